Context: an optimization exercise on an open-source flow, tuned for small area, a short achievable clock period and few clock cycles per item. The choices shown serve that exercise and are no tape-out recipe. In this exercise RTL edits were held to simulation tests only and were not proved equivalent to the original. The runs stand in the order in which they began. Some may have run side by side, so a run need not build on the results above it, and the first need not be the original design. Not every run is shown, and edits may drop behaviour that the tests do not exercise.

===== flow/flow/run.sh =====
#!/bin/bash
# Own flow: the standard layout (standard.sh) with three changes:
# - synthesis maps the logic with the area-oriented ABC script
#   flow/map_area.abc in place of ORFS's speed script (the rest of the standard flow's
#   synthesis script synth_recipe.tcl is unchanged: registers, flattening and
#   renaming are the standard ones);
# - each module is mapped on its own (SYNTH_HIERARCHICAL, then flattened by
#   synth_recipe.tcl), which keeps the RTL's grouping of the XOR trees;
# - every input and output port still gets a buffer, a buf_2.
# Each step's full log is under orfs/logs; make's output is in flow_make.log.
set -euo pipefail
W=$PWD
{
  # replace the -script of ORFS's ABC call, and drop its -D delay target
  echo "proc abc {args} {"
  echo "  set i [lsearch -exact \$args -script]"
  echo "  set a [lreplace \$args \$i [expr {\$i + 1}] -script {$W/flow/map_area.abc}]"
  echo "  set j [lsearch -exact \$a -D]"
  echo "  if {\$j >= 0} { set a [lreplace \$a \$j [expr {\$j + 1}]] }"
  echo "  yosys abc {*}\$a"
  echo "}"
  cat "$W/synth_recipe.tcl"
} > "$W/flow_synth.tcl"
bash "$W/standard.sh" SYNTH_SCRIPT="$W/flow_synth.tcl" SYNTH_HIERARCHICAL=1 SYNTH_MINIMUM_KEEP_SIZE=0 \
  "BUFFER_PORTS_ARGS=-buffer_cell sky130_fd_sc_hd__buf_2" finish > "$W/flow_make.log" 2>&1

===== flow/flow/map_area.abc =====
strash
&get -n
&st
&dch
&nf -R 1000
&put
topo
stime -c
buffer -c
upsize -c
dnsize -c

===== flow/standard.sh =====
#!/bin/bash
# synth_recipe.tcl (not shown) runs the flow's synth.tcl, then flattens the netlist and writes it again
# the make line also repeats each setting of config.mk as NAME=value (left out here)
make -C /OpenROAD-flow-scripts/flow DESIGN_CONFIG=/design/flow/config.mk WORK_HOME=/design/flow/orfs CLKGATE_MAP_FILE= SYNTH_SCRIPT=/design/flow/synth_recipe.tcl "${@:-finish}"

===== flow/config.mk =====
export PLATFORM = sky130hd
export DESIGN_NAME = aes_top
export DESIGN_NICKNAME = aes_top
export VERILOG_FILES = /design/flow/design.v
export SDC_FILE = /design/flow/constraint.sdc
export NUM_CORES = 4
export LEC_CHECK = 0
export CAP_MARGIN = 20
export CORE_MARGIN = 2
export CORE_UTILIZATION = 40
export SLEW_MARGIN = 20

===== flow/constraint.sdc =====
create_clock -name core_clock -period 6.0 [get_ports {clk}]
set_input_delay 1.2000 -clock core_clock [delete_from_list [all_inputs] [get_ports {clk}]]
set_output_delay 1.2000 -clock core_clock [all_outputs]
set_load 0.01 [all_outputs]

===== flow/design.v =====
`default_nettype none
package aes_pkg;
  typedef logic [7:0]   byte_t;
  typedef logic [127:0] block_t;   
  typedef logic [31:0]  word_t;
  typedef logic [3:0]   round_t;
  localparam int unsigned NUM_ROUNDS = 10;
  localparam byte_t       GF_POLY    = 8'h1b;
  function automatic logic [7:0] xtime(input logic [7:0] b);
    xtime = b[7] ? ({b[6:0], 1'b0} ^ GF_POLY) : {b[6:0], 1'b0};
  endfunction
  function automatic logic [7:0] rcon_of(input logic [3:0] r);
    rcon_of = {r == 4'd8,
               r == 4'd7,
               r == 4'd6 || r == 4'd10,
               r == 4'd5 || r == 4'd9 || r == 4'd10,
               r == 4'd4 || r == 4'd9,
               r == 4'd3 || r == 4'd10,
               r == 4'd2 || r == 4'd9 || r == 4'd10,
               r == 4'd1 || r == 4'd9};
  endfunction
endpackage
`default_nettype wire
`timescale 1ns/1ps
`default_nettype none
module aes_ctrl_fsm (
  input  logic            clk,
  input  logic            rst,
  input  logic            start_i,
  output logic            load_o,      
  output logic            busy_o,      
  output logic            last_o,      
  output aes_pkg::round_t round_o,
  output logic            done_o
);
  logic            busy_q;
  aes_pkg::round_t round_q;
  assign load_o  = start_i && !busy_q;
  assign busy_o  = busy_q;
  assign round_o = round_q;
  assign last_o  = (round_q == aes_pkg::round_t'(aes_pkg::NUM_ROUNDS));
  always_ff @(posedge clk) begin
    if (rst) begin
      busy_q <= 1'b0;
      done_o <= 1'b0;
    end else begin
      done_o <= busy_q && last_o;
      if (load_o) busy_q <= 1'b1;
      else if (last_o) busy_q <= 1'b0;
    end
  end
  always_ff @(posedge clk) begin
    if (load_o) round_q <= 4'd1;
    else if (busy_q) round_q <= round_q + 4'd1;
  end
endmodule
`default_nettype wire
`timescale 1ns/1ps
`default_nettype none
module aes_key_late_xor (
  input  logic [31:0] a_i,
  input  logic [31:0] b_i,
  input  logic [31:0] t_i,
  output logic [31:0] a_o,
  output logic [31:0] b_o
);
  assign a_o = a_i ^ t_i;
  assign b_o = b_i ^ t_i;
endmodule
module aes_key_expand (
  input  logic            clk,
  input  logic            busy_i,
  input  aes_pkg::round_t round_i,
  input  aes_pkg::block_t key_i,
  output aes_pkg::block_t round_key_o
);
  aes_pkg::block_t key_q;
  aes_pkg::block_t w;       
  aes_pkg::block_t kin;     
  aes_pkg::word_t  sub_word;
  aes_pkg::word_t  t;
  aes_pkg::word_t  q0, q2;
  aes_pkg::byte_t  rc;
  assign w[127:96] = key_q[127:96];
  assign w[95:64]  = key_q[95:64] ^ key_q[127:96];
  assign w[63:32]  = key_q[63:32] ^ key_q[95:64];
  assign w[31:0]   = key_q[31:0] ^ key_q[63:32];
  assign round_key_o = w;
  assign kin = busy_i ? w : key_i;
  assign rc  = busy_i ? aes_pkg::rcon_of(round_i + 4'd1) : 8'h01;
  aes_sbox_rom sb0 (.u(kin[23:16]), .s(sub_word[31:24]));
  aes_sbox_rom sb1 (.u(kin[15:8]),  .s(sub_word[23:16]));
  aes_sbox_rom sb2 (.u(kin[7:0]),   .s(sub_word[15:8]));
  aes_sbox_rom sb3 (.u(kin[31:24]), .s(sub_word[7:0]));
  assign t = sub_word ^ {rc, 24'h000000};
  aes_key_late_xor lx (
    .a_i(kin[127:96]), .b_i(kin[127:96] ^ kin[63:32]), .t_i(t), .a_o(q0), .b_o(q2)
  );
  always_ff @(posedge clk) begin
    key_q <= {q0, kin[95:64], q2, kin[95:64] ^ kin[31:0]};
  end
endmodule
`default_nettype wire
`timescale 1ns/1ps
`default_nettype none
module aes_mix_column (
  input  logic [31:0] a_i,     
  input  logic [31:0] ak_i,
  input  logic        mix_en_i,
  output logic [31:0] out_o
);
  logic [7:0] a [4];
  logic [7:0] p [4];
  logic [7:0] tt;
  always_comb begin
    for (int r = 0; r < 4; r++) a[r] = a_i[8*(3-r) +: 8];
    for (int r = 0; r < 4; r++) p[r] = a[r] ^ a[(r+1)%4];
    tt = p[0] ^ p[2];
    for (int r = 0; r < 4; r++) begin
      out_o[8*(3-r) +: 8] = ((aes_pkg::xtime(p[r]) ^ tt) & {8{mix_en_i}}) ^ ak_i[8*(3-r) +: 8];
    end
  end
endmodule
module aes_state_path (
  input  logic            clk,
  input  logic            start_i,
  input  logic            busy_i,
  input  logic            last_i,
  input  aes_pkg::block_t plaintext_i,
  input  aes_pkg::block_t key_i,
  input  aes_pkg::block_t round_key_i,
  output aes_pkg::block_t state_o
);
  aes_pkg::block_t state_q;
  aes_pkg::block_t sub;
  aes_pkg::block_t shifted;
  aes_pkg::block_t inject;
  aes_pkg::block_t ak;
  aes_pkg::block_t next;
  assign state_o = state_q;
  for (genvar i = 0; i < 16; i++) begin : g_sb
    aes_sbox_rom sb (.u(state_q[8*i +: 8]), .s(sub[8*i +: 8]));
  end
  always_comb begin
    for (int c = 0; c < 4; c++) begin
      for (int r = 0; r < 4; r++) begin
        shifted[8*(15-(4*c+r)) +: 8] = sub[8*(15-(4*((c+r)%4)+r)) +: 8];
      end
    end
  end
  assign inject = busy_i ? round_key_i : start_i ? (plaintext_i ^ key_i) : state_q;
  assign ak     = (shifted & {128{busy_i}}) ^ inject;
  for (genvar c = 0; c < 4; c++) begin : g_mc
    aes_mix_column mc (
      .a_i(shifted[32*(3-c) +: 32]), .ak_i(ak[32*(3-c) +: 32]), .mix_en_i(busy_i && !last_i),
      .out_o(next[32*(3-c) +: 32])
    );
  end
  always_ff @(posedge clk) begin
    state_q <= next;
  end
endmodule
`default_nettype wire
`timescale 1ns/1ps
`default_nettype none
module aes_core (
  input  logic            clk,
  input  logic            rst,
  input  logic            start_i,
  input  aes_pkg::block_t plaintext_i,
  input  aes_pkg::block_t key_i,
  output aes_pkg::block_t ciphertext_o,
  output logic            done_o
);
  logic            load;
  logic            busy;
  logic            last;
  aes_pkg::round_t round;
  aes_pkg::block_t round_key;
  aes_ctrl_fsm fsm0 (
    .clk(clk), .rst(rst), .start_i(start_i), .load_o(load), .busy_o(busy), .last_o(last),
    .round_o(round), .done_o(done_o)
  );
  aes_key_expand key0 (
    .clk(clk), .busy_i(busy), .round_i(round), .key_i(key_i), .round_key_o(round_key)
  );
  aes_state_path state0 (
    .clk(clk), .start_i(start_i), .busy_i(busy), .last_i(last), .plaintext_i(plaintext_i),
    .key_i(key_i), .round_key_i(round_key), .state_o(ciphertext_o)
  );
endmodule
`default_nettype wire
`timescale 1ns/1ps
`default_nettype none
module aes_sbox_rom (
  input  logic [7:0] u,
  output logic [7:0] s
);
  logic T1, T2, T3, T4, T5, T6, T7, T8, T9, T10, T11, T12, T13, T14, T15, T16, T17, T18, T19, T20, T21, T22, T23, T24, T25, T26, T27, M1, M2, M3, M4, M5, M6, M7, M8, M9, M10, M11, M12, M13, M14, M15, M16, M17, M18, M19, M20, M21, M22, M23, M24, M25, M26, M27, M28, M29, M30, M31, M32, M33, M34, M35, M36, M37, M38, M39, M40, M41, M42, M43, M44, M45, M46, M47, M48, M49, M50, M51, M52, M53, M54, M55, M56, M57, M58, M59, M60, M61, M62, M63, L0, L1, L2, L3, L4, L5, L6, L7, L8, L9, L10, L11, L12, L13, L14, L15, L16, L17, L18, L19, L20, L21, L22, L23, L24, L25, L26, L27, L28, L29;
  logic U0, U1, U2, U3, U4, U5, U6, U7;
  assign {U0, U1, U2, U3, U4, U5, U6, U7} = u;
  assign T1 = U0 ^ U3;
  assign T2 = U0 ^ U5;
  assign T3 = U0 ^ U6;
  assign T4 = U3 ^ U5;
  assign T5 = U4 ^ U6;
  assign T6 = T1 ^ T5;
  assign T7 = U1 ^ U2;
  assign T8 = U7 ^ T6;
  assign T9 = U7 ^ T7;
  assign T10 = T6 ^ T7;
  assign T11 = U1 ^ U5;
  assign T12 = U2 ^ U5;
  assign T13 = T3 ^ T4;
  assign T14 = T6 ^ T11;
  assign T15 = T5 ^ T11;
  assign T16 = T5 ^ T12;
  assign T17 = T9 ^ T16;
  assign T18 = U3 ^ U7;
  assign T19 = T7 ^ T18;
  assign T20 = T1 ^ T19;
  assign T21 = U6 ^ U7;
  assign T22 = T7 ^ T21;
  assign T23 = T2 ^ T22;
  assign T24 = T2 ^ T10;
  assign T25 = T20 ^ T17;
  assign T26 = T3 ^ T16;
  assign T27 = T1 ^ T12;
  assign M1 = T13 & T6;
  assign M2 = T23 & T8;
  assign M3 = T14 ^ M1;
  assign M4 = T19 & U7;
  assign M5 = M4 ^ M1;
  assign M6 = T3 & T16;
  assign M7 = T22 & T9;
  assign M8 = T26 ^ M6;
  assign M9 = T20 & T17;
  assign M10 = M9 ^ M6;
  assign M11 = T1 & T15;
  assign M12 = T4 & T27;
  assign M13 = M12 ^ M11;
  assign M14 = T2 & T10;
  assign M15 = M14 ^ M11;
  assign M16 = M3 ^ M2;
  assign M17 = M5 ^ T24;
  assign M18 = M8 ^ M7;
  assign M19 = M10 ^ M15;
  assign M20 = M16 ^ M13;
  assign M21 = M17 ^ M15;
  assign M22 = M18 ^ M13;
  assign M23 = M19 ^ T25;
  assign M24 = M22 ^ M23;
  assign M25 = M22 & M20;
  assign M26 = M21 ^ M25;
  assign M27 = M20 ^ M21;
  assign M28 = M23 ^ M25;
  assign M29 = M28 & M27;
  assign M30 = M26 & M24;
  assign M31 = M20 & M23;
  assign M32 = M27 & M31;
  assign M33 = M27 ^ M25;
  assign M34 = M21 & M22;
  assign M35 = M24 & M34;
  assign M36 = M24 ^ M25;
  assign M37 = M21 ^ M29;
  assign M38 = M32 ^ M33;
  assign M39 = M23 ^ M30;
  assign M40 = M35 ^ M36;
  assign M41 = M38 ^ M40;
  assign M42 = M37 ^ M39;
  assign M43 = M37 ^ M38;
  assign M44 = M39 ^ M40;
  assign M45 = M42 ^ M41;
  assign M46 = M44 & T6;
  assign M47 = M40 & T8;
  assign M48 = M39 & U7;
  assign M49 = M43 & T16;
  assign M50 = M38 & T9;
  assign M51 = M37 & T17;
  assign M52 = M42 & T15;
  assign M53 = M45 & T27;
  assign M54 = M41 & T10;
  assign M55 = M44 & T13;
  assign M56 = M40 & T23;
  assign M57 = M39 & T19;
  assign M58 = M43 & T3;
  assign M59 = M38 & T22;
  assign M60 = M37 & T20;
  assign M61 = M42 & T1;
  assign M62 = M45 & T4;
  assign M63 = M41 & T2;
  assign L0 = M61 ^ M62;
  assign L1 = M50 ^ M56;
  assign L2 = M46 ^ M48;
  assign L3 = M47 ^ M55;
  assign L4 = M54 ^ M58;
  assign L5 = M49 ^ M61;
  assign L6 = M62 ^ L5;
  assign L7 = M46 ^ L3;
  assign L8 = M51 ^ M59;
  assign L9 = M52 ^ M53;
  assign L10 = M53 ^ L4;
  assign L11 = M60 ^ L2;
  assign L12 = M48 ^ M51;
  assign L13 = M50 ^ L0;
  assign L14 = M52 ^ M61;
  assign L15 = M55 ^ L1;
  assign L16 = M56 ^ L0;
  assign L17 = M57 ^ L1;
  assign L18 = M58 ^ L8;
  assign L19 = M63 ^ L4;
  assign L20 = L0 ^ L1;
  assign L21 = L1 ^ L7;
  assign L22 = L3 ^ L12;
  assign L23 = L18 ^ L2;
  assign L24 = L15 ^ L9;
  assign L25 = L6 ^ L10;
  assign L26 = L7 ^ L9;
  assign L27 = L8 ^ L10;
  assign L28 = L11 ^ L14;
  assign L29 = L11 ^ L17;
  assign s[7] = L6 ^ L24;
  assign s[6] = ~(L16 ^ L26);
  assign s[5] = ~(L19 ^ L28);
  assign s[4] = L6 ^ L21;
  assign s[3] = L20 ^ L22;
  assign s[2] = L25 ^ L29;
  assign s[1] = ~(L13 ^ L27);
  assign s[0] = ~(L6 ^ L23);
endmodule
`default_nettype wire
`timescale 1ns/1ps
`default_nettype none
module aes_top (
  input  logic         clk,
  input  logic         rst,
  input  logic         start_i,
  input  logic [127:0] plaintext_i,
  input  logic [127:0] key_i,
  output logic [127:0] ciphertext_o,
  output logic         done_o
);
  aes_core core0 (
    .clk(clk), .rst(rst), .start_i(start_i), .plaintext_i(plaintext_i), .key_i(key_i),
    .ciphertext_o(ciphertext_o), .done_o(done_o)
  );
endmodule
`default_nettype wire

==> results of run 1 <==
==> logic make-up (layout without fill, tap and decap cells) <==
kind of cell             Yosys count  after routing  share of synthesized area
AND/OR/NAND/NOR                 1327           1327                      0.137
AO/OA/AOI/OAI                    634            634                     0.0932
buffers and inverters            370           1011                     0.0449
adder cells (fa/ha/maj)           42             42                     0.0125
other                              0              2                          0
XOR/XNOR                        2369           2369                      0.571
flip-flops                       262            262                      0.125
multiplexers                      64             64                     0.0162
==> Yosys cell counts, types with 21 or more instances <==
library cell and number:
a21oi_1 297, a21oi_2 32, buf_2 58, buf_4 65, buf_6 24, clkbuf_1 30
dfxtp_1 262, ha_1 42, inv_1 183, mux2_2 32, mux2i_1 32, nand2_1 514
nand2b_1 40, nor2_1 569, nor2_2 47, nor2b_1 21, o21ai_0 133, o21ai_1 44
xnor2_1 1482, xnor2_2 125, xnor2_4 60, xor2_1 590, xor2_2 84, xor2_4 28
==> worst reg2reg max path: cells and delay by family, from the launching register on <==
| family | cells | cell delay, ns |
|---|---|---|
| adder cells (fa/ha/maj) | 1 | 0.28 |
| XOR/XNOR | 15 | 3.36 |
| AO/OA/AOI/OAI | 2 | 0.35 |
| buffers and inverters | 3 | 0.60 |
| flip-flops | 1 | 0.44 |
| AND/OR/NAND/NOR | 3 | 0.60 |
==> area by class of cell <==
class / instances / area, um2 / area share
Inverter: 185 / 694 / 0.0142
Clock buffer: 47 / 982 / 0.0201
Multi-Input combinational cell: 4436 / 35200 / 0.720
Antenna cell: 2 / 5.00 / 0.000102
Tap cell: 1380 / 1730 / 0.0353
Sequential cell: 262 / 5260 / 0.107
Clock inverter: 16 / 205 / 0.00419
Timing Repair Buffer: 763 / 4810 / 0.0984
==> path summary, 6_finish.rpt <==
check	startpoint	to	slack [ns]	cells after the start
worst max register to register	core0.state0.state_q[53]	core0.state0.state_q[86]	0.26	24
worst min-delay path	core0.fsm0.round_q[2]	core0.fsm0.round_q[2]	0.62	1
worst min register to register	core0.fsm0.round_q[2]	core0.fsm0.round_q[2]	0.62	1
worst max-delay path	core0.state0.state_q[53]	core0.state0.state_q[86]	0.26	24
==> per-layer routing <==
metal	track usage	routed length, um	vias to the layer above	share of wire
li1	-	-	17100	-
met5	0	0	-	0
met3	0.0353	11200	218	0.071
met2	0.461	71400	1261	0.45
met1	0.383	67900	16800	0.43
met4	0.116	7540	0	0.048
==> state kept, by name, summed over array words and instances, names as in the netlist <==
name                  count
core0.key0.key_q        128
core0.state0.state_q    128
core0.fsm0.round_q        4
core0.fsm0.busy_q         1
core0.fsm0.done_o         1
==> modules after synthesis (local to each module, per instance), a selection <==
module	cells	copies in the design
aes_key_late_xor	64	1
aes_ctrl_fsm	28	1
aes_mix_column	155	4
aes_state_path	1209	1
aes_sbox_rom	126	20
aes_key_expand	627	1
==> stage by stage <==
step | hold slack (ns) | utilization | instance area [um2] | setup slack, ns | TNS (ns)
global route | 0.664 | 0.471 | 48900 | -0.0226 | -0.0226
CTS | 0.623 | 0.467 | 48500 | 0.0690 | 0
global placement | 0.590 | 0.456 | 47300 | -0.0324 | -0.0324
floorplan | 0.495 | - | 42000 | 0.666 | 0
finish | 0.621 | 0.471 | 48900 | 0.264 | 0
detailed placement | 0.611 | 0.456 | 47300 | 0.0182 | 0
==> what timing repair did <==
item	4_1_cts	5_1_grt
endpoints found under the setup margin	1	115
setup buffers	0	5
pin swaps	0	3
gates resized for setup	1	54
==> flow_metrics.env, run 1 <==
export IMPL_fin_crit_ns=5.74
export IMPL_hold_violations=0
export IMPL_slowest_stage="dfxtp_1"
export IMPL_syn_avg_cell_area_um2=8.28
export IMPL_fmax_ghz=0.174
export IMPL_synth_edf_count=0
export IMPL_drtPass1Iterations=5
export IMPL_ys_async_sr_fraction=0
export IMPL_outcome="timing/DRC/antenna clean"
export IMPL_synth_area_leaders="xnor2_1, dfxtp_1, xor2_1"
export IMPL_crit_family="XOR/XNOR gates"
export IMPL_tightest_slew_ns=1.26
export IMPL_relSlewSlack=0.157
export IMPL_grt_setup_unrepaired="true"
export IMPL_grt_max_degree=103
export IMPL_synth_nets=5369
export IMPL_path_buf_inv=3
export IMPL_grt_pass1_vias=34300
export IMPL_critPathArrivalTime_ns=6.18
export IMPL_cts_tree="done"
export IMPL_yosysSeqAreaShare=0.125
export IMPL_routed_wl_mm=158
export IMPL_crit_type="register to register"
export IMPL_ioPinCount=388
export IMPL_synth_seq_cells=262
export IMPL_fin_skew_ns=0.0274
export IMPL_dp_hpwl_mm=136
export IMPL_syn_area_um2=42000
export IMPL_drc=0
export IMPL_required_ns=6.45
export IMPL_nets=5984
export IMPL_hp_class="register to register"
export IMPL_cp_end_kind="register"
export IMPL_die_y_um=328
export IMPL_antenna_found_initial=4
export IMPL_dr_total_vias=35300
export IMPL_fp_dieArea_um2=108000
export IMPL_nFillCells=10300
export IMPL_stdcell_count=7091
export IMPL_drive_above_1_share=0.247
export IMPL_crit_top_cell="xnor2_1"
export IMPL_synth_largest_area_cell="xnor2_1"
export IMPL_cts_sinks=262
export IMPL_synthCells=5068
export IMPL_gp_congestion=1.01
export IMPL_clkTransAtPathRegs_ns=0.06
export IMPL_path_max_fanout=5
export IMPL_h_tree_depth=2
export IMPL_grtUsageTotal=0.285
export IMPL_num_rows=118
export IMPL_start_kind="register"
export IMPL_fin_crit_sh=0.956
export IMPL_ctsHoldBuffers=0
export IMPL_final_common_cell="xnor2_1"
export IMPL_finalSetupViolations=0
export IMPL_synth_distinct_cells=51
export IMPL_cts_buffer_depth=3
export IMPL_viasPerCell=4.98
export IMPL_drv_slew=0
export IMPL_grt_overflow=0
export IMPL_start_util=0.405
export IMPL_dp_cells=7021
export IMPL_clkLatencyLatePin_ns=0.57
export IMPL_layout_common_cells="xnor2_1, xor2_1, nor2_1"
export IMPL_ant_nets=0
export IMPL_drt_iter0_drc=2957
export IMPL_ys_warn_count=12
export IMPL_numCtsBuffers=35
export IMPL_core_um2=104000
export IMPL_path_cells="buf_4 > xor2_1 > xnor2_2 > xnor2_1 > ha_1 > xnor2_1 > xnor2_1 > xnor2_1 > nand2b_1 > o21ai_1 > a21o_1 > xnor2_2 > xnor2_1 > or2b_1 > xor2_1 > xor2_1 > xnor2_1 > buf_4 > xor2_1 > xnor2_1 > buf_4 > xnor2_1 > nand2_1 > xnor2_1"
export IMPL_yosys_area_top_type_share=0.309
export IMPL_grt_pass1_wl_mm=227
export IMPL_area_delta_synth_final_pct=16.5
export IMPL_synth_ff_type="dfxtp_1"
export IMPL_wl_per_cell_um=22.3
export IMPL_clockRootBuffer="clkbuf_16"
export IMPL_slowest_delay_ns=0.44
export IMPL_dieWidth_um=328
export IMPL_numPortBuffers=387
export IMPL_maxCapViolations=0
Testbench counts, summed over its fixed seeds: cycles 3,528, blocks 320.
Power of run 1 is left out: the tool's default activity adds up to more than one toggle a clock period on the data nets, which glitch-free logic cannot reach.
==> inputs of run 2 (changes only) <==
--- a/flow/config.mk
+++ b/flow/config.mk
@@ -8,4 +8,4 @@
 export CAP_MARGIN = 20
 export CORE_MARGIN = 2
-export CORE_UTILIZATION = 40
+export CORE_UTILIZATION = 55
 export SLEW_MARGIN = 20
==> run 2 against run 1 <==
Against the previous run:
- synthesized area is the same
- critical path depth is the same
- first-iteration DRC count shrank 3.8%
- clock skew grew 0.013 ns
- register-to-register slack gained 0.05 ns
- flip-flop and latch count is the same
- clock-buffer cell count shrank 2
- critical path type unchanged
- critical endpoint is now core0.state0.state_q[14]
==> flow_metrics.env, run 2 <==
export IMPL_outcome="timing/DRC/antenna clean"
export IMPL_critPathArrivalTime_ns=6.14
export IMPL_synth_nets=5369
export IMPL_core_um2=75700
export IMPL_required_ns=6.45
export IMPL_routed_wl_mm=152
export IMPL_r2r_setup_slack_ns=0.31
export IMPL_synthMuxAreaShare=0.0162
export IMPL_start_util=0.555
export IMPL_hp_class="register to register"
export IMPL_clkLatencyLatePin_ns=0.58
export IMPL_reg2reg_from="core0.state0.state_q[35]"
export IMPL_numCtsBuffers=36
export IMPL_hold_violations=0
export IMPL_num_rows=101
export IMPL_yosys_area_top_type_share=0.309
export IMPL_numPortBuffers=387
export IMPL_relSlewSlack=0.342
export IMPL_min_to="core0.fsm0.round_q[2]"
export IMPL_synthCells=5068
export IMPL_clockRootBuffer="clkbuf_16"
export IMPL_crit_type="register to register"
export IMPL_drc=0
export IMPL_clkTransAtPathRegs_ns=0.06
export IMPL_netlist_top_cells_count="xnor2_1, xor2_1, nor2_1"
export IMPL_startpoint="core0.state0.state_q[35]"
export IMPL_viasPerCell=5.26
export IMPL_ys_async_sr_fraction=0
export IMPL_yosysSeqAreaShare=0.125
export IMPL_synth_edf_count=0
export IMPL_ioPinCount=388
export IMPL_synth_seq_cells=262
export IMPL_drv_slew=0
export IMPL_grt_overflow=0
export IMPL_fin_skew_ns=0.0399
export IMPL_synth_area_leaders="xnor2_1, dfxtp_1, xor2_1"
export IMPL_r2r_end="core0.state0.state_q[14]"
export IMPL_grt_pass1_wl_mm=219
export IMPL_area_delta_synth_final_pct=15.6
export IMPL_antenna_found_initial=6
export IMPL_gp_congestion=1.02
export IMPL_fmax_ghz=0.176
export IMPL_synth_compound_area_share=0.0932
export IMPL_h_tree_depth=2
export IMPL_layout_common_cells="xnor2_1, xor2_1, nor2_1"
export IMPL_wl_per_cell_um=22.5
export IMPL_ant_nets=0
export IMPL_grt_pass1_vias=34100
export IMPL_cp_end_kind="register"
export IMPL_nFillCells=6873
export IMPL_start_kind="register"
export IMPL_yosysMostFrequentCell="xnor2_1"
export IMPL_synthSimpleGateAreaFrac=0.137
export IMPL_drtPass1Iterations=6
export IMPL_synth_largest_area_cell="xnor2_1"
export IMPL_detailed_place_area_um2=47200
export IMPL_die_y_um=280
export IMPL_drt_iter0_drc=2846
export IMPL_stdcell_area_um2=48500
export IMPL_ff2ff_path_depth=24
export IMPL_synth_ff_type="dfxtp_1"
export IMPL_synth_distinct_cells=51
export IMPL_cts_buffer_depth=3
export IMPL_dp_hpwl_mm=130
export IMPL_whs_path_depth=1
export IMPL_synthXorXnorAreaFrac=0.571
export IMPL_fin_crit_ns=5.69
export IMPL_maxCapViolations=0
export IMPL_syn_avg_cell_area_um2=8.28
export IMPL_cts_tree="done"
export IMPL_ys_warn_count=12
export IMPL_syn_area_um2=42000
export IMPL_fp_dieArea_um2=78600
export IMPL_tightest_slew_ns=0.980
export IMPL_grt_max_degree=120
export IMPL_path_max_fanout=8
export IMPL_final_common_cell="xnor2_1"
export IMPL_top_regs="core0.key0.key_q: 128 flops, core0.state0.state_q: 128 flops, core0.fsm0.round_q: 4 flops"
export IMPL_nets=6028
export IMPL_synth_comb_area_leader="XOR/XNOR gates"
export IMPL_synthAdderAreaFrac=0.0125
export IMPL_hp_start="core0.fsm0.round_q[2]"
export IMPL_fin_crit_sh=0.948
export IMPL_drive_above_1_share=0.249
export IMPL_dieWidth_um=280
export IMPL_cts_sinks=262
export IMPL_grtUsageTotal=0.376
export IMPL_finalSetupViolations=0
export IMPL_setup_tns_final_ns=0
export IMPL_dr_total_vias=35400
==> run 2: cell counts after synthesis <==
No cell type changed its count.
==> run 2: timing repair <==
action | in CTS | in global routing
setup endpoints to repair | 0 | 97
hold buffers | 0 | 0
setup buffers | 0 | 4
gates resized for setup | 0 | 30
==> run 2: modules after synthesis, one instance, submodules excluded, excerpt <==
module,flip-flops and latches,area [um2],copies in the design,cells
aes_state_path,128,7800,1,1209
aes_key_expand,128,6200,1,627
aes_mix_column,0,1230,4,155
aes_sbox_rom,0,1110,20,126
aes_key_late_xor,0,561,1,64
aes_ctrl_fsm,6,264,1,28
==> run 2: worst max path at each step <==
stage,end,slack (ns),cells after the start
2_1_floorplan,core0.key0.key_q[122],0.67,21
3_3_place_gp,core0.key0.key_q[38],0.08,20
5_1_grt,core0.state0.state_q[5],-0.03,23
6_report,core0.state0.state_q[14],0.31,24
4_1_cts,core0.state0.state_q[69],0.04,23
3_5_place_dp,core0.key0.key_q[38],-0.03,20
==> run 2: kinds of logic after synthesis <==
group,Yosys count
simple gates,1327
buf+inv,370
flops,262
xor+xnor,2369
fa+ha+maj,42
compound gates,634
mux,64
==> run 2: routing by layer <==
metal | wire length [um] | vias to the layer above | share of wire | track usage
met5 | 36 | - | 0.00024 | 0
met3 | 10700 | 257 | 0.070 | 0.0495
met2 | 68400 | 1291 | 0.45 | 0.606
met4 | 8110 | 6 | 0.054 | 0.171
met1 | 64400 | 16700 | 0.42 | 0.500
li1 | - | 17200 | - | -
==> run 2: critical path, cell delays in order (launching register included) <==
cell and delay (ns):
dfxtp_1 0.55, xnor2_4 0.16, xnor2_1 0.34, xnor2_1 0.19
ha_1 0.27, xnor2_1 0.21, xnor2_1 0.16, xnor2_1 0.14
buf_4 0.17, nand2b_1 0.14, o21ai_1 0.09, a21o_1 0.25
xnor2_2 0.22, xnor2_1 0.16, or2b_1 0.28, xor2_1 0.26
buf_4 0.16, xor2_1 0.17, xnor2_1 0.10, buf_4 0.18
xnor2_2 0.35, xnor2_2 0.20, xnor2_1 0.31, nand2_1 0.28
xnor2_1 0.21
==> run 2: through the flow <==
step	worst slack, ns	hold slack (ns)	instances	utilization
2_1_floorplan	0.666	0.495	5068	-
3_3_place_gp	0.0829	0.590	6663	0.623
5_1_grt	-0.0343	0.680	6730	0.641
6_report	0.310	0.620	6732	0.641
4_1_cts	0.0403	0.610	6726	0.638
3_5_place_dp	-0.0256	0.602	6663	0.623
==> run 2: final cells by class <==
| type | count | area [um2] | area share |
|---|---|---|---|
| antenna | 2 | 5.00 | 0.000103 |
| clock buffer | 45 | 986 | 0.0203 |
| clock inverter | 18 | 151 | 0.00312 |
| inverter | 185 | 694 | 0.0143 |
| multi-input combinational | 4436 | 35100 | 0.723 |
| sequential | 262 | 5250 | 0.108 |
| tap | 978 | 1220 | 0.0252 |
| timing repair buffer | 806 | 5150 | 0.106 |
Power of run 2 is left out for the same reason.
==> inputs of run 3 (changes only) <==
--- a/flow/flow/run.sh
+++ b/flow/flow/run.sh
@@ -5,6 +5,5 @@
 #   synthesis script synth_recipe.tcl is unchanged: registers, flattening and
 #   renaming are the standard ones);
-# - each module is mapped on its own (SYNTH_HIERARCHICAL, then flattened by
-#   synth_recipe.tcl), which keeps the RTL's grouping of the XOR trees;
+# - (flat synthesis, as in the standard flow)
 # - every input and output port still gets a buffer, a buf_2.
 # Each step's full log is under orfs/logs; make's output is in flow_make.log.
@@ -22,4 +21,4 @@
   cat "$W/synth_recipe.tcl"
 } > "$W/flow_synth.tcl"
-bash "$W/standard.sh" SYNTH_SCRIPT="$W/flow_synth.tcl" SYNTH_HIERARCHICAL=1 SYNTH_MINIMUM_KEEP_SIZE=0 \
+bash "$W/standard.sh" SYNTH_SCRIPT="$W/flow_synth.tcl" \
   "BUFFER_PORTS_ARGS=-buffer_cell sky130_fd_sc_hd__buf_2" finish > "$W/flow_make.log" 2>&1
==> run 3 against run 2 <==
Against the previous run:
- non-clock buffer count decreased by 15
- register-to-register slack lost 0.07 ns
- clock skew decreased by 0.0036 ns
- critical path type unchanged
- still clean
- via count down 3.2%
==> flow_metrics.env, run 3 <==
export IMPL_synth_distinct_cells=72
export IMPL_top_regs="core0.key0.key_q: 128 flops, core0.state0.state_q: 128 flops, core0.fsm0.round_q: 4 flops"
export IMPL_grt_pass1_wl_mm=204
export IMPL_h_tree_depth=2
export IMPL_clkLatencyLatePin_ns=0.60
export IMPL_relSlewSlack=0.248
export IMPL_fp_dieArea_um2=71300
export IMPL_dieWidth_um=267
export IMPL_synthSimpleGateAreaFrac=0.123
export IMPL_nFillCells=6118
export IMPL_fin_skew_ns=0.0363
export IMPL_routed_wl_mm=143
export IMPL_area_delta_synth_final_pct=19.7
export IMPL_fmax_ghz=0.174
export IMPL_synthAdderAreaFrac=0.0148
export IMPL_synthXorXnorAreaFrac=0.585
export IMPL_hp_class="register to register"
export IMPL_multi_input_area_um2=32500
export IMPL_maxCapViolations=0
export IMPL_whs_path_depth=2
export IMPL_numPortBuffers=387
export IMPL_route_met2_wl_mm=61.2
export IMPL_nets=5691
export IMPL_dr_max_layer_used="met5"
export IMPL_drtPass1Iterations=6
export IMPL_ant_nets=0
export IMPL_viasPerCell=5.40
export IMPL_setup_tns_final_ns=0
export IMPL_die_y_um=267
export IMPL_grt_overflow=0
export IMPL_ff2ff_path_depth=22
export IMPL_yosys_area_top_type_share=0.366
export IMPL_syn_area_um2=38100
export IMPL_cts_buffer_depth=3
export IMPL_synth_area_leaders="xnor2_1, dfxtp_1, xor2_1"
export IMPL_drc=0
export IMPL_setup_slack_ns=0.243
export IMPL_drv_slew=0
export IMPL_grt_pass1_vias=31900
export IMPL_post_place_ws_ns=-0.0590
export IMPL_wl_per_cell_um=22.5
export IMPL_ioPinCount=388
export IMPL_final_common_cell="xnor2_1"
export IMPL_start_kind="register"
export IMPL_num_rows=96
export IMPL_synth_nets=5023
export IMPL_yosysSeqAreaShare=0.138
export IMPL_ff_latch_area_um2=5260
export IMPL_crit_type="register to register"
export IMPL_synthCells=4719
export IMPL_cp_end_kind="register"
export IMPL_finalSetupViolations=0
export IMPL_cts_tree="done"
export IMPL_dr_total_vias=34300
export IMPL_core_um2=68600
export IMPL_ys_async_sr_fraction=0
export IMPL_required_ns=6.46
export IMPL_clkTransAtPathRegs_ns=0.06
export IMPL_fin_crit_sh=0.960
export IMPL_critPathArrivalTime_ns=6.21
export IMPL_grt_max_degree=112
export IMPL_tightest_slew_ns=1.12
export IMPL_synth_seq_cells=262
export IMPL_synth_ff_type="dfxtp_1"
export IMPL_drt_iter0_drc=3190
export IMPL_synth_edf_count=0
export IMPL_gp_congestion=1.04
export IMPL_drive_above_1_share=0.217
export IMPL_hold_violations=0
export IMPL_numCtsBuffers=35
export IMPL_ys_warn_count=6
export IMPL_synth_comb_area_leader="XOR/XNOR gates"
export IMPL_grtUsageTotal=0.389
export IMPL_synth_largest_area_cell="xnor2_1"
export IMPL_clockRootBuffer="clkbuf_16"
export IMPL_layout_common_cells="xnor2_1, nor2_1, xor2_1"
export IMPL_antenna_found_initial=7
export IMPL_synth_compound_area_share=0.112
export IMPL_wl_met3_mm=11.4
export IMPL_path_max_fanout=7
export IMPL_cts_sinks=262
export IMPL_syn_avg_cell_area_um2=8.06
export IMPL_yosysMostFrequentCell="xnor2_1"
export IMPL_dp_hpwl_mm=121
export IMPL_outcome="timing/DRC/antenna clean"
export IMPL_start_util=0.555
export IMPL_synthMuxAreaShare=0.00112
export IMPL_netlist_top_cells_count="xnor2_1, xor2_1, nor2_1"
export IMPL_route_layer_met1_wl_mm=61.9
export IMPL_fin_crit_ns=5.76
-- run 3: cell count changes after synthesis, moves of 37 or more --
cell,delta
a211oi_1,+46
a21oi_1,-66
a31oi_1,+78
buf_4,-55
clkbuf_1,+70
inv_1,-113
nand2_1,-197
nand2b_1,+50
o21ai_0,+103
xnor2_1,+108
xnor2_4,-37
xor2_2,-47
-- run 3: kinds of logic (layout without fill, tap and decap cells) --
| logic type | Yosys count | count (layout) |
|---|---|---|
| adders and majority gates | 45 | 45 |
| and+or+nand+nor | 1104 | 1104 |
| muxes | 4 | 4 |
| AOI/OAI and AO/OA | 727 | 727 |
| other | 0 | 3 |
| buffers and inverters | 233 | 926 |
| DFF | 262 | 262 |
| xor gates and xnor gates | 2344 | 2344 |
-- run 3: per-stage QoR --
stage	hold WS [ns]	area [um2]	std cells	util
3_3_place_gp	0.482	43400	6266	0.633
3_5_place_dp	0.482	43400	6266	0.633
2_1_floorplan	0.459	38100	4719	-
5_1_grt	0.548	45500	6344	0.664
6_report	0.492	45500	6346	0.664
4_1_cts	0.492	44700	6328	0.652
-- run 3: path summary, 6_finish.rpt --
path	start	end	slack, ns
hold reg to reg	core0.fsm0.round_q[3]	core0.fsm0.round_q[3]	0.49
hold / removal	core0.fsm0.round_q[3]	core0.fsm0.round_q[3]	0.49
setup reg to reg	core0.state0.state_q[109]	core0.state0.state_q[40]	0.24
setup / recovery	core0.state0.state_q[109]	core0.state0.state_q[40]	0.24
-- run 3: layout make-up --
cell class	instances	area share
clock inverters	21	0.00648
multi-input cells	4224	0.715
well taps	931	0.0256
clock buffers	41	0.0211
inverters	73	0.00602
diodes	3	0.000165
flip-flops and latches	262	0.116
repair buffers	791	0.110
-- run 3: what timing repair did --
action                     in CTS  in global routing
pin swaps                       0                 10
hold buffers                    0                  0
setup endpoints to repair       5                120
gates resized for setup         5                 94
setup buffers                   0                 15
-- run 3: critical path, cell delays in order, from the launching register on --
cell and delay, ns:
dfxtp_1 0.58, xor2_1 0.35, xnor2_2 0.21, xnor2_1 0.29, ha_1 0.29, xnor2_1 0.17, xnor2_1 0.17, xnor2_1 0.09
buf_4 0.16, o21ai_0 0.48, xnor2_1 0.23, xnor2_1 0.25, nand2b_1 0.17, xnor2_4 0.30, xnor2_2 0.17, buf_4 0.20
xnor2_1 0.14, buf_4 0.18, xor2_1 0.36, xnor2_1 0.23, xor2_1 0.21, nor2_1 0.28, xnor2_1 0.13
-- run 3: routing by layer --
layer,track usage,vias to the layer above
met4,0.184,6
met2,0.603,1516
met3,0.0447,291
li1,-,16400
met1,0.536,16100
met5,0,-
Power of run 3 is left out for the same reason.
==> inputs of run 4 (changes only) <==
--- a/flow/config.mk
+++ b/flow/config.mk
@@ -9,3 +9,4 @@
 export CORE_MARGIN = 2
 export CORE_UTILIZATION = 55
+export SETUP_SLACK_MARGIN = 0.3
 export SLEW_MARGIN = 20
==> run 4 against run 3 <==
Against the previous run:
- routed wire length up 1.6%
- global-route usage grew 0.066 points
- still clean
- via count increased by 1.3%
- critical path depth rose by 1
- die area is the same
- register-to-register slack better by 0.17 ns
==> flow_metrics.env, run 4 <==
export IMPL_yosys_area_top_type_share=0.366
export IMPL_synth_ff_type="dfxtp_1"
export IMPL_outcome="timing/DRC/antenna clean"
export IMPL_start_kind="register"
export IMPL_crit_type="register to register"
export IMPL_synthCells=4719
export IMPL_synth_edf_count=0
export IMPL_fp_dieArea_um2=71300
export IMPL_crit_top_cell="xnor2_1"
export IMPL_startpoint="core0.state0.state_q[94]"
export IMPL_cts_sinks=262
export IMPL_die_y_um=267
export IMPL_synth_nets=5023
export IMPL_layout_common_cells="xnor2_1, nor2_1, xor2_1"
export IMPL_fin_crit_ns=5.58
export IMPL_area_delta_synth_final_pct=24.3
export IMPL_clkTransAtPathRegs_ns=0.06
export IMPL_slowest_stage="dfxtp_1"
export IMPL_cp_end_kind="register"
export IMPL_nets=5749
export IMPL_num_rows=96
export IMPL_grt_max_degree=112
export IMPL_syn_avg_cell_area_um2=8.06
export IMPL_reg2reg_from="core0.state0.state_q[94]"
export IMPL_ff_latch_area_um2=5300
export IMPL_start_util=0.555
export IMPL_yosysMostFrequentCell="xnor2_1"
export IMPL_drt_iter0_drc=3282
export IMPL_maxCapViolations=0
export IMPL_antenna_found_initial=4
export IMPL_synth_distinct_cells=72
export IMPL_setup_tns_final_ns=0
export IMPL_numPortBuffers=387
export IMPL_multi_input_area_um2=33800
export IMPL_ant_nets=0
export IMPL_dr_total_vias=34700
export IMPL_nFillCells=5896
export IMPL_slowest_delay_ns=0.49
export IMPL_netlist_top_cells_count="xnor2_1, xor2_1, nor2_1"
export IMPL_clkLatencyLatePin_ns=0.60
export IMPL_final_util=0.689
export IMPL_cts_tree="done"
export IMPL_routed_wl_mm=145
export IMPL_yosysSeqAreaShare=0.138
export IMPL_core_um2=68600
export IMPL_top_regs="core0.key0.key_q: 128 flops, core0.state0.state_q: 128 flops, core0.fsm0.round_q: 4 flops"
export IMPL_dp_hpwl_mm=121
export IMPL_ys_warn_count=6
export IMPL_h_tree_depth=2
export IMPL_hp_start="core0.fsm0.round_q[3]"
export IMPL_fin_crit_sh=0.931
export IMPL_synth_area_leaders="xnor2_1, dfxtp_1, xor2_1"
export IMPL_ioPinCount=388
export IMPL_path_max_fanout=6
export IMPL_dieWidth_um=267
export IMPL_syn_area_um2=38100
export IMPL_final_common_cell="xnor2_1"
export IMPL_crit_family="XOR/XNOR gates"
export IMPL_clockRootBuffer="clkbuf_16"
export IMPL_grt_overflow=0
export IMPL_synth_largest_area_cell="xnor2_1"
export IMPL_required_ns=6.47
export IMPL_wl_per_cell_um=22.7
export IMPL_viasPerCell=5.42
export IMPL_drv_slew=0
export IMPL_synth_seq_cells=262
export IMPL_grtUsageTotal=0.389
export IMPL_hold_violations=0
export IMPL_path_cells="xor2_2 > xnor2_4 > xnor2_1 > ha_1 > xor2_1 > xnor2_1 > xnor2_2 > nand2_1 > o21ai_0 > nor2_1 > xnor2_2 > xnor2_1 > nor2_1 > xnor2_2 > buf_4 > xor2_1 > xnor2_1 > buf_4 > xor2_1 > xor2_2 > xnor2_1 > nor2_1 > xor2_1"
export IMPL_grt_setup_unrepaired="true"
export IMPL_drc=0
export IMPL_drive_above_1_share=0.250
export IMPL_relSlewSlack=0.356
export IMPL_fmax_ghz=0.179
export IMPL_fin_skew_ns=0.0350
export IMPL_drtPass1Iterations=9
export IMPL_path_buf_inv=2
export IMPL_critPathArrivalTime_ns=6.06
export IMPL_cts_buffer_depth=3
export IMPL_gp_congestion=1.04
export IMPL_grt_pass1_vias=32100
export IMPL_numCtsBuffers=35
export IMPL_hp_class="register to register"
export IMPL_grt_pass1_wl_mm=204
export IMPL_tightest_slew_ns=0.956
export IMPL_ys_async_sr_fraction=0
export IMPL_ctsHoldBuffers=0
export IMPL_finalSetupViolations=0
[run 4: cell counts after synthesis]
No cell type changed its count.
[run 4: final timing paths]
check                             end  slack (ns)  depth (start not counted)
max reg2reg  core0.state0.state_q[81]        0.42                         23
max          core0.state0.state_q[81]        0.42                         23
min reg2reg     core0.fsm0.round_q[3]        0.49                          2
min             core0.fsm0.round_q[3]        0.49                          2
[run 4: metrics by stage]
| stage | hold slack, ns | worst slack, ns | area, um2 | cells |
|---|---|---|---|---|
| after floorplan | 0.459 | 0.431 | 38100 | 4719 |
| after global placement | 0.482 | -0.108 | 43400 | 6266 |
| after detailed placement | 0.482 | -0.0590 | 43400 | 6266 |
| after CTS | 0.492 | 0.252 | 45100 | 6336 |
| after global routing | 0.548 | 0.109 | 47300 | 6401 |
| final | 0.493 | 0.416 | 47300 | 6403 |
[run 4: repair_timing]
item / CTS / global route
resized for setup: 46 / 230
pin swaps: 8 / 67
setup buffers: 8 / 65
setup endpoints to repair: 90 / 165
[run 4: cell type report]
class / count / share of cell area
repair buffers: 849 / 0.117
flip-flops and latches: 262 / 0.112
clock inverters: 21 / 0.00625
diodes: 2 / 0.000106
clock buffers: 41 / 0.0203
well taps: 931 / 0.0246
multi-input cells: 4224 / 0.714
inverters: 73 / 0.00580
[run 4: cells by family after synthesis]
kind of cell / after synthesis / share of synthesized area
and+or+nand+nor: 1104 / 0.123
muxes: 4 / 0.00112
xor gates and xnor gates: 2344 / 0.585
DFF: 262 / 0.138
buffers and inverters: 233 / 0.0257
adders and majority gates: 45 / 0.0148
AOI/OAI and AO/OA: 727 / 0.112
[run 4: routing by layer]
| layer | global-route usage | wire (um) | up-vias |
|---|---|---|---|
| met1 | 0.534 | 62400 | 16400 |
| met4 | 0.189 | 8360 | 4 |
| met3 | 0.0484 | 11500 | 299 |
| li1 | - | - | 16500 |
| met2 | 0.603 | 62900 | 1531 |
| met5 | 0 | 32 | - |
[run 4: worst reg2reg max path, cell delays in order, from the launching register on]
cell and delay [ns]:
dfxtp_1 0.49, xor2_2 0.31, xnor2_4 0.15, xnor2_1 0.28, ha_1 0.30, xor2_1 0.16, xnor2_1 0.24, xnor2_2 0.20
nand2_1 0.13, o21ai_0 0.31, nor2_1 0.17, xnor2_2 0.28, xnor2_1 0.17, nor2_1 0.10, xnor2_2 0.25, buf_4 0.18
xor2_1 0.19, xnor2_1 0.15, buf_4 0.18, xor2_1 0.30, xor2_2 0.33, xnor2_1 0.18, nor2_1 0.16, xor2_1 0.26
Power of run 4 is left out for the same reason.
==> inputs of run 5 (changes only) <==
==> flow/flow/map_area.abc (replaced) <==
strash
dch
map -a
topo
stime -c
buffer -c
upsize -c
dnsize -c
--- a/flow/config.mk
+++ b/flow/config.mk
@@ -8,5 +8,4 @@
 export CAP_MARGIN = 20
 export CORE_MARGIN = 2
-export CORE_UTILIZATION = 55
-export SETUP_SLACK_MARGIN = 0.3
+export CORE_UTILIZATION = 40
 export SLEW_MARGIN = 20
==> run 5 against run 4 <==
Against the previous run:
- critical path depth rose by 4
- largest cell class unchanged
- design area is 0.63% lower
- still clean
- flip-flop and latch count is the same
- maximum frequency decreased by 1.6%
- routed wire length rose by 15%
- utilization is 21 points lower
- worst setup slack worse by 0.091 ns
- highest routed layer unchanged
- critical endpoint is now core0.state0.state_q[50]
- clock skew fell by 0.015 ns
- die area increased by 42%
- non-clock buffer count shrank 125
- synthesized area up 3.5%
- global-route usage decreased by 7.2 points
==> flow_metrics.env, run 5 <==
export IMPL_slowest_delay_ns=0.43
export IMPL_outcome="timing/DRC/antenna clean"
export IMPL_crit_type="register to register"
export IMPL_clockRootBuffer="clkbuf_16"
export IMPL_dieWidth_um=318
export IMPL_fin_crit_ns=5.67
export IMPL_fmax_ghz=0.176
export IMPL_cts_sinks=262
export IMPL_ys_warn_count=6
export IMPL_fp_dieArea_um2=101000
export IMPL_cp_end_kind="register"
export IMPL_required_ns=6.49
export IMPL_min_to="core0.fsm0.round_q[3]"
export IMPL_start_kind="register"
export IMPL_drc=0
export IMPL_synth_area_leaders="xor2_1, xnor2_1, dfxtp_1"
export IMPL_clkTransAtPathRegs_ns=0.06
export IMPL_whs_path_depth=2
export IMPL_ant_nets=0
export IMPL_drt_iter0_drc=3675
export IMPL_r2r_setup_slack_ns=0.33
export IMPL_core_um2=98000
export IMPL_hp_start="core0.fsm0.round_q[3]"
export IMPL_top_regs="core0.key0.key_q: 128 flops, core0.state0.state_q: 128 flops, core0.fsm0.round_q: 4 flops"
export IMPL_synthCells=5971
export IMPL_grtUsageTotal=0.317
export IMPL_nFillCells=10200
export IMPL_dr_total_vias=40600
export IMPL_dp_hpwl_mm=143
export IMPL_synth_largest_area_cell="xor2_1"
export IMPL_synth_seq_cells=262
export IMPL_path_max_fanout=7
export IMPL_crit_family="XOR/XNOR gates"
export IMPL_h_tree_depth=2
export IMPL_drtPass1Iterations=6
export IMPL_path_buf_inv=2
export IMPL_critPathArrivalTime_ns=6.16
export IMPL_antenna_found_initial=10
export IMPL_nets=6924
export IMPL_grt_pass1_vias=37800
export IMPL_yosysMostFrequentCell="nand2_1"
export IMPL_drive_above_1_share=0.180
export IMPL_maxCapViolations=0
export IMPL_syn_area_um2=39400
export IMPL_synth_nets=6275
export IMPL_syn_avg_cell_area_um2=6.60
export IMPL_netlist_top_cells_count="nand2_1, xor2_1, xnor2_1"
export IMPL_slowest_stage="dfxtp_1"
export IMPL_viasPerCell=5.12
export IMPL_setup_tns_final_ns=0
export IMPL_routed_wl_mm=168
export IMPL_ff_latch_area_um2=5280
export IMPL_yosys_area_top_type_share=0.232
export IMPL_start_util=0.402
export IMPL_reg2reg_from="core0.state0.state_q[60]"
export IMPL_synth_distinct_cells=51
export IMPL_die_y_um=318
export IMPL_yosysSeqAreaShare=0.133
export IMPL_r2r_end="core0.state0.state_q[50]"
export IMPL_wl_per_cell_um=21.1
export IMPL_clkLatencyLatePin_ns=0.57
export IMPL_numPortBuffers=387
export IMPL_drv_slew=0
export IMPL_ff2ff_path_depth=27
export IMPL_finalSetupViolations=0
export IMPL_relSlewSlack=0.217
export IMPL_hold_violations=0
export IMPL_ys_async_sr_fraction=0
export IMPL_crit_top_cell="nand2_1"
export IMPL_hp_class="register to register"
export IMPL_cts_tree="done"
export IMPL_ioPinCount=388
export IMPL_grt_max_degree=93
export IMPL_synth_ff_type="dfxtp_1"
export IMPL_synth_edf_count=0
export IMPL_grt_pass1_wl_mm=240
export IMPL_startpoint="core0.state0.state_q[60]"
export IMPL_grt_overflow=0
export IMPL_num_rows=115
export IMPL_area_delta_synth_final_pct=19.3
export IMPL_grt_setup_unrepaired="true"
export IMPL_cts_buffer_depth=3
export IMPL_gp_congestion=1.03
export IMPL_fin_crit_sh=0.946
export IMPL_fin_skew_ns=0.0197
export IMPL_tightest_slew_ns=1.16
export IMPL_layout_common_cells="nand2_1, xor2_1, xnor2_1"
export IMPL_multi_input_area_um2=31900
export IMPL_final_common_cell="nand2_1"
export IMPL_numCtsBuffers=36
## run 5: changes by cell type after synthesis, sizes merged, moves of 48 or more
cell    before   now
nand2      318  1189
o21ai      268   409
a21oi      235   480
o21a        35   103
inv         72   643
a211oi      54     6
a31oi       80     2
xor2       624  1097
nand2b      91     0
nand3       25   129
or2          4   125
xnor2     1719   689
## run 5: worst min-delay path: cells and delay by family (launching register included)
family,cells,cell delay (ns)
simple gates,1,0.08
compound gates,1,0.07
flops,1,0.33
## run 5: kinds of logic (layout without fill, tap and decap cells)
logic type      Yosys count  in the layout  synth area share
buf+inv                 759           1434            0.0742
compound gates         1068           1068             0.150
fa+ha+maj                45             45            0.0143
flops                   262            262             0.133
xor+xnor               1786           1786             0.414
other cells               0              1                 0
simple gates           2051           2051             0.214
## run 5: routing by layer
layer,GRT usage,vias to the layer above,part of all wire
li1,-,20000,-
met1,0.423,18700,0.43
met2,0.510,1655,0.44
met3,0.0408,288,0.081
met4,0.143,4,0.051
met5,0,-,0.00017
## run 5: worst max path at each step
stage                                           end  slack (ns)  cells after the start
after global placement     core0.state0.state_q[42]       -0.01                     27
after detailed placement   core0.state0.state_q[58]       -0.07                     27
after CTS                  core0.state0.state_q[58]        0.11                     27
after global routing      core0.state0.state_q[118]       -0.12                     29
final                      core0.state0.state_q[50]        0.33                     27
after floorplan                core0.key0.key_q[58]        0.57                     26
## run 5: timing repair
action | in CTS | in global routing
setup endpoints to repair | 3 | 130
pin swaps | 1 | 17
setup buffers | 1 | 19
resized for setup | 1 | 129
hold buffers | 0 | 0
gates cloned | 0 | 0
## run 5: cell type report
type / count / area share
Inverter: 646 / 0.0519
Timing Repair Buffer: 724 / 0.0957
Antenna cell: 1 / 0.0000533
Tap cell: 1287 / 0.0343
Multi-Input combinational cell: 4950 / 0.679
Clock buffer: 49 / 0.0219
Clock inverter: 15 / 0.00426
Sequential cell: 262 / 0.112
## run 5: metrics by stage
| step | util | instance area (um2) | cells | hold WS, ns | setup slack (ns) |
|---|---|---|---|---|---|
| floorplan | - | 39400 | 5971 | 0.478 | 0.569 |
| detailed placement | 0.458 | 44900 | 7849 | 0.516 | -0.0680 |
| global placement | 0.458 | 44900 | 7849 | 0.509 | -0.0144 |
| finish | 0.479 | 47000 | 7934 | 0.531 | 0.325 |
| global route | 0.479 | 47000 | 7934 | 0.591 | -0.124 |
| CTS | 0.471 | 46100 | 7914 | 0.525 | 0.106 |
Power of run 5 is left out for the same reason.
==> inputs of run 6 (changes only) <==
==> flow/flow/map_area.abc (replaced) <==
strash
&get -n
&st
&dch
&nf -R 1000
&put
topo
stime -c
buffer -c
upsize -c
dnsize -c
==> run 6 against run 5 <==
Against the previous run:
- first-iteration DRC count down 19%
- die area fell by 3.4%
- still clean on timing, DRC and antenna
- worst setup slack lost 0.061 ns
==> flow_metrics.env, run 6 <==
export IMPL_outcome="timing/DRC/antenna clean"
export IMPL_numPortBuffers=387
export IMPL_synth_comb_area_leader="XOR/XNOR gates"
export IMPL_required_ns=6.48
export IMPL_fin_crit_sh=0.956
export IMPL_layout_common_cells="xnor2_1, nor2_1, xor2_1"
export IMPL_stdcell_area_um2=46000
export IMPL_die_y_um=312
export IMPL_nets=5706
export IMPL_grtUsageTotal=0.297
export IMPL_dieWidth_um=312
export IMPL_routed_wl_mm=151
export IMPL_cts_buffer_depth=3
export IMPL_crit_type="register to register"
export IMPL_synthXorXnorAreaFrac=0.585
export IMPL_ctsHoldBuffers=0
export IMPL_dp_hpwl_mm=129
export IMPL_synth_seq_cells=262
export IMPL_ant_nets=0
export IMPL_viasPerCell=5.07
export IMPL_path_cells="xor2_4 > xor2_2 > xor2_1 > inv_1 > ha_1 > xor2_1 > xnor2_1 > xnor2_2 > o21ai_1 > xnor2_1 > xor2_1 > xor2_1 > nor2_4 > xor2_4 > xnor2_4 > xor2_1 > xnor2_1 > xnor2_2 > nor2_1 > a211oi_1 > xnor2_1"
export IMPL_dr_total_vias=33900
export IMPL_drtPass1Iterations=7
export IMPL_synth_ff_type="dfxtp_1"
export IMPL_drt_iter0_drc=2981
export IMPL_synthMuxAreaShare=0.00112
export IMPL_ys_warn_count=6
export IMPL_h_tree_depth=2
export IMPL_tightest_slew_ns=1.05
export IMPL_num_rows=113
export IMPL_slowest_stage="dfxtp_1"
export IMPL_synth_edf_count=0
export IMPL_hold_violations=0
export IMPL_clockRootBuffer="clkbuf_16"
export IMPL_timing_hold_ws_ns=0.486
export IMPL_cts_tree="done"
export IMPL_top_regs="core0.key0.key_q: 128 flops, core0.state0.state_q: 128 flops, core0.fsm0.round_q: 4 flops"
export IMPL_ioPinCount=388
export IMPL_crit_top_cell="xor2_1"
export IMPL_area_delta_synth_final_pct=21.0
export IMPL_synth_compound_area_share=0.112
export IMPL_clkLatencyLatePin_ns=0.56
export IMPL_synth_area_leaders="xnor2_1, dfxtp_1, xor2_1"
export IMPL_yosysSeqAreaShare=0.138
export IMPL_fin_crit_ns=5.74
export IMPL_cts_sinks=262
export IMPL_start_util=0.402
export IMPL_grt_overflow=0
export IMPL_syn_avg_cell_area_um2=8.06
export IMPL_wl_per_cell_um=22.5
export IMPL_yosysMostFrequentCell="xnor2_1"
export IMPL_antenna_found_initial=7
export IMPL_cp_end_kind="register"
export IMPL_synth_largest_area_cell="xnor2_1"
export IMPL_fp_dieArea_um2=97600
export IMPL_whs_path_depth=2
export IMPL_grt_pass1_wl_mm=214
export IMPL_core_um2=94600
export IMPL_path_max_fanout=5
export IMPL_ff2ff_path_depth=21
export IMPL_gp_congestion=1.01
export IMPL_drv_slew=0
export IMPL_syn_area_um2=38100
export IMPL_grt_pass1_vias=32100
export IMPL_synthCells=4719
export IMPL_ys_async_sr_fraction=0
export IMPL_maxCapViolations=0
export IMPL_synthSimpleGateAreaFrac=0.123
export IMPL_yosys_area_top_type_share=0.366
export IMPL_critPathArrivalTime_ns=6.22
export IMPL_drc=0
export IMPL_finalSetupViolations=0
export IMPL_grt_max_degree=233
export IMPL_fmax_ghz=0.174
export IMPL_detailed_place_area_um2=43900
export IMPL_synthAdderAreaFrac=0.0148
export IMPL_drive_above_1_share=0.220
export IMPL_netlist_top_cells_count="xnor2_1, xor2_1, nor2_1"
export IMPL_clkTransAtPathRegs_ns=0.06
export IMPL_start_kind="register"
export IMPL_synth_distinct_cells=72
export IMPL_synth_nets=5023
export IMPL_slowest_delay_ns=0.46
export IMPL_final_common_cell="xnor2_1"
export IMPL_relSlewSlack=0.293
export IMPL_numCtsBuffers=36
export IMPL_hp_class="register to register"
export IMPL_fin_skew_ns=0.0163
[run 6: changes by cell type in the layout (fill, tap and decap cells not counted), moves of 82 or more]
cell	previous run	this run
a21oi_1	462	231
inv_1	585	69
nand2_1	1146	317
nand2b_1	0	90
nand3_1	127	25
o21ai_0	317	235
xnor2_1	631	1534
xnor2_2	52	161
xor2_1	1005	556
[run 6: cell type report]
cell class | instances | area (um2)
fillers | 9375 | 48500
clock inverters | 21 | 342
well taps | 1265 | 1580
diodes | 3 | 7.51
clock buffers | 42 | 986
inverters | 73 | 274
flip-flops and latches | 262 | 5260
multi-input cells | 4224 | 32400
repair buffers | 805 | 5150
[run 6: cell families after synthesis]
group / count (synthesis)
flip-flops: 262
AND/OR/NAND/NOR: 1104
XOR/XNOR: 2344
buffers and inverters: 233
adder cells (fa/ha/maj): 45
AO/OA/AOI/OAI: 727
multiplexers: 4
[run 6: through the flow]
stage               std cells   util  setup slack [ns]  setup TNS (ns)
global placement         6604  0.464            0.0449               0
CTS                      6667  0.478            0.0227               0
global route             6692  0.487           -0.0637          -0.250
detailed placement       6604  0.464            0.0348               0
floorplan                4719      -             0.431               0
finish                   6695  0.487             0.264               0
[run 6: worst paths after layout]
| kind | slack (ns) | from | endpoint |
|---|---|---|---|
| max reg2reg | 0.26 | core0.state0.state_q[44] | core0.state0.state_q[120] |
| min | 0.49 | core0.fsm0.round_q[3] | core0.fsm0.round_q[3] |
| min reg2reg | 0.49 | core0.fsm0.round_q[3] | core0.fsm0.round_q[3] |
| max | 0.26 | core0.state0.state_q[44] | core0.state0.state_q[120] |
[run 6: critical path: cells and delay by family, from the launching register on]
family                   cells  cell delay (ns)
XOR/XNOR                    15             4.37
flip-flops                   1             0.46
AO/OA/AOI/OAI                2             0.41
adder cells (fa/ha/maj)      1             0.19
AND/OR/NAND/NOR              2             0.15
buffers and inverters        1             0.07
[run 6: what timing repair did]
item / CTS / global route
setup buffers: 0 / 25
resized for setup: 4 / 86
pin swaps: 0 / 17
setup endpoints to repair: 3 / 133
[run 6: layer usage]
layer	track usage	vias up	wire (um)
li1	-	16400	-
met1	0.409	15900	65200
met2	0.465	1341	66100
met3	0.0358	240	11900
met4	0.125	2	7370
met5	0	-	10
Power of run 6 is left out for the same reason.
==> inputs of run 7 (changes only) <==
==> flow/flow/map_area.abc (replaced) <==
strash
&get -n
&st
&dch
&nf -R 1000
&put
==> run 7 against run 6 <==
Against the previous run:
- sequential share of layout area grew 0.088 points
- register-to-register slack got worse by 0.05 ns
- global-route usage down 0.68 points
- critical path type unchanged
- first-iteration DRC count is 8.7% lower
- routed wire length is 9.5% lower
- still clean on timing, DRC and antenna
==> flow_metrics.env, run 7 <==
export IMPL_fin_skew_ns=0.0280
export IMPL_grt_setup_unrepaired="true"
export IMPL_maxCapViolations=0
export IMPL_cts_buffer_depth=3
export IMPL_fp_dieArea_um2=90900
export IMPL_ioPinCount=388
export IMPL_drtPass1Iterations=7
export IMPL_syn_area_um2=35400
export IMPL_final_common_cell="xnor2_1"
export IMPL_synth_seq_cells=262
export IMPL_numPortBuffers=387
export IMPL_cts_sinks=262
export IMPL_synth_largest_area_cell="xnor2_1"
export IMPL_startpoint="core0.state0.state_q[32]"
export IMPL_synth_comb_area_leader="XOR/XNOR gates"
export IMPL_synthAdderAreaFrac=0.0159
export IMPL_wl_per_cell_um=20.3
export IMPL_critPathArrivalTime_ns=6.24
export IMPL_layout_common_cells="xnor2_1, nor2_1, xor2_1"
export IMPL_dieWidth_um=301
export IMPL_gp_congestion=1.05
export IMPL_clkLatencyLatePin_ns=0.57
export IMPL_synth_compound_area_share=0.116
export IMPL_hp_class="register to register"
export IMPL_num_rows=109
export IMPL_cp_end_kind="register"
export IMPL_nets=5819
export IMPL_viasPerCell=5.07
export IMPL_drv_slew=0
export IMPL_start_kind="register"
export IMPL_grt_pass1_vias=32300
export IMPL_yosysSeqAreaShare=0.148
export IMPL_required_ns=6.45
export IMPL_hold_violations=0
export IMPL_synth_area_leaders="xnor2_1, xor2_1, dfxtp_1"
export IMPL_dp_hpwl_mm=115
export IMPL_drive_above_1_share=0.217
export IMPL_syn_avg_cell_area_um2=7.76
export IMPL_synth_distinct_cells=40
export IMPL_dr_total_vias=34000
export IMPL_synthMuxAreaShare=0.00120
export IMPL_fin_crit_ns=5.79
export IMPL_netlist_top_cells_count="xnor2_1, xor2_1, nor2_1"
export IMPL_start_util=0.402
export IMPL_reg2reg_from="core0.state0.state_q[32]"
export IMPL_antenna_cells=0
export IMPL_top_regs="core0.key0.key_q: 128 flops, core0.state0.state_q: 128 flops, core0.fsm0.round_q: 4 flops"
export IMPL_detailed_place_area_um2=43000
export IMPL_path_max_fanout=6
export IMPL_synthSimpleGateAreaFrac=0.130
export IMPL_die_y_um=301
export IMPL_synth_ff_type="dfxtp_1"
export IMPL_drc=0
export IMPL_drt_iter0_drc=2722
export IMPL_outcome="timing/DRC/antenna clean"
export IMPL_synth_edf_count=0
export IMPL_synthCells=4559
export IMPL_ant_nets=0
export IMPL_synth_nets=4863
export IMPL_routed_wl_mm=136
export IMPL_crit_end="core0.state0.state_q[19]"
export IMPL_relSlewSlack=0.308
export IMPL_fin_crit_sh=0.965
export IMPL_crit_type="register to register"
export IMPL_ys_warn_count=6
export IMPL_core_um2=88000
export IMPL_grtUsageTotal=0.290
export IMPL_ff2ff_path_depth=22
export IMPL_finalSetupViolations=0
export IMPL_area_delta_synth_final_pct=29.2
export IMPL_grt_pass1_wl_mm=199
export IMPL_h_tree_depth=2
export IMPL_ys_async_sr_fraction=0
export IMPL_clockRootBuffer="clkbuf_16"
export IMPL_setup_tns_final_ns=0
export IMPL_yosysMostFrequentCell="xnor2_1"
export IMPL_numCtsBuffers=35
export IMPL_antenna_found_initial=0
export IMPL_grt_max_degree=121
export IMPL_yosys_area_top_type_share=0.425
export IMPL_grt_overflow=0
export IMPL_clkTransAtPathRegs_ns=0.06
export IMPL_ctsHoldBuffers=0
export IMPL_tightest_slew_ns=1.03
export IMPL_stdcell_area_um2=45700
export IMPL_cts_tree="done"
export IMPL_synthXorXnorAreaFrac=0.581
export IMPL_r2r_end="core0.state0.state_q[19]"
export IMPL_fmax_ghz=0.173
export IMPL_r2r_setup_slack_ns=0.21
[run 7: cell count changes in the layout (fill, tap and decap cells not counted), sizes merged]
cell,delta
and2b,-3
clkinvlp,-1
nand2b,+1
nor2b,+3
clkinv,+71
or2b,-1
inv,-73
diode,-3
clkbuf,+4
buf,+115
bufinv,-3
[run 7: kinds of logic (layout without fill, tap and decap cells)]
| family | Yosys count | in the layout |
|---|---|---|
| mux | 4 | 4 |
| fa+ha+maj | 45 | 45 |
| simple gates | 1104 | 1104 |
| compound gates | 727 | 727 |
| buf+inv | 73 | 1054 |
| xor+xnor | 2344 | 2344 |
| flops | 262 | 262 |
[run 7: area by class of cell]
| class | instances | area (um2) |
|---|---|---|
| Inverter | 73 | 275 |
| Tap cell | 1165 | 1460 |
| Timing Repair Buffer | 919 | 5990 |
| Clock buffer | 47 | 1020 |
| Clock inverter | 15 | 230 |
| Sequential cell | 262 | 5260 |
| Fill cell | 8523 | 42300 |
| Multi-Input combinational cell | 4224 | 31500 |
[run 7: worst min-delay path by stage]
stage / startpoint / endpoint / slack (ns) / cells past startpoint
6_report: core0.fsm0.round_q[3] / core0.fsm0.round_q[3] / 0.49 / 2
5_1_grt: core0.fsm0.round_q[3] / core0.fsm0.round_q[3] / 0.53 / 2
4_1_cts: core0.fsm0.round_q[3] / core0.fsm0.round_q[3] / 0.49 / 2
3_5_place_dp: core0.fsm0.round_q[3] / core0.fsm0.round_q[3] / 0.48 / 2
3_3_place_gp: core0.fsm0.round_q[3] / core0.fsm0.round_q[3] / 0.48 / 2
2_1_floorplan: core0.fsm0.round_q[3] / core0.fsm0.round_q[3] / 0.46 / 2
[run 7: critical path, stage by stage (launching register included)]
cell and delay (ns):
dfxtp_1 0.69, xnor2_2 0.25, xor2_1 0.22, ha_1 0.30
xor2_1 0.15, xnor2_1 0.24, xnor2_2 0.19, o21ai_0 0.16
xnor2_1 0.38, xor2_1 0.33, xnor2_1 0.19, nor2_1 0.08
xnor2_1 0.32, buf_4 0.20, xor2_1 0.08, xnor2_1 0.44
xor2_1 0.35, xnor2_1 0.16, xnor2_1 0.37, nor2_1 0.07
a211oi_1 0.22, buf_4 0.17, xnor2_1 0.06
[run 7: repair_timing]
action | in CTS | in global routing
setup buffers | 1 | 14
pin swaps | 2 | 16
resized for setup | 18 | 171
setup endpoints to repair | 27 | 125
[run 7: metal layers]
| metal | track usage | vias to the layer above | part of all wire |
|---|---|---|---|
| met1 | 0.400 | 15900 | 0.44 |
| met5 | 0 | - | 0 |
| li1 | - | 16700 | - |
| met2 | 0.456 | 1227 | 0.44 |
| met4 | 0.111 | 0 | 0.045 |
| met3 | 0.0379 | 199 | 0.073 |
[run 7: metrics by stage]
| step | hold WS, ns | instances | worst slack [ns] | util |
|---|---|---|---|---|
| finish | 0.489 | 6705 | 0.209 | 0.520 |
| global route | 0.525 | 6705 | -0.0819 | 0.520 |
| CTS | 0.493 | 6691 | -0.0642 | 0.505 |
| detailed placement | 0.484 | 6628 | -0.433 | 0.489 |
| global placement | 0.477 | 6628 | -0.382 | 0.489 |
| floorplan | 0.459 | 4559 | -1.43 | - |
Power of run 7 is left out for the same reason.
==> inputs of run 8 (changes only) <==
--- a/flow/flow/run.sh
+++ b/flow/flow/run.sh
@@ -6,5 +6,5 @@
 #   renaming are the standard ones);
 # - (flat synthesis, as in the standard flow)
-# - every input and output port still gets a buffer, a buf_2.
+# - every input and output port still gets a buffer, a buf_1.
 # Each step's full log is under orfs/logs; make's output is in flow_make.log.
 set -euo pipefail
@@ -22,3 +22,3 @@
 } > "$W/flow_synth.tcl"
 bash "$W/standard.sh" SYNTH_SCRIPT="$W/flow_synth.tcl" \
-  "BUFFER_PORTS_ARGS=-buffer_cell sky130_fd_sc_hd__buf_2" finish > "$W/flow_make.log" 2>&1
+  "BUFFER_PORTS_ARGS=-buffer_cell sky130_fd_sc_hd__buf_1" finish > "$W/flow_make.log" 2>&1
==> flow/flow/map_area.abc (replaced) <==
strash
&get -n
&st
&dch
&nf -R 1000
&put
topo
stime -c
buffer -c
upsize -c
dnsize -c
==> run 8 against run 7 <==
Against the previous run:
- hold slack worse by 0.0026 ns
- highest routed layer is now met5
- sequential share of layout area up 0.083 points
- critical path depth down 1
- still clean
- register-to-register slack about the same
==> flow_metrics.env, run 8 <==
export IMPL_hold_violations=0
export IMPL_yosysSeqAreaShare=0.138
export IMPL_ys_async_sr_fraction=0
export IMPL_dieWidth_um=312
export IMPL_ant_nets=0
export IMPL_slowest_delay_ns=0.55
export IMPL_path_buf_inv=2
export IMPL_numPortBuffers=387
export IMPL_synth_edf_count=0
export IMPL_grt_overflow=0
export IMPL_final_common_cell="xnor2_1"
export IMPL_crit_type="register to register"
export IMPL_cts_tree="done"
export IMPL_top_regs="core0.key0.key_q: 128 flops, core0.state0.state_q: 128 flops, core0.fsm0.round_q: 4 flops"
export IMPL_grtUsageTotal=0.294
export IMPL_critPathArrivalTime_ns=6.19
export IMPL_synth_largest_area_cell="xnor2_1"
export IMPL_crit_top_cell="xnor2_1"
export IMPL_fin_skew_ns=0.0294
export IMPL_crit_family="XOR/XNOR gates"
export IMPL_drt_iter0_drc=3222
export IMPL_finalSetupViolations=0
export IMPL_drtPass1Iterations=6
export IMPL_antenna_found_initial=6
export IMPL_synthAdderAreaFrac=0.0148
export IMPL_h_tree_depth=2
export IMPL_layout_common_cells="xnor2_1, nor2_1, xor2_1"
export IMPL_nets=5677
export IMPL_synth_area_leaders="xnor2_1, dfxtp_1, xor2_1"
export IMPL_clockRootBuffer="clkbuf_16"
export IMPL_numCtsBuffers=36
export IMPL_path_cells="xnor2_1 > xnor2_1 > buf_4 > nor2_1 > xnor2_1 > xnor2_1 > inv_1 > or2_4 > xnor2_1 > a21oi_2 > xor2_2 > xor2_1 > nor2_2 > xnor2_4 > xor2_4 > xnor2_2 > xnor2_1 > xnor2_2 > xor2_1 > nor2_1 > xnor2_1"
export IMPL_routed_wl_mm=149
export IMPL_start_kind="register"
export IMPL_num_rows=113
export IMPL_dr_total_vias=34000
export IMPL_wl_per_cell_um=22.3
export IMPL_synth_comb_area_leader="XOR/XNOR gates"
export IMPL_clkLatencyLatePin_ns=0.57
export IMPL_clkTransAtPathRegs_ns=0.06
export IMPL_synth_distinct_cells=72
export IMPL_core_um2=94600
export IMPL_drive_above_1_share=0.144
export IMPL_required_ns=6.41
export IMPL_ioPinCount=388
export IMPL_dp_hpwl_mm=128
export IMPL_cp_end_kind="register"
export IMPL_fmax_ghz=0.173
export IMPL_fp_dieArea_um2=97600
export IMPL_path_max_fanout=6
export IMPL_grt_max_degree=236
export IMPL_tightest_slew_ns=1.00
export IMPL_die_y_um=312
export IMPL_yosys_area_top_type_share=0.366
export IMPL_grt_pass1_vias=32400
export IMPL_drc=0
export IMPL_area_delta_synth_final_pct=19.1
export IMPL_fin_crit_ns=5.78
export IMPL_maxCapViolations=0
export IMPL_synthSimpleGateAreaFrac=0.123
export IMPL_hp_class="register to register"
export IMPL_netlist_top_cells_count="xnor2_1, xor2_1, nor2_1"
export IMPL_synthXorXnorAreaFrac=0.585
export IMPL_synth_nets=5023
export IMPL_outcome="timing/DRC/antenna clean"
export IMPL_drv_slew=0
export IMPL_ys_warn_count=6
export IMPL_slowest_stage="dfxtp_1"
export IMPL_relSlewSlack=0.324
export IMPL_syn_area_um2=38100
export IMPL_synth_compound_area_share=0.112
export IMPL_syn_avg_cell_area_um2=8.06
export IMPL_ctsHoldBuffers=0
export IMPL_gp_congestion=1.02
export IMPL_cts_buffer_depth=3
export IMPL_viasPerCell=5.10
export IMPL_start_util=0.402
export IMPL_setup_tns_final_ns=0
export IMPL_synth_seq_cells=262
export IMPL_synthMuxAreaShare=0.00112
export IMPL_synth_ff_type="dfxtp_1"
export IMPL_yosysMostFrequentCell="xnor2_1"
export IMPL_cts_sinks=262
export IMPL_synthCells=4719
export IMPL_antenna_cells=0
export IMPL_fin_crit_sh=0.964
export IMPL_grt_pass1_wl_mm=213
## run 8: changes by cell type in the layout (fill, tap and decap cells not counted), sizes merged
cell / change
inv: +70
buf: -143
or2b: +1
clkbuf: +2
clkinv: -67
nor2b: -3
nand2b: -1
clkinvlp: -2
and2b: +3
## run 8: routing by layer
layer  global-route usage  up-vias  part of all wire
li1                     -    16300                 -
met1                0.392    16000              0.42
met2                0.464     1376              0.44
met3               0.0469      262             0.082
met4                0.136        6             0.054
met5                    0        -           0.00030
## run 8: through the flow
stage	instance area, um2	utilization	cells	setup slack [ns]	hold slack (ns)
5_1_grt	45300	0.479	6665	-0.0234	0.519
3_3_place_gp	43200	0.457	6574	-0.0749	0.472
2_1_floorplan	38100	-	4719	0.431	0.459
6_report	45300	0.479	6665	0.216	0.487
4_1_cts	44500	0.471	6639	0.00414	0.491
3_5_place_dp	43200	0.457	6574	-0.109	0.483
## run 8: area by class of cell
cell class                 instances  area (um2)
clock inverter                    16         231
timing repair buffer             776        4440
sequential                       262        5260
tap                             1265        1580
clock buffer                      49        1070
fill                            9342       49300
inverter                          73         274
multi-input combinational       4224       32500
## run 8: what timing repair did
| item | CTS | global route |
|---|---|---|
| gates resized for setup | 5 | 85 |
| setup endpoints to repair | 9 | 114 |
| pin swaps | 0 | 20 |
| setup buffers | 0 | 26 |
## run 8: path summary, 6_finish.rpt
path / from / end / slack [ns] / cells past startpoint
worst max-delay path: core0.state0.state_q[26] / core0.state0.state_q[12] / 0.22 / 21
worst min register to register: core0.fsm0.round_q[3] / core0.fsm0.round_q[3] / 0.49 / 2
worst max register to register: core0.state0.state_q[26] / core0.state0.state_q[12] / 0.22 / 21
worst min-delay path: core0.fsm0.round_q[3] / core0.fsm0.round_q[3] / 0.49 / 2
## run 8: tightest hold or removal path, delay by kind of cell, from the launching register on
kind | cells | cell delay (ns)
flops | 1 | 0.33
simple gates | 2 | 0.12
## run 8: logic make-up after synthesis
| group | after synthesis |
|---|---|
| and+or+nand+nor | 1104 |
| xor gates and xnor gates | 2344 |
| adders and majority gates | 45 |
| AOI/OAI and AO/OA | 727 |
| buffers and inverters | 233 |
| DFF | 262 |
| muxes | 4 |
Power of run 8 is left out for the same reason.
==> inputs of run 9 (changes only) <==
--- a/flow/flow/run.sh
+++ b/flow/flow/run.sh
@@ -7,4 +7,5 @@
 # - (flat synthesis, as in the standard flow)
 # - every input and output port still gets a buffer, a buf_1.
+# - no half-adder extraction (ADDER_MAP_FILE empty): the S-box XOR/AND pairs stay separate gates.
 # Each step's full log is under orfs/logs; make's output is in flow_make.log.
 set -euo pipefail
@@ -22,3 +23,3 @@
 } > "$W/flow_synth.tcl"
 bash "$W/standard.sh" SYNTH_SCRIPT="$W/flow_synth.tcl" \
-  "BUFFER_PORTS_ARGS=-buffer_cell sky130_fd_sc_hd__buf_1" finish > "$W/flow_make.log" 2>&1
+  "BUFFER_PORTS_ARGS=-buffer_cell sky130_fd_sc_hd__buf_1" ADDER_MAP_FILE= finish > "$W/flow_make.log" 2>&1
--- a/flow/config.mk
+++ b/flow/config.mk
@@ -9,3 +9,4 @@
 export CORE_MARGIN = 2
 export CORE_UTILIZATION = 40
+export SETUP_SLACK_MARGIN = 0.1
 export SLEW_MARGIN = 20
==> run 9 against run 8 <==
Against the previous run:
- still clean
- global-route usage up 1.6 points
- clock-buffer cell count down 6
- hold slack better by 0.15 ns
==> flow_metrics.env, run 9 <==
export IMPL_outcome="timing/DRC/antenna clean"
export IMPL_ff2ff_path_depth=24
export IMPL_netlist_top_cells_count="xnor2_1, nor2_1, xor2_1"
export IMPL_cts_buffer_depth=3
export IMPL_hp_class="register to register"
export IMPL_routed_wl_mm=151
export IMPL_tightest_slew_ns=0.998
export IMPL_synth_largest_area_cell="xnor2_1"
export IMPL_die_y_um=307
export IMPL_yosysSeqAreaShare=0.143
export IMPL_setup_tns_final_ns=0
export IMPL_crit_type="register to register"
export IMPL_antenna_found_initial=14
export IMPL_synth_edf_count=0
export IMPL_synthCells=4722
export IMPL_fp_dieArea_um2=94000
export IMPL_grt_max_degree=128
export IMPL_grt_overflow=0
export IMPL_ys_warn_count=6
export IMPL_dieWidth_um=307
export IMPL_clockRootBuffer="clkbuf_16"
export IMPL_drt_iter0_drc=3324
export IMPL_r2r_setup_slack_ns=0.30
export IMPL_syn_avg_cell_area_um2=7.76
export IMPL_clkTransAtPathRegs_ns=0.07
export IMPL_fmax_ghz=0.175
export IMPL_reg2reg_from="core0.state0.state_q[115]"
export IMPL_dr_total_vias=34100
export IMPL_synth_area_leaders="xnor2_1, dfxtp_1, xor2_1"
export IMPL_grtUsageTotal=0.310
export IMPL_clkLatencyLatePin_ns=0.59
export IMPL_hp_start="core0.fsm0.round_q[2]"
export IMPL_min_to="core0.fsm0.round_q[2]"
export IMPL_fin_crit_ns=5.70
export IMPL_fin_crit_sh=0.950
export IMPL_critPathArrivalTime_ns=6.19
export IMPL_grt_setup_unrepaired="true"
export IMPL_ys_async_sr_fraction=0
export IMPL_top_regs="core0.key0.key_q: 128 flops, core0.state0.state_q: 128 flops, core0.fsm0.round_q: 4 flops"
export IMPL_ioPinCount=388
export IMPL_hold_violations=0
export IMPL_gp_congestion=1.02
export IMPL_drtPass1Iterations=6
export IMPL_r2r_end="core0.state0.state_q[18]"
export IMPL_syn_area_um2=36600
export IMPL_drv_slew=0
export IMPL_drive_above_1_share=0.126
export IMPL_grt_pass1_vias=32400
export IMPL_synth_distinct_cells=63
export IMPL_maxCapViolations=0
export IMPL_numPortBuffers=387
export IMPL_start_kind="register"
export IMPL_final_common_cell="xnor2_1"
export IMPL_path_max_fanout=6
export IMPL_finalSetupViolations=0
export IMPL_start_util=0.402
export IMPL_cts_sinks=262
export IMPL_ant_nets=0
export IMPL_synth_seq_cells=262
export IMPL_required_ns=6.49
export IMPL_nets=5613
export IMPL_nFillCells=9105
export IMPL_h_tree_depth=2
export IMPL_yosysMostFrequentCell="xnor2_1"
export IMPL_fin_skew_ns=0.0381
export IMPL_num_rows=111
export IMPL_core_um2=91200
export IMPL_viasPerCell=5.20
export IMPL_numCtsBuffers=34
export IMPL_synth_ff_type="dfxtp_1"
export IMPL_final_util=0.478
export IMPL_area_delta_synth_final_pct=19.1
export IMPL_cp_end_kind="register"
export IMPL_ctsHoldBuffers=0
export IMPL_relSlewSlack=0.330
export IMPL_synth_nets=4981
export IMPL_wl_per_cell_um=22.9
export IMPL_cts_tree="done"
export IMPL_yosys_area_top_type_share=0.390
export IMPL_grt_pass1_wl_mm=215
export IMPL_dp_hpwl_mm=129
export IMPL_layout_common_cells="xnor2_1, nor2_1, xor2_1"
export IMPL_drc=0
export IMPL_whs_path_depth=2
-- run 9: worst max-delay path, cell delays in order (launching register included) --
cell      delay (ns)
dfxtp_1         0.44
xor2_2          0.38
xor2_1          0.18
buf_4           0.17
xor2_1          0.27
nor2_1          0.09
xnor2_1         0.15
xnor2_1         0.15
xnor2_1         0.30
and2_1          0.24
nor3b_1         0.07
a21oi_1         0.31
xor2_1          0.34
xnor2_1         0.16
nor2_2          0.20
xnor2_4         0.13
xnor2_2         0.33
xnor2_1         0.21
xnor2_2         0.14
buf_4           0.21
xnor2_4         0.17
xor2_4          0.28
nor2_1          0.10
a211oi_2        0.42
xnor2_1         0.17
-- run 9: metal layers --
layer,wire length (um),global-route usage,up-vias
li1,-,-,16300
met1,64400,0.420,16100
met2,67400,0.501,1510
met3,12900,0.0454,247
met4,5970,0.105,8
met5,50,0,-
-- run 9: cell type report --
type / count / area, um2 / area share
inverters: 45 / 169 / 0.00387
multi-input cells: 4257 / 31300 / 0.717
well taps: 1186 / 1480 / 0.0340
diodes: 2 / 5.00 / 0.000115
repair buffers: 754 / 4280 / 0.0980
clock buffers: 43 / 905 / 0.0207
clock inverters: 19 / 251 / 0.00576
flip-flops and latches: 262 / 5280 / 0.121
-- run 9: timing repair --
action | CTS | global route
resized for setup | 7 | 106
setup buffers | 2 | 11
pin swaps | 1 | 14
setup endpoints to repair | 12 | 109
-- run 9: cell families after synthesis --
kind of cell	synth area share
XOR/XNOR	0.583
AND/OR/NAND/NOR	0.139
AO/OA/AOI/OAI	0.110
flip-flops	0.143
buffers and inverters	0.0229
multiplexers	0.00205
-- run 9: worst max-delay path by stage --
stage                                    from                  endpoint  slack (ns)  depth (start not counted)
finish              core0.state0.state_q[115]  core0.state0.state_q[18]        0.30                         24
global route         core0.state0.state_q[17]  core0.state0.state_q[32]        0.02                         23
CTS                  core0.state0.state_q[49]  core0.state0.state_q[83]        0.04                         21
detailed placement   core0.state0.state_q[37]  core0.state0.state_q[27]       0.003                         20
global placement     core0.state0.state_q[37]  core0.state0.state_q[27]        0.04                         20
floorplan                            key_i[5]      core0.key0.key_q[42]        0.67                         18
-- run 9: stage by stage --
step | cell area, um2 | instances | hold slack (ns) | setup slack, ns
final | 43600 | 6568 | 0.639 | 0.300
after global placement | 41600 | 6491 | 0.611 | 0.0419
after floorplan | 36600 | 4722 | 0.607 | 0.671
after CTS | 42900 | 6555 | 0.638 | 0.0427
after detailed placement | 41600 | 6491 | 0.629 | 0.00317
after global routing | 43600 | 6567 | 0.675 | 0.0246
Power of run 9 is left out for the same reason.
==> inputs of run 10 (changes only) <==
--- a/flow/config.mk
+++ b/flow/config.mk
@@ -9,4 +9,3 @@
 export CORE_MARGIN = 2
 export CORE_UTILIZATION = 40
-export SETUP_SLACK_MARGIN = 0.1
 export SLEW_MARGIN = 20
==> run 10 against run 9 <==
Against the previous run:
- still clean
- global-route usage about the same
- synthesized cell count unchanged
- first-iteration DRC count up 6.7%
- clock skew down 0.0014 ns
- sequential share of layout area about the same
- synthesized area unchanged
- via count down 0.26%
- design area down 0.55%
- register-to-register slack worse by 0.10 ns
- worst setup slack worse by 0.10 ns
- largest cell class unchanged
==> flow_metrics.env, run 10 <==
export IMPL_outcome="timing/DRC/antenna clean"
export IMPL_start_kind="register"
export IMPL_drive_above_1_share=0.120
export IMPL_syn_avg_cell_area_um2=7.76
export IMPL_numCtsBuffers=34
export IMPL_synth_compound_area_share=0.110
export IMPL_ys_warn_count=6
export IMPL_relSlewSlack=0.332
export IMPL_maxCapViolations=0
export IMPL_numPortBuffers=387
export IMPL_synth_comb_area_leader="XOR/XNOR gates"
export IMPL_dieWidth_um=307
export IMPL_drt_iter0_drc=3548
export IMPL_yosysSeqAreaShare=0.143
export IMPL_grt_pass1_vias=32400
export IMPL_clockRootBuffer="clkbuf_16"
export IMPL_ant_nets=0
export IMPL_antenna_found_initial=13
export IMPL_synthSimpleGateAreaFrac=0.139
export IMPL_wl_per_cell_um=22.9
export IMPL_drtPass1Iterations=5
export IMPL_drv_slew=0
export IMPL_syn_area_um2=36600
export IMPL_required_ns=6.48
export IMPL_synth_edf_count=0
export IMPL_synthMuxAreaShare=0.00205
export IMPL_synth_nets=4981
export IMPL_fin_crit_ns=5.80
export IMPL_core_um2=91200
export IMPL_cts_sinks=262
export IMPL_hold_violations=0
export IMPL_final_common_cell="xnor2_1"
export IMPL_yosysMostFrequentCell="xnor2_1"
export IMPL_netlist_top_cells_count="xnor2_1, nor2_1, xor2_1"
export IMPL_num_rows=111
export IMPL_tightest_slew_ns=0.994
export IMPL_yosys_area_top_type_share=0.390
export IMPL_synth_largest_area_cell="xnor2_1"
export IMPL_synth_seq_cells=262
export IMPL_clkLatencyLatePin_ns=0.58
export IMPL_ys_async_sr_fraction=0
export IMPL_detailed_place_area_um2=41600
export IMPL_h_tree_depth=2
export IMPL_nFillCells=9134
export IMPL_cts_buffer_depth=3
export IMPL_grt_setup_unrepaired="true"
export IMPL_clkTransAtPathRegs_ns=0.07
export IMPL_finalSetupViolations=0
export IMPL_ctsHoldBuffers=0
export IMPL_path_max_fanout=6
export IMPL_stdcell_area_um2=43400
export IMPL_grtUsageTotal=0.309
export IMPL_gp_congestion=1.02
export IMPL_synth_area_leaders="xnor2_1, dfxtp_1, xor2_1"
export IMPL_crit_type="register to register"
export IMPL_synth_distinct_cells=63
export IMPL_dp_hpwl_mm=129
export IMPL_cp_end_kind="register"
export IMPL_r2r_setup_slack_ns=0.20
export IMPL_layout_common_cells="xnor2_1, nor2_1, xor2_1"
export IMPL_hp_class="register to register"
export IMPL_dr_total_vias=34000
export IMPL_viasPerCell=5.19
export IMPL_grt_pass1_wl_mm=215
export IMPL_nets=5608
export IMPL_area_delta_synth_final_pct=18.4
export IMPL_fp_dieArea_um2=94000
export IMPL_cts_tree="done"
export IMPL_grt_overflow=0
export IMPL_start_util=0.402
export IMPL_fin_skew_ns=0.0367
export IMPL_grt_max_degree=128
export IMPL_synthCells=4722
export IMPL_setup_slack_ns=0.197
export IMPL_fmax_ghz=0.172
export IMPL_final_util=0.476
export IMPL_synthXorXnorAreaFrac=0.583
export IMPL_drc=0
export IMPL_synth_ff_type="dfxtp_1"
export IMPL_fin_crit_sh=0.967
export IMPL_post_place_ws_ns=0.00317
export IMPL_die_y_um=307
export IMPL_ioPinCount=388
export IMPL_top_regs="core0.key0.key_q: 128 flops, core0.state0.state_q: 128 flops, core0.fsm0.round_q: 4 flops"
export IMPL_dp_cells=6491
export IMPL_routed_wl_mm=150
export IMPL_synthAdderAreaFrac=0
export IMPL_stdcell_count=6565
export IMPL_critPathArrivalTime_ns=6.28
[run 10: kinds of logic (layout without fill, tap and decap cells)]
group                  count (synthesis)  after routing
AO/OA/AOI/OAI                        703            703
XOR/XNOR                            2320           2320
buffers and inverters                203            856
flip-flops                           262            262
multiplexers                           7              7
other                                  0              4
AND/OR/NAND/NOR                     1227           1227
[run 10: critical path, stage by stage (launching register included)]
cell,delay [ns]
dfxtp_1,0.58
xor2_1,0.35
xnor2_2,0.20
xnor2_1,0.27
nand2_1,0.10
xnor2_1,0.15
xnor2_1,0.33
inv_1,0.12
o21ai_0,0.21
xor2_1,0.38
xnor2_1,0.26
xor2_1,0.24
nand2_1,0.12
xnor2_2,0.22
xnor2_1,0.49
xnor2_1,0.24
xor2_1,0.32
buf_4,0.20
xnor2_1,0.19
nor2_1,0.07
a211oi_1,0.34
buf_4,0.19
xnor2_1,0.12
[run 10: path summary, 6_finish.rpt]
path / startpoint / endpoint / depth (start not counted)
worst max-delay path: core0.state0.state_q[37] / core0.state0.state_q[8] / 22
worst min register to register: core0.fsm0.round_q[2] / core0.fsm0.round_q[2] / 2
worst max register to register: core0.state0.state_q[37] / core0.state0.state_q[8] / 22
worst min-delay path: core0.fsm0.round_q[2] / core0.fsm0.round_q[2] / 2
[run 10: per-layer routing]
layer / wire, um / GRT usage / share of wire / vias to the layer above
li1: - / - / - / 16300
met1: 63700 / 0.417 / 0.42 / 16000
met2: 67000 / 0.501 / 0.45 / 1492
met3: 13400 / 0.0480 / 0.089 / 262
met4: 6170 / 0.105 / 0.041 / 12
met5: 72 / 0 / 0.00048 / -
[run 10: timing repair]
item,4_1_cts,5_1_grt
setup buffers,0,8
pin swaps,1,7
cloned,0,0
setup endpoints to repair,3,88
gates resized for setup,3,77
[run 10: stage by stage]
stage,hold WS (ns),setup TNS (ns)
finish,0.641,0
global placement,0.611,0
CTS,0.638,0
global route,0.675,-0.0723
floorplan,0.607,0
detailed placement,0.629,0
[run 10: area by class of cell]
cell class,count,area (um2),area share
diodes,4,10.0,0.000231
clock buffers,43,905,0.0208
clock inverters,19,251,0.00580
repair buffers,749,4220,0.0973
inverters,45,169,0.00389
multi-input cells,4257,31100,0.716
flip-flops and latches,262,5270,0.121
well taps,1186,1480,0.0342
Power of run 10 is left out for the same reason.
==> inputs of run 11 (changes only) <==
==> flow/flow/map_area.abc (replaced) <==
strash
&get -n
&st
&dch
&nf -R 1000
&put
--- a/flow/config.mk
+++ b/flow/config.mk
@@ -9,3 +9,4 @@
 export CORE_MARGIN = 2
 export CORE_UTILIZATION = 40
+export SETUP_SLACK_MARGIN = 0.1
 export SLEW_MARGIN = 20
==> run 11 against run 10 <==
Against the previous run:
- clock-buffer cell count grew 4
- via count fell by 1.8%
- synthesized cell count fell by 3.3%
- first-iteration DRC count shrank 22%
- design area increased by 2.4%
- synthesized area down 4.8%
- still clean
- critical path type unchanged
- hold slack gained 0.0063 ns
- die area is 4.7% lower
- sequential share of layout area shrank 0.29 points
- worst setup slack gained 0.20 ns
- utilization grew 3.7 points
==> flow_metrics.env, run 11 <==
export IMPL_outcome="timing/DRC/antenna clean"
export IMPL_stdcell_count=6644
export IMPL_die_y_um=299
export IMPL_synth_compound_area_share=0.114
export IMPL_area_delta_synth_final_pct=27.4
export IMPL_antenna_found_initial=1
export IMPL_h_tree_depth=2
export IMPL_syn_avg_cell_area_um2=7.64
export IMPL_synthAdderAreaFrac=0
export IMPL_drive_above_1_share=0.141
export IMPL_synth_ff_type="dfxtp_1"
export IMPL_cts_buffer_depth=3
export IMPL_final_common_cell="xnor2_1"
export IMPL_ioPinCount=388
export IMPL_yosysMostFrequentCell="xnor2_1"
export IMPL_crit_top_cell="xnor2_1"
export IMPL_fp_dieArea_um2=89600
export IMPL_fmax_ghz=0.178
export IMPL_synth_edf_count=0
export IMPL_start_kind="register"
export IMPL_yosys_area_top_type_share=0.432
export IMPL_slowest_delay_ns=0.44
export IMPL_nFillCells=8553
export IMPL_dp_cells=6573
export IMPL_dr_total_vias=33400
export IMPL_clkTransAtPathRegs_ns=0.06
export IMPL_synthXorXnorAreaFrac=0.583
export IMPL_numPortBuffers=387
export IMPL_relSlewSlack=0.194
export IMPL_drc=0
export IMPL_top_regs="core0.key0.key_q: 128 flops, core0.state0.state_q: 128 flops, core0.fsm0.round_q: 4 flops"
export IMPL_viasPerCell=5.03
export IMPL_cts_sinks=262
export IMPL_fin_skew_ns=0.0227
export IMPL_slowest_stage="dfxtp_1"
export IMPL_yosysSeqAreaShare=0.150
export IMPL_required_ns=6.43
export IMPL_drv_slew=0
export IMPL_hold_violations=0
export IMPL_dp_hpwl_mm=115
export IMPL_routed_wl_mm=136
export IMPL_grt_setup_unrepaired="true"
export IMPL_drt_iter0_drc=2758
export IMPL_path_max_fanout=4
export IMPL_ant_nets=0
export IMPL_num_rows=108
export IMPL_core_um2=86600
export IMPL_crit_type="register to register"
export IMPL_grtUsageTotal=0.292
export IMPL_synth_seq_cells=262
export IMPL_fin_crit_sh=0.934
export IMPL_synth_area_leaders="xnor2_1, dfxtp_1, xor2_1"
export IMPL_clkLatencyLatePin_ns=0.57
export IMPL_grtUsageMet1=0.401
export IMPL_hp_class="register to register"
export IMPL_met2_usage=0.468
export IMPL_ys_async_sr_fraction=0
export IMPL_start_util=0.403
export IMPL_netlist_top_cells_count="xnor2_1, nor2_1, xor2_1"
export IMPL_finalSetupViolations=0
export IMPL_synth_nets=4823
export IMPL_grt_pass1_vias=31600
export IMPL_clockRootBuffer="clkbuf_16"
export IMPL_stdcell_area_um2=44400
export IMPL_top_usage_layer="met2"
export IMPL_cp_end_kind="register"
export IMPL_cts_tree="done"
export IMPL_nets=5724
export IMPL_synthCells=4564
export IMPL_gp_congestion=0.965
export IMPL_detailed_place_area_um2=41800
export IMPL_synth_distinct_cells=42
export IMPL_ys_warn_count=6
export IMPL_critPathArrivalTime_ns=6.03
export IMPL_synth_comb_area_leader="XOR/XNOR gates"
export IMPL_fin_crit_ns=5.61
export IMPL_grt_overflow=0
export IMPL_grtUsageMet3=0.0352
export IMPL_synthSimpleGateAreaFrac=0.146
export IMPL_tightest_slew_ns=1.20
export IMPL_wl_per_cell_um=20.5
export IMPL_syn_area_um2=34900
export IMPL_synth_largest_area_cell="xnor2_1"
export IMPL_dieWidth_um=299
export IMPL_synthMuxAreaShare=0.00204
export IMPL_numCtsBuffers=36
export IMPL_grt_pass1_wl_mm=198
export IMPL_maxCapViolations=0
export IMPL_layout_common_cells="xnor2_1, nor2_1, xor2_1"
export IMPL_grt_max_degree=85
export IMPL_drtPass1Iterations=5
[run 11: timing repair]
item | in CTS | in global routing
pin swaps | 0 | 16
endpoints found under the setup margin | 17 | 134
setup buffers | 0 | 9
hold buffers | 0 | 0
resized for setup | 8 | 187
hold endpoints to repair | 0 | 0
[run 11: logic make-up (layout without fill, tap and decap cells)]
family	Yosys count	in the layout
simple gates	1227	1227
compound gates	703	703
other cells	0	1
buf+inv	45	969
flops	262	262
xor+xnor	2320	2320
mux	7	7
[run 11: routing by layer]
metal | up-vias | wire length, um
met4 | 0 | 5720
met2 | 1072 | 60800
li1 | 16500 | -
met5 | - | 0
met1 | 15700 | 60900
met3 | 186 | 8670
[run 11: worst paths after layout]
kind | start | end | slack [ns] | depth (start not counted)
max | core0.state0.state_q[115] | core0.state0.state_q[12] | 0.39 | 25
min | core0.fsm0.round_q[2] | core0.fsm0.round_q[2] | 0.65 | 2
max reg2reg | core0.state0.state_q[115] | core0.state0.state_q[12] | 0.39 | 25
min reg2reg | core0.fsm0.round_q[2] | core0.fsm0.round_q[2] | 0.65 | 2
[run 11: cell type report]
type | instances | area, um2 | area share
diodes | 1 | 2.50 | 0.0000563
clock buffers | 47 | 1000 | 0.0226
clock inverters | 14 | 208 | 0.00467
inverters | 45 | 169 | 0.00380
multi-input cells | 4257 | 31200 | 0.703
flip-flops and latches | 262 | 5260 | 0.118
well taps | 1155 | 1450 | 0.0325
repair buffers | 863 | 5120 | 0.115
[run 11: worst max-delay path: cells and delay by family (launching register included)]
family                    cells  cell delay (ns)
buffers and inverters         4             0.74
and+or+nand+nor               5             0.65
xor gates and xnor gates     16             3.61
DFF                           1             0.44
[run 11: through the flow]
| step | utilization | hold WS (ns) | setup TNS [ns] | worst slack (ns) |
|---|---|---|---|---|
| floorplan | - | 0.560 | -57.64 | -1.13 |
| global placement | 0.482 | 0.606 | -1.45 | -0.537 |
| global route | 0.513 | 0.680 | -0.0292 | -0.0292 |
| finish | 0.513 | 0.648 | 0 | 0.393 |
| detailed placement | 0.482 | 0.632 | -0.786 | -0.435 |
| CTS | 0.497 | 0.640 | 0 | 0.0851 |
Power of run 11 is left out for the same reason.
==> inputs of run 12 (changes only) <==
==> flow/flow/map_area.abc (replaced) <==
strash
&get -n
&st
&dch
&nf -R 1000
&put
topo
stime -c
buffer -c
upsize -c
dnsize -c
--- a/flow/config.mk
+++ b/flow/config.mk
@@ -9,4 +9,4 @@
 export CORE_MARGIN = 2
 export CORE_UTILIZATION = 40
-export SETUP_SLACK_MARGIN = 0.1
+export SETUP_SLACK_MARGIN = 0.3
 export SLEW_MARGIN = 20
==> run 12 against run 11 <==
Against the previous run:
- via count increased by 2.5%
- synthesized cell count increased by 3.5%
- design area increased by 0.59%
- still clean
- first-iteration DRC count increased by 30%
- utilization decreased by 2.3 points
- global-route usage increased by 1.8 points
- worst setup slack improved by 0.069 ns
==> flow_metrics.env, run 12 <==
export IMPL_outcome="timing/DRC/antenna clean"
export IMPL_stdcell_area_um2=44700
export IMPL_routed_wl_mm=151
export IMPL_clkLatencyLatePin_ns=0.59
export IMPL_grt_max_degree=128
export IMPL_setup_tns_final_ns=0
export IMPL_r2r_setup_slack_ns=0.46
export IMPL_cp_end_kind="register"
export IMPL_path_max_fanout=111
export IMPL_fp_dieArea_um2=94000
export IMPL_viasPerCell=5.21
export IMPL_synth_distinct_cells=63
export IMPL_top_regs="core0.key0.key_q: 128 flops, core0.state0.state_q: 128 flops, core0.fsm0.round_q: 4 flops"
export IMPL_yosysSeqAreaShare=0.143
export IMPL_fin_crit_sh=0.923
export IMPL_fin_crit_ns=5.54
export IMPL_finalSetupViolations=0
export IMPL_start_util=0.402
export IMPL_synth_seq_cells=262
export IMPL_syn_avg_cell_area_um2=7.76
export IMPL_grt_pass1_wl_mm=215
export IMPL_drive_above_1_share=0.148
export IMPL_fmax_ghz=0.181
export IMPL_crit_type="register to register"
export IMPL_clkTransAtPathRegs_ns=0.06
export IMPL_syn_area_um2=36600
export IMPL_ctsHoldBuffers=0
export IMPL_hold_violations=0
export IMPL_synthCells=4722
export IMPL_relSlewSlack=0.342
export IMPL_required_ns=6.44
export IMPL_dieWidth_um=307
export IMPL_numPortBuffers=387
export IMPL_ioPinCount=388
export IMPL_layout_common_cells="xnor2_1, nor2_1, xor2_1"
export IMPL_die_y_um=307
export IMPL_maxCapViolations=0
export IMPL_yosysMostFrequentCell="xnor2_1"
export IMPL_critPathArrivalTime_ns=5.97
export IMPL_dr_total_vias=34300
export IMPL_start_kind="register"
export IMPL_drtPass1Iterations=5
export IMPL_yosys_area_top_type_share=0.390
export IMPL_grt_setup_unrepaired="true"
export IMPL_cts_sinks=262
export IMPL_wl_per_cell_um=23.0
export IMPL_antenna_found_initial=15
export IMPL_area_delta_synth_final_pct=22.0
export IMPL_grtUsageTotal=0.310
export IMPL_tightest_slew_ns=0.981
export IMPL_cts_tree="done"
export IMPL_numCtsBuffers=34
export IMPL_h_tree_depth=2
export IMPL_netlist_top_cells_count="xnor2_1, nor2_1, xor2_1"
export IMPL_num_rows=111
export IMPL_synth_ff_type="dfxtp_1"
export IMPL_grt_pass1_vias=32400
export IMPL_dp_hpwl_mm=129
export IMPL_grt_overflow=0
export IMPL_nets=5625
export IMPL_fin_skew_ns=0.0397
export IMPL_detailed_place_area_um2=41600
export IMPL_drv_slew=0
export IMPL_core_um2=91200
export IMPL_synth_nets=4981
export IMPL_synth_area_leaders="xnor2_1, dfxtp_1, xor2_1"
export IMPL_cts_buffer_depth=3
export IMPL_gp_congestion=1.02
export IMPL_ys_async_sr_fraction=0
export IMPL_dp_cells=6491
export IMPL_hp_class="register to register"
export IMPL_clockRootBuffer="clkbuf_16"
export IMPL_ant_nets=0
export IMPL_synth_largest_area_cell="xnor2_1"
export IMPL_final_common_cell="xnor2_1"
export IMPL_synth_edf_count=0
export IMPL_drc=0
export IMPL_stdcell_count=6579
export IMPL_drt_iter0_drc=3593
export IMPL_ys_warn_count=6
-- run 12: worst max-delay path: stages (launching register included) --
cell and delay [ns]:
dfxtp_4 0.48, buf_16 0.34, nand2_1 0.32, o21ai_1 0.36, xor2_1 0.41, xor2_1 0.32
nor2_1 0.10, xnor2_1 0.27, xnor2_1 0.22, xor2_1 0.22, nand2_1 0.12, xnor2_1 0.21
o21ai_1 0.08, buf_4 0.17, xor2_1 0.24, xor2_1 0.20, nand2_1 0.11, xor2_2 0.22
xor2_1 0.34, xor2_1 0.21, xnor2_1 0.09, buf_4 0.14, xnor2_1 0.11
-- run 12: routing by layer --
metal  GRT usage  wire length, um  up-vias
li1            -                -    16300
met1       0.420            64300    16200
met2       0.501            67900     1492
met3      0.0452            13000      258
met4       0.105             6180       10
met5           0               63        -
-- run 12: cells by family after synthesis --
family,Yosys count,share of synthesized area
xor gates and xnor gates,2320,0.583
buffers and inverters,203,0.0229
and+or+nand+nor,1227,0.139
muxes,7,0.00205
DFF,262,0.143
AOI/OAI and AO/OA,703,0.110
-- run 12: layout make-up --
class	count	area (um2)
inverters	45	169
fillers	8972	46600
repair buffers	766	4360
clock buffers	43	905
clock inverters	19	251
diodes	1	2.50
multi-input cells	4257	32200
well taps	1186	1480
flip-flops and latches	262	5290
-- run 12: through the flow --
step	hold slack [ns]	utilization	worst slack, ns
final	0.643	0.490	0.462
after CTS	0.638	0.471	0.301
after floorplan	0.607	-	0.671
after detailed placement	0.629	0.456	0.00317
after global routing	0.675	0.490	0.157
after global placement	0.611	0.456	0.0419
-- run 12: final timing paths --
kind                         start                     to  cells past startpoint
min reg2reg  core0.fsm0.round_q[2]  core0.fsm0.round_q[2]                      2
max              core0.fsm0.busy_q   core0.key0.key_q[50]                     22
min          core0.fsm0.round_q[2]  core0.fsm0.round_q[2]                      2
max reg2reg      core0.fsm0.busy_q   core0.key0.key_q[50]                     22
-- run 12: timing repair --
action,in CTS,in global routing
gates resized for setup,30,219
pin swaps,3,27
endpoints found under the setup margin,51,153
setup buffers,5,20
Power of run 12 is left out for the same reason.
==> inputs of run 13 (changes only) <==
--- a/flow/config.mk
+++ b/flow/config.mk
@@ -9,4 +9,4 @@
 export CORE_MARGIN = 2
 export CORE_UTILIZATION = 40
-export SETUP_SLACK_MARGIN = 0.3
+export SETUP_SLACK_MARGIN = 0.4
 export SLEW_MARGIN = 20
==> run 13 against run 12 <==
Against the previous run:
- still clean on timing, DRC and antenna
- sequential share of layout area down 0.23 points
- non-clock buffer count increased by 38
- synthesized area did not move
- flip-flop and latch count did not move
- global-route usage barely moved
- critical path depth up 2
- worst setup slack better by 0.060 ns
- maximum frequency up 1.1%
- first-iteration DRC count up 3.3%
- critical path type unchanged
- critical endpoint is now core0.state0.state_q[46]
- largest cell class unchanged
- highest routed layer unchanged
==> flow_metrics.env, run 13 <==
export IMPL_outcome="timing/DRC/antenna clean"
export IMPL_core_um2=91200
export IMPL_ys_async_sr_fraction=0
export IMPL_drc=0
export IMPL_layout_common_cells="xnor2_1, nor2_1, xor2_1"
export IMPL_grt_pass1_vias=32500
export IMPL_fin_crit_ns=5.48
export IMPL_crit_type="register to register"
export IMPL_synth_area_leaders="xnor2_1, dfxtp_1, xor2_1"
export IMPL_whs_path_depth=2
export IMPL_post_place_ws_ns=0.00317
export IMPL_drtPass1Iterations=6
export IMPL_num_rows=111
export IMPL_relSlewSlack=0.294
export IMPL_clockRootBuffer="clkbuf_16"
export IMPL_tightest_slew_ns=1.05
export IMPL_dieWidth_um=307
export IMPL_numPortBuffers=387
export IMPL_synth_ff_type="dfxtp_1"
export IMPL_synth_largest_area_cell="xnor2_1"
export IMPL_grt_max_degree=128
export IMPL_yosysSeqAreaShare=0.143
export IMPL_viasPerCell=5.23
export IMPL_syn_avg_cell_area_um2=7.76
export IMPL_fin_crit_sh=0.913
export IMPL_ant_nets=0
export IMPL_start_kind="register"
export IMPL_nFillCells=8837
export IMPL_path_max_fanout=6
export IMPL_cts_sinks=262
export IMPL_hp_class="register to register"
export IMPL_fmax_ghz=0.183
export IMPL_antenna_found_initial=15
export IMPL_clkTransAtPathRegs_ns=0.06
export IMPL_ff_latch_area_um2=5320
export IMPL_grt_pass1_wl_mm=215
export IMPL_gp_congestion=1.02
export IMPL_reg2reg_from="core0.state0.state_q[62]"
export IMPL_min_to="core0.fsm0.round_q[2]"
export IMPL_synth_edf_count=0
export IMPL_start_util=0.402
export IMPL_synthCells=4722
export IMPL_drive_above_1_share=0.172
export IMPL_dr_total_vias=34600
export IMPL_netlist_top_cells_count="xnor2_1, nor2_1, xor2_1"
export IMPL_cp_end_kind="register"
export IMPL_area_delta_synth_final_pct=24.9
export IMPL_final_util=0.502
export IMPL_die_y_um=307
export IMPL_dp_hpwl_mm=129
export IMPL_yosys_area_top_type_share=0.390
export IMPL_setup_tns_final_ns=0
export IMPL_grtUsageTotal=0.310
export IMPL_multi_input_area_um2=33000
export IMPL_nets=5663
export IMPL_stdcell_count=6619
export IMPL_drt_iter0_drc=3710
export IMPL_fin_skew_ns=0.0398
export IMPL_ioPinCount=388
export IMPL_drv_slew=0
export IMPL_grt_overflow=0
export IMPL_setup_slack_ns=0.522
export IMPL_top_regs="core0.key0.key_q: 128 flops, core0.state0.state_q: 128 flops, core0.fsm0.round_q: 4 flops"
export IMPL_cts_tree="done"
export IMPL_dp_cells=6491
export IMPL_synth_seq_cells=262
export IMPL_yosysMostFrequentCell="xnor2_1"
export IMPL_ys_warn_count=6
export IMPL_numCtsBuffers=34
export IMPL_hold_violations=0
export IMPL_routed_wl_mm=153
export IMPL_critPathArrivalTime_ns=5.93
export IMPL_cts_buffer_depth=3
export IMPL_required_ns=6.45
export IMPL_r2r_setup_slack_ns=0.52
export IMPL_clkLatencyLatePin_ns=0.59
export IMPL_synth_nets=4981
export IMPL_synth_distinct_cells=63
export IMPL_r2r_end="core0.state0.state_q[46]"
export IMPL_syn_area_um2=36600
export IMPL_h_tree_depth=2
export IMPL_fp_dieArea_um2=94000
export IMPL_wl_per_cell_um=23.1
export IMPL_maxCapViolations=0
export IMPL_grt_setup_unrepaired="true"
export IMPL_hp_start="core0.fsm0.round_q[2]"
export IMPL_ctsHoldBuffers=0
export IMPL_final_common_cell="xnor2_1"
export IMPL_ff2ff_path_depth=24
export IMPL_finalSetupViolations=0
[run 13: changes by cell type in the layout (fill, tap and decap cells not counted), sizes merged]
cell,delta
clkbuf,+1
diode,+2
buf,+37
[run 13: worst max-delay path: stages (launching register included)]
cell and delay [ns]:
dfxtp_1 0.34, buf_4 0.15, xnor2_1 0.27, xnor2_1 0.19, nand2_1 0.19, xnor2_2 0.22, xnor2_1 0.30, xnor2_2 0.15
nor2_1 0.17, xor2_1 0.23, mux2i_2 0.31, buf_4 0.16, inv_1 0.03, o21ai_0 0.21, nor2_1 0.12, xnor2_1 0.28
xor2_1 0.31, xor2_1 0.28, xnor2_2 0.18, xnor2_2 0.26, xor2_1 0.30, buf_4 0.23, xnor2_1 0.19, nor2_1 0.11
xnor2_1 0.19
[run 13: logic make-up (layout without fill, tap and decap cells)]
group                     Yosys count  count (layout)  synth area share
other                               0               3                 0
buffers and inverters             203             911            0.0229
DFF                               262             262             0.143
muxes                               7               7           0.00205
AOI/OAI and AO/OA                 703             703             0.110
xor gates and xnor gates         2320            2320             0.583
and+or+nand+nor                  1227            1227             0.139
[run 13: final cells by class]
cell class	instances	area share
flip-flops and latches	262	0.116
multi-input cells	4257	0.720
inverters	45	0.00369
diodes	3	0.000164
clock inverters	19	0.00549
well taps	1186	0.0324
clock buffers	43	0.0198
repair buffers	804	0.103
[run 13: metal layers]
metal | up-vias | share of wire | GRT usage
met5 | - | 0.00040 | 0
met3 | 288 | 0.087 | 0.0436
met1 | 16300 | 0.42 | 0.421
li1 | 16400 | - | -
met4 | 10 | 0.043 | 0.107
met2 | 1658 | 0.45 | 0.501
[run 13: worst max-delay path by stage]
stage                                  start                         to  slack (ns)  cells after the start
floorplan                           key_i[5]       core0.key0.key_q[42]        0.67                     18
global placement    core0.state0.state_q[37]   core0.state0.state_q[27]        0.04                     20
detailed placement  core0.state0.state_q[37]   core0.state0.state_q[27]       0.003                     20
CTS                 core0.state0.state_q[27]   core0.state0.state_q[18]        0.36                     22
global route         core0.state0.state_q[3]  core0.state0.state_q[100]        0.30                     23
finish              core0.state0.state_q[62]   core0.state0.state_q[46]        0.52                     24
[run 13: what timing repair did]
| item | in CTS | in global routing |
|---|---|---|
| gates cloned | 0 | 1 |
| endpoints found under the setup margin | 76 | 172 |
| endpoints found under the hold margin | 0 | 0 |
| pin swaps | 6 | 52 |
| resized for setup | 56 | 309 |
| setup buffers | 8 | 54 |
[run 13: metrics by stage]
| stage | area (um2) | hold slack (ns) |
|---|---|---|
| final | 45800 | 0.638 |
| after global routing | 45800 | 0.674 |
| after CTS | 43200 | 0.638 |
| after detailed placement | 41600 | 0.629 |
| after global placement | 41600 | 0.611 |
| after floorplan | 36600 | 0.607 |
Power of run 13 is left out for the same reason.
==> inputs of run 14 (changes only) <==
--- a/flow/config.mk
+++ b/flow/config.mk
@@ -9,4 +9,4 @@
 export CORE_MARGIN = 2
 export CORE_UTILIZATION = 40
-export SETUP_SLACK_MARGIN = 0.4
+export SETUP_SLACK_MARGIN = 0.2
 export SLEW_MARGIN = 20
==> run 14 against run 13 <==
Against the previous run:
- sequential share of layout area increased by 0.32 points
- maximum frequency shrank 1.2%
- design area is 3.3% lower
- utilization fell by 1.7 points
- first-iteration DRC count is essentially flat
- critical path depth fell by 1
- die area is the same
- global-route usage about the same
- largest cell class unchanged
- still clean
- synthesized area unchanged
==> flow_metrics.env, run 14 <==
export IMPL_path_max_fanout=6
export IMPL_ys_warn_count=6
export IMPL_yosysMostFrequentCell="xnor2_1"
export IMPL_core_um2=91200
export IMPL_slowest_stage="xnor2_1"
export IMPL_die_y_um=307
export IMPL_synth_edf_count=0
export IMPL_stdcell_count=6580
export IMPL_required_ns=6.45
export IMPL_r2r_end="core0.state0.state_q[46]"
export IMPL_finalSetupViolations=0
export IMPL_top_regs="core0.key0.key_q: 128 flops, core0.state0.state_q: 128 flops, core0.fsm0.round_q: 4 flops"
export IMPL_grt_pass1_wl_mm=215
export IMPL_slowest_delay_ns=0.47
export IMPL_fp_dieArea_um2=94000
export IMPL_dp_cells=6491
export IMPL_drc=0
export IMPL_layout_common_cells="xnor2_1, nor2_1, xor2_1"
export IMPL_ctsHoldBuffers=0
export IMPL_critPathArrivalTime_ns=6.00
export IMPL_path_cells="buf_4 > xnor2_1 > xnor2_1 > nand2_1 > xnor2_1 > xnor2_1 > xnor2_2 > nor2_1 > xor2_1 > mux2i_2 > inv_1 > o21ai_0 > nor2_1 > xnor2_1 > xor2_1 > xor2_1 > xnor2_1 > xnor2_1 > xor2_1 > buf_4 > xnor2_1 > nor2_1 > xnor2_1"
export IMPL_outcome="timing/DRC/antenna clean"
export IMPL_clkLatencyLatePin_ns=0.59
export IMPL_ff_latch_area_um2=5280
export IMPL_cts_sinks=262
export IMPL_wl_per_cell_um=23.0
export IMPL_area_delta_synth_final_pct=20.8
export IMPL_ff2ff_path_depth=23
export IMPL_nets=5623
export IMPL_dp_hpwl_mm=129
export IMPL_maxCapViolations=0
export IMPL_cts_tree="done"
export IMPL_synth_distinct_cells=63
export IMPL_synthCells=4722
export IMPL_synth_nets=4981
export IMPL_cp_end_kind="register"
export IMPL_syn_area_um2=36600
export IMPL_relSlewSlack=0.350
export IMPL_startpoint="core0.state0.state_q[62]"
export IMPL_r2r_setup_slack_ns=0.45
export IMPL_drt_iter0_drc=3713
export IMPL_ioPinCount=388
export IMPL_crit_cells=23
export IMPL_fin_crit_sh=0.924
export IMPL_synth_largest_area_cell="xnor2_1"
export IMPL_fin_crit_ns=5.55
export IMPL_crit_end="core0.state0.state_q[46]"
export IMPL_setup_slack_ns=0.453
export IMPL_crit_family="XOR/XNOR gates"
export IMPL_drive_above_1_share=0.139
export IMPL_start_util=0.402
export IMPL_num_rows=111
export IMPL_nFillCells=9013
export IMPL_ant_nets=0
export IMPL_yosys_area_top_type_share=0.390
export IMPL_start_kind="register"
export IMPL_crit_type="register to register"
export IMPL_grt_overflow=0
export IMPL_ys_async_sr_fraction=0
export IMPL_hold_violations=0
export IMPL_grt_max_degree=128
export IMPL_drtPass1Iterations=5
export IMPL_synth_area_leaders="xnor2_1, dfxtp_1, xor2_1"
export IMPL_viasPerCell=5.19
export IMPL_hp_class="register to register"
export IMPL_grt_pass1_vias=32400
export IMPL_grt_setup_unrepaired="true"
export IMPL_yosysSeqAreaShare=0.143
export IMPL_final_common_cell="xnor2_1"
export IMPL_numPortBuffers=387
export IMPL_dr_total_vias=34200
export IMPL_fmax_ghz=0.180
export IMPL_dieWidth_um=307
export IMPL_cts_buffer_depth=3
export IMPL_clkTransAtPathRegs_ns=0.06
export IMPL_netlist_top_cells_count="xnor2_1, nor2_1, xor2_1"
export IMPL_numCtsBuffers=34
export IMPL_gp_congestion=1.02
export IMPL_fin_skew_ns=0.0366
export IMPL_tightest_slew_ns=0.969
export IMPL_synth_ff_type="dfxtp_1"
export IMPL_path_buf_inv=3
export IMPL_grtUsageTotal=0.309
export IMPL_routed_wl_mm=151
export IMPL_antenna_found_initial=15
export IMPL_reg2reg_from="core0.state0.state_q[62]"
export IMPL_syn_avg_cell_area_um2=7.76
export IMPL_post_place_ws_ns=0.00317
export IMPL_h_tree_depth=2
export IMPL_setup_tns_final_ns=0
export IMPL_multi_input_area_um2=31800
export IMPL_drv_slew=0
export IMPL_synth_seq_cells=262
export IMPL_clockRootBuffer="clkbuf_16"
export IMPL_crit_top_cell="xnor2_1"
-- run 14: worst min-delay path by stage --
stage                          start                        end  slack [ns]  depth (start not counted)
6_report       core0.fsm0.round_q[2]      core0.fsm0.round_q[2]        0.64                          2
5_1_grt        core0.fsm0.round_q[0]      core0.fsm0.round_q[0]        0.67                          2
4_1_cts        core0.fsm0.round_q[2]      core0.fsm0.round_q[2]        0.64                          2
3_5_place_dp   core0.fsm0.round_q[2]      core0.fsm0.round_q[2]        0.63                          2
3_3_place_gp   core0.fsm0.round_q[2]      core0.fsm0.round_q[2]        0.61                          2
2_1_floorplan  core0.key0.key_q[127]  core0.state0.state_q[127]        0.61                          3
-- run 14: kinds of logic after synthesis --
kind of cell,after synthesis,synth area share
multiplexers,7,0.00205
AND/OR/NAND/NOR,1227,0.139
flip-flops,262,0.143
AO/OA/AOI/OAI,703,0.110
XOR/XNOR,2320,0.583
buffers and inverters,203,0.0229
-- run 14: metal layers --
metal  up-vias  track usage  part of all wire
met5         -            0           0.00033
met1     16100        0.418              0.43
met3       249       0.0468             0.083
met2      1480        0.501              0.45
met4         8        0.105             0.041
li1      16300            -                 -
-- run 14: worst register-to-register path: cells and delay by family (launching register included) --
family / cells / cell delay, ns
AND/OR/NAND/NOR: 4 / 0.49
multiplexers: 1 / 0.34
buffers and inverters: 3 / 0.44
AO/OA/AOI/OAI: 1 / 0.23
flip-flops: 1 / 0.34
XOR/XNOR: 14 / 3.60
-- run 14: layout make-up --
cell class / instances / share of cell area
multi-input cells: 4257 / 0.719
flip-flops and latches: 262 / 0.119
repair buffers: 764 / 0.0980
well taps: 1186 / 0.0335
clock buffers: 43 / 0.0204
clock inverters: 19 / 0.00568
inverters: 45 / 0.00382
diodes: 4 / 0.000226
-- run 14: stage by stage --
| stage | hold slack (ns) | cell area [um2] | util |
|---|---|---|---|
| global placement | 0.611 | 41600 | 0.456 |
| floorplan | 0.607 | 36600 | - |
| global route | 0.675 | 44300 | 0.485 |
| CTS | 0.638 | 42900 | 0.470 |
| finish | 0.641 | 44300 | 0.485 |
| detailed placement | 0.629 | 41600 | 0.456 |
-- run 14: what timing repair did --
action / in CTS / in global routing
setup buffers: 2 / 21
gates resized for setup: 12 / 178
endpoints found under the setup margin: 27 / 137
pin swaps: 1 / 23
Power of run 14 is left out for the same reason.
==> inputs of run 15 (changes only) <==
--- a/flow/config.mk
+++ b/flow/config.mk
@@ -9,4 +9,5 @@
 export CORE_MARGIN = 2
 export CORE_UTILIZATION = 40
+export CTS_BUF_LIST = sky130_fd_sc_hd__clkbuf_8
 export SETUP_SLACK_MARGIN = 0.2
 export SLEW_MARGIN = 20
==> run 15 against run 14 <==
Against the previous run:
- synthesized area is the same
- critical path depth shrank 1
- sequential share of layout area barely moved
- die area is the same
- routed wire length up 0.15%
- non-clock buffer count increased by 1
- register-to-register slack worse by 0.06 ns
- critical path type unchanged
- highest routed layer unchanged
==> flow_metrics.env, run 15 <==
export IMPL_grt_max_degree=128
export IMPL_finalSetupViolations=0
export IMPL_ctsHoldBuffers=0
export IMPL_layout_common_cells="xnor2_1, nor2_1, xor2_1"
export IMPL_drt_iter0_drc=3869
export IMPL_yosys_area_top_type_share=0.390
export IMPL_numCtsBuffers=51
export IMPL_fin_skew_ns=0.0519
export IMPL_num_rows=111
export IMPL_grt_overflow=0
export IMPL_drc=0
export IMPL_reg2reg_from="core0.state0.state_q[108]"
export IMPL_slowest_delay_ns=0.36
export IMPL_path_max_fanout=7
export IMPL_stdcell_area_um2=44300
export IMPL_drv_slew=0
export IMPL_cts_tree="done"
export IMPL_nFillCells=9022
export IMPL_die_y_um=307
export IMPL_grt_pass1_vias=32500
export IMPL_gp_congestion=1.02
export IMPL_synth_area_leaders="xnor2_1, dfxtp_1, xor2_1"
export IMPL_required_ns=6.56
export IMPL_synth_largest_area_cell="xnor2_1"
export IMPL_dp_hpwl_mm=129
export IMPL_clkTransAtPathRegs_ns=0.07
export IMPL_ys_warn_count=6
export IMPL_final_util=0.486
export IMPL_setup_slack_ns=0.394
export IMPL_cts_sinks=262
export IMPL_multi_input_area_um2=31800
export IMPL_yosysMostFrequentCell="xnor2_1"
export IMPL_final_common_cell="xnor2_1"
export IMPL_area_delta_synth_final_pct=20.9
export IMPL_h_tree_depth=2
export IMPL_synth_nets=4981
export IMPL_cp_end_kind="register"
export IMPL_top_regs="core0.key0.key_q: 128 flops, core0.state0.state_q: 128 flops, core0.fsm0.round_q: 4 flops"
export IMPL_synth_seq_cells=262
export IMPL_ant_nets=0
export IMPL_nets=5641
export IMPL_numPortBuffers=387
export IMPL_routed_wl_mm=151
export IMPL_crit_type="register to register"
export IMPL_critPathArrivalTime_ns=6.16
export IMPL_clockRootBuffer="clkbuf_8"
export IMPL_fin_crit_sh=0.934
export IMPL_dieWidth_um=307
export IMPL_slowest_stage="dfxtp_1"
export IMPL_hold_violations=0
export IMPL_ys_async_sr_fraction=0
export IMPL_start_kind="register"
export IMPL_ioPinCount=388
export IMPL_core_um2=91200
export IMPL_netlist_top_cells_count="xnor2_1, nor2_1, xor2_1"
export IMPL_grtUsageTotal=0.310
export IMPL_detailed_place_area_um2=41600
export IMPL_hp_start="core0.fsm0.round_q[2]"
export IMPL_startpoint="core0.state0.state_q[108]"
export IMPL_grt_pass1_wl_mm=215
export IMPL_fp_dieArea_um2=94000
export IMPL_start_util=0.402
export IMPL_antenna_found_initial=16
export IMPL_wl_per_cell_um=22.9
export IMPL_fin_crit_ns=5.61
export IMPL_grt_setup_unrepaired="true"
export IMPL_hp_class="register to register"
export IMPL_post_place_ws_ns=0.00317
export IMPL_clkLatencyLatePin_ns=0.69
export IMPL_fmax_ghz=0.178
export IMPL_relSlewSlack=0.353
export IMPL_synth_ff_type="dfxtp_1"
export IMPL_viasPerCell=5.17
export IMPL_synthCells=4722
export IMPL_path_cells="buf_4 > xnor2_1 > xor2_1 > nor2_1 > xnor2_1 > xnor2_1 > xnor2_2 > nor2b_1 > nor3_1 > a21oi_1 > xnor2_1 > xnor2_1 > or2_2 > xnor2_1 > xor2_1 > xnor2_2 > xor2_1 > xor2_1 > buf_4 > xnor2_1 > nor2_1 > xnor2_1"
export IMPL_outcome="timing/DRC/antenna clean"
export IMPL_synth_edf_count=0
export IMPL_maxCapViolations=0
export IMPL_synth_distinct_cells=63
export IMPL_yosysSeqAreaShare=0.143
export IMPL_tightest_slew_ns=0.960
export IMPL_drtPass1Iterations=8
export IMPL_cts_buffer_depth=3
export IMPL_syn_avg_cell_area_um2=7.76
export IMPL_setup_tns_final_ns=0
export IMPL_syn_area_um2=36600
export IMPL_ff_latch_area_um2=5280
export IMPL_dr_total_vias=34200
export IMPL_crit_top_cell="xnor2_1"
export IMPL_drive_above_1_share=0.142
run 15: repair_timing:
item / CTS / global route
setup buffers: 2 / 22
endpoints found under the setup margin: 29 / 135
pin swaps: 1 / 22
gates resized for setup: 12 / 169
run 15: layout make-up:
| class | instances | share of cell area |
|---|---|---|
| Clock buffer | 63 | 0.0196 |
| Sequential cell | 262 | 0.119 |
| Timing Repair Buffer | 765 | 0.0984 |
| Antenna cell | 8 | 0.000452 |
| Inverter | 45 | 0.00381 |
| Tap cell | 1186 | 0.0335 |
| Multi-Input combinational cell | 4257 | 0.717 |
| Clock inverter | 31 | 0.00808 |
run 15: logic make-up after synthesis:
| group | share of synthesized area |
|---|---|
| xor+xnor | 0.583 |
| simple gates | 0.139 |
| compound gates | 0.110 |
| flops | 0.143 |
| buf+inv | 0.0229 |
| mux | 0.00205 |
run 15: worst paths after layout:
check / end / cells past startpoint / slack [ns]
setup / recovery: core0.state0.state_q[46] / 22 / 0.39
hold / removal: core0.fsm0.round_q[2] / 2 / 0.65
setup reg to reg: core0.state0.state_q[46] / 22 / 0.39
hold reg to reg: core0.fsm0.round_q[2] / 2 / 0.65
run 15: critical path: cells and delay by family (launching register included):
kind | cells | cell delay (ns)
xor gates and xnor gates | 14 | 3.55
DFF | 1 | 0.36
AOI/OAI and AO/OA | 1 | 0.16
buffers and inverters | 2 | 0.39
and+or+nand+nor | 5 | 1.02
run 15: stage by stage:
step           hold WS [ns]  cells
3_3_place_gp          0.611   6491
2_1_floorplan         0.607   4722
4_1_cts               0.639   6587
3_5_place_dp          0.629   6491
5_1_grt               0.676   6611
6_report              0.647   6617
run 15: routing by layer:
metal  track usage  share of wire  vias up
li1              -              -    16300
met5             0        0.00016        -
met3        0.0469          0.089      219
met4         0.105          0.038        4
met2         0.502           0.45     1507
met1         0.418           0.42    16100
Power of run 15 is left out for the same reason.
==> inputs of run 16 (changes only) <==
--- a/flow/design.v
+++ b/flow/design.v
@@ -149,6 +149,6 @@
     end
   end
-  assign inject = busy_i ? round_key_i : start_i ? (plaintext_i ^ key_i) : state_q;
-  assign ak     = (shifted & {128{busy_i}}) ^ inject;
+  assign inject = busy_i ? round_key_i : start_i ? key_i : state_q;
+  assign ak     = ((shifted & {128{busy_i}}) | (plaintext_i & {128{start_i && !busy_i}})) ^ inject;
   for (genvar c = 0; c < 4; c++) begin : g_mc
     aes_mix_column mc (
--- a/flow/flow/run.sh
+++ b/flow/flow/run.sh
@@ -1,10 +1,9 @@
 #!/bin/bash
-# Own flow: the standard layout (standard.sh) with three changes:
+# Own flow: the standard layout (standard.sh) with these changes:
 # - synthesis maps the logic with the area-oriented ABC script
 #   flow/map_area.abc in place of ORFS's speed script (the rest of the standard flow's
 #   synthesis script synth_recipe.tcl is unchanged: registers, flattening and
 #   renaming are the standard ones);
-# - (flat synthesis, as in the standard flow)
-# - every input and output port still gets a buffer, a buf_1.
+# - every input and output port still gets a buffer, a buf_1;
 # - no half-adder extraction (ADDER_MAP_FILE empty): the S-box XOR/AND pairs stay separate gates.
 # Each step's full log is under orfs/logs; make's output is in flow_make.log.
--- a/flow/config.mk
+++ b/flow/config.mk
@@ -9,5 +9,4 @@
 export CORE_MARGIN = 2
 export CORE_UTILIZATION = 40
-export CTS_BUF_LIST = sky130_fd_sc_hd__clkbuf_8
 export SETUP_SLACK_MARGIN = 0.2
 export SLEW_MARGIN = 20
==> run 16 against run 15 <==
Against the previous run:
- first-iteration DRC count down 25%
- critical path depth down 1
- non-clock buffer count down 46
- flip-flop and latch count unchanged
- critical path type unchanged
==> flow_metrics.env, run 16 <==
export IMPL_fin_crit_sh=0.943
export IMPL_drc=0
export IMPL_route_layer_met1_wl_mm=60.6
export IMPL_hold_violations=0
export IMPL_slowest_stage="xnor2_1"
export IMPL_numPortBuffers=387
export IMPL_numCtsBuffers=36
export IMPL_start_util=0.404
export IMPL_fin_skew_ns=0.0264
export IMPL_viasPerCell=5.14
export IMPL_crit_family="XOR/XNOR gates"
export IMPL_path_buf_inv=0
export IMPL_start_kind="register"
export IMPL_critPathArrivalTime_ns=6.13
export IMPL_fp_dieArea_um2=93500
export IMPL_clkLatencyLatePin_ns=0.59
export IMPL_layout_common_cells="xnor2_1, xor2_1, nor2_1"
export IMPL_yosys_area_top_type_share=0.380
export IMPL_drt_iter0_drc=2915
export IMPL_cts_tree="done"
export IMPL_dp_hpwl_mm=123
export IMPL_ctsHoldBuffers=0
export IMPL_wl_per_cell_um=23.0
export IMPL_drive_above_1_share=0.150
export IMPL_detailed_place_area_um2=41100
export IMPL_ff2ff_path_depth=21
export IMPL_yosysSeqAreaShare=0.144
export IMPL_hp_start="core0.fsm0.round_q[1]"
export IMPL_yosysMostFrequentCell="xnor2_1"
export IMPL_final_util=0.484
export IMPL_cp_end_kind="register"
export IMPL_ys_warn_count=6
export IMPL_crit_cells=21
export IMPL_slowest_delay_ns=0.72
export IMPL_syn_avg_cell_area_um2=8.07
export IMPL_startpoint="core0.state0.state_q[84]"
export IMPL_synth_area_leaders="xnor2_1, dfxtp_1, xor2_1"
export IMPL_required_ns=6.47
export IMPL_synth_nets=4772
export IMPL_synth_distinct_cells=60
export IMPL_clockRootBuffer="clkbuf_16"
export IMPL_hp_class="register to register"
export IMPL_crit_type="register to register"
export IMPL_route_met2_wl_mm=66.9
export IMPL_grtUsageTotal=0.300
export IMPL_top_regs="core0.key0.key_q: 128 flops, core0.state0.state_q: 128 flops, core0.fsm0.round_q: 4 flops"
export IMPL_crit_top_cell="xnor2_1"
export IMPL_routed_wl_mm=146
export IMPL_dr_max_layer_used="met5"
export IMPL_synth_ff_type="dfxtp_1"
export IMPL_outcome="timing/DRC/antenna clean"
export IMPL_h_tree_depth=2
export IMPL_netlist_top_cells_count="xnor2_1, xor2_1, nor2_1"
export IMPL_grt_max_degree=121
export IMPL_dieWidth_um=306
export IMPL_area_delta_synth_final_pct=19.8
export IMPL_reg2reg_from="core0.state0.state_q[84]"
export IMPL_drtPass1Iterations=7
export IMPL_path_cells="xnor2_2 > xnor2_1 > nor2_1 > xor2_2 > xnor2_1 > xnor2_2 > nand2_1 > xnor2_1 > mux2i_2 > xnor2_2 > xnor2_1 > nor2_1 > xor2_2 > xor2_4 > xnor2_1 > xnor2_1 > xor2_1 > xnor2_1 > xnor2_1 > nor2_1 > xnor2_1"
export IMPL_finalSetupViolations=0
export IMPL_die_y_um=306
export IMPL_final_common_cell="xnor2_1"
export IMPL_antenna_found_initial=15
export IMPL_grt_setup_unrepaired="true"
export IMPL_ioPinCount=388
export IMPL_fmax_ghz=0.177
export IMPL_grt_pass1_wl_mm=208
export IMPL_syn_area_um2=36400
export IMPL_grt_overflow=0
export IMPL_num_rows=110
export IMPL_nFillCells=8799
export IMPL_whs_path_depth=1
export IMPL_relSlewSlack=0.363
export IMPL_wl_met3_mm=9.95
export IMPL_gp_congestion=1.01
export IMPL_synthCells=4513
export IMPL_dr_total_vias=32500
export IMPL_path_max_fanout=5
export IMPL_tightest_slew_ns=0.956
export IMPL_grt_pass1_vias=31700
export IMPL_ys_async_sr_fraction=0
export IMPL_clkTransAtPathRegs_ns=0.06
export IMPL_synth_seq_cells=262
export IMPL_cts_buffer_depth=3
export IMPL_stdcell_area_um2=43600
export IMPL_fin_crit_ns=5.66
export IMPL_cts_sinks=262
export IMPL_core_um2=90100
export IMPL_maxCapViolations=0
export IMPL_ant_nets=0
export IMPL_synth_largest_area_cell="xnor2_1"
export IMPL_drv_slew=0
export IMPL_nets=5382
export IMPL_synth_edf_count=0
## run 16: cell count changes after synthesis, sizes merged, moves of 34 or more
| cell | previous run | this run |
|---|---|---|
| nor2 | 655 | 494 |
| mux2 | 1 | 92 |
| a31oi | 57 | 2 |
| a21oi | 231 | 50 |
| nand2 | 370 | 417 |
| xnor2 | 1721 | 1671 |
| a22oi | 4 | 78 |
| mux2i | 6 | 40 |
## run 16: layout make-up
type                            instances  area, um2  share of cell area
Timing Repair Buffer                  719       4020              0.0923
Clock inverter                         20        249             0.00571
Clock buffer                           46       1020              0.0234
Inverter                               53        201             0.00462
Antenna cell                            1       2.50           0.0000574
Multi-Input combinational cell       4051      31400               0.719
Tap cell                             1176       1470              0.0337
Sequential cell                       262       5280               0.121
## run 16: path summary, 6_finish.rpt
kind / end / slack, ns
setup / recovery: core0.state0.state_q[115] / 0.34
hold / removal: core0.fsm0.round_q[1] / 0.64
setup reg to reg: core0.state0.state_q[115] / 0.34
hold reg to reg: core0.fsm0.round_q[1] / 0.64
## run 16: worst reg2reg max path, stage by stage, from the launching register on
cell and delay [ns]:
dfxtp_1 0.42, xnor2_2 0.41, xnor2_1 0.17, nor2_1 0.19
xor2_2 0.26, xnor2_1 0.15, xnor2_2 0.26, nand2_1 0.15
xnor2_1 0.26, mux2i_2 0.38, xnor2_2 0.19, xnor2_1 0.11
nor2_1 0.18, xor2_2 0.37, xor2_4 0.18, xnor2_1 0.72
xnor2_1 0.36, xor2_1 0.24, xnor2_1 0.20, xnor2_1 0.13
nor2_1 0.07, xnor2_1 0.15
## run 16: logic make-up (layout without fill, tap and decap cells)
kind of cell    Yosys count  in the layout  share of synthesized area
xor+xnor               2289           2289                      0.579
simple gates           1076           1076                      0.123
buf+inv                 200            838                     0.0220
compound gates          554            554                     0.0925
flops                   262            262                      0.144
other cells               0              1                          0
mux                     132            132                     0.0398
## run 16: stage by stage
stage | TNS [ns] | std cells | hold slack [ns] | setup WS, ns
2_1_floorplan | 0 | 4513 | 0.592 | 0.651
3_3_place_gp | -0.0446 | 6235 | 0.617 | -0.0227
3_5_place_dp | 0 | 6235 | 0.617 | 0.0715
4_1_cts | 0 | 6301 | 0.624 | 0.213
5_1_grt | 0 | 6327 | 0.669 | 0.0617
6_report | 0 | 6328 | 0.640 | 0.345
## run 16: timing repair
action                     4_1_cts  5_1_grt
pin swaps                        0       19
setup buffers                    0       26
setup endpoints to repair       13      146
gates resized for setup          4      151
## run 16: metal layers
layer	global-route usage	vias to the layer above
met1	0.384	15500
met5	0	-
met4	0.144	18
met3	0.0438	280
li1	-	15500
met2	0.494	1216
Testbench counts for the RTL of run 16, summed over its fixed seeds: cycles 3,528, blocks 320.
Power of run 16 is left out for the same reason.
==> inputs of run 17 (changes only) <==
--- a/flow/design.v
+++ b/flow/design.v
@@ -84,5 +84,5 @@
   assign w[127:96] = key_q[127:96];
   assign w[95:64]  = key_q[95:64] ^ key_q[127:96];
-  assign w[63:32]  = key_q[63:32] ^ key_q[95:64];
+  assign w[63:32]  = key_q[63:32];
   assign w[31:0]   = key_q[31:0] ^ key_q[63:32];
   assign round_key_o = w;
@@ -95,8 +95,8 @@
   assign t = sub_word ^ {rc, 24'h000000};
   aes_key_late_xor lx (
-    .a_i(kin[127:96]), .b_i(kin[127:96] ^ kin[63:32]), .t_i(t), .a_o(q0), .b_o(q2)
+    .a_i(kin[127:96]), .b_i(kin[127:96] ^ kin[95:64] ^ kin[63:32]), .t_i(t), .a_o(q0), .b_o(q2)
   );
   always_ff @(posedge clk) begin
-    key_q <= {q0, kin[95:64], q2, kin[95:64] ^ kin[31:0]};
+    key_q <= {q0, kin[95:64], q2, kin[31:0]};
   end
 endmodule
==> run 17 against run 16 <==
Against the previous run:
- first-iteration DRC count down 3.2%
- hold slack worse by 0.054 ns
- non-clock buffer count down 81
- clock skew up 0.0044 ns
- sequential share of layout area about the same
- critical path depth unchanged
- synthesized area up 1.7%
- synthesized cell count up 0.42%
- register-to-register slack better by 0.07 ns
- design area down 0.20%
- still clean on timing, DRC and antenna
- maximum frequency up 1.2%
- global-route usage down 0.66 points
- largest cell class unchanged
==> flow_metrics.env, run 17 <==
export IMPL_setup_slack_ns=0.412
export IMPL_synth_seq_cells=262
export IMPL_slowest_delay_ns=0.58
export IMPL_crit_top_cell="xnor2_1"
export IMPL_yosys_area_top_type_share=0.352
export IMPL_area_delta_synth_final_pct=17.5
export IMPL_grtUsageMet3=0.0370
export IMPL_grtUsageTotal=0.293
export IMPL_fp_dieArea_um2=95100
export IMPL_setup_tns_final_ns=0
export IMPL_crit_type="register to register"
export IMPL_viasPerCell=5.12
export IMPL_grt_pass1_vias=30900
export IMPL_fin_crit_sh=0.931
export IMPL_start_kind="register"
export IMPL_maxCapViolations=0
export IMPL_relSlewSlack=0.148
export IMPL_crit_family="XOR/XNOR gates"
export IMPL_routed_wl_mm=145
export IMPL_drive_above_1_share=0.141
export IMPL_top_usage_layer="met2"
export IMPL_synth_largest_area_cell="xnor2_1"
export IMPL_clockRootBuffer="clkbuf_16"
export IMPL_synth_edf_count=0
export IMPL_cts_sinks=262
export IMPL_met2_usage=0.466
export IMPL_stdcell_count=6283
export IMPL_syn_avg_cell_area_um2=8.17
export IMPL_syn_area_um2=37000
export IMPL_drt_iter0_drc=2823
export IMPL_synth_nets=4791
export IMPL_synthCells=4532
export IMPL_required_ns=6.43
export IMPL_num_rows=111
export IMPL_dr_total_vias=32200
export IMPL_drv_slew=0
export IMPL_nets=5320
export IMPL_outcome="timing/DRC/antenna clean"
export IMPL_critPathArrivalTime_ns=6.02
export IMPL_ys_warn_count=6
export IMPL_drc=0
export IMPL_netlist_top_cells_count="xnor2_1, xor2_1, nand2_1"
export IMPL_ys_async_sr_fraction=0
export IMPL_dp_cells=6195
export IMPL_top_regs="core0.key0.key_q: 128 flops, core0.state0.state_q: 128 flops, core0.fsm0.round_q: 4 flops"
export IMPL_antenna_found_initial=11
export IMPL_fmax_ghz=0.179
export IMPL_ctsHoldBuffers=0
export IMPL_numCtsBuffers=35
export IMPL_final_common_cell="xnor2_1"
export IMPL_dp_hpwl_mm=123
export IMPL_synth_ff_type="dfxtp_1"
export IMPL_path_cells="xnor2_1 > xnor2_1 > nor2_1 > nor3_1 > a21oi_2 > xnor3_1 > inv_2 > nor2_2 > nor2_1 > o21bai_1 > xor2_1 > nor2_1 > xor2_1 > xnor2_2 > xnor2_2 > xnor2_1 > xor2_2 > xor2_2 > buf_4 > a211oi_1 > xnor2_1"
export IMPL_path_buf_inv=2
export IMPL_grt_max_degree=184
export IMPL_yosysMostFrequentCell="xnor2_1"
export IMPL_path_max_fanout=5
export IMPL_gp_congestion=1.00
export IMPL_core_um2=91700
export IMPL_h_tree_depth=2
export IMPL_fin_skew_ns=0.0308
export IMPL_start_util=0.404
export IMPL_tightest_slew_ns=1.27
export IMPL_nFillCells=9070
export IMPL_clkTransAtPathRegs_ns=0.06
export IMPL_dieWidth_um=308
export IMPL_cts_tree="done"
export IMPL_synth_area_leaders="xnor2_1, xor2_1, dfxtp_1"
export IMPL_ioPinCount=388
export IMPL_clkLatencyLatePin_ns=0.57
export IMPL_wl_per_cell_um=23.1
export IMPL_drtPass1Iterations=7
export IMPL_synth_distinct_cells=58
export IMPL_layout_common_cells="xnor2_1, xor2_1, nand2_1"
export IMPL_grt_pass1_wl_mm=205
export IMPL_die_y_um=308
export IMPL_post_place_ws_ns=-0.424
export IMPL_fin_crit_ns=5.59
export IMPL_hold_violations=0
export IMPL_yosysSeqAreaShare=0.142
export IMPL_ant_nets=0
export IMPL_cts_buffer_depth=3
export IMPL_hp_class="register to register"
export IMPL_slowest_stage="dfxtp_1"
export IMPL_grtUsageMet1=0.397
export IMPL_grt_setup_unrepaired="true"
export IMPL_grt_overflow=0
export IMPL_finalSetupViolations=0
export IMPL_numPortBuffers=387
export IMPL_cp_end_kind="register"
-- run 17: cell types whose count changed after synthesis, sizes merged, moves of 31 or more --
cell / change
xor2: +37
mux2: -34
xnor2: -54
nand2: +58
o21ai: -31
mux2i: +37
-- run 17: cell families after synthesis --
| logic type | synth area share |
|---|---|
| AOI/OAI and AO/OA | 0.0945 |
| xor gates and xnor gates | 0.580 |
| buffers and inverters | 0.0245 |
| DFF | 0.142 |
| muxes | 0.0385 |
| and+or+nand+nor | 0.121 |
-- run 17: worst paths after layout --
check / start / to / slack, ns / depth (start not counted)
setup / recovery: core0.state0.state_q[54] / core0.state0.state_q[76] / 0.41 / 21
hold / removal: core0.fsm0.round_q[2] / core0.fsm0.round_q[2] / 0.59 / 2
setup reg to reg: core0.state0.state_q[54] / core0.state0.state_q[76] / 0.41 / 21
hold reg to reg: core0.fsm0.round_q[2] / core0.fsm0.round_q[2] / 0.59 / 2
-- run 17: worst reg2reg max path, cell delays in order (launching register included) --
cell,delay [ns]
dfxtp_1,0.58
xnor2_1,0.22
xnor2_1,0.29
nor2_1,0.17
nor3_1,0.24
a21oi_2,0.08
xnor3_1,0.48
inv_2,0.07
nor2_2,0.13
nor2_1,0.05
o21bai_1,0.29
xor2_1,0.38
nor2_1,0.19
xor2_1,0.22
xnor2_2,0.32
xnor2_2,0.19
xnor2_1,0.42
xor2_2,0.19
xor2_2,0.21
buf_4,0.18
a211oi_1,0.40
xnor2_1,0.14
-- run 17: what timing repair did --
item                       4_1_cts  5_1_grt
setup endpoints to repair       27      127
setup buffers                    0       15
gates resized for setup          7      137
pin swaps                        0       13
-- run 17: final cells by class --
cell class                      instances  area (um2)  area share
Timing Repair Buffer                  638        3370      0.0775
Tap cell                             1186        1480      0.0341
Sequential cell                       262        5270       0.121
Antenna cell                           10        25.0    0.000575
Multi-Input combinational cell       4052       31900       0.733
Clock inverter                         22         269     0.00618
Clock buffer                           41         930      0.0214
Inverter                               72         273     0.00627
-- run 17: per-stage QoR --
stage / cell area [um2] / util / hold WS [ns]
detailed placement: 41200 / 0.449 / 0.582
finish: 43500 / 0.475 / 0.587
CTS: 42400 / 0.463 / 0.588
floorplan: 37000 / - / 0.530
global placement: 41200 / 0.449 / 0.574
global route: 43500 / 0.475 / 0.619
-- run 17: layer usage --
layer	vias to the layer above	routed length [um]
met5	-	46
met4	6	7370
met3	252	10800
met2	1274	64400
met1	15200	62300
li1	15400	-
Testbench counts for the RTL of run 17, summed over its fixed seeds: cycles 3,528, blocks 320.
Power of run 17 is left out for the same reason.
==> inputs of run 18 (changes only) <==
--- a/flow/config.mk
+++ b/flow/config.mk
@@ -8,5 +8,5 @@
 export CAP_MARGIN = 20
 export CORE_MARGIN = 2
-export CORE_UTILIZATION = 40
+export CORE_UTILIZATION = 50
 export SETUP_SLACK_MARGIN = 0.2
 export SLEW_MARGIN = 20
==> run 18 against run 17 <==
Against the previous run:
- still clean
- register-to-register slack worse by 0.03 ns
- hold slack better by 0.014 ns
- non-clock buffer count grew 37
- first-iteration DRC count rose by 9.0%
- global-route usage increased by 6.0 points
- synthesized cell count is the same
- utilization grew 12 points
- critical path type unchanged
- critical endpoint is now core0.state0.state_q[32]
==> flow_metrics.env, run 18 <==
export IMPL_relSlewSlack=0.183
export IMPL_grt_pass1_wl_mm=203
export IMPL_final_common_cell="xnor2_1"
export IMPL_fp_dieArea_um2=76300
export IMPL_viasPerCell=5.35
export IMPL_drc=0
export IMPL_dr_total_vias=32500
export IMPL_cts_tree="done"
export IMPL_dieWidth_um=276
export IMPL_clockRootBuffer="clkbuf_16"
export IMPL_synth_distinct_cells=58
export IMPL_cts_sinks=262
export IMPL_fin_crit_ns=5.62
export IMPL_slowest_delay_ns=0.61
export IMPL_outcome="timing/DRC/antenna clean"
export IMPL_hold_violations=0
export IMPL_path_buf_inv=1
export IMPL_ys_async_sr_fraction=0
export IMPL_synth_area_leaders="xnor2_1, xor2_1, dfxtp_1"
export IMPL_routed_wl_mm=140
export IMPL_crit_family="XOR/XNOR gates"
export IMPL_synth_ff_type="dfxtp_1"
export IMPL_synthAdderAreaFrac=0
export IMPL_grt_pass1_vias=31700
export IMPL_finalSetupViolations=0
export IMPL_numCtsBuffers=34
export IMPL_drtPass1Iterations=5
export IMPL_antenna_found_initial=6
export IMPL_synth_comb_area_leader="XOR/XNOR gates"
export IMPL_synthSimpleGateAreaFrac=0.121
export IMPL_ioPinCount=388
export IMPL_synth_compound_area_share=0.0945
export IMPL_core_um2=73200
export IMPL_fmax_ghz=0.178
export IMPL_syn_area_um2=37000
export IMPL_synth_seq_cells=262
export IMPL_clkLatencyLatePin_ns=0.59
export IMPL_path_max_fanout=6
export IMPL_path_cells="xnor2_4 > xnor2_2 > xor2_1 > nor2_1 > xnor2_1 > xnor2_1 > xnor2_2 > o21ai_0 > xnor2_1 > xnor2_1 > xnor2_1 > nor2_1 > xnor2_2 > xnor2_2 > xnor2_2 > xor2_1 > xnor2_2 > nor2_1 > a211oi_1 > buf_4 > xnor2_1"
export IMPL_required_ns=6.41
export IMPL_netlist_top_cells_count="xnor2_1, xor2_1, nand2_1"
export IMPL_fin_crit_sh=0.937
export IMPL_synthMuxAreaShare=0.0385
export IMPL_yosysSeqAreaShare=0.142
export IMPL_cts_buffer_depth=3
export IMPL_fin_skew_ns=0.0370
export IMPL_synth_edf_count=0
export IMPL_cp_end_kind="register"
export IMPL_start_kind="register"
export IMPL_die_y_um=276
export IMPL_ant_nets=0
export IMPL_slowest_stage="dfxtp_1"
export IMPL_grt_max_degree=198
export IMPL_start_util=0.506
export IMPL_dp_hpwl_mm=118
export IMPL_drt_iter0_drc=3076
export IMPL_wl_per_cell_um=23.1
export IMPL_yosysMostFrequentCell="xnor2_1"
export IMPL_num_rows=99
export IMPL_clkTransAtPathRegs_ns=0.06
export IMPL_ctsHoldBuffers=0
export IMPL_hp_class="register to register"
export IMPL_synth_nets=4791
export IMPL_h_tree_depth=2
export IMPL_yosys_area_top_type_share=0.352
export IMPL_nets=5356
export IMPL_drive_above_1_share=0.145
export IMPL_syn_avg_cell_area_um2=8.17
export IMPL_tightest_slew_ns=1.21
export IMPL_synthCells=4532
export IMPL_drv_slew=0
export IMPL_grt_overflow=0
export IMPL_area_delta_synth_final_pct=16.7
export IMPL_ys_warn_count=6
export IMPL_top_regs="core0.key0.key_q: 128 flops, core0.state0.state_q: 128 flops, core0.fsm0.round_q: 4 flops"
export IMPL_numPortBuffers=387
export IMPL_critPathArrivalTime_ns=6.03
export IMPL_maxCapViolations=0
export IMPL_synthXorXnorAreaFrac=0.580
export IMPL_synth_largest_area_cell="xnor2_1"
export IMPL_grtUsageTotal=0.354
export IMPL_gp_congestion=1.02
export IMPL_grt_setup_unrepaired="true"
export IMPL_layout_common_cells="xnor2_1, xor2_1, nand2_1"
export IMPL_crit_type="register to register"
export IMPL_setup_tns_final_ns=0
==> run 18: cell counts after synthesis <==
Identical to the previous run, type by type.
==> run 18: final cells by class <==
type                       instances  area (um2)
timing repair buffer             675        3660
multi-input combinational       4052       31700
tap                              959        1200
inverter                          72         273
sequential                       262        5270
antenna                            2        5.00
clock inverter                    15         156
fill                            6968       30000
clock buffer                      46         977
==> run 18: path summary, 6_finish.rpt <==
check	startpoint	endpoint	slack, ns	depth (start not counted)
worst min-delay path	core0.fsm0.round_q[1]	core0.fsm0.round_q[1]	0.60	1
worst min register to register	core0.fsm0.round_q[1]	core0.fsm0.round_q[1]	0.60	1
worst max-delay path	core0.state0.state_q[68]	core0.state0.state_q[32]	0.38	21
worst max register to register	core0.state0.state_q[68]	core0.state0.state_q[32]	0.38	21
==> run 18: timing repair <==
action	in CTS	in global routing
hold endpoints to repair	0	0
gates resized for setup	1	121
setup endpoints to repair	4	143
pin swaps	1	12
setup buffers	2	18
==> run 18: logic make-up (layout without fill, tap and decap cells) <==
group                     count (synthesis)  in the layout
AOI/OAI and AO/OA                       555            555
xor gates and xnor gates               2275           2275
buffers and inverters                   218            808
DFF                                     262            262
muxes                                   135            135
other                                     0              2
and+or+nand+nor                        1087           1087
==> run 18: routing by layer <==
| metal | share of wire | GRT usage | vias to the layer above |
|---|---|---|---|
| li1 | - | - | 15500 |
| met1 | 0.43 | 0.474 | 15400 |
| met2 | 0.45 | 0.575 | 1391 |
| met3 | 0.087 | 0.0633 | 266 |
| met4 | 0.038 | 0.115 | 8 |
| met5 | 0.00034 | 0 | - |
==> run 18: through the flow <==
| stage | std cells | setup slack [ns] | hold WS [ns] | instance area (um2) | utilization |
|---|---|---|---|---|---|
| after CTS | 6063 | 0.225 | 0.594 | 42300 | 0.578 |
| final | 6083 | 0.378 | 0.600 | 43300 | 0.591 |
| after detailed placement | 6000 | 0.0783 | 0.585 | 41100 | 0.562 |
| after global routing | 6082 | 0.117 | 0.619 | 43200 | 0.591 |
| after global placement | 6000 | 0.141 | 0.574 | 41100 | 0.562 |
| after floorplan | 4532 | 0.465 | 0.530 | 37000 | - |
Power of run 18 is left out for the same reason.

separate check: timing with driven ports:
How much do the figures lean on ideal ports? The routed layouts below were timed once more, with nothing changed but the port constraints. Step 1 sets driving cells, clkbuf_16 on the clock port and buf_2 on the other inputs (assumed; they add their load-dependent delay and slew). Step 2 adds t to the input delays and takes it off the output delays; t is the mean of the earliest and latest rising clock arrival at the registers after step 1. Input paths then give back, and output paths get back, about the clock's delay inside the block. a / b / c = ideal / step 1 / step 2; a / b = the first two.
run | t (ns) | setup slack, ns | worst setup path after step 2
run 1 | 0.622 | 0.264 / 0.264 / 0.003 | input to register
run 2 | 0.637 | 0.310 / 0.310 / -0.050 | input to register
run 3 | 0.638 | 0.243 / 0.243 / 0.002 | input to register
run 4 | 0.641 | 0.416 / 0.416 / 0.036 | input to register
run 5 | 0.627 | 0.325 / 0.325 / -0.017 | input to register
run 6 | 0.624 | 0.264 / 0.264 / -0.044 | input to register
run 7 | 0.621 | 0.209 / 0.209 / -0.002 | input to register
run 8 | 0.618 | 0.216 / 0.216 / -0.047 | input to register
run 9 | 0.637 | 0.300 / 0.300 / -0.166 | input to register
run 10 | 0.632 | 0.197 / 0.197 / -0.237 | input to register
run 11 | 0.625 | 0.393 / 0.393 / 0.123 | input to register
run 12 | 0.638 | 0.462 / 0.462 / 0.016 | input to register
run 13 | 0.638 | 0.522 / 0.522 / 0.138 | input to register
run 14 | 0.635 | 0.453 / 0.453 / -0.003 | input to register
run 15 | 0.732 | 0.394 / 0.394 / 0.037 | input to register
run 16 | 0.639 | 0.345 / 0.345 / 0.149 | input to register
run 17 | 0.631 | 0.412 / 0.412 / 0.036 | input to register
run 18 | 0.635 | 0.378 / 0.378 / 0.017 | input to register
Met with ideal ports but missed after step 2: setup timing in 8 of these runs. For run 9, which loses most, drivers alone change the setup slack by 0.000 ns; drivers and shift together by -0.466 ns.
